What follows belongs to an exercise in optimizing a design on an open flow for small area, a short achievable clock period and few clock cycles per item; a production flow would make more cautious choices.
In this exercise RTL edits were held to simulation tests only and were not proved equivalent to the original.
The runs stand in the order in which they began. Some may have run side by side, so a run need not build on the results above it, and the first need not be the original design.
The series may have gaps, and a smaller design here may also do less where the tests do not look.
Power and IR drop assume default switching activity.

## config.mk

```make
export PLATFORM = sky130hd
export DESIGN_NAME = online_linear_regression_fit
export DESIGN_NICKNAME = online_linear_regression_fit
export VERILOG_FILES = /design/flow/design.v
export SDC_FILE = /design/flow/constraint.sdc
export NUM_CORES = 4
export LEC_CHECK = 0
export CAP_MARGIN = 20
export CORE_MARGIN = 2
export CORE_UTILIZATION = 40
export SLEW_MARGIN = 20
```

## design.v

```verilog
`timescale 1ns / 1ps
package olr_pkg;
  localparam int X_BITS     = 10;
  localparam int COUNT_BITS = 12;
  localparam int Y_W        = 32;
  localparam int RES_W      = 32;
  localparam int SX_W  = X_BITS + COUNT_BITS;         
  localparam int SXX_W = 2 * X_BITS + COUNT_BITS;     
  localparam int SY_W  = Y_W + COUNT_BITS;            
  localparam int SXY_W = Y_W + X_BITS + COUNT_BITS;   
  localparam int D_W  = SXX_W + COUNT_BITS;           
  localparam int NS_W = 67;
  localparam int NO_W = 77;
  localparam int U_W = 23;
  localparam int A_W = 33;
  localparam int B_W = 55;
  localparam int SLOT   = 17;
  localparam int SLOT_W = 5;
endpackage
`timescale 1ns / 1ps
import olr_pkg::*;
module olr_div #(
  parameter int NUM_W = 77
) (
  input  logic                        clk,
  input  logic                        load,
  input  logic                        step,
  input  logic                        first,
  input  logic signed [NUM_W-1:0]     num,
  input  logic [D_W-1:0]              den,
  input  logic [D_W+1:0]              den3,
  output logic signed [RES_W-1:0]     res
);
  localparam int MAG_W = D_W + 33;    
  localparam int R_W   = D_W + 2;     
  logic               neg_r;
  logic               sat_r;
  logic [R_W-1:0]     rem_r;
  logic [31:0]        lo_r;
  logic [NUM_W-1:0]   mag_n;
  logic [MAG_W-1:0]   mag;
  logic [R_W-1:0]     r4;
  logic [R_W:0]       t1, t2, t3;
  logic               ge1, ge2, ge3;
  logic [D_W-1:0]     rem_sel;
  logic [1:0]         qd;
  logic               sat0;
  assign mag_n = num[NUM_W-1] ? NUM_W'(-num) : NUM_W'(num);
  assign mag   = MAG_W'(mag_n);
  assign r4  = {rem_r[D_W-1:0], lo_r[31:30]};
  assign t1  = {1'b0, r4} - {3'b000, den};
  assign t2  = {1'b0, r4} - {2'b00, den, 1'b0};
  assign t3  = {1'b0, r4} - {1'b0, den3};
  assign ge1 = !t1[R_W];
  assign ge2 = !t2[R_W];
  assign ge3 = !t3[R_W];
  assign sat0 = rem_r >= R_W'(den);
  always_comb begin
    if (ge3) begin
      rem_sel = t3[D_W-1:0];
      qd      = 2'd3;
    end else if (ge2) begin
      rem_sel = t2[D_W-1:0];
      qd      = 2'd2;
    end else if (ge1) begin
      rem_sel = t1[D_W-1:0];
      qd      = 2'd1;
    end else begin
      rem_sel = r4[D_W-1:0];
      qd      = 2'd0;
    end
  end
  always_ff @(posedge clk) begin
    if (load) begin
      neg_r <= num[NUM_W-1];
      sat_r <= 1'b0;
      rem_r <= mag[MAG_W-1:31];
      lo_r  <= {mag[30:0], 1'b0};
    end else if (step) begin
      if (first) sat_r <= sat0;
      rem_r <= R_W'(rem_sel);
      lo_r  <= {lo_r[29:0], qd};
    end
  end
  logic [32:0] q1;
  logic [31:0] rq;
  assign q1 = {1'b0, lo_r} + 33'd1;
  assign rq = q1[32:1];
  always_comb begin
    if (neg_r) res = sat_r ? {1'b1, {(RES_W-1){1'b0}}} : -$signed(rq);
    else       res = (sat_r || rq[31]) ? {1'b0, {(RES_W-1){1'b1}}} : $signed(rq);
  end
endmodule
`timescale 1ns / 1ps
import olr_pkg::*;
module olr_dp (
  input  logic                             clk,
  input  logic                             rst_n,
  input  logic [SLOT_W-1:0]                slot_c,
  input  logic                             adv,
  output logic                             dv,
  input  logic                             in_valid,
  output logic                             in_ready,
  input  logic [X_BITS-1:0]                x_coord,
  input  logic signed [Y_W-1:0]            y_value,
  output logic                             out_valid,
  input  logic                             out_ready,
  output logic signed [RES_W-1:0]          slope_value,
  output logic signed [RES_W-1:0]          offset_value,
  output logic                             fit_valid,
  output logic [COUNT_BITS-1:0]            points_seen,
  output logic                             point_dropped
);
  logic [COUNT_BITS-1:0]   n_r;
  logic [SX_W-1:0]         sx_r;
  logic signed [SY_W-1:0]  sy_r;
  logic [SXX_W-1:0]        sxx_r;
  logic signed [SXY_W-1:0] sxy_r;
  logic [D_W-1:0]          d_r;
  logic signed [NS_W-1:0]  ns_r;
  logic signed [NO_W-1:0]  no_r;
  logic                        xv_r;
  logic [3:0]                  xc_r;
  logic [X_BITS-1:0]           x_r;
  logic signed [Y_W-1:0]       y_r;
  logic [COUNT_BITS+9:0]       pn_r;     
  logic [SX_W+9:0]             psx_r;    
  logic signed [SY_W+9:0]      psy_r;    
  logic signed [Y_W+9:0]       pxy_r;    
  logic [2*X_BITS-1:0]         pxx_r;    
  logic xfirst, xbit, xstep, xdone, xfer, drop;
  logic last;
  assign last   = slot_c == SLOT_W'(SLOT - 1);
  assign xfirst = xc_r == 4'd0;
  assign xbit   = x_r[xc_r];
  assign xstep  = xv_r && (xc_r != 4'd10);
  assign xdone  = xv_r && (xc_r == 4'd10);
  assign xfer   = adv && xdone;
  assign drop   = n_r == {COUNT_BITS{1'b1}};
  assign in_ready = !xv_r;
  logic [COUNT_BITS:0]   pn_t;
  logic [SX_W:0]         psx_t;
  logic signed [SY_W:0]  psy_t;
  logic signed [Y_W:0]   pxy_t;
  logic [X_BITS:0]       pxx_t;
  assign pn_t  = (xfirst ? '0 : {1'b0, pn_r[COUNT_BITS+9:10]}) + (xbit ? {1'b0, n_r} : '0);
  assign psx_t = (xfirst ? '0 : {1'b0, psx_r[SX_W+9:10]}) + (xbit ? {1'b0, sx_r} : '0);
  assign psy_t = (xfirst ? '0 : {psy_r[SY_W+9], psy_r[SY_W+9:10]}) +
                 (xbit ? {sy_r[SY_W-1], sy_r} : '0);
  assign pxy_t = (xfirst ? '0 : {pxy_r[Y_W+9], pxy_r[Y_W+9:10]}) +
                 (xbit ? {y_r[Y_W-1], y_r} : '0);
  assign pxx_t = (xfirst ? '0 : {1'b0, pxx_r[2*X_BITS-1:10]}) + (xbit ? {1'b0, x_r} : '0);
  always_ff @(posedge clk) begin
    if (!rst_n) begin
      xv_r <= 1'b0;
    end else if (in_valid && !xv_r) begin
      xv_r <= 1'b1;
    end else if (xfer) begin
      xv_r <= 1'b0;
    end
  end
  always_ff @(posedge clk) begin
    if (in_valid && !xv_r) begin
      x_r  <= x_coord;
      y_r  <= y_value;
      xc_r <= 4'd0;
    end else if (xstep) begin
      xc_r  <= xc_r + 4'd1;
      pn_r  <= {pn_t, pn_r[9:1]};
      psx_r <= {psx_t, psx_r[9:1]};
      psy_r <= {psy_t, psy_r[9:1]};
      pxy_r <= {pxy_t, pxy_r[9:1]};
      pxx_r <= {pxx_t, pxx_r[9:1]};
    end
  end
  logic signed [U_W-1:0] u_nx;
  logic signed [A_W-1:0] a_nx;
  logic signed [B_W-1:0] b_nx;
  assign u_nx = $signed({1'b0, pn_r}) - $signed({1'b0, sx_r});
  assign a_nx = $signed({1'b0, sxx_r}) - $signed({1'b0, psx_r});
  assign b_nx = B_W'(psy_r) - B_W'(sxy_r);
  always_ff @(posedge clk) begin
    if (!rst_n) begin
      n_r   <= '0;
      sx_r  <= '0;
      sy_r  <= '0;
      sxx_r <= '0;
      sxy_r <= '0;
    end else if (xfer && !drop) begin
      n_r   <= n_r + 1'b1;
      sx_r  <= sx_r + SX_W'(x_r);
      sy_r  <= sy_r + SY_W'(y_r);
      sxx_r <= sxx_r + SXX_W'(pxx_r);
      sxy_r <= sxy_r + SXY_W'(pxy_r);
    end
  end
  logic                      yv_r;
  logic signed [U_W-1:0]     u_r;
  logic signed [A_W-1:0]     a_r;
  logic signed [B_W-1:0]     b_r;
  logic [Y_W-1:0]            yy_r;
  logic                      yyp_r;
  logic [11:0]               yx_r;
  logic                      yxp_r;
  logic signed [U_W:0]       accu_r;    
  logic [Y_W-1:0]            lu_r;      
  logic signed [B_W:0]       accab_r;   
  logic signed [U_W:0]       accxu_r;   
  logic [COUNT_BITS-1:0]     seen_y;
  logic                      drop_y;
  logic ystep, yfirst, xdig;
  assign ystep  = yv_r && !slot_c[4];
  assign yfirst = slot_c == '0;
  assign xdig   = slot_c < SLOT_W'(6);
  logic yneg, yone, ytwo, xneg, xone, xtwo;
  assign yneg = yy_r[1] && !(yy_r[0] && yyp_r);
  assign yone = yy_r[0] ^ yyp_r;
  assign ytwo = (yy_r[1] && !yy_r[0] && !yyp_r) || (!yy_r[1] && yy_r[0] && yyp_r);
  assign xneg = xdig && yx_r[1] && !(yx_r[0] && yxp_r);
  assign xone = xdig && (yx_r[0] ^ yxp_r);
  assign xtwo = xdig && ((yx_r[1] && !yx_r[0] && !yxp_r) || (!yx_r[1] && yx_r[0] && yxp_r));
  logic [U_W+2:0] ppu, ppxu;
  logic [A_W+2:0] ppa;
  logic [B_W+2:0] ppb;
  always_comb begin
    ppu  = (yone ? (U_W+3)'(u_r) : '0) | (ytwo ? (U_W+3)'(u_r) << 1 : '0);
    ppxu = (xone ? (U_W+3)'(u_r) : '0) | (xtwo ? (U_W+3)'(u_r) << 1 : '0);
    ppa  = (yone ? (A_W+3)'(a_r) : '0) | (ytwo ? (A_W+3)'(a_r) << 1 : '0);
    ppb  = (xone ? (B_W+3)'(b_r) : '0) | (xtwo ? (B_W+3)'(b_r) << 1 : '0);
    ppu  = ppu ^ {(U_W+3){yneg}};
    ppxu = ppxu ^ {(U_W+3){xneg}};
    ppa  = ppa ^ {(A_W+3){yneg}};
    ppb  = ppb ^ {(B_W+3){xneg}};
  end
  logic [U_W+2:0] accu_h, accxu_h, tu, txu;
  logic [B_W+2:0] accab_h, ppa_x, cs_s, cs_c, tab;
  logic [U_W+3:0] tu_w, txu_w;
  logic [B_W+3:0] tab_w;
  assign accu_h  = yfirst ? '0 : (U_W+3)'(accu_r);
  assign accxu_h = yfirst ? '0 : (U_W+3)'(accxu_r);
  assign accab_h = yfirst ? '0 : (B_W+3)'(accab_r);
  assign ppa_x   = (B_W+3)'($signed(ppa));
  assign tu_w  = {accu_h, 1'b1} + {ppu, yneg};
  assign txu_w = {accxu_h, 1'b1} + {ppxu, xneg};
  assign tu    = tu_w[U_W+3:1];
  assign txu   = txu_w[U_W+3:1];
  assign cs_s  = accab_h ^ ppa_x ^ ppb;
  assign cs_c  = ((accab_h & ppa_x) | (accab_h & ppb) | (ppa_x & ppb)) << 1;
  assign tab_w = {cs_s, 1'b1} + {cs_c[B_W+2:1], yneg, xneg};
  assign tab   = tab_w[B_W+3:1];
  always_ff @(posedge clk) begin
    if (xfer) begin
      u_r    <= drop ? '0 : u_nx;
      a_r    <= drop ? '0 : a_nx;
      b_r    <= drop ? '0 : b_nx;
      yy_r   <= drop ? '0 : y_r;
      yyp_r  <= 1'b0;
      yx_r   <= drop ? '0 : {2'b00, x_r};
      yxp_r  <= 1'b0;
      seen_y <= drop ? n_r : n_r + 1'b1;
      drop_y <= drop;
    end else if (ystep) begin
      accu_r  <= (U_W+1)'($signed(tu) >>> 2);
      lu_r    <= {tu[1:0], lu_r[Y_W-1:2]};
      accab_r <= (B_W+1)'($signed(tab) >>> 2);
      yy_r    <= {tab[1:0], yy_r[Y_W-1:2]};
      yyp_r   <= yy_r[1];
      if (xdig) begin
        accxu_r <= (U_W+1)'($signed(txu) >>> 2);
        yx_r    <= {txu[1:0], yx_r[11:2]};
        yxp_r   <= yx_r[1];
      end
    end
  end
  always_ff @(posedge clk) begin
    if (!rst_n) begin
      yv_r <= 1'b0;
    end else if (adv) begin
      yv_r <= xdone;
    end
  end
  logic signed [U_W+12:0] p_xu;
  logic signed [U_W+32:0] p_u;
  logic signed [B_W+32:0] p_ab;
  assign p_xu = {accxu_r, yx_r};
  assign p_u  = {accu_r, lu_r};
  assign p_ab = {accab_r, yy_r};
  logic [D_W-1:0]  d_a, d_b, d_s, d_c;
  logic [NS_W-1:0] s_a, s_b, s_s, s_c, s_m;
  assign d_a = D_W'(a_r);
  assign d_b = D_W'(p_xu);
  assign d_s = d_r ^ d_a ^ d_b;
  assign d_c = ((d_r & d_a) | (d_r & d_b) | (d_a & d_b)) << 1;
  assign s_a = NS_W'(p_u);
  assign s_b = ~(NS_W'(b_r));
  assign s_s = ns_r ^ s_a ^ s_b;
  assign s_c = {s_m[NS_W-2:0], 1'b1};
  assign s_m = (ns_r & s_a) | (ns_r & s_b) | (s_a & s_b);
  always_ff @(posedge clk) begin
    if (!rst_n) begin
      d_r  <= '0;
      ns_r <= '0;
      no_r <= '0;
    end else if (adv && yv_r) begin
      d_r  <= d_s + d_c;
      ns_r <= s_s + s_c;
      no_r <= no_r + NO_W'(p_ab);
    end
  end
  logic                  dv_r;
  logic                  fv_r;
  logic [D_W-1:0]        den_r;
  logic [D_W+1:0]        den3_r;
  logic [COUNT_BITS-1:0] seen_d;
  logic                  drop_d;
  logic                  dload, dstep, dfirst, fin;
  assign dload  = dv_r && slot_c == '0;
  assign dstep  = dv_r && slot_c != '0 && (!last || adv);
  assign dfirst = slot_c == SLOT_W'(1);
  assign fin    = fv_r && slot_c == '0;
  assign dv     = dv_r;
  always_ff @(posedge clk) begin
    if (!rst_n) begin
      dv_r <= 1'b0;
      fv_r <= 1'b0;
    end else if (adv) begin
      dv_r <= yv_r;
      fv_r <= dv_r;
    end
  end
  always_ff @(posedge clk) begin
    if (adv) begin
      seen_d <= seen_y;
      drop_d <= drop_y;
    end
    if (dload) begin
      den_r  <= d_r;
      den3_r <= {2'b00, d_r} + {1'b0, d_r, 1'b0};
    end
  end
  logic signed [RES_W-1:0] slope_q, offset_q;
  olr_div #(.NUM_W(NS_W)) u_div_slope (
    .clk   (clk),
    .load  (dload),
    .step  (dstep),
    .first (dfirst),
    .num   (ns_r),
    .den   (den_r),
    .den3  (den3_r),
    .res   (slope_q)
  );
  olr_div #(.NUM_W(NO_W)) u_div_offset (
    .clk   (clk),
    .load  (dload),
    .step  (dstep),
    .first (dfirst),
    .num   (no_r),
    .den   (den_r),
    .den3  (den3_r),
    .res   (offset_q)
  );
  logic                    ov_r;
  logic signed [RES_W-1:0] slope_r, offset_r;
  logic                    fit_r;
  logic [COUNT_BITS-1:0]   seen_r;
  logic                    drop_r;
  logic                    fit;
  assign fit = den_r != '0;
  always_ff @(posedge clk) begin
    if (!rst_n) begin
      ov_r <= 1'b0;
    end else if (fin) begin
      ov_r <= 1'b1;
    end else if (out_ready) begin
      ov_r <= 1'b0;
    end
  end
  always_ff @(posedge clk) begin
    if (adv && dv_r) begin
      seen_r <= seen_d;
      drop_r <= drop_d;
    end
    if (fin) begin
      fit_r    <= fit;
      slope_r  <= fit ? slope_q : '0;
      offset_r <= fit ? offset_q : '0;
    end
  end
  assign out_valid     = ov_r;
  assign slope_value   = slope_r;
  assign offset_value  = offset_r;
  assign fit_valid     = fit_r;
  assign points_seen   = seen_r;
  assign point_dropped = drop_r;
endmodule
`timescale 1ns / 1ps
import olr_pkg::*;
module olr_ctrl (
  input  logic              clk,
  input  logic              rst_n,
  input  logic              out_valid,
  input  logic              out_ready,
  input  logic              dv,
  output logic [SLOT_W-1:0] slot_c,
  output logic              adv
);
  logic [SLOT_W-1:0] c_r;
  logic              last;
  assign last = c_r == SLOT_W'(SLOT - 1);
  assign adv  = last && !(dv && out_valid && !out_ready);
  always_ff @(posedge clk) begin
    if (!rst_n) begin
      c_r <= '0;
    end else if (!last) begin
      c_r <= c_r + 1'b1;
    end else if (adv) begin
      c_r <= '0;
    end
  end
  assign slot_c = c_r;
endmodule
`timescale 1ns / 1ps
import olr_pkg::*;
module online_linear_regression_fit (
  input  logic                             clk,
  input  logic                             rst_n,
  input  logic                             in_valid,
  output logic                             in_ready,
  input  logic [olr_pkg::X_BITS-1:0]       in_x_coord,
  input  logic signed [olr_pkg::Y_W-1:0]   in_y_value,
  output logic                             out_valid,
  input  logic                             out_ready,
  output logic signed [olr_pkg::RES_W-1:0] out_slope_value,
  output logic signed [olr_pkg::RES_W-1:0] out_offset_value,
  output logic                             out_fit_valid,
  output logic [olr_pkg::COUNT_BITS-1:0]   out_points_seen,
  output logic                             out_point_dropped
);
  logic [SLOT_W-1:0] slot_c;
  logic              adv;
  logic              dv;
  olr_ctrl u_ctrl (
    .clk       (clk),
    .rst_n     (rst_n),
    .out_valid (out_valid),
    .out_ready (out_ready),
    .dv        (dv),
    .slot_c    (slot_c),
    .adv       (adv)
  );
  olr_dp u_dp (
    .clk           (clk),
    .rst_n         (rst_n),
    .slot_c        (slot_c),
    .adv           (adv),
    .dv            (dv),
    .in_valid      (in_valid),
    .in_ready      (in_ready),
    .x_coord       (in_x_coord),
    .y_value       (in_y_value),
    .out_valid     (out_valid),
    .out_ready     (out_ready),
    .slope_value   (out_slope_value),
    .offset_value  (out_offset_value),
    .fit_valid     (out_fit_valid),
    .points_seen   (out_points_seen),
    .point_dropped (out_point_dropped)
  );
endmodule
```

## constraint.sdc

```tcl
create_clock -name core_clock -period 9.0 [get_ports {clk}]
set_input_delay 1.8000 -clock core_clock [delete_from_list [all_inputs] [get_ports {clk}]]
set_output_delay 1.8000 -clock core_clock [all_outputs]
set_load 0.01 [all_outputs]
```

## run.sh

```bash
#!/bin/bash
# synth_recipe.tcl (not shown) runs the flow's synth.tcl, then flattens the netlist and writes it again
# the make line also repeats each setting of config.mk as NAME=value (left out here)
make -C /OpenROAD-flow-scripts/flow DESIGN_CONFIG=/design/flow/config.mk WORK_HOME=/design/flow/orfs CLKGATE_MAP_FILE= SYNTH_SCRIPT=/design/flow/synth_recipe.tcl finish
```

==> results of run 1 <==
==> synth_stat cells (all sizes together), types with 91 or more instances <==
| master | instances |
|---|---|
| nand2 | 1326 |
| a21oi | 1214 |
| ha | 1056 |
| edfxtp | 842 |
| nor2 | 826 |
| inv | 814 |
| o21ai | 791 |
| xnor2 | 671 |
| a21o | 586 |
| xor2 | 490 |
| clkbuf | 462 |
| dfxtp | 380 |
| and2 | 328 |
| nand3 | 311 |
| fa | 187 |
| nor3 | 175 |
| nand2b | 169 |
| nand4 | 164 |
| nor2b | 159 |
| a22oi | 149 |
| a211oi | 130 |
| o21bai | 124 |
| o21a | 123 |
| a31oi | 122 |
| and3 | 107 |
| o31ai | 95 |
| o211ai | 94 |
| or3 | 91 |
==> registers in the layout, indices dropped and copies added (netlist names), 33 cells and up <==
name,cells
u_dp.a_r,33
u_dp.no_r,77
u_dp.pxy_r,42
u_dp.ns_r,67
u_dp.den_r,43
u_dp.sxy_r,54
u_dp.accab_r,56
u_dp.b_r,55
u_dp.sy_r,44
u_dp.den3_r,46
u_dp.u_div_slope.rem_r,44
u_dp.psy_r,54
u_dp.u_div_offset.rem_r,46
u_dp.d_r,44
==> cell type report <==
type	instances	area share, %
Antenna cell	12	0.0253
Clock inverter	88	0.747
Tap cell	3570	3.76
Sequential cell	1222	27.7
Multi-Input combinational cell	10200	59.8
Timing Repair Buffer	203	1.60
Inverter	816	2.60
Clock buffer	199	3.72
==> where the power goes <==
group,switching (uW),internal [uW]
clock,2660,3940
sequential,108,6210
combinational,1320,887
==> worst paths after layout <==
| check | from | slack (ns) | end | cells past startpoint |
|---|---|---|---|---|
| max | u_ctrl.c_r[2]$_SDFFE_PN0N_ | 2.01 | u_dp.accab_r[50]$_DFFE_PP_ | 20 |
| min | u_dp.seen_d[5]$_DFFE_PP_ | 0.41 | u_dp.seen_r[5]$_DFFE_PP_ | 0 |
| max reg2reg | u_ctrl.c_r[2]$_SDFFE_PN0N_ | 2.01 | u_dp.accab_r[50]$_DFFE_PP_ | 20 |
| min reg2reg | u_dp.seen_d[5]$_DFFE_PP_ | 0.41 | u_dp.seen_r[5]$_DFFE_PP_ | 0 |
==> worst reg2reg max path, delay by kind of cell, from the launching register on <==
kind,cells,cell delay [ns]
xor gates and xnor gates,2,0.37
and+or+nand+nor,2,1.18
AOI/OAI and AO/OA,13,3.95
buffers and inverters,1,0.04
DFF,1,0.43
adders and majority gates,2,0.73
==> through the flow <==
stage          instances  instance area, um2  total power (uW)  util, %
2_1_floorplan      12800              109000              8070        -
3_3_place_gp       16000              113000              8620     41.9
3_5_place_dp       16000              113000              8630     41.9
4_1_cts            16300              119000             15300     43.8
5_1_grt            16300              119000             15700     43.9
6_report           16300              119000             15100     43.9
==> layer usage <==
layer / GRT usage [%] / part of all wire (%)
met5: 0 / 0.0064
met3: 3.33 / 6.6
met2: 38.6 / 43
met4: 10.9 / 4.8
met1: 35.1 / 46
==> cells by family after synthesis <==
| logic type | synth area share (%) |
|---|---|
| and+or+nand+nor | 17.0 |
| buffers and inverters | 4.63 |
| AOI/OAI and AO/OA | 22.6 |
| xor gates and xnor gates | 9.35 |
| DFF | 30.2 |
| adders and majority gates | 15.6 |
| muxes | 0.603 |
==> results.cfg, run 1 <==
[worst_setup_path]
crit_required_ns = 9.60
worst_setup_path_end_kind = flop
crit_path_cell_trace = a211oi_4 -> and2_2 -> a22oi_1 -> xnor2_1 -> fa_1 -> inv_1 -> ha_1 -> or2_2 -> a311oi_1 -> o41a_1 -> o21a_1 -> a2111o_1 -> a211oi_2 -> a2111oi_0 -> o21ai_1 -> a21oi_1 -> o21ai_2 -> a21oi_1 -> o21ai_1 -> xor2_1
max_stage_delay_ns = 0.88
cp_top_family = compound AO/OA/AOI/OAI gates
critPathBufInv = 1
cp-start-kind = flop
worstPathArrival_ns = 7.58
path_class = flop to flop
crit_fanout = 45
crit_slowest_cell = and2_2

[sta]
post-route-min-period_ns = 6.99
setup_viol = 0
relSlewSlack_pct = 25.6
tightest_slew_ns = 1.11
rsz0062_at_grt = no
whs_ns = 0.405
fin_skew_ns = 0.0923
worst_slack_ns = 2.01
fin_crit_sh_pct = 77.6
max_freq_mhz = 143
hold_viol_final = 0
tns_ns = 0
drv_slew = 0

[yosys]
synthTopCellsByArea = edfxtp_1, ha_1, dfxtp_1
yosys.area.top_type = edfxtp_1
async_flop_share_pct = 0
netlist_instances = 12800
synth_edf_count = 842
synth.net_count = 14000
ys_types = 107
syn_area_mm2 = 0.109
synth_warnings = 4
netlist.area_leader.share_pct = 23.2
synth-seq-cells = 1222
avgSynthCellArea_um2 = 8.53
synth.yosys.seq_area_share_pct = 30.2
synth_ff_type = edfxtp_1

[placement]
port_buffers = 125
post-place-ws_ns = 2.14
place_congestion = 0.987
dpl.hpwl_um = 279000

[clocking]
ctsResizeCount = 0
clkSlewWorstSetupHoldPaths_ns = 0.07
cts_tree = done
numClockSinks = 1222
root_buffer = clkbuf_16
numCtsBuffers = 161
clock_path_buffers = 4
worstSkewPairLatency_ns = 0.87
cts_max_level = 4
postCtsSetupRepairBufs = 0
ctsHoldBuffers = 0

[global_route]
grt-ovfl-total = 0
grt_pass1_wl_um = 541000
antenna_found_initial = 13
grt_max_degree = 143
track_usage_pct = 25.1
grt_pass1_vias = 88000

[detailed_routing]
dr.first_iter.drc_count = 7921
vias = 93800
finalWirelength_um = 358000
routedWlPerCell_um = 21.9
drc = 0
antenna_left = 0
drt_pass1_iterations = 6
vias_per_cell = 5.75

[floorplan]
dieHeight_um = 525
die_w_um = 525
io_pins = 126
die-area_mm2 = 0.276
rows = 191
initial_core_util_pct = 40.2
core_area_mm2 = 0.271

[power]
leakagePower_uw = 0.0492
vdd_drop_max_mv = 0.156
cellPowerDensity_mw_per_mm2 = 127

[worst_hold_path]
hold_path_class = flop to flop

[layout]
area_delta_synth_final_pct = 9.18
final_cell_mix = nand2_1, a21oi_1, ha_1, edfxtp_1, nor2_1
multiInputGateArea_mm2 = 0.0711
nets = 13900
post_route_cells_drive_above_1_share_pct = 3.74
nFillCells = 26900
seq_area_mm2 = 0.0329
layout_commonest_cell = nand2_1

[run_status]
status = timing/DRC/antenna clean

[run]
maxCapViolCount = 0
Testbench counts, summed over its fixed seeds: cycles 17,552, items 1,024.
==> inputs of run 2 (changes only) <==
--- a/config.mk
+++ b/config.mk
@@ -8,4 +8,5 @@
 export CAP_MARGIN = 20
 export CORE_MARGIN = 2
 export CORE_UTILIZATION = 40
+export SETUP_SLACK_MARGIN = 5
 export SLEW_MARGIN = 20
==> results.cfg, run 2 <==
[layout]
nFillCells = 25400
top_regs = u_dp.no_r (77), u_dp.ns_r (67), u_dp.accab_r (56)
multiInputGateArea_mm2 = 0.0778
largest_reg_flops = 77
registers.top_by_ff_count = u_dp.no_r
seq_area_mm2 = 0.0330
nets = 14700
layout_commonest_cell = nand2_1
post_route_cells_drive_above_1_share_pct = 17.3
area_delta_synth_final_pct = 23.9
final_cell_mix = nand2_1, a21oi_1, ha_1, edfxtp_1, nor2_1

[floorplan]
die-area_mm2 = 0.276
die_w_um = 525
core_area_mm2 = 0.271
rows = 191
initial_core_util_pct = 40.2
io_pins = 126
dieHeight_um = 525

[worst_hold_path]
min-delay-start = u_dp.seen_y[2]$_DFFE_PP_
hold_depth = 0
hold_path_class = flop to flop
hold_end = u_dp.seen_d[2]$_DFFE_PP_

[placement]
place_congestion = 0.976
post-place-ws_ns = 2.69
port_buffers = 125
dpl.hpwl_um = 281000

[worst_setup_path]
path_depth = 21
worstPathArrival_ns = 5.63
cp_top_family = compound AO/OA/AOI/OAI gates
timing.reg2reg.worst_path_depth = 21
reg2reg_slack_ns = 3.96
cp-start-kind = flop
max_stage_delay_ns = 0.53
crit_path_cell_trace = nand2b_4 -> o21ai_4 -> buf_12 -> a22oi_1 -> xor2_1 -> fa_1 -> inv_2 -> ha_4 -> o21a_1 -> nor2_2 -> o41a_1 -> o21a_2 -> a2111o_1 -> a211oi_4 -> a211o_1 -> nand2_1 -> o2111a_2 -> o21ba_4 -> o31ai_4 -> a21oi_2 -> xnor2_1
crit_fanout = 10
path_class = flop to flop
r2r_start = u_dp.yy_r[0]$_DFFE_PP_
rr_endpoint = u_dp.accab_r[52]$_DFFE_PP_
crit_slowest_cell = fa_1
critPathBufInv = 2
worst_setup_path_end_kind = flop
crit_required_ns = 9.59

[detailed_routing]
vias = 99900
drc = 0
vias_per_cell = 5.83
finalWirelength_um = 401000
antenna_left = 0
drt_pass1_iterations = 6
dr.first_iter.drc_count = 9412
routedWlPerCell_um = 23.4

[global_route]
grt-ovfl-total = 0
use_met3_pct = 3.98
grt_pass1_vias = 92300
grtUsageMet1_pct = 37.4
grt_max_degree = 152
antenna_found_initial = 13
busiest_layer = met2
gr-usage-met2_pct = 41.6
track_usage_pct = 27.4
grt_pass1_wl_um = 584000

[sta]
hold_viol_final = 0
drv_slew = 0
max_freq_mhz = 198
setup_viol = 0
tightest_slew_ns = 1.23
relSlewSlack_pct = 17.8
fin_crit_sh_pct = 56.0
worst_slack_ns = 3.96
post-route-min-period_ns = 5.04
rsz0062_at_grt = yes
tns_ns = 0
fin_skew_ns = 0.0996

[power]
clock_power_share_pct = 42.3
pwr-share-seq_pct = 39.5
p_comb_share_pct = 18.3
internal_power_uw = 11500
cellPowerDensity_mw_per_mm2 = 119
switchingPower_uw = 4450
vdd_drop_max_mv = 0.132
swShare_pct = 27.8
leakagePower_uw = 0.0554

[yosys]
netlist_instances = 12800
synth.yosys.seq_area_share_pct = 30.2
yosysMostFrequentCell = nand2_1
yosys.area.top_type = edfxtp_1
synth.net_count = 14000
avgSynthCellArea_um2 = 8.53
synth_common_cells = nand2_1, a21oi_1, ha_1
synth_edf_count = 842
syn_area_mm2 = 0.109
synth-seq-cells = 1222
ys_types = 107
synthTopCellsByArea = edfxtp_1, ha_1, dfxtp_1
synth_ff_type = edfxtp_1
async_flop_share_pct = 0
netlist.area_leader.share_pct = 23.2
synth_warnings = 4

[clocking]
root_buffer = clkbuf_16
clock_path_buffers = 4
numClockSinks = 1222
worstSkewPairLatency_ns = 0.89
ctsHoldBuffers = 0
clkSlewWorstSetupHoldPaths_ns = 0.06
cts_tree = done
numCtsBuffers = 161
cts_max_level = 4

[run]
maxCapViolCount = 0

[run_status]
status = timing/DRC/antenna clean
## run 2: area by class of cell
type                            instances  share of cell area, %
Antenna cell                            6                 0.0111
Clock buffer                          188                   3.19
Clock inverter                         97                  0.802
Inverter                              816                   2.42
Multi-Input combinational cell      10200                   57.8
Sequential cell                      1222                   24.5
Tap cell                             3570                   3.31
Timing Repair Buffer                 1014                   8.03
Timing Repair inverter                  2                 0.0130
## run 2: how the worst max path moves through the flow
stage,slack (ns),endpoint,startpoint
2_1_floorplan,4.05,u_dp.accab_r[52]$_DFFE_PP_,u_ctrl.c_r[4]$_SDFFE_PN0N_
3_3_place_gp,2.70,u_dp.accab_r[54]$_DFFE_PP_,u_ctrl.c_r[2]$_SDFFE_PN0N_
3_5_place_dp,2.69,u_dp.accab_r[50]$_DFFE_PP_,u_ctrl.c_r[2]$_SDFFE_PN0N_
4_1_cts,3.97,u_dp.accab_r[52]$_DFFE_PP_,u_ctrl.c_r[1]$_SDFFE_PN0N_
5_1_grt,3.80,u_dp.accab_r[52]$_DFFE_PP_,u_dp.yx_r[0]$_DFFE_PP_
6_report,3.96,u_dp.accab_r[52]$_DFFE_PP_,u_dp.yy_r[0]$_DFFE_PP_
## run 2: per-stage QoR
step	hold WS (ns)	utilization (%)	power, uW	instances	cell area [um2]
floorplan	0.400	-	8140	12800	110000
global placement	0.402	42.1	8670	16000	114000
detailed placement	0.405	42.1	8680	16000	114000
CTS	0.420	47.7	15900	16800	129000
global route	0.424	49.8	16500	17100	135000
finish	0.417	49.8	16000	17100	135000
## run 2: cell families (layout without fill, tap and decap cells)
group	Yosys count	after routing	share of synthesized area [%]
AOI/OAI and AO/OA	3872	3872	22.6
and+or+nand+nor	3861	3876	17.0
buffers and inverters	1333	2117	4.63
adders and majority gates	1243	1243	15.6
DFF	1222	1222	30.2
xor gates and xnor gates	1161	1161	9.35
muxes	62	62	0.603
other	0	6	0
## run 2: worst register-to-register path, stage by stage (launching register included)
cell	delay [ns]
edfxtp_1	0.48
nand2b_4	0.20
o21ai_4	0.16
buf_12	0.17
a22oi_1	0.09
xor2_1	0.18
fa_1	0.53
inv_2	0.05
ha_4	0.26
o21a_1	0.15
nor2_2	0.05
o41a_1	0.41
o21a_2	0.17
a2111o_1	0.47
a211oi_4	0.31
a211o_1	0.18
nand2_1	0.06
o2111a_2	0.17
o21ba_4	0.23
o31ai_4	0.22
a21oi_2	0.09
xnor2_1	0.12
## run 2: per-layer routing
layer,vias to the layer above,routed length [um]
li1,47500,-
met1,47800,174000
met2,3771,172000
met3,869,30000
met4,4,26100
met5,-,27
## run 2: what timing repair did
| action | in CTS | in global routing |
|---|---|---|
| gates resized for setup | 989 | 730 |
| setup buffers | 479 | 280 |
| pin swaps | 383 | 516 |
| gates cloned | 53 | 12 |
| endpoints found under the hold margin | 0 | 0 |
| setup endpoints to repair | 635 | 329 |
## run 2: power by group through the flow
stage / sequential, uW / clock [uW] / combinational, uW
6_report: 6310 / 6760 / 2920
3_5_place_dp: 6430 / 0 / 2240
3_3_place_gp: 6430 / 0 / 2240
2_1_floorplan: 6380 / 0 / 1760
5_1_grt: 6320 / 7060 / 3170
4_1_cts: 6310 / 6860 / 2690
==> inputs of run 3 (changes only) <==
--- a/design.v
+++ b/design.v
@@ -82,12 +82,16 @@
       lo_r  <= {lo_r[29:0], qd};
     end
   end
-  logic [32:0] q1;
+  logic [32:0] q_inc;
+  logic [31:0] q_dec;
   logic [31:0] rq;
-  assign q1 = {1'b0, lo_r} + 33'd1;
-  assign rq = q1[32:1];
+  logic        qz;
+  assign q_inc = {1'b0, lo_r} + 33'd1;
+  assign q_dec = lo_r - 32'd1;
+  assign rq    = q_inc[32:1];
+  assign qz    = lo_r == '0;
   always_comb begin
-    if (neg_r) res = sat_r ? {1'b1, {(RES_W-1){1'b0}}} : -$signed(rq);
+    if (neg_r) res = (sat_r || qz) ? {sat_r, {(RES_W-1){1'b0}}} : {1'b1, ~q_dec[31:1]};
     else       res = (sat_r || rq[31]) ? {1'b0, {(RES_W-1){1'b1}}} : $signed(rq);
   end
 endmodule
@@ -97,6 +101,7 @@
   input  logic                             clk,
   input  logic                             rst_n,
   input  logic [SLOT_W-1:0]                slot_c,
+  input  logic                             last,
   input  logic                             adv,
   output logic                             dv,
   input  logic                             in_valid,
@@ -128,11 +133,9 @@
   logic signed [SY_W+9:0]      psy_r;    
   logic signed [Y_W+9:0]       pxy_r;    
   logic [2*X_BITS-1:0]         pxx_r;    
-  logic xfirst, xbit, xstep, xdone, xfer, drop;
-  logic last;
-  assign last   = slot_c == SLOT_W'(SLOT - 1);
-  assign xfirst = xc_r == 4'd0;
-  assign xbit   = x_r[xc_r];
+  logic xbit, xstep, xdone, xfer, drop;
+  logic [3:0] xc_nx;
+  assign xc_nx = xc_r + 4'd1;
   assign xstep  = xv_r && (xc_r != 4'd10);
   assign xdone  = xv_r && (xc_r == 4'd10);
   assign xfer   = adv && xdone;
@@ -143,13 +146,13 @@
   logic signed [SY_W:0]  psy_t;
   logic signed [Y_W:0]   pxy_t;
   logic [X_BITS:0]       pxx_t;
-  assign pn_t  = (xfirst ? '0 : {1'b0, pn_r[COUNT_BITS+9:10]}) + (xbit ? {1'b0, n_r} : '0);
-  assign psx_t = (xfirst ? '0 : {1'b0, psx_r[SX_W+9:10]}) + (xbit ? {1'b0, sx_r} : '0);
-  assign psy_t = (xfirst ? '0 : {psy_r[SY_W+9], psy_r[SY_W+9:10]}) +
+  assign pn_t  = {1'b0, pn_r[COUNT_BITS+9:10]} + (xbit ? {1'b0, n_r} : '0);
+  assign psx_t = {1'b0, psx_r[SX_W+9:10]} + (xbit ? {1'b0, sx_r} : '0);
+  assign psy_t = {psy_r[SY_W+9], psy_r[SY_W+9:10]} +
                  (xbit ? {sy_r[SY_W-1], sy_r} : '0);
-  assign pxy_t = (xfirst ? '0 : {pxy_r[Y_W+9], pxy_r[Y_W+9:10]}) +
+  assign pxy_t = {pxy_r[Y_W+9], pxy_r[Y_W+9:10]} +
                  (xbit ? {y_r[Y_W-1], y_r} : '0);
-  assign pxx_t = (xfirst ? '0 : {1'b0, pxx_r[2*X_BITS-1:10]}) + (xbit ? {1'b0, x_r} : '0);
+  assign pxx_t = {1'b0, pxx_r[2*X_BITS-1:10]} + (xbit ? {1'b0, x_r} : '0);
   always_ff @(posedge clk) begin
     if (!rst_n) begin
       xv_r <= 1'b0;
@@ -161,11 +164,18 @@
   end
   always_ff @(posedge clk) begin
     if (in_valid && !xv_r) begin
-      x_r  <= x_coord;
-      y_r  <= y_value;
-      xc_r <= 4'd0;
+      x_r   <= x_coord;
+      y_r   <= y_value;
+      xc_r  <= 4'd0;
+      xbit  <= x_coord[0];
+      pn_r  <= '0;
+      psx_r <= '0;
+      psy_r <= '0;
+      pxy_r <= '0;
+      pxx_r <= '0;
     end else if (xstep) begin
-      xc_r  <= xc_r + 4'd1;
+      xc_r  <= xc_nx;
+      xbit  <= (xc_r == 4'd9) ? 1'b0 : x_r[xc_nx];
       pn_r  <= {pn_t, pn_r[9:1]};
       psx_r <= {psx_t, psx_r[9:1]};
       psy_r <= {psy_t, psy_r[9:1]};
@@ -198,27 +208,33 @@
   logic signed [U_W-1:0]     u_r;
   logic signed [A_W-1:0]     a_r;
   logic signed [B_W-1:0]     b_r;
-  logic [Y_W-1:0]            yy_r;
-  logic                      yyp_r;
-  logic [11:0]               yx_r;
-  logic                      yxp_r;
+  logic [Y_W-1:0]            yy_r;      
+  logic [11:0]               yx_r;      
+  logic [11:0]               lxb_r;     
   logic signed [U_W:0]       accu_r;    
   logic [Y_W-1:0]            lu_r;      
-  logic signed [B_W:0]       accab_r;   
+  logic signed [A_W:0]       acca_r;    
+  logic signed [B_W:0]       accxb_r;   
   logic signed [U_W:0]       accxu_r;   
   logic [COUNT_BITS-1:0]     seen_y;
   logic                      drop_y;
-  logic ystep, yfirst, xdig;
-  assign ystep  = yv_r && !slot_c[4];
-  assign yfirst = slot_c == '0;
-  assign xdig   = slot_c < SLOT_W'(6);
+  logic ystep, xdig_r;
+  assign ystep = yv_r && !slot_c[4];
+  always_ff @(posedge clk) begin
+    if (!rst_n) xdig_r <= 1'b0;
+    else        xdig_r <= adv || (xdig_r && slot_c != SLOT_W'(5));
+  end
+  function automatic logic [2:0] booth(input logic b2, input logic b1, input logic b0);
+    booth[2] = b2 && !(b1 && b0);
+    booth[1] = b1 ^ b0;
+    booth[0] = (b2 && !b1 && !b0) || (!b2 && b1 && b0);
+  endfunction
+  logic [2:0] ydig_r, xdig3_r;
   logic yneg, yone, ytwo, xneg, xone, xtwo;
-  assign yneg = yy_r[1] && !(yy_r[0] && yyp_r);
-  assign yone = yy_r[0] ^ yyp_r;
-  assign ytwo = (yy_r[1] && !yy_r[0] && !yyp_r) || (!yy_r[1] && yy_r[0] && yyp_r);
-  assign xneg = xdig && yx_r[1] && !(yx_r[0] && yxp_r);
-  assign xone = xdig && (yx_r[0] ^ yxp_r);
-  assign xtwo = xdig && ((yx_r[1] && !yx_r[0] && !yxp_r) || (!yx_r[1] && yx_r[0] && yxp_r));
+  assign {yneg, yone, ytwo} = ydig_r;
+  assign xneg = xdig_r && xdig3_r[2];
+  assign xone = xdig_r && xdig3_r[1];
+  assign xtwo = xdig_r && xdig3_r[0];
   logic [U_W+2:0] ppu, ppxu;
   logic [A_W+2:0] ppa;
   logic [B_W+2:0] ppb;
@@ -232,43 +248,47 @@
     ppa  = ppa ^ {(A_W+3){yneg}};
     ppb  = ppb ^ {(B_W+3){xneg}};
   end
-  logic [U_W+2:0] accu_h, accxu_h, tu, txu;
-  logic [B_W+2:0] accab_h, ppa_x, cs_s, cs_c, tab;
   logic [U_W+3:0] tu_w, txu_w;
-  logic [B_W+3:0] tab_w;
-  assign accu_h  = yfirst ? '0 : (U_W+3)'(accu_r);
-  assign accxu_h = yfirst ? '0 : (U_W+3)'(accxu_r);
-  assign accab_h = yfirst ? '0 : (B_W+3)'(accab_r);
-  assign ppa_x   = (B_W+3)'($signed(ppa));
-  assign tu_w  = {accu_h, 1'b1} + {ppu, yneg};
-  assign txu_w = {accxu_h, 1'b1} + {ppxu, xneg};
+  logic [A_W+3:0] ta_w;
+  logic [B_W+3:0] txb_w;
+  logic [U_W+2:0] tu, txu;
+  logic [A_W+2:0] ta;
+  logic [B_W+2:0] txb;
+  assign tu_w  = {(U_W+3)'(accu_r), 1'b1} + {ppu, yneg};
+  assign txu_w = {(U_W+3)'(accxu_r), 1'b1} + {ppxu, xneg};
+  assign ta_w  = {(A_W+3)'(acca_r), 1'b1} + {ppa, yneg};
+  assign txb_w = {(B_W+3)'(accxb_r), 1'b1} + {ppb, xneg};
   assign tu    = tu_w[U_W+3:1];
   assign txu   = txu_w[U_W+3:1];
-  assign cs_s  = accab_h ^ ppa_x ^ ppb;
-  assign cs_c  = ((accab_h & ppa_x) | (accab_h & ppb) | (ppa_x & ppb)) << 1;
-  assign tab_w = {cs_s, 1'b1} + {cs_c[B_W+2:1], yneg, xneg};
-  assign tab   = tab_w[B_W+3:1];
+  assign ta    = ta_w[A_W+3:1];
+  assign txb   = txb_w[B_W+3:1];
   always_ff @(posedge clk) begin
     if (xfer) begin
-      u_r    <= drop ? '0 : u_nx;
-      a_r    <= drop ? '0 : a_nx;
-      b_r    <= drop ? '0 : b_nx;
-      yy_r   <= drop ? '0 : y_r;
-      yyp_r  <= 1'b0;
-      yx_r   <= drop ? '0 : {2'b00, x_r};
-      yxp_r  <= 1'b0;
-      seen_y <= drop ? n_r : n_r + 1'b1;
-      drop_y <= drop;
+      u_r     <= drop ? '0 : u_nx;
+      a_r     <= drop ? '0 : a_nx;
+      b_r     <= drop ? '0 : b_nx;
+      yy_r    <= drop ? '0 : y_r;
+      yx_r    <= drop ? '0 : {2'b00, x_r};
+      ydig_r  <= drop ? '0 : booth(y_r[1], y_r[0], 1'b0);
+      xdig3_r <= drop ? '0 : booth(x_r[1], x_r[0], 1'b0);
+      seen_y  <= drop ? n_r : n_r + 1'b1;
+      drop_y  <= drop;
+      accu_r  <= '0;
+      acca_r  <= '0;
+      accxb_r <= '0;
+      accxu_r <= '0;
     end else if (ystep) begin
       accu_r  <= (U_W+1)'($signed(tu) >>> 2);
       lu_r    <= {tu[1:0], lu_r[Y_W-1:2]};
-      accab_r <= (B_W+1)'($signed(tab) >>> 2);
-      yy_r    <= {tab[1:0], yy_r[Y_W-1:2]};
-      yyp_r   <= yy_r[1];
-      if (xdig) begin
+      acca_r  <= (A_W+1)'($signed(ta) >>> 2);
+      yy_r    <= {ta[1:0], yy_r[Y_W-1:2]};
+      ydig_r  <= booth(yy_r[3], yy_r[2], yy_r[1]);
+      if (xdig_r) begin
         accxu_r <= (U_W+1)'($signed(txu) >>> 2);
         yx_r    <= {txu[1:0], yx_r[11:2]};
-        yxp_r   <= yx_r[1];
+        accxb_r <= (B_W+1)'($signed(txb) >>> 2);
+        lxb_r   <= {txb[1:0], lxb_r[11:2]};
+        xdig3_r <= booth(yx_r[3], yx_r[2], yx_r[1]);
       end
     end
   end
@@ -281,12 +301,15 @@
   end
   logic signed [U_W+12:0] p_xu;
   logic signed [U_W+32:0] p_u;
-  logic signed [B_W+32:0] p_ab;
+  logic signed [A_W+32:0] p_a;
+  logic signed [B_W+12:0] p_xb;
   assign p_xu = {accxu_r, yx_r};
   assign p_u  = {accu_r, lu_r};
-  assign p_ab = {accab_r, yy_r};
+  assign p_a  = {acca_r, yy_r};
+  assign p_xb = {accxb_r, lxb_r};
   logic [D_W-1:0]  d_a, d_b, d_s, d_c;
   logic [NS_W-1:0] s_a, s_b, s_s, s_c, s_m;
+  logic [NO_W-1:0] o_a, o_b, o_s, o_c;
   assign d_a = D_W'(a_r);
   assign d_b = D_W'(p_xu);
   assign d_s = d_r ^ d_a ^ d_b;
@@ -296,6 +319,10 @@
   assign s_s = ns_r ^ s_a ^ s_b;
   assign s_c = {s_m[NS_W-2:0], 1'b1};
   assign s_m = (ns_r & s_a) | (ns_r & s_b) | (s_a & s_b);
+  assign o_a = NO_W'(p_a);
+  assign o_b = NO_W'(p_xb);
+  assign o_s = no_r ^ o_a ^ o_b;
+  assign o_c = ((no_r & o_a) | (no_r & o_b) | (o_a & o_b)) << 1;
   always_ff @(posedge clk) begin
     if (!rst_n) begin
       d_r  <= '0;
@@ -304,7 +331,7 @@
     end else if (adv && yv_r) begin
       d_r  <= d_s + d_c;
       ns_r <= s_s + s_c;
-      no_r <= no_r + NO_W'(p_ab);
+      no_r <= o_s + o_c;
     end
   end
   logic                  dv_r;
@@ -313,11 +340,20 @@
   logic [D_W+1:0]        den3_r;
   logic [COUNT_BITS-1:0] seen_d;
   logic                  drop_d;
-  logic                  dload, dstep, dfirst, fin;
-  assign dload  = dv_r && slot_c == '0;
-  assign dstep  = dv_r && slot_c != '0 && (!last || adv);
-  assign dfirst = slot_c == SLOT_W'(1);
-  assign fin    = fv_r && slot_c == '0;
+  logic                  dload, dstep, fin;
+  logic                  c0_r, dfirst;
+  always_ff @(posedge clk) begin
+    if (!rst_n) begin
+      c0_r   <= 1'b0;
+      dfirst <= 1'b0;
+    end else begin
+      c0_r   <= adv;
+      dfirst <= c0_r;
+    end
+  end
+  assign dload  = dv_r && c0_r;
+  assign dstep  = dv_r && !c0_r && (!last || adv);
+  assign fin    = fv_r && c0_r;
   assign dv     = dv_r;
   always_ff @(posedge clk) begin
     if (!rst_n) begin
@@ -402,19 +438,23 @@
   input  logic              out_ready,
   input  logic              dv,
   output logic [SLOT_W-1:0] slot_c,
+  output logic              last,
   output logic              adv
 );
   logic [SLOT_W-1:0] c_r;
-  logic              last;
-  assign last = c_r == SLOT_W'(SLOT - 1);
-  assign adv  = last && !(dv && out_valid && !out_ready);
+  logic              last_r;
+  assign last = last_r;
+  assign adv  = last_r && !(dv && out_valid);
   always_ff @(posedge clk) begin
     if (!rst_n) begin
-      c_r <= '0;
-    end else if (!last) begin
-      c_r <= c_r + 1'b1;
+      c_r    <= '0;
+      last_r <= 1'b0;
+    end else if (!last_r) begin
+      c_r    <= c_r + 1'b1;
+      last_r <= c_r == SLOT_W'(SLOT - 2);
     end else if (adv) begin
-      c_r <= '0;
+      c_r    <= '0;
+      last_r <= 1'b0;
     end
   end
   assign slot_c = c_r;
@@ -438,6 +478,7 @@
 );
   logic [SLOT_W-1:0] slot_c;
   logic              adv;
+  logic              last;
   logic              dv;
   olr_ctrl u_ctrl (
     .clk       (clk),
@@ -446,12 +487,14 @@
     .out_ready (out_ready),
     .dv        (dv),
     .slot_c    (slot_c),
+    .last      (last),
     .adv       (adv)
   );
   olr_dp u_dp (
     .clk           (clk),
     .rst_n         (rst_n),
     .slot_c        (slot_c),
+    .last          (last),
     .adv           (adv),
     .dv            (dv),
     .in_valid      (in_valid),
==> results.cfg, run 3 <==
[detailed_routing]
routedWlPerCell_um = 22.1
drt_pass1_iterations = 6
antenna_left = 0
wl_met3_um = 23100
finalWirelength_um = 383000
dr_wl_met2_um = 167000
vias = 101000
highest_layer = met5
vias_per_cell = 5.80
dr.first_iter.drc_count = 8022
drc = 0
m1WireLength_um = 174000

[placement]
dpl.hpwl_um = 277000
dpl-instance-area_mm2 = 0.115
place_congestion = 0.940
port_buffers = 125
post-place-ws_ns = 3.30

[layout]
area_delta_synth_final_pct = 20.4
nFillCells = 26000
post_route_cells_drive_above_1_share_pct = 13.7
top_regs = u_dp.no_r (77), u_dp.ns_r (67), u_dp.accxb_r (56)
final_cell_mix = nand2_1, a21oi_1, ha_1, o21ai_0, nor2_1
finalInstanceArea_mm2 = 0.132
seq_area_mm2 = 0.0315
registers.top_by_ff_count = u_dp.no_r
largest_reg_flops = 77
multiInputGateArea_mm2 = 0.0793
layout_commonest_cell = nand2_1
nets = 15000

[worst_setup_path]
crit_path_cell_trace = fa_1 -> ha_2 -> fa_2 -> a211oi_4 -> o21bai_2 -> a211oi_2 -> o211ai_1 -> a211o_1 -> a21o_1 -> a31oi_4 -> o211ai_1 -> a21bo_2 -> a41oi_4 -> buf_4 -> o21ai_2 -> xnor2_1 -> o21ai_1
worst_setup_path_end_kind = flop
cpMostUsedCell = o211ai_1
crit_slowest_cell = fa_1
critPathBufInv = 1
max_stage_delay_ns = 0.48
crit_fanout = 3
cp_top_family = compound AO/OA/AOI/OAI gates
worstPathArrival_ns = 5.30
path_class = flop to flop
cp-start-kind = flop
crit_required_ns = 9.67

[clocking]
cts_tree = done
numClockSinks = 1277
clock_path_buffers = 4
clkSlewWorstSetupHoldPaths_ns = 0.06
worstSkewPairLatency_ns = 0.88
cts_max_level = 4
ctsHoldBuffers = 0
numCtsBuffers = 170
root_buffer = clkbuf_16

[yosys]
async_flop_share_pct = 0
synth_common_cells = nand2_1, a21oi_1, ha_1
synth-adder-area-share_pct = 16.2
synth_warnings = 4
yosys.area.top_type = edfxtp_1
synth-seq-cells = 1277
synth_compound_area_share_pct = 25.2
synthMuxAreaShare_pct = 0.281
syn_area_mm2 = 0.110
yosysMostFrequentCell = nand2_1
synth_ff_type = dfxtp_1
synth_xor_xnor_area_share_pct = 9.24
avgSynthCellArea_um2 = 8.34
synthTopCellsByArea = edfxtp_1, dfxtp_1, ha_1
synth_comb_area_leader = compound AO/OA/AOI/OAI gates
netlist_instances = 13200
netlist.area_leader.share_pct = 16.0
synth.net_count = 14500
ys_types = 101
synth_edf_count = 587
synth.yosys.seq_area_share_pct = 28.6
yosys.area_share.simple_pct = 16.1

[floorplan]
initial_core_util_pct = 40.2
rows = 192
core_area_mm2 = 0.274
io_pins = 126
die_w_um = 528
die-area_mm2 = 0.279
dieHeight_um = 528

[global_route]
track_usage_pct = 26.0
grt-ovfl-total = 0
grt_pass1_vias = 94300
grt_pass1_wl_um = 568000
antenna_found_initial = 12
grt_max_degree = 153

[power]
leakagePower_uw = 0.0572
cellPowerDensity_mw_per_mm2 = 125
vdd_drop_max_mv = 0.137

[sta]
fin_skew_ns = 0.0871
post-route-min-period_ns = 4.63
worst_slack_ns = 4.37
fin_crit_sh_pct = 51.4
max_freq_mhz = 216
tightest_slew_ns = 1.09
hold_viol_final = 0
rsz0062_at_grt = yes
tns_ns = 0
drv_slew = 0
relSlewSlack_pct = 26.5
whs_ns = 0.415
setup_viol = 0

[worst_hold_path]
hold_path_class = flop to flop

[run]
maxCapViolCount = 0

[run_status]
status = timing/DRC/antenna clean
run 3: cell types whose count changed in the layout (fill, tap and decap cells not counted), sizes merged, moves of 34 or more:
cell	change
inv	-44
clkbuf	+34
and2	-92
dfxtp	+310
nand3	-53
ha	+34
o22ai	+57
edfxtp	-255
nand2	+120
a22o	+46
o21ai	+262
buf	-214
nor2	-66
run 3: layer usage:
metal | vias to the layer above | GRT usage, %
met2 | 3112 | 40.8
met1 | 48100 | 36.4
met5 | - | 0
met3 | 666 | 2.81
met4 | 2 | 10.4
li1 | 48700 | -
run 3: area by class of cell:
class                      instances  area share [%]
clock inverter                    76           0.676
multi-input combinational      10600            59.9
clock buffer                     225            3.55
tap                             3589            3.39
timing repair buffer             793            6.50
antenna                            4         0.00756
sequential                      1277            23.8
inverter                         747            2.17
run 3: power by group:
part           internal [uW]  switching, uW
combinational           1390           1730
sequential              6230            224
clock                   4190           2800
total                  11800           4750
run 3: what timing repair did:
action	4_1_cts	5_1_grt
gates cloned	46	11
setup buffers	345	177
setup endpoints to repair	444	429
resized for setup	838	676
pin swaps	309	405
endpoints found under the hold margin	0	0
run 3: kinds of logic after synthesis:
| family | count (synthesis) |
|---|---|
| and+or+nand+nor | 3768 |
| muxes | 28 |
| xor gates and xnor gates | 1160 |
| DFF | 1277 |
| adders and majority gates | 1297 |
| buffers and inverters | 1281 |
| AOI/OAI and AO/OA | 4374 |
run 3: final timing paths:
check / slack, ns / cells after the start / startpoint / end
hold reg to reg: 0.42 / 0 / u_dp.seen_d[0]$_DFFE_PP_ / u_dp.seen_r[0]$_DFFE_PP_
hold / removal: 0.42 / 0 / u_dp.seen_d[0]$_DFFE_PP_ / u_dp.seen_r[0]$_DFFE_PP_
setup / recovery: 4.37 / 17 / u_dp.yy_r[1]$_DFFE_PP_ / u_dp.no_r[75]$_SDFFE_PN0P_
setup reg to reg: 4.37 / 17 / u_dp.yy_r[1]$_DFFE_PP_ / u_dp.no_r[75]$_SDFFE_PN0P_
run 3: per-stage QoR:
step	std cells	util [%]	power, uW
floorplan	13200	-	8420
global route	17300	48.4	17200
finish	17300	48.4	16600
global placement	16500	42.0	9050
detailed placement	16500	42.0	9060
CTS	17200	46.7	16400
Testbench counts for the RTL of run 3, summed over its fixed seeds: cycles 17,552, items 1,024.
==> inputs of run 4 (changes only) <==
--- a/design.v
+++ b/design.v
@@ -121,9 +121,16 @@
   logic signed [SY_W-1:0]  sy_r;
   logic [SXX_W-1:0]        sxx_r;
   logic signed [SXY_W-1:0] sxy_r;
+  logic [D_W-33:0]         d_hi;
+  logic [NS_W-33:0]        ns_hi;
+  logic [NO_W-33:0]        no_hi;
+  logic [31:0]             d_lo, ns_lo, no_lo;
   logic [D_W-1:0]          d_r;
   logic signed [NS_W-1:0]  ns_r;
   logic signed [NO_W-1:0]  no_r;
+  assign d_r  = {d_hi, d_lo};
+  assign ns_r = {ns_hi, ns_lo};
+  assign no_r = {no_hi, no_lo};
   logic                        xv_r;
   logic [3:0]                  xc_r;
   logic [X_BITS-1:0]           x_r;
@@ -210,20 +217,15 @@
   logic signed [B_W-1:0]     b_r;
   logic [Y_W-1:0]            yy_r;      
   logic [11:0]               yx_r;      
-  logic [11:0]               lxb_r;     
   logic signed [U_W:0]       accu_r;    
-  logic [Y_W-1:0]            lu_r;      
   logic signed [A_W:0]       acca_r;    
   logic signed [B_W:0]       accxb_r;   
   logic signed [U_W:0]       accxu_r;   
+  logic [1:0]                cd_r, cn_r, co_r;
   logic [COUNT_BITS-1:0]     seen_y;
   logic                      drop_y;
-  logic ystep, xdig_r;
+  logic ystep;
   assign ystep = yv_r && !slot_c[4];
-  always_ff @(posedge clk) begin
-    if (!rst_n) xdig_r <= 1'b0;
-    else        xdig_r <= adv || (xdig_r && slot_c != SLOT_W'(5));
-  end
   function automatic logic [2:0] booth(input logic b2, input logic b1, input logic b0);
     booth[2] = b2 && !(b1 && b0);
     booth[1] = b1 ^ b0;
@@ -232,9 +234,7 @@
   logic [2:0] ydig_r, xdig3_r;
   logic yneg, yone, ytwo, xneg, xone, xtwo;
   assign {yneg, yone, ytwo} = ydig_r;
-  assign xneg = xdig_r && xdig3_r[2];
-  assign xone = xdig_r && xdig3_r[1];
-  assign xtwo = xdig_r && xdig3_r[0];
+  assign {xneg, xone, xtwo} = xdig3_r;
   logic [U_W+2:0] ppu, ppxu;
   logic [A_W+2:0] ppa;
   logic [B_W+2:0] ppb;
@@ -262,6 +262,13 @@
   assign txu   = txu_w[U_W+3:1];
   assign ta    = ta_w[A_W+3:1];
   assign txb   = txb_w[B_W+3:1];
+  logic [3:0] sd, sn, so;
+  logic [1:0] a_bits, nb_bits;
+  assign a_bits  = a_r[2*slot_c[3:0] +: 2];
+  assign nb_bits = ~b_r[2*slot_c[3:0] +: 2];
+  assign sd = 4'(d_lo[1:0]) + 4'(txu[1:0]) + 4'(a_bits) + 4'(cd_r);
+  assign sn = 4'(ns_lo[1:0]) + 4'(tu[1:0]) + 4'(nb_bits) + 4'(cn_r);
+  assign so = 4'(no_lo[1:0]) + 4'(ta[1:0]) + 4'(txb[1:0]) + 4'(co_r);
   always_ff @(posedge clk) begin
     if (xfer) begin
       u_r     <= drop ? '0 : u_nx;
@@ -277,19 +284,21 @@
       acca_r  <= '0;
       accxb_r <= '0;
       accxu_r <= '0;
+      cd_r    <= 2'd0;
+      cn_r    <= 2'd1;
+      co_r    <= 2'd0;
     end else if (ystep) begin
       accu_r  <= (U_W+1)'($signed(tu) >>> 2);
-      lu_r    <= {tu[1:0], lu_r[Y_W-1:2]};
       acca_r  <= (A_W+1)'($signed(ta) >>> 2);
-      yy_r    <= {ta[1:0], yy_r[Y_W-1:2]};
+      accxu_r <= (U_W+1)'($signed(txu) >>> 2);
+      accxb_r <= (B_W+1)'($signed(txb) >>> 2);
+      yy_r    <= {2'b00, yy_r[Y_W-1:2]};
+      yx_r    <= {2'b00, yx_r[11:2]};
       ydig_r  <= booth(yy_r[3], yy_r[2], yy_r[1]);
-      if (xdig_r) begin
-        accxu_r <= (U_W+1)'($signed(txu) >>> 2);
-        yx_r    <= {txu[1:0], yx_r[11:2]};
-        accxb_r <= (B_W+1)'($signed(txb) >>> 2);
-        lxb_r   <= {txb[1:0], lxb_r[11:2]};
-        xdig3_r <= booth(yx_r[3], yx_r[2], yx_r[1]);
-      end
+      xdig3_r <= (slot_c < SLOT_W'(5)) ? booth(yx_r[3], yx_r[2], yx_r[1]) : 3'b000;
+      cd_r    <= sd[3:2];
+      cn_r    <= sn[3:2];
+      co_r    <= so[3:2];
     end
   end
   always_ff @(posedge clk) begin
@@ -299,39 +308,49 @@
       yv_r <= xdone;
     end
   end
-  logic signed [U_W+12:0] p_xu;
-  logic signed [U_W+32:0] p_u;
-  logic signed [A_W+32:0] p_a;
-  logic signed [B_W+12:0] p_xb;
-  assign p_xu = {accxu_r, yx_r};
-  assign p_u  = {accu_r, lu_r};
-  assign p_a  = {acca_r, yy_r};
-  assign p_xb = {accxb_r, lxb_r};
-  logic [D_W-1:0]  d_a, d_b, d_s, d_c;
-  logic [NS_W-1:0] s_a, s_b, s_s, s_c, s_m;
-  logic [NO_W-1:0] o_a, o_b, o_s, o_c;
-  assign d_a = D_W'(a_r);
-  assign d_b = D_W'(p_xu);
-  assign d_s = d_r ^ d_a ^ d_b;
-  assign d_c = ((d_r & d_a) | (d_r & d_b) | (d_a & d_b)) << 1;
-  assign s_a = NS_W'(p_u);
-  assign s_b = ~(NS_W'(b_r));
-  assign s_s = ns_r ^ s_a ^ s_b;
-  assign s_c = {s_m[NS_W-2:0], 1'b1};
-  assign s_m = (ns_r & s_a) | (ns_r & s_b) | (s_a & s_b);
-  assign o_a = NO_W'(p_a);
-  assign o_b = NO_W'(p_xb);
-  assign o_s = no_r ^ o_a ^ o_b;
-  assign o_c = ((no_r & o_a) | (no_r & o_b) | (o_a & o_b)) << 1;
+  localparam int DH = D_W - 32;
+  localparam int SH = NS_W - 32;
+  localparam int OH = NO_W - 32;
+  logic [DH-1:0] dh_b, dh_c, dh_z, dh_s1, dh_k1, dh_s2, dh_k2;
+  logic [SH-1:0] sh_b, sh_c, sh_z, sh_s1, sh_k1, sh_s2, sh_k2;
+  logic [OH-1:0] oh_b, oh_c, oh_z, oh_s1, oh_k1, oh_s2, oh_k2;
+  assign dh_b = DH'(accxu_r);
+  assign dh_c = {DH{a_r[A_W-1]}};
+  assign dh_z = DH'({cd_r[1], 1'b0});
+  assign sh_b = SH'(accu_r);
+  assign sh_c = SH'($signed(~b_r[B_W-1:32]));
+  assign sh_z = SH'({cn_r[1], 1'b0});
+  assign oh_b = OH'(acca_r);
+  assign oh_c = OH'(accxb_r);
+  assign oh_z = OH'({co_r[1], 1'b0});
+  assign dh_s1 = d_hi ^ dh_b ^ dh_c;
+  assign dh_k1 = {((d_hi & dh_b) | (d_hi & dh_c) | (dh_b & dh_c)), cd_r[0]};
+  assign dh_s2 = dh_s1 ^ dh_k1 ^ dh_z;
+  assign dh_k2 = {((dh_s1 & dh_k1) | (dh_s1 & dh_z) | (dh_k1 & dh_z)), 1'b0};
+  assign sh_s1 = ns_hi ^ sh_b ^ sh_c;
+  assign sh_k1 = {((ns_hi & sh_b) | (ns_hi & sh_c) | (sh_b & sh_c)), cn_r[0]};
+  assign sh_s2 = sh_s1 ^ sh_k1 ^ sh_z;
+  assign sh_k2 = {((sh_s1 & sh_k1) | (sh_s1 & sh_z) | (sh_k1 & sh_z)), 1'b0};
+  assign oh_s1 = no_hi ^ oh_b ^ oh_c;
+  assign oh_k1 = {((no_hi & oh_b) | (no_hi & oh_c) | (oh_b & oh_c)), co_r[0]};
+  assign oh_s2 = oh_s1 ^ oh_k1 ^ oh_z;
+  assign oh_k2 = {((oh_s1 & oh_k1) | (oh_s1 & oh_z) | (oh_k1 & oh_z)), 1'b0};
   always_ff @(posedge clk) begin
     if (!rst_n) begin
-      d_r  <= '0;
-      ns_r <= '0;
-      no_r <= '0;
+      d_hi  <= '0;
+      ns_hi <= '0;
+      no_hi <= '0;
+      d_lo  <= '0;
+      ns_lo <= '0;
+      no_lo <= '0;
+    end else if (ystep) begin
+      d_lo  <= {sd[1:0], d_lo[31:2]};
+      ns_lo <= {sn[1:0], ns_lo[31:2]};
+      no_lo <= {so[1:0], no_lo[31:2]};
     end else if (adv && yv_r) begin
-      d_r  <= d_s + d_c;
-      ns_r <= s_s + s_c;
-      no_r <= o_s + o_c;
+      d_hi  <= dh_s2 + dh_k2;
+      ns_hi <= sh_s2 + sh_k2;
+      no_hi <= oh_s2 + oh_k2;
     end
   end
   logic                  dv_r;
==> results.cfg, run 4 <==
[yosys]
ys_types = 95
synth_edf_count = 539
synth_common_cells = nand2_1, a21oi_1, ha_1
yosys.area.top_type = edfxtp_1
synth_ff_type = dfxtp_1
netlist_instances = 12700
async_flop_share_pct = 0
syn_area_mm2 = 0.104
synthTopCellsByArea = edfxtp_1, dfxtp_1, ha_1
synth.yosys.seq_area_share_pct = 29.0
synth.net_count = 13900
netlist.area_leader.share_pct = 15.6
avgSynthCellArea_um2 = 8.17
synth-seq-cells = 1234
synth_warnings = 4
yosysMostFrequentCell = nand2_1

[worst_setup_path]
max_stage_delay_ns = 0.57
crit_path_cell_trace = fa_1 -> fa_2 -> ha_4 -> fa_2 -> a21o_1 -> a21o_1 -> a21oi_2 -> o21a_2 -> o41ai_4 -> o41ai_4 -> o311ai_4 -> a41oi_2 -> o21ai_2 -> a21boi_1 -> nor3_1 -> o31a_1
crit_fanout = 3
rr_endpoint = u_dp.no_hi[43]$_SDFFE_PN0P_
startpoint = u_dp.acca_r[1]$_SDFFE_PP0P_
cp_top_family = compound AO/OA/AOI/OAI gates
worstPathArrival_ns = 4.97
r2r_start = u_dp.acca_r[1]$_SDFFE_PP0P_
critPathBufInv = 0
crit_slowest_cell = fa_1
crit_required_ns = 9.71
path_class = flop to flop
crit_path_end = u_dp.no_hi[43]$_SDFFE_PN0P_
reg2reg_slack_ns = 4.75
timing.reg2reg.worst_path_depth = 16
path_depth = 16
cp-start-kind = flop
worst_setup_path_end_kind = flop

[power]
cellPowerDensity_mw_per_mm2 = 136
leakagePower_uw = 0.0498
finalPower_uw = 16500
vdd_drop_max_mv = 0.176

[placement]
port_buffers = 125
place_congestion = 0.988
dpl.hpwl_um = 263000

[detailed_routing]
drt_pass1_iterations = 6
vias_per_cell = 5.79
drc = 0
dr.first_iter.drc_count = 8431
vias = 94900
antenna_left = 0
routedWlPerCell_um = 21.8
finalWirelength_um = 358000

[clocking]
cts_tree = done
worstSkewPairLatency_ns = 0.85
numClockSinks = 1234
clock_path_buffers = 3
cts_max_level = 4
clkSlewWorstSetupHoldPaths_ns = 0.06
numCtsBuffers = 155
root_buffer = clkbuf_16

[floorplan]
io_pins = 126
die_w_um = 513
dieHeight_um = 513
rows = 186
initial_core_util_pct = 40.3
die-area_mm2 = 0.263
core_area_mm2 = 0.257

[worst_hold_path]
hold_depth = 0
min-delay-start = u_dp.seen_y[11]$_DFFE_PP_
hold_path_class = flop to flop

[global_route]
track_usage_pct = 25.5
grt_pass1_wl_um = 528000
grt_max_degree = 177
antenna_found_initial = 8
grt-ovfl-total = 0
grt_pass1_vias = 87200

[sta]
fin_crit_sh_pct = 47.3
relSlewSlack_pct = 22.0
setup_viol = 0
fin_skew_ns = 0.0380
post-route-min-period_ns = 4.25
hold_viol_final = 0
tightest_slew_ns = 1.16
max_freq_mhz = 235
drv_slew = 0
rsz0062_at_grt = yes
tns_ns = 0

[run_status]
status = timing/DRC/antenna clean

[layout]
nFillCells = 25200
nets = 14100
final_core_util_pct = 46.9
post_route_cells_drive_above_1_share_pct = 10.8
area_delta_synth_final_pct = 16.3
multiInputGateArea_mm2 = 0.0725
final_cell_mix = nand2_1, a21oi_1, ha_1, o21ai_0, nor2_1
largest_reg_flops = 56
top_regs = u_dp.accxb_r (56), u_dp.b_r (55)
layout_commonest_cell = nand2_1
seq_area_mm2 = 0.0302
registers.top_by_ff_count = u_dp.accxb_r

[run]
maxCapViolCount = 0
## run 4: cell count changes after synthesis, moves of 81 or more
cell	before	now
a21oi_1	1244	1335
o21ai_0	1040	862
a21o_1	598	417
fa_1	207	126
nand2_1	1449	1654
xor2_1	510	369
## run 4: cell families (layout without fill, tap and decap cells)
| kind of cell | count (synthesis) | after routing | share of synthesized area, % |
|---|---|---|---|
| xor gates and xnor gates | 1071 | 1071 | 9.04 |
| other | 0 | 5 | 0 |
| adders and majority gates | 1211 | 1211 | 15.5 |
| muxes | 53 | 53 | 0.655 |
| DFF | 1234 | 1234 | 29.0 |
| and+or+nand+nor | 3913 | 3916 | 17.4 |
| AOI/OAI and AO/OA | 3979 | 3980 | 23.8 |
| buffers and inverters | 1231 | 1533 | 4.50 |
## run 4: layer usage
layer,wire length [um],track usage (%)
met5,38,0
met4,17300,11.0
met3,22000,2.95
met2,163000,41.4
met1,155000,34.1
## run 4: where the power goes
part / internal, uW / switching, uW / total [uW]
Clock: 3940 / 2760 / 6700
Sequential: 6030 / 215 / 6250
Combinational: 1520 / 2000 / 3520
Total: 11500 / 4980 / 16500
## run 4: per-stage QoR
| step | hold WS (ns) | cell area (um2) | worst slack [ns] | instances |
|---|---|---|---|---|
| 6_report | 0.413 | 121000 | 4.75 | 16400 |
| 2_1_floorplan | 0.400 | 104000 | 4.79 | 12700 |
| 4_1_cts | 0.416 | 117000 | 4.79 | 16200 |
| 3_5_place_dp | 0.405 | 108000 | 3.72 | 15800 |
| 5_1_grt | 0.421 | 121000 | 4.64 | 16400 |
| 3_3_place_gp | 0.400 | 108000 | 3.79 | 15800 |
## run 4: area by class of cell
type / count / area share, %
diodes: 5 / 0.0104
clock buffers: 218 / 3.67
clock inverters: 73 / 0.809
inverters: 705 / 2.29
multi-input cells: 10200 / 60.1
flip-flops and latches: 1234 / 25.0
well taps: 3384 / 3.51
repair buffers: 537 / 4.57
## run 4: worst min path at each step
stage / endpoint / slack (ns)
CTS: u_dp.seen_d[0]$_DFFE_PP_ / 0.42
finish: u_dp.seen_d[11]$_DFFE_PP_ / 0.41
detailed placement: u_dp.seen_d[0]$_DFFE_PP_ / 0.40
global placement: u_dp.seen_d[0]$_DFFE_PP_ / 0.40
floorplan: u_dp.drop_d$_DFFE_PP_ / 0.40
global route: u_dp.seen_d[0]$_DFFE_PP_ / 0.42
## run 4: timing repair
action | 4_1_cts | 5_1_grt
pin swaps | 118 | 212
cloned | 16 | 15
setup endpoints to repair | 332 | 261
setup buffers | 125 | 169
resized for setup | 435 | 482
hold buffers | 0 | 0
Testbench counts for the RTL of run 4, summed over its fixed seeds: cycles 17,552, items 1,024.
==> inputs of run 5 (changes only) <==
--- a/design.v
+++ b/design.v
@@ -104,6 +104,7 @@
   input  logic                             last,
   input  logic                             adv,
   output logic                             dv,
+  output logic                             out_full_n,
   input  logic                             in_valid,
   output logic                             in_ready,
   input  logic [X_BITS-1:0]                x_coord,
@@ -136,9 +137,9 @@
   logic [X_BITS-1:0]           x_r;
   logic signed [Y_W-1:0]       y_r;
   logic [COUNT_BITS+9:0]       pn_r;     
-  logic [SX_W+9:0]             psx_r;    
-  logic signed [SY_W+9:0]      psy_r;    
-  logic signed [Y_W+9:0]       pxy_r;    
+  logic signed [A_W+9:0]      pa_r;     
+  logic signed [B_W+9:0]      pnb_r;    
+  logic signed [B_W+9:0]      pxy_r;    
   logic [2*X_BITS-1:0]         pxx_r;    
   logic xbit, xstep, xdone, xfer, drop;
   logic [3:0] xc_nx;
@@ -147,28 +148,37 @@
   assign xdone  = xv_r && (xc_r == 4'd10);
   assign xfer   = adv && xdone;
   assign drop   = n_r == {COUNT_BITS{1'b1}};
-  assign in_ready = !xv_r;
   logic [COUNT_BITS:0]   pn_t;
-  logic [SX_W:0]         psx_t;
-  logic signed [SY_W:0]  psy_t;
-  logic signed [Y_W:0]   pxy_t;
+  logic [A_W+1:0]        pa_w;
+  logic [B_W+1:0]        pnb_w, pxy_w;
+  logic [A_W:0]          pa_t;
+  logic [B_W:0]          pnb_t, pxy_t;
   logic [X_BITS:0]       pxx_t;
   assign pn_t  = {1'b0, pn_r[COUNT_BITS+9:10]} + (xbit ? {1'b0, n_r} : '0);
-  assign psx_t = {1'b0, psx_r[SX_W+9:10]} + (xbit ? {1'b0, sx_r} : '0);
-  assign psy_t = {psy_r[SY_W+9], psy_r[SY_W+9:10]} +
-                 (xbit ? {sy_r[SY_W-1], sy_r} : '0);
-  assign pxy_t = {pxy_r[Y_W+9], pxy_r[Y_W+9:10]} +
-                 (xbit ? {y_r[Y_W-1], y_r} : '0);
+  assign pa_w  = {pa_r[A_W+9], pa_r[A_W+9:10], 1'b1} +
+                 {(xbit ? ~((A_W+1)'(sx_r)) : '0), xbit};
+  assign pnb_w = {pnb_r[B_W+9], pnb_r[B_W+9:10], 1'b1} +
+                 {(xbit ? ~((B_W+1)'(sy_r)) : '0), xbit};
+  assign pxy_w = {pxy_r[B_W+9], pxy_r[B_W+9:10], 1'b1} +
+                 {(xbit ? (B_W+1)'(y_r) : '0), 1'b0};
+  assign pa_t  = pa_w[A_W+1:1];
+  assign pnb_t = pnb_w[B_W+1:1];
+  assign pxy_t = pxy_w[B_W+1:1];
   assign pxx_t = {1'b0, pxx_r[2*X_BITS-1:10]} + (xbit ? {1'b0, x_r} : '0);
+  logic rdy_r;
   always_ff @(posedge clk) begin
     if (!rst_n) begin
-      xv_r <= 1'b0;
+      xv_r  <= 1'b0;
+      rdy_r <= 1'b1;
     end else if (in_valid && !xv_r) begin
-      xv_r <= 1'b1;
+      xv_r  <= 1'b1;
+      rdy_r <= 1'b0;
     end else if (xfer) begin
-      xv_r <= 1'b0;
+      xv_r  <= 1'b0;
+      rdy_r <= 1'b1;
     end
   end
+  assign in_ready = rdy_r;
   always_ff @(posedge clk) begin
     if (in_valid && !xv_r) begin
       x_r   <= x_coord;
@@ -176,16 +186,16 @@
       xc_r  <= 4'd0;
       xbit  <= x_coord[0];
       pn_r  <= '0;
-      psx_r <= '0;
-      psy_r <= '0;
-      pxy_r <= '0;
+      pa_r  <= {(A_W)'(sxx_r), 10'd0};
+      pnb_r <= {(B_W)'(sxy_r), 10'd0};
+      pxy_r <= {(B_W)'(sxy_r), 10'd0};
       pxx_r <= '0;
     end else if (xstep) begin
       xc_r  <= xc_nx;
       xbit  <= (xc_r == 4'd9) ? 1'b0 : x_r[xc_nx];
       pn_r  <= {pn_t, pn_r[9:1]};
-      psx_r <= {psx_t, psx_r[9:1]};
-      psy_r <= {psy_t, psy_r[9:1]};
+      pa_r  <= {pa_t, pa_r[9:1]};
+      pnb_r <= {pnb_t, pnb_r[9:1]};
       pxy_r <= {pxy_t, pxy_r[9:1]};
       pxx_r <= {pxx_t, pxx_r[9:1]};
     end
@@ -194,8 +204,8 @@
   logic signed [A_W-1:0] a_nx;
   logic signed [B_W-1:0] b_nx;
   assign u_nx = $signed({1'b0, pn_r}) - $signed({1'b0, sx_r});
-  assign a_nx = $signed({1'b0, sxx_r}) - $signed({1'b0, psx_r});
-  assign b_nx = B_W'(psy_r) - B_W'(sxy_r);
+  assign a_nx = pa_r[A_W-1:0];
+  assign b_nx = pnb_r[B_W-1:0];      
   always_ff @(posedge clk) begin
     if (!rst_n) begin
       n_r   <= '0;
@@ -208,13 +218,13 @@
       sx_r  <= sx_r + SX_W'(x_r);
       sy_r  <= sy_r + SY_W'(y_r);
       sxx_r <= sxx_r + SXX_W'(pxx_r);
-      sxy_r <= sxy_r + SXY_W'(pxy_r);
+      sxy_r <= pxy_r[SXY_W-1:0];
     end
   end
   logic                      yv_r;
   logic signed [U_W-1:0]     u_r;
   logic signed [A_W-1:0]     a_r;
-  logic signed [B_W-1:0]     b_r;
+  logic signed [B_W-1:0]     b_r;       
   logic [Y_W-1:0]            yy_r;      
   logic [11:0]               yx_r;      
   logic signed [U_W:0]       accu_r;    
@@ -222,7 +232,6 @@
   logic signed [B_W:0]       accxb_r;   
   logic signed [U_W:0]       accxu_r;   
   logic [1:0]                cd_r, cn_r, co_r;
-  logic [COUNT_BITS-1:0]     seen_y;
   logic                      drop_y;
   logic ystep;
   assign ystep = yv_r && !slot_c[4];
@@ -246,7 +255,7 @@
     ppu  = ppu ^ {(U_W+3){yneg}};
     ppxu = ppxu ^ {(U_W+3){xneg}};
     ppa  = ppa ^ {(A_W+3){yneg}};
-    ppb  = ppb ^ {(B_W+3){xneg}};
+    ppb  = ppb ^ {(B_W+3){!xneg}};
   end
   logic [U_W+3:0] tu_w, txu_w;
   logic [A_W+3:0] ta_w;
@@ -257,7 +266,7 @@
   assign tu_w  = {(U_W+3)'(accu_r), 1'b1} + {ppu, yneg};
   assign txu_w = {(U_W+3)'(accxu_r), 1'b1} + {ppxu, xneg};
   assign ta_w  = {(A_W+3)'(acca_r), 1'b1} + {ppa, yneg};
-  assign txb_w = {(B_W+3)'(accxb_r), 1'b1} + {ppb, xneg};
+  assign txb_w = {(B_W+3)'(accxb_r), 1'b1} + {ppb, !xneg};
   assign tu    = tu_w[U_W+3:1];
   assign txu   = txu_w[U_W+3:1];
   assign ta    = ta_w[A_W+3:1];
@@ -265,7 +274,7 @@
   logic [3:0] sd, sn, so;
   logic [1:0] a_bits, nb_bits;
   assign a_bits  = a_r[2*slot_c[3:0] +: 2];
-  assign nb_bits = ~b_r[2*slot_c[3:0] +: 2];
+  assign nb_bits = b_r[2*slot_c[3:0] +: 2];
   assign sd = 4'(d_lo[1:0]) + 4'(txu[1:0]) + 4'(a_bits) + 4'(cd_r);
   assign sn = 4'(ns_lo[1:0]) + 4'(tu[1:0]) + 4'(nb_bits) + 4'(cn_r);
   assign so = 4'(no_lo[1:0]) + 4'(ta[1:0]) + 4'(txb[1:0]) + 4'(co_r);
@@ -278,14 +287,13 @@
       yx_r    <= drop ? '0 : {2'b00, x_r};
       ydig_r  <= drop ? '0 : booth(y_r[1], y_r[0], 1'b0);
       xdig3_r <= drop ? '0 : booth(x_r[1], x_r[0], 1'b0);
-      seen_y  <= drop ? n_r : n_r + 1'b1;
       drop_y  <= drop;
       accu_r  <= '0;
       acca_r  <= '0;
       accxb_r <= '0;
       accxu_r <= '0;
       cd_r    <= 2'd0;
-      cn_r    <= 2'd1;
+      cn_r    <= 2'd0;
       co_r    <= 2'd0;
     end else if (ystep) begin
       accu_r  <= (U_W+1)'($signed(tu) >>> 2);
@@ -318,7 +326,7 @@
   assign dh_c = {DH{a_r[A_W-1]}};
   assign dh_z = DH'({cd_r[1], 1'b0});
   assign sh_b = SH'(accu_r);
-  assign sh_c = SH'($signed(~b_r[B_W-1:32]));
+  assign sh_c = SH'($signed(b_r[B_W-1:32]));
   assign sh_z = SH'({cn_r[1], 1'b0});
   assign oh_b = OH'(acca_r);
   assign oh_c = OH'(accxb_r);
@@ -357,7 +365,6 @@
   logic                  fv_r;
   logic [D_W-1:0]        den_r;
   logic [D_W+1:0]        den3_r;
-  logic [COUNT_BITS-1:0] seen_d;
   logic                  drop_d;
   logic                  dload, dstep, fin;
   logic                  c0_r, dfirst;
@@ -385,7 +392,6 @@
   end
   always_ff @(posedge clk) begin
     if (adv) begin
-      seen_d <= seen_y;
       drop_d <= drop_y;
     end
     if (dload) begin
@@ -415,6 +421,7 @@
     .res   (offset_q)
   );
   logic                    ov_r;
+  logic                    ovn_r;    
   logic signed [RES_W-1:0] slope_r, offset_r;
   logic                    fit_r;
   logic [COUNT_BITS-1:0]   seen_r;
@@ -423,16 +430,19 @@
   assign fit = den_r != '0;
   always_ff @(posedge clk) begin
     if (!rst_n) begin
-      ov_r <= 1'b0;
+      ov_r  <= 1'b0;
+      ovn_r <= 1'b1;
     end else if (fin) begin
-      ov_r <= 1'b1;
+      ov_r  <= 1'b1;
+      ovn_r <= 1'b0;
     end else if (out_ready) begin
-      ov_r <= 1'b0;
+      ov_r  <= 1'b0;
+      ovn_r <= 1'b1;
     end
   end
   always_ff @(posedge clk) begin
     if (adv && dv_r) begin
-      seen_r <= seen_d;
+      seen_r <= n_r - COUNT_BITS'(yv_r && !drop_y);
       drop_r <= drop_d;
     end
     if (fin) begin
@@ -442,6 +452,7 @@
     end
   end
   assign out_valid     = ov_r;
+  assign out_full_n    = ovn_r;
   assign slope_value   = slope_r;
   assign offset_value  = offset_r;
   assign fit_valid     = fit_r;
@@ -453,8 +464,7 @@
 module olr_ctrl (
   input  logic              clk,
   input  logic              rst_n,
-  input  logic              out_valid,
-  input  logic              out_ready,
+  input  logic              out_full_n,
   input  logic              dv,
   output logic [SLOT_W-1:0] slot_c,
   output logic              last,
@@ -463,7 +473,7 @@
   logic [SLOT_W-1:0] c_r;
   logic              last_r;
   assign last = last_r;
-  assign adv  = last_r && !(dv && out_valid);
+  assign adv  = last_r && !(dv && !out_full_n);
   always_ff @(posedge clk) begin
     if (!rst_n) begin
       c_r    <= '0;
@@ -499,11 +509,11 @@
   logic              adv;
   logic              last;
   logic              dv;
+  logic              out_full_n;
   olr_ctrl u_ctrl (
     .clk       (clk),
     .rst_n     (rst_n),
-    .out_valid (out_valid),
-    .out_ready (out_ready),
+    .out_full_n(out_full_n),
     .dv        (dv),
     .slot_c    (slot_c),
     .last      (last),
@@ -516,6 +526,7 @@
     .last          (last),
     .adv           (adv),
     .dv            (dv),
+    .out_full_n    (out_full_n),
     .in_valid      (in_valid),
     .in_ready      (in_ready),
     .x_coord       (in_x_coord),
==> results.cfg, run 5 <==
[run_status]
status = timing/DRC/antenna clean

[layout]
area_delta_synth_final_pct = 22.6
top_regs = u_dp.pnb_r (65), u_dp.pxy_r (65), u_dp.accxb_r (56)
post_route_cells_drive_above_1_share_pct = 16.2
final_cell_mix = nand2_1, a21oi_1, ha_1, o21ai_0, edfxtp_1
nets = 13500
layout_commonest_cell = nand2_1

[worst_setup_path]
crit_path_end = u_dp.u_div_slope.rem_r[23]$_DFFE_PP_
crit_slowest_cell = or4_4
worst_setup_path_end_kind = flop
timing.reg2reg.worst_path_depth = 12
crit_fanout = 4
startpoint = u_dp.ns_lo[8]$_SDFFE_PN0P_
rr_endpoint = u_dp.u_div_slope.rem_r[23]$_DFFE_PP_
reg2reg_slack_ns = 4.54
crit_path_cell_trace = or4_4 -> or4_4 -> or2_4 -> buf_4 -> or3_4 -> or4_4 -> or2_4 -> or3_4 -> or2_4 -> o31ai_4 -> xor2_2 -> a21oi_1
max_stage_delay_ns = 0.52
crit_required_ns = 9.52
path_class = flop to flop
cp-start-kind = flop
r2r_start = u_dp.ns_lo[8]$_SDFFE_PN0P_
worstPathArrival_ns = 4.98

[placement]
port_buffers = 125
place_congestion = 0.984
post-place-ws_ns = 3.15
dpl.hpwl_um = 259000

[floorplan]
io_pins = 126
rows = 183
die-area_mm2 = 0.255
die_w_um = 505
initial_core_util_pct = 40.3
dieHeight_um = 505
core_area_mm2 = 0.249

[worst_hold_path]
hold_path_class = flop to flop
hold_depth = 2

[clocking]
cts_max_level = 4
clock_path_buffers = 3
cts_tree = done
root_buffer = clkbuf_16
worstSkewPairLatency_ns = 0.87
ctsHoldBuffers = 0
clkSlewWorstSetupHoldPaths_ns = 0.07
numCtsBuffers = 154
numClockSinks = 1257

[sta]
hold_viol_final = 0
relSlewSlack_pct = 25.5
worst_slack_ns = 4.54
tightest_slew_ns = 1.12
tns_ns = 0
setup_viol = 0
drv_slew = 0
post-route-min-period_ns = 4.46
fin_crit_sh_pct = 49.6
rsz0062_at_grt = yes
fin_skew_ns = 0.0762
max_freq_mhz = 224

[yosys]
synth.yosys.seq_area_share_pct = 31.6
avgSynthCellArea_um2 = 8.45
async_flop_share_pct = 0
yosysMostFrequentCell = nand2_1
synth_warnings = 4
synth_common_cells = nand2_1, a21oi_1, ha_1
synth.net_count = 13000
synth_ff_type = edfxtp_1
synth-seq-cells = 1257
yosys.area.top_type = edfxtp_1
netlist_instances = 11900
ys_types = 92
syn_area_mm2 = 0.100
synthTopCellsByArea = edfxtp_1, ha_1, dfxtp_1
netlist.area_leader.share_pct = 19.7
synth_edf_count = 657

[detailed_routing]
vias = 93100
antenna_left = 0
highest_layer = met5
wl_met3_um = 21500
dr.first_iter.drc_count = 7760
drt_pass1_iterations = 6
m1WireLength_um = 148000
dr_wl_met2_um = 169000
vias_per_cell = 5.90
routedWlPerCell_um = 23.2
finalWirelength_um = 366000
drc = 0

[run]
maxCapViolCount = 0

[global_route]
grt_pass1_wl_um = 540000
grt_pass1_vias = 89300
grt_max_degree = 138
grt-ovfl-total = 0
track_usage_pct = 27.0
antenna_found_initial = 10

[power]
vdd_drop_max_mv = 0.178
cellPowerDensity_mw_per_mm2 = 165
leakagePower_uw = 0.0506
-- run 5: cell types whose count changed after synthesis, moves of 76 or more --
| cell | previous run | this run |
|---|---|---|
| edfxtp_1 | 539 | 657 |
| ha_1 | 1085 | 993 |
| and2_1 | 180 | 98 |
| nor2b_1 | 130 | 208 |
| xnor2_1 | 702 | 582 |
| inv_1 | 703 | 577 |
| nor2_1 | 764 | 651 |
| dfxtp_1 | 695 | 600 |
| a21oi_1 | 1335 | 1259 |
| nand2_1 | 1654 | 1543 |
-- run 5: what timing repair did --
action / 4_1_cts / 5_1_grt
endpoints found under the hold margin: 0 / 0
cloned: 31 / 9
setup buffers: 287 / 259
endpoints found under the setup margin: 618 / 409
resized for setup: 865 / 726
pin swaps: 322 / 533
-- run 5: logic make-up (layout without fill, tap and decap cells) --
family                   count (synthesis)  count (layout)  synth area share [%]
flip-flops                            1257            1257                  31.6
multiplexers                            58              58                 0.727
adder cells (fa/ha/maj)               1116            1116                  14.8
XOR/XNOR                               999             999                  8.72
buffers and inverters                 1102            1671                  4.13
AND/OR/NAND/NOR                       3530            3533                  16.3
other                                    0               3                     0
AO/OA/AOI/OAI                         3815            3815                  23.7
-- run 5: metrics by stage --
step / hold slack [ns] / util (%) / instances / instance area [um2] / total power, uW
6_report: 0.450 / 49.4 / 15800 / 123000 / 20200
5_1_grt: 0.475 / 49.4 / 15800 / 123000 / 21100
4_1_cts: 0.452 / 47.1 / 15500 / 117000 / 19600
3_5_place_dp: 0.446 / 42.1 / 14900 / 105000 / 11700
3_3_place_gp: 0.441 / 42.1 / 14900 / 105000 / 11600
2_1_floorplan: 0.400 / - / 11900 / 101000 / 10500
-- run 5: worst min-delay path by stage --
| stage | start | to | slack [ns] |
|---|---|---|---|
| 6_report | u_dp.no_hi[13]$_SDFFE_PN0P_ | u_dp.no_hi[13]$_SDFFE_PN0P_ | 0.45 |
| 4_1_cts | u_dp.no_hi[13]$_SDFFE_PN0P_ | u_dp.no_hi[13]$_SDFFE_PN0P_ | 0.45 |
| 3_3_place_gp | u_dp.pa_r[42]$_SDFFE_PP0P_ | u_dp.pa_r[42]$_SDFFE_PP0P_ | 0.44 |
| 5_1_grt | u_dp.sxy_r[4]$_SDFFE_PN0P_ | u_dp.sxy_r[4]$_SDFFE_PN0P_ | 0.48 |
| 2_1_floorplan | u_dp.drop_d$_DFFE_PP_ | u_dp.drop_r$_DFFE_PP_ | 0.40 |
| 3_5_place_dp | u_dp.no_hi[13]$_SDFFE_PN0P_ | u_dp.no_hi[13]$_SDFFE_PN0P_ | 0.45 |
-- run 5: routing by layer --
layer	vias to the layer above	track usage [%]
li1	43900	-
met1	45000	33.3
met2	3294	45.1
met3	907	3.53
met4	6	15.8
met5	-	0
-- run 5: power by group --
part / switching, uW / total [uW] / internal, uW
combinational: 3580 / 6560 / 2990
clock: 2870 / 6870 / 4000
sequential: 353 / 6810 / 6460
total: 6790 / 20200 / 13500
-- run 5: worst max-delay path, delay by kind of cell, from the launching register on --
| family | cells | cell delay, ns |
|---|---|---|
| XOR/XNOR | 1 | 0.31 |
| buffers and inverters | 1 | 0.13 |
| flip-flops | 1 | 0.34 |
| AO/OA/AOI/OAI | 2 | 0.33 |
| AND/OR/NAND/NOR | 8 | 3.03 |
-- run 5: layout make-up --
class,count,area [um2]
inverter,580,2310
timing repair inverter,4,30.0
clock inverter,86,1240
tap,3330,4170
multi-input combinational,9521,70900
fill,23300,126000
clock buffer,203,4360
timing repair buffer,798,8150
antenna,3,7.51
sequential,1257,31800
Testbench counts for the RTL of run 5, summed over its fixed seeds: cycles 17,552, items 1,024.
==> inputs of run 6 (changes only) <==
--- a/config.mk
+++ b/config.mk
@@ -8,5 +8,5 @@
 export CAP_MARGIN = 20
 export CORE_MARGIN = 2
 export CORE_UTILIZATION = 40
-export SETUP_SLACK_MARGIN = 5
+export SETUP_SLACK_MARGIN = 4
 export SLEW_MARGIN = 20
==> results.cfg, run 6 <==
[placement]
place_congestion = 0.979
port_buffers = 125
post-place-ws_ns = 3.03
dpl.hpwl_um = 250000

[yosys]
synth_edf_count = 657
synth.net_count = 13000
synthTopCellsByArea = edfxtp_1, ha_1, dfxtp_1
synth_warnings = 4
syn_area_mm2 = 0.100
netlist_instances = 11900
avgSynthCellArea_um2 = 8.45
synth_ff_type = edfxtp_1
ys_types = 92
synth.yosys.seq_area_share_pct = 31.6
yosysMostFrequentCell = nand2_1
synth_common_cells = nand2_1, a21oi_1, ha_1
yosys.area.top_type = edfxtp_1
netlist.area_leader.share_pct = 19.7
async_flop_share_pct = 0
synth-seq-cells = 1257

[detailed_routing]
vias = 88500
routedWlPerCell_um = 21.5
drc = 0
dr.first_iter.drc_count = 7173
antenna_left = 0
drt_pass1_iterations = 7
vias_per_cell = 5.82
finalWirelength_um = 327000

[worst_setup_path]
path_class = flop to flop
worstPathArrival_ns = 5.47
worst_setup_path_end_kind = flop
cp-start-kind = flop
crit_fanout = 7
crit_required_ns = 9.55
timing.reg2reg.worst_path_depth = 16

[clocking]
ctsHoldBuffers = 0
worstSkewPairLatency_ns = 0.84
clkSlewWorstSetupHoldPaths_ns = 0.06
root_buffer = clkbuf_16
clock_path_buffers = 3
numClockSinks = 1257
numCtsBuffers = 156
cts_max_level = 4
cts_tree = done

[layout]
nets = 12900
post_route_cells_drive_above_1_share_pct = 4.67
final_cell_mix = nand2_1, a21oi_1, ha_1, o21ai_0, edfxtp_1
area_delta_synth_final_pct = 10.3
top_regs = u_dp.pnb_r (65), u_dp.pxy_r (65), u_dp.accxb_r (56)
layout_commonest_cell = nand2_1
final_core_util_pct = 44.4

[sta]
drv_slew = 0
fin_skew_ns = 0.0664
setup_viol = 0
tns_ns = 0
worst_slack_ns = 4.09
max_freq_mhz = 203
rsz0062_at_grt = yes
post-route-min-period_ns = 4.91
hold_viol_final = 0
tightest_slew_ns = 1.21
fin_crit_sh_pct = 54.6
relSlewSlack_pct = 19.2

[floorplan]
initial_core_util_pct = 40.3
rows = 183
die-area_mm2 = 0.255
die_w_um = 505
core_area_mm2 = 0.249
dieHeight_um = 505
io_pins = 126

[power]
cellPowerDensity_mw_per_mm2 = 166
vdd_drop_max_mv = 0.187
finalPower_uw = 18300
leakagePower_uw = 0.0463

[global_route]
grt_max_degree = 162
grt-ovfl-total = 0
antenna_found_initial = 11
grt_pass1_vias = 85500
grt_pass1_wl_um = 502000
track_usage_pct = 24.7

[run]
maxCapViolCount = 0

[worst_hold_path]
hold_path_class = flop to flop
hold_depth = 0

[run_status]
status = timing/DRC/antenna clean
==> run 6: cell counts after synthesis <==
No cell type changed its count.
==> run 6: layer usage <==
metal,GRT usage (%),vias up,part of all wire [%]
li1,-,42700,-
met1,31.0,42300,42
met2,41.4,2742,47
met3,2.92,719,5.0
met4,13.3,4,6.2
met5,0,-,0.0098
==> run 6: what timing repair did <==
item                       in CTS  in global routing
pin swaps                       0                  6
gates resized for setup        31                 62
setup endpoints to repair      97                132
setup buffers                   3                 11
==> run 6: final cells by class <==
type                       instances  area [um2]
antenna                            1        2.50
clock buffer                     202        4330
clock inverter                    91        1140
fill                           24500      138000
inverter                         580        2210
multi-input combinational       9518       64900
sequential                      1257       31700
tap                             3330        4170
timing repair buffer             233        2200
==> run 6: per-stage QoR <==
step | cell area (um2) | hold WS (ns) | instances
final | 111000 | 0.423 | 15200
after global routing | 111000 | 0.427 | 15200
after CTS | 110000 | 0.424 | 15200
after detailed placement | 105000 | 0.410 | 14900
after global placement | 105000 | 0.422 | 14900
after floorplan | 100000 | 0.400 | 11900
==> run 6: worst paths after layout <==
kind,from,endpoint,slack [ns]
max,u_dp.den_r[1]$_DFFE_PP_,u_dp.u_div_offset.rem_r[43]$_DFFE_PP_,4.09
min,u_dp.drop_d$_DFFE_PP_,u_dp.drop_r$_DFFE_PP_,0.42
max reg2reg,u_dp.den_r[1]$_DFFE_PP_,u_dp.u_div_offset.rem_r[43]$_DFFE_PP_,4.09
min reg2reg,u_dp.drop_d$_DFFE_PP_,u_dp.drop_r$_DFFE_PP_,0.42
==> run 6: worst max-delay path: stages (launching register included) <==
cell and delay [ns]:
edfxtp_1 0.53, inv_1 0.35, ha_1 0.30, nor2b_1 0.16, o31a_1 0.28, o31ai_1 0.34
a211oi_1 0.23, a221o_1 0.47, a2111o_1 0.44, a21oi_1 0.21, o41ai_1 0.12, buf_4 0.16
a221oi_1 0.35, xnor2_1 0.13, mux2_2 0.28, o21ai_0 0.15, o221ai_1 0.13
==> run 6: power by group <==
group	total (uW)	internal [uW]	switching [uW]	leakage [uW]
Combinational	4890	2030	2860	0.0326
Sequential	6780	6460	318	0.0111
Clock	6660	3820	2850	0.00262
==> run 6: cells by family after synthesis <==
logic type	count (synthesis)	share of synthesized area (%)
AO/OA/AOI/OAI	3815	23.7
XOR/XNOR	999	8.72
adder cells (fa/ha/maj)	1116	14.8
buffers and inverters	1102	4.13
flip-flops	1257	31.6
multiplexers	58	0.727
AND/OR/NAND/NOR	3530	16.3
==> inputs of run 7 (changes only) <==
--- a/design.v
+++ b/design.v
@@ -9,11 +9,11 @@
   localparam int SY_W  = Y_W + COUNT_BITS;            
   localparam int SXY_W = Y_W + X_BITS + COUNT_BITS;   
   localparam int D_W  = SXX_W + COUNT_BITS;           
-  localparam int NS_W = 67;
-  localparam int NO_W = 77;
+  localparam int NS_W = 66;
+  localparam int NO_W = 76;
   localparam int U_W = 23;
   localparam int A_W = 33;
-  localparam int B_W = 55;
+  localparam int B_W = 54;
   localparam int SLOT   = 17;
   localparam int SLOT_W = 5;
 endpackage
@@ -137,9 +137,9 @@
   logic [X_BITS-1:0]           x_r;
   logic signed [Y_W-1:0]       y_r;
   logic [COUNT_BITS+9:0]       pn_r;     
-  logic signed [A_W+9:0]      pa_r;     
-  logic signed [B_W+9:0]      pnb_r;    
-  logic signed [B_W+9:0]      pxy_r;    
+  logic [SX_W+9:0]             psx_r;    
+  logic signed [SY_W+9:0]      psy_r;    
+  logic signed [Y_W+9:0]       pxy_r;    
   logic [2*X_BITS-1:0]         pxx_r;    
   logic xbit, xstep, xdone, xfer, drop;
   logic [3:0] xc_nx;
@@ -149,21 +149,16 @@
   assign xfer   = adv && xdone;
   assign drop   = n_r == {COUNT_BITS{1'b1}};
   logic [COUNT_BITS:0]   pn_t;
-  logic [A_W+1:0]        pa_w;
-  logic [B_W+1:0]        pnb_w, pxy_w;
-  logic [A_W:0]          pa_t;
-  logic [B_W:0]          pnb_t, pxy_t;
+  logic [SX_W:0]         psx_t;
+  logic signed [SY_W:0]  psy_t;
+  logic signed [Y_W:0]   pxy_t;
   logic [X_BITS:0]       pxx_t;
   assign pn_t  = {1'b0, pn_r[COUNT_BITS+9:10]} + (xbit ? {1'b0, n_r} : '0);
-  assign pa_w  = {pa_r[A_W+9], pa_r[A_W+9:10], 1'b1} +
-                 {(xbit ? ~((A_W+1)'(sx_r)) : '0), xbit};
-  assign pnb_w = {pnb_r[B_W+9], pnb_r[B_W+9:10], 1'b1} +
-                 {(xbit ? ~((B_W+1)'(sy_r)) : '0), xbit};
-  assign pxy_w = {pxy_r[B_W+9], pxy_r[B_W+9:10], 1'b1} +
-                 {(xbit ? (B_W+1)'(y_r) : '0), 1'b0};
-  assign pa_t  = pa_w[A_W+1:1];
-  assign pnb_t = pnb_w[B_W+1:1];
-  assign pxy_t = pxy_w[B_W+1:1];
+  assign psx_t = {1'b0, psx_r[SX_W+9:10]} + (xbit ? {1'b0, sx_r} : '0);
+  assign psy_t = {psy_r[SY_W+9], psy_r[SY_W+9:10]} +
+                 (xbit ? {sy_r[SY_W-1], sy_r} : '0);
+  assign pxy_t = {pxy_r[Y_W+9], pxy_r[Y_W+9:10]} +
+                 (xbit ? {y_r[Y_W-1], y_r} : '0);
   assign pxx_t = {1'b0, pxx_r[2*X_BITS-1:10]} + (xbit ? {1'b0, x_r} : '0);
   logic rdy_r;
   always_ff @(posedge clk) begin
@@ -186,16 +181,16 @@
       xc_r  <= 4'd0;
       xbit  <= x_coord[0];
       pn_r  <= '0;
-      pa_r  <= {(A_W)'(sxx_r), 10'd0};
-      pnb_r <= {(B_W)'(sxy_r), 10'd0};
-      pxy_r <= {(B_W)'(sxy_r), 10'd0};
+      psx_r <= '0;
+      psy_r <= '0;
+      pxy_r <= '0;
       pxx_r <= '0;
     end else if (xstep) begin
       xc_r  <= xc_nx;
       xbit  <= (xc_r == 4'd9) ? 1'b0 : x_r[xc_nx];
       pn_r  <= {pn_t, pn_r[9:1]};
-      pa_r  <= {pa_t, pa_r[9:1]};
-      pnb_r <= {pnb_t, pnb_r[9:1]};
+      psx_r <= {psx_t, psx_r[9:1]};
+      psy_r <= {psy_t, psy_r[9:1]};
       pxy_r <= {pxy_t, pxy_r[9:1]};
       pxx_r <= {pxx_t, pxx_r[9:1]};
     end
@@ -204,8 +199,8 @@
   logic signed [A_W-1:0] a_nx;
   logic signed [B_W-1:0] b_nx;
   assign u_nx = $signed({1'b0, pn_r}) - $signed({1'b0, sx_r});
-  assign a_nx = pa_r[A_W-1:0];
-  assign b_nx = pnb_r[B_W-1:0];      
+  assign a_nx = $signed({1'b0, sxx_r}) - $signed({1'b0, psx_r});
+  assign b_nx = B_W'(psy_r) - B_W'(sxy_r);
   always_ff @(posedge clk) begin
     if (!rst_n) begin
       n_r   <= '0;
@@ -218,13 +213,13 @@
       sx_r  <= sx_r + SX_W'(x_r);
       sy_r  <= sy_r + SY_W'(y_r);
       sxx_r <= sxx_r + SXX_W'(pxx_r);
-      sxy_r <= pxy_r[SXY_W-1:0];
+      sxy_r <= sxy_r + SXY_W'(pxy_r);
     end
   end
   logic                      yv_r;
   logic signed [U_W-1:0]     u_r;
   logic signed [A_W-1:0]     a_r;
-  logic signed [B_W-1:0]     b_r;       
+  logic signed [B_W-1:0]     b_r;
   logic [Y_W-1:0]            yy_r;      
   logic [11:0]               yx_r;      
   logic signed [U_W:0]       accu_r;    
@@ -255,7 +250,7 @@
     ppu  = ppu ^ {(U_W+3){yneg}};
     ppxu = ppxu ^ {(U_W+3){xneg}};
     ppa  = ppa ^ {(A_W+3){yneg}};
-    ppb  = ppb ^ {(B_W+3){!xneg}};
+    ppb  = ppb ^ {(B_W+3){xneg}};
   end
   logic [U_W+3:0] tu_w, txu_w;
   logic [A_W+3:0] ta_w;
@@ -266,7 +261,7 @@
   assign tu_w  = {(U_W+3)'(accu_r), 1'b1} + {ppu, yneg};
   assign txu_w = {(U_W+3)'(accxu_r), 1'b1} + {ppxu, xneg};
   assign ta_w  = {(A_W+3)'(acca_r), 1'b1} + {ppa, yneg};
-  assign txb_w = {(B_W+3)'(accxb_r), 1'b1} + {ppb, !xneg};
+  assign txb_w = {(B_W+3)'(accxb_r), 1'b1} + {ppb, xneg};
   assign tu    = tu_w[U_W+3:1];
   assign txu   = txu_w[U_W+3:1];
   assign ta    = ta_w[A_W+3:1];
@@ -274,7 +269,7 @@
   logic [3:0] sd, sn, so;
   logic [1:0] a_bits, nb_bits;
   assign a_bits  = a_r[2*slot_c[3:0] +: 2];
-  assign nb_bits = b_r[2*slot_c[3:0] +: 2];
+  assign nb_bits = ~b_r[2*slot_c[3:0] +: 2];
   assign sd = 4'(d_lo[1:0]) + 4'(txu[1:0]) + 4'(a_bits) + 4'(cd_r);
   assign sn = 4'(ns_lo[1:0]) + 4'(tu[1:0]) + 4'(nb_bits) + 4'(cn_r);
   assign so = 4'(no_lo[1:0]) + 4'(ta[1:0]) + 4'(txb[1:0]) + 4'(co_r);
@@ -293,7 +288,7 @@
       accxb_r <= '0;
       accxu_r <= '0;
       cd_r    <= 2'd0;
-      cn_r    <= 2'd0;
+      cn_r    <= 2'd1;
       co_r    <= 2'd0;
     end else if (ystep) begin
       accu_r  <= (U_W+1)'($signed(tu) >>> 2);
@@ -319,30 +314,30 @@
   localparam int DH = D_W - 32;
   localparam int SH = NS_W - 32;
   localparam int OH = NO_W - 32;
-  logic [DH-1:0] dh_b, dh_c, dh_z, dh_s1, dh_k1, dh_s2, dh_k2;
-  logic [SH-1:0] sh_b, sh_c, sh_z, sh_s1, sh_k1, sh_s2, sh_k2;
-  logic [OH-1:0] oh_b, oh_c, oh_z, oh_s1, oh_k1, oh_s2, oh_k2;
+  logic [DH-1:0] dh_b, dh_c, dh_s, dh_k;
+  logic [SH-1:0] sh_b, sh_c, sh_s, sh_k;
+  logic [OH-1:0] oh_b, oh_c, oh_s, oh_k;
+  logic [DH:0]   dh_w;
+  logic [SH:0]   sh_w;
+  logic [OH:0]   oh_w;
   assign dh_b = DH'(accxu_r);
   assign dh_c = {DH{a_r[A_W-1]}};
-  assign dh_z = DH'({cd_r[1], 1'b0});
   assign sh_b = SH'(accu_r);
-  assign sh_c = SH'($signed(b_r[B_W-1:32]));
-  assign sh_z = SH'({cn_r[1], 1'b0});
+  assign sh_c = SH'($signed(~b_r[B_W-1:32]));
   assign oh_b = OH'(acca_r);
   assign oh_c = OH'(accxb_r);
-  assign oh_z = OH'({co_r[1], 1'b0});
-  assign dh_s1 = d_hi ^ dh_b ^ dh_c;
-  assign dh_k1 = {((d_hi & dh_b) | (d_hi & dh_c) | (dh_b & dh_c)), cd_r[0]};
-  assign dh_s2 = dh_s1 ^ dh_k1 ^ dh_z;
-  assign dh_k2 = {((dh_s1 & dh_k1) | (dh_s1 & dh_z) | (dh_k1 & dh_z)), 1'b0};
-  assign sh_s1 = ns_hi ^ sh_b ^ sh_c;
-  assign sh_k1 = {((ns_hi & sh_b) | (ns_hi & sh_c) | (sh_b & sh_c)), cn_r[0]};
-  assign sh_s2 = sh_s1 ^ sh_k1 ^ sh_z;
-  assign sh_k2 = {((sh_s1 & sh_k1) | (sh_s1 & sh_z) | (sh_k1 & sh_z)), 1'b0};
-  assign oh_s1 = no_hi ^ oh_b ^ oh_c;
-  assign oh_k1 = {((no_hi & oh_b) | (no_hi & oh_c) | (oh_b & oh_c)), co_r[0]};
-  assign oh_s2 = oh_s1 ^ oh_k1 ^ oh_z;
-  assign oh_k2 = {((oh_s1 & oh_k1) | (oh_s1 & oh_z) | (oh_k1 & oh_z)), 1'b0};
+  assign dh_s = d_hi ^ dh_b ^ dh_c;
+  assign dh_k = {((d_hi[DH-2:0] & dh_b[DH-2:0]) | (d_hi[DH-2:0] & dh_c[DH-2:0]) |
+                  (dh_b[DH-2:0] & dh_c[DH-2:0])), |cd_r};
+  assign sh_s = ns_hi ^ sh_b ^ sh_c;
+  assign sh_k = {((ns_hi[SH-2:0] & sh_b[SH-2:0]) | (ns_hi[SH-2:0] & sh_c[SH-2:0]) |
+                  (sh_b[SH-2:0] & sh_c[SH-2:0])), |cn_r};
+  assign oh_s = no_hi ^ oh_b ^ oh_c;
+  assign oh_k = {((no_hi[OH-2:0] & oh_b[OH-2:0]) | (no_hi[OH-2:0] & oh_c[OH-2:0]) |
+                  (oh_b[OH-2:0] & oh_c[OH-2:0])), |co_r};
+  assign dh_w = {dh_s, 1'b1} + {dh_k, cd_r[1]};
+  assign sh_w = {sh_s, 1'b1} + {sh_k, cn_r[1]};
+  assign oh_w = {oh_s, 1'b1} + {oh_k, co_r[1]};
   always_ff @(posedge clk) begin
     if (!rst_n) begin
       d_hi  <= '0;
@@ -356,9 +351,9 @@
       ns_lo <= {sn[1:0], ns_lo[31:2]};
       no_lo <= {so[1:0], no_lo[31:2]};
     end else if (adv && yv_r) begin
-      d_hi  <= dh_s2 + dh_k2;
-      ns_hi <= sh_s2 + sh_k2;
-      no_hi <= oh_s2 + oh_k2;
+      d_hi  <= dh_w[DH:1];
+      ns_hi <= sh_w[SH:1];
+      no_hi <= oh_w[OH:1];
     end
   end
   logic                  dv_r;
--- a/config.mk
+++ b/config.mk
@@ -8,5 +8,5 @@
 export CAP_MARGIN = 20
 export CORE_MARGIN = 2
 export CORE_UTILIZATION = 40
-export SETUP_SLACK_MARGIN = 4
+export SETUP_SLACK_MARGIN = 5
 export SLEW_MARGIN = 20
==> results.cfg, run 7 <==
[yosys]
avgSynthCellArea_um2 = 8.17
yosysMostFrequentCell = nand2_1
netlist_instances = 12400
synthTopCellsByArea = edfxtp_1, dfxtp_1, ha_1
syn_area_mm2 = 0.101
synth.net_count = 13500
netlist.area_leader.share_pct = 15.2
synth_ff_type = dfxtp_1
synth_edf_count = 512
ys_types = 96
synth_warnings = 4
async_flop_share_pct = 0
synth-seq-cells = 1207
synth.yosys.seq_area_share_pct = 29.0
synth_common_cells = nand2_1, a21oi_1, ha_1
yosys.area.top_type = edfxtp_1

[sta]
setup_viol = 0
rsz0062_at_grt = yes
drv_slew = 0
tns_ns = 0
hold_viol_final = 0
fin_skew_ns = 0.0615
max_freq_mhz = 215
tightest_slew_ns = 1.31
relSlewSlack_pct = 11.8
fin_crit_sh_pct = 51.7
post-route-min-period_ns = 4.66

[global_route]
grt_pass1_vias = 90100
grt_pass1_wl_um = 546000
track_usage_pct = 27.2
grt_max_degree = 174
grt-ovfl-total = 0
antenna_found_initial = 13

[floorplan]
io_pins = 126
initial_core_util_pct = 40.2
die-area_mm2 = 0.256
core_area_mm2 = 0.251
dieHeight_um = 506
die_w_um = 506
rows = 184

[placement]
dpl.hpwl_um = 261000
port_buffers = 125
place_congestion = 0.989

[worst_hold_path]
hold_path_class = flop to flop

[layout]
registers.top_by_ff_count = u_dp.accxb_r
largest_reg_flops = 55
nets = 13900
layout_commonest_cell = nand2_1
area_delta_synth_final_pct = 20.6
post_route_cells_drive_above_1_share_pct = 14.3
final_core_util_pct = 48.5
final_cell_mix = nand2_1, a21oi_1, ha_1, nor2_1, dfxtp_1

[worst_setup_path]
crit_fanout = 4
crit_required_ns = 9.55
cp-start-kind = flop
worstPathArrival_ns = 5.21
path_class = flop to flop
worst_setup_path_end_kind = flop

[clocking]
clock_path_buffers = 3
cts_tree = done
root_buffer = clkbuf_16
clkSlewWorstSetupHoldPaths_ns = 0.06
cts_max_level = 4
worstSkewPairLatency_ns = 0.83
numClockSinks = 1207
numCtsBuffers = 154
ctsHoldBuffers = 0

[detailed_routing]
finalWirelength_um = 368000
dr.first_iter.drc_count = 6898
vias_per_cell = 5.83
drc = 0
routedWlPerCell_um = 22.6
antenna_left = 0
drt_pass1_iterations = 8
vias = 94700

[run]
maxCapViolCount = 0

[power]
vdd_drop_max_mv = 0.192
cellPowerDensity_mw_per_mm2 = 134
leakagePower_uw = 0.0507

[run_status]
status = timing/DRC/antenna clean
run 7: cell count changes after synthesis, sizes merged, moves of 69 or more:
cell	change
nor2b	-72
nor2	+73
nand3	+99
and2	+69
dfxtp	+95
edfxtp	-145
a21oi	+79
xnor2	+90
run 7: path summary, 6_finish.rpt:
| kind | endpoint | startpoint | cells after the start | slack, ns |
|---|---|---|---|---|
| max | u_dp.u_div_slope.rem_r[32]$_DFFE_PP_ | u_dp.ns_lo[28]$_SDFFE_PN0P_ | 13 | 4.34 |
| min | u_dp.drop_r$_DFFE_PP_ | u_dp.drop_d$_DFFE_PP_ | 0 | 0.42 |
| max reg2reg | u_dp.u_div_slope.rem_r[32]$_DFFE_PP_ | u_dp.ns_lo[28]$_SDFFE_PN0P_ | 13 | 4.34 |
| min reg2reg | u_dp.drop_r$_DFFE_PP_ | u_dp.drop_d$_DFFE_PP_ | 0 | 0.42 |
run 7: repair_timing:
action,4_1_cts,5_1_grt
setup endpoints to repair,386,257
cloned,30,11
pin swaps,314,453
setup buffers,310,212
gates resized for setup,754,609
run 7: area by class of cell:
class / instances / area [um2]
fillers: 23800 / 129000
multi-input cells: 10000 / 72500
flip-flops and latches: 1207 / 29400
repair buffers: 784 / 7860
clock buffers: 204 / 4300
well taps: 3348 / 4190
inverters: 618 / 2470
clock inverters: 84 / 1080
diodes: 5 / 12.5
run 7: worst max-delay path: stages (launching register included):
cell and delay (ns):
dfxtp_4 0.34, or4_4 0.55, or3_4 0.36, or4_4 0.45, nor2_4 0.10, nand3b_1 0.23
or3_4 0.41, or4_4 0.42, or4_4 0.45, or3_4 0.39, o31ai_4 0.19, xnor2_1 0.12
a21oi_2 0.31, a31oi_1 0.07
run 7: cell families (layout without fill, tap and decap cells):
family	count (synthesis)	in the layout	synth area share, %
AO/OA/AOI/OAI	3875	3879	23.9
AND/OR/NAND/NOR	3857	3857	17.8
flip-flops	1207	1207	29.0
buffers and inverters	1157	1690	4.33
adder cells (fa/ha/maj)	1121	1121	14.8
XOR/XNOR	1073	1073	9.31
multiplexers	70	70	0.830
other	0	5	0
run 7: per-stage QoR:
step                      cell area, um2  worst slack, ns  cells  hold WS, ns  power, uW
after floorplan                   101000             4.71  12400        0.400       8300
after global placement            106000             2.82  15400        0.405       8980
after detailed placement          106000             2.92  15400        0.408       9050
after CTS                         117000             4.34  16000        0.422      16100
after global routing              122000             4.23  16200        0.437      17000
final                             122000             4.34  16300        0.420      16300
run 7: per-layer routing:
metal	vias up	wire [um]	share of wire [%]	global-route usage, %
li1	45500	-	-	-
met1	45400	150000	41	33.3
met2	2963	171000	46	45.8
met3	842	22600	6.1	4.44
met4	14	23900	6.5	14.1
met5	-	90	0.024	0
run 7: power by group:
part           leakage [uW]  switching [uW]  total, uW  internal, uW
Clock               0.00261            2720       6640          3910
Sequential           0.0103             238       6120          5880
Combinational        0.0377            1970       3540          1570
Total                0.0507            4930      16300         11400
Testbench counts for the RTL of run 7, summed over its fixed seeds: cycles 17,552, items 1,024.
==> inputs of run 8 (changes only) <==
--- a/design.v
+++ b/design.v
@@ -14,8 +14,8 @@
   localparam int U_W = 23;
   localparam int A_W = 33;
   localparam int B_W = 54;
-  localparam int SLOT   = 17;
-  localparam int SLOT_W = 5;
+  localparam int SLOT   = 9;
+  localparam int SLOT_W = 4;
 endpackage
 `timescale 1ns / 1ps
 import olr_pkg::*;
@@ -97,6 +97,23 @@
 endmodule
 `timescale 1ns / 1ps
 import olr_pkg::*;
+module olr_add3 #(
+  parameter int W = 8
+) (
+  input  logic [W-1:0] a,
+  input  logic [W-1:0] b,
+  input  logic [W-1:0] c,
+  input  logic         cin0,
+  input  logic         cin1,
+  output logic [W-1:0] s
+);
+  logic [W-1:0] x, k;
+  logic [W:0]   w;
+  assign x = a ^ b ^ c;
+  assign k = {((a[W-2:0] & b[W-2:0]) | (a[W-2:0] & c[W-2:0]) | (b[W-2:0] & c[W-2:0])), cin0};
+  assign w = {x, 1'b1} + {k, cin1};
+  assign s = w[W:1];
+endmodule
 module olr_dp (
   input  logic                             clk,
   input  logic                             rst_n,
@@ -133,39 +150,59 @@
   assign ns_r = {ns_hi, ns_lo};
   assign no_r = {no_hi, no_lo};
   logic                        xv_r;
-  logic [3:0]                  xc_r;
+  logic [2:0]                  xc_r;
   logic [X_BITS-1:0]           x_r;
   logic signed [Y_W-1:0]       y_r;
+  logic [1:0]                  xd_r;     
   logic [COUNT_BITS+9:0]       pn_r;     
   logic [SX_W+9:0]             psx_r;    
   logic signed [SY_W+9:0]      psy_r;    
   logic signed [Y_W+9:0]       pxy_r;    
   logic [2*X_BITS-1:0]         pxx_r;    
-  logic xbit, xstep, xdone, xfer, drop;
-  logic [3:0] xc_nx;
-  assign xc_nx = xc_r + 4'd1;
-  assign xstep  = xv_r && (xc_r != 4'd10);
-  assign xdone  = xv_r && (xc_r == 4'd10);
+  logic xstep, xdone, xfer, drop, accept;
+  logic [2:0] xc_nx;
+  assign xc_nx  = xc_r + 3'd1;
+  assign accept = in_valid && !xv_r;
+  assign xstep  = xv_r && (xc_r != 3'd5);
+  assign xdone  = xv_r && (xc_r == 3'd5);
   assign xfer   = adv && xdone;
   assign drop   = n_r == {COUNT_BITS{1'b1}};
-  logic [COUNT_BITS:0]   pn_t;
-  logic [SX_W:0]         psx_t;
-  logic signed [SY_W:0]  psy_t;
-  logic signed [Y_W:0]   pxy_t;
-  logic [X_BITS:0]       pxx_t;
-  assign pn_t  = {1'b0, pn_r[COUNT_BITS+9:10]} + (xbit ? {1'b0, n_r} : '0);
-  assign psx_t = {1'b0, psx_r[SX_W+9:10]} + (xbit ? {1'b0, sx_r} : '0);
-  assign psy_t = {psy_r[SY_W+9], psy_r[SY_W+9:10]} +
-                 (xbit ? {sy_r[SY_W-1], sy_r} : '0);
-  assign pxy_t = {pxy_r[Y_W+9], pxy_r[Y_W+9:10]} +
-                 (xbit ? {y_r[Y_W-1], y_r} : '0);
-  assign pxx_t = {1'b0, pxx_r[2*X_BITS-1:10]} + (xbit ? {1'b0, x_r} : '0);
+  logic [COUNT_BITS+1:0] pn_t;
+  logic [SX_W+1:0]       psx_t;
+  logic [SY_W+1:0]       psy_t;
+  logic [Y_W+1:0]        pxy_t;
+  logic [X_BITS+1:0]     pxx_t;
+  olr_add3 #(.W(COUNT_BITS+2)) u_pn (
+    .a    ((COUNT_BITS+2)'(pn_r[COUNT_BITS+9:10])),
+    .b    (xd_r[0] ? (COUNT_BITS+2)'(n_r) : '0),
+    .c    (xd_r[1] ? (COUNT_BITS+2)'(n_r) << 1 : '0),
+    .cin0 (1'b0), .cin1 (1'b0), .s (pn_t));
+  olr_add3 #(.W(SX_W+2)) u_psx (
+    .a    ((SX_W+2)'(psx_r[SX_W+9:10])),
+    .b    (xd_r[0] ? (SX_W+2)'(sx_r) : '0),
+    .c    (xd_r[1] ? (SX_W+2)'(sx_r) << 1 : '0),
+    .cin0 (1'b0), .cin1 (1'b0), .s (psx_t));
+  olr_add3 #(.W(SY_W+2)) u_psy (
+    .a    ((SY_W+2)'($signed(psy_r[SY_W+9:10]))),
+    .b    (xd_r[0] ? (SY_W+2)'(sy_r) : '0),
+    .c    (xd_r[1] ? (SY_W+2)'(sy_r) << 1 : '0),
+    .cin0 (1'b0), .cin1 (1'b0), .s (psy_t));
+  olr_add3 #(.W(Y_W+2)) u_pxy (
+    .a    ((Y_W+2)'($signed(pxy_r[Y_W+9:10]))),
+    .b    (xd_r[0] ? (Y_W+2)'(y_r) : '0),
+    .c    (xd_r[1] ? (Y_W+2)'(y_r) << 1 : '0),
+    .cin0 (1'b0), .cin1 (1'b0), .s (pxy_t));
+  olr_add3 #(.W(X_BITS+2)) u_pxx (
+    .a    ((X_BITS+2)'(pxx_r[2*X_BITS-1:10])),
+    .b    (xd_r[0] ? (X_BITS+2)'(x_r) : '0),
+    .c    (xd_r[1] ? (X_BITS+2)'(x_r) << 1 : '0),
+    .cin0 (1'b0), .cin1 (1'b0), .s (pxx_t));
   logic rdy_r;
   always_ff @(posedge clk) begin
     if (!rst_n) begin
       xv_r  <= 1'b0;
       rdy_r <= 1'b1;
-    end else if (in_valid && !xv_r) begin
+    end else if (accept) begin
       xv_r  <= 1'b1;
       rdy_r <= 1'b0;
     end else if (xfer) begin
@@ -175,11 +212,11 @@
   end
   assign in_ready = rdy_r;
   always_ff @(posedge clk) begin
-    if (in_valid && !xv_r) begin
+    if (accept) begin
       x_r   <= x_coord;
       y_r   <= y_value;
-      xc_r  <= 4'd0;
-      xbit  <= x_coord[0];
+      xc_r  <= 3'd0;
+      xd_r  <= x_coord[1:0];
       pn_r  <= '0;
       psx_r <= '0;
       psy_r <= '0;
@@ -187,12 +224,12 @@
       pxx_r <= '0;
     end else if (xstep) begin
       xc_r  <= xc_nx;
-      xbit  <= (xc_r == 4'd9) ? 1'b0 : x_r[xc_nx];
-      pn_r  <= {pn_t, pn_r[9:1]};
-      psx_r <= {psx_t, psx_r[9:1]};
-      psy_r <= {psy_t, psy_r[9:1]};
-      pxy_r <= {pxy_t, pxy_r[9:1]};
-      pxx_r <= {pxx_t, pxx_r[9:1]};
+      xd_r  <= (xc_r == 3'd4) ? 2'b00 : x_r[2*xc_nx +: 2];
+      pn_r  <= {pn_t, pn_r[9:2]};
+      psx_r <= {psx_t, psx_r[9:2]};
+      psy_r <= {psy_t, psy_r[9:2]};
+      pxy_r <= {pxy_t, pxy_r[9:2]};
+      pxx_r <= {pxx_t, pxx_r[9:2]};
     end
   end
   logic signed [U_W-1:0] u_nx;
@@ -229,50 +266,68 @@
   logic [1:0]                cd_r, cn_r, co_r;
   logic                      drop_y;
   logic ystep;
-  assign ystep = yv_r && !slot_c[4];
+  assign ystep = yv_r && !slot_c[3];
   function automatic logic [2:0] booth(input logic b2, input logic b1, input logic b0);
     booth[2] = b2 && !(b1 && b0);
     booth[1] = b1 ^ b0;
     booth[0] = (b2 && !b1 && !b0) || (!b2 && b1 && b0);
   endfunction
-  logic [2:0] ydig_r, xdig3_r;
-  logic yneg, yone, ytwo, xneg, xone, xtwo;
-  assign {yneg, yone, ytwo} = ydig_r;
-  assign {xneg, xone, xtwo} = xdig3_r;
-  logic [U_W+2:0] ppu, ppxu;
-  logic [A_W+2:0] ppa;
-  logic [B_W+2:0] ppb;
-  always_comb begin
-    ppu  = (yone ? (U_W+3)'(u_r) : '0) | (ytwo ? (U_W+3)'(u_r) << 1 : '0);
-    ppxu = (xone ? (U_W+3)'(u_r) : '0) | (xtwo ? (U_W+3)'(u_r) << 1 : '0);
-    ppa  = (yone ? (A_W+3)'(a_r) : '0) | (ytwo ? (A_W+3)'(a_r) << 1 : '0);
-    ppb  = (xone ? (B_W+3)'(b_r) : '0) | (xtwo ? (B_W+3)'(b_r) << 1 : '0);
-    ppu  = ppu ^ {(U_W+3){yneg}};
-    ppxu = ppxu ^ {(U_W+3){xneg}};
-    ppa  = ppa ^ {(A_W+3){yneg}};
-    ppb  = ppb ^ {(B_W+3){xneg}};
-  end
-  logic [U_W+3:0] tu_w, txu_w;
-  logic [A_W+3:0] ta_w;
-  logic [B_W+3:0] txb_w;
-  logic [U_W+2:0] tu, txu;
-  logic [A_W+2:0] ta;
-  logic [B_W+2:0] txb;
-  assign tu_w  = {(U_W+3)'(accu_r), 1'b1} + {ppu, yneg};
-  assign txu_w = {(U_W+3)'(accxu_r), 1'b1} + {ppxu, xneg};
-  assign ta_w  = {(A_W+3)'(acca_r), 1'b1} + {ppa, yneg};
-  assign txb_w = {(B_W+3)'(accxb_r), 1'b1} + {ppb, xneg};
-  assign tu    = tu_w[U_W+3:1];
-  assign txu   = txu_w[U_W+3:1];
-  assign ta    = ta_w[A_W+3:1];
-  assign txb   = txb_w[B_W+3:1];
-  logic [3:0] sd, sn, so;
-  logic [1:0] a_bits, nb_bits;
-  assign a_bits  = a_r[2*slot_c[3:0] +: 2];
-  assign nb_bits = ~b_r[2*slot_c[3:0] +: 2];
-  assign sd = 4'(d_lo[1:0]) + 4'(txu[1:0]) + 4'(a_bits) + 4'(cd_r);
-  assign sn = 4'(ns_lo[1:0]) + 4'(tu[1:0]) + 4'(nb_bits) + 4'(cn_r);
-  assign so = 4'(no_lo[1:0]) + 4'(ta[1:0]) + 4'(txb[1:0]) + 4'(co_r);
+  logic [2:0] ydl_r, ydh_r, xdl_r, xdh_r;    
+  function automatic logic [U_W+4:0] ppl_u(input logic [2:0] d, input logic signed [U_W-1:0] m);
+    logic [U_W+4:0] v;
+    v = (d[1] ? (U_W+5)'(m) : '0) | (d[0] ? (U_W+5)'(m) << 1 : '0);
+    ppl_u = v ^ {(U_W+5){d[2]}};
+  endfunction
+  function automatic logic [U_W+4:0] pph_u(input logic [2:0] d, input logic signed [U_W-1:0] m);
+    logic [U_W+4:0] v;
+    v = (d[1] ? (U_W+5)'(m) : '0) | (d[0] ? (U_W+5)'(m) << 1 : '0);
+    v = v ^ {(U_W+5){d[2]}};
+    pph_u = {v[U_W+2:0], d[2], d[2]};
+  endfunction
+  function automatic logic [A_W+4:0] ppl_a(input logic [2:0] d, input logic signed [A_W-1:0] m);
+    logic [A_W+4:0] v;
+    v = (d[1] ? (A_W+5)'(m) : '0) | (d[0] ? (A_W+5)'(m) << 1 : '0);
+    ppl_a = v ^ {(A_W+5){d[2]}};
+  endfunction
+  function automatic logic [A_W+4:0] pph_a(input logic [2:0] d, input logic signed [A_W-1:0] m);
+    logic [A_W+4:0] v;
+    v = (d[1] ? (A_W+5)'(m) : '0) | (d[0] ? (A_W+5)'(m) << 1 : '0);
+    v = v ^ {(A_W+5){d[2]}};
+    pph_a = {v[A_W+2:0], d[2], d[2]};
+  endfunction
+  function automatic logic [B_W+4:0] ppl_b(input logic [2:0] d, input logic signed [B_W-1:0] m);
+    logic [B_W+4:0] v;
+    v = (d[1] ? (B_W+5)'(m) : '0) | (d[0] ? (B_W+5)'(m) << 1 : '0);
+    ppl_b = v ^ {(B_W+5){d[2]}};
+  endfunction
+  function automatic logic [B_W+4:0] pph_b(input logic [2:0] d, input logic signed [B_W-1:0] m);
+    logic [B_W+4:0] v;
+    v = (d[1] ? (B_W+5)'(m) : '0) | (d[0] ? (B_W+5)'(m) << 1 : '0);
+    v = v ^ {(B_W+5){d[2]}};
+    pph_b = {v[B_W+2:0], d[2], d[2]};
+  endfunction
+  logic [U_W+4:0] tu, txu;
+  logic [A_W+4:0] ta;
+  logic [B_W+4:0] txb;
+  olr_add3 #(.W(U_W+5)) u_tu (
+    .a ((U_W+5)'(accu_r)), .b (ppl_u(ydl_r, u_r)), .c (pph_u(ydh_r, u_r)),
+    .cin0 (ydl_r[2]), .cin1 (ydh_r[2]), .s (tu));
+  olr_add3 #(.W(U_W+5)) u_txu (
+    .a ((U_W+5)'(accxu_r)), .b (ppl_u(xdl_r, u_r)), .c (pph_u(xdh_r, u_r)),
+    .cin0 (xdl_r[2]), .cin1 (xdh_r[2]), .s (txu));
+  olr_add3 #(.W(A_W+5)) u_ta (
+    .a ((A_W+5)'(acca_r)), .b (ppl_a(ydl_r, a_r)), .c (pph_a(ydh_r, a_r)),
+    .cin0 (ydl_r[2]), .cin1 (ydh_r[2]), .s (ta));
+  olr_add3 #(.W(B_W+5)) u_txb (
+    .a ((B_W+5)'(accxb_r)), .b (ppl_b(xdl_r, b_r)), .c (pph_b(xdh_r, b_r)),
+    .cin0 (xdl_r[2]), .cin1 (xdh_r[2]), .s (txb));
+  logic [5:0] sd, sn, so;
+  logic [3:0] a_bits, nb_bits;
+  assign a_bits  = a_r[4*slot_c[2:0] +: 4];
+  assign nb_bits = ~b_r[4*slot_c[2:0] +: 4];
+  assign sd = 6'(d_lo[3:0]) + 6'(txu[3:0]) + 6'(a_bits) + 6'(cd_r);
+  assign sn = 6'(ns_lo[3:0]) + 6'(tu[3:0]) + 6'(nb_bits) + 6'(cn_r);
+  assign so = 6'(no_lo[3:0]) + 6'(ta[3:0]) + 6'(txb[3:0]) + 6'(co_r);
   always_ff @(posedge clk) begin
     if (xfer) begin
       u_r     <= drop ? '0 : u_nx;
@@ -280,8 +335,10 @@
       b_r     <= drop ? '0 : b_nx;
       yy_r    <= drop ? '0 : y_r;
       yx_r    <= drop ? '0 : {2'b00, x_r};
-      ydig_r  <= drop ? '0 : booth(y_r[1], y_r[0], 1'b0);
-      xdig3_r <= drop ? '0 : booth(x_r[1], x_r[0], 1'b0);
+      ydl_r   <= drop ? '0 : booth(y_r[1], y_r[0], 1'b0);
+      ydh_r   <= drop ? '0 : booth(y_r[3], y_r[2], y_r[1]);
+      xdl_r   <= drop ? '0 : booth(x_r[1], x_r[0], 1'b0);
+      xdh_r   <= drop ? '0 : booth(x_r[3], x_r[2], x_r[1]);
       drop_y  <= drop;
       accu_r  <= '0;
       acca_r  <= '0;
@@ -291,17 +348,19 @@
       cn_r    <= 2'd1;
       co_r    <= 2'd0;
     end else if (ystep) begin
-      accu_r  <= (U_W+1)'($signed(tu) >>> 2);
-      acca_r  <= (A_W+1)'($signed(ta) >>> 2);
-      accxu_r <= (U_W+1)'($signed(txu) >>> 2);
-      accxb_r <= (B_W+1)'($signed(txb) >>> 2);
-      yy_r    <= {2'b00, yy_r[Y_W-1:2]};
-      yx_r    <= {2'b00, yx_r[11:2]};
-      ydig_r  <= booth(yy_r[3], yy_r[2], yy_r[1]);
-      xdig3_r <= (slot_c < SLOT_W'(5)) ? booth(yx_r[3], yx_r[2], yx_r[1]) : 3'b000;
-      cd_r    <= sd[3:2];
-      cn_r    <= sn[3:2];
-      co_r    <= so[3:2];
+      accu_r  <= (U_W+1)'($signed(tu) >>> 4);
+      acca_r  <= (A_W+1)'($signed(ta) >>> 4);
+      accxu_r <= (U_W+1)'($signed(txu) >>> 4);
+      accxb_r <= (B_W+1)'($signed(txb) >>> 4);
+      yy_r    <= {4'b0000, yy_r[Y_W-1:4]};
+      yx_r    <= {4'b0000, yx_r[11:4]};
+      ydl_r   <= booth(yy_r[5], yy_r[4], yy_r[3]);
+      ydh_r   <= booth(yy_r[7], yy_r[6], yy_r[5]);
+      xdl_r   <= (slot_c < SLOT_W'(2)) ? booth(yx_r[5], yx_r[4], yx_r[3]) : 3'b000;
+      xdh_r   <= (slot_c < SLOT_W'(2)) ? booth(yx_r[7], yx_r[6], yx_r[5]) : 3'b000;
+      cd_r    <= sd[5:4];
+      cn_r    <= sn[5:4];
+      co_r    <= so[5:4];
     end
   end
   always_ff @(posedge clk) begin
@@ -314,30 +373,18 @@
   localparam int DH = D_W - 32;
   localparam int SH = NS_W - 32;
   localparam int OH = NO_W - 32;
-  logic [DH-1:0] dh_b, dh_c, dh_s, dh_k;
-  logic [SH-1:0] sh_b, sh_c, sh_s, sh_k;
-  logic [OH-1:0] oh_b, oh_c, oh_s, oh_k;
-  logic [DH:0]   dh_w;
-  logic [SH:0]   sh_w;
-  logic [OH:0]   oh_w;
-  assign dh_b = DH'(accxu_r);
-  assign dh_c = {DH{a_r[A_W-1]}};
-  assign sh_b = SH'(accu_r);
-  assign sh_c = SH'($signed(~b_r[B_W-1:32]));
-  assign oh_b = OH'(acca_r);
-  assign oh_c = OH'(accxb_r);
-  assign dh_s = d_hi ^ dh_b ^ dh_c;
-  assign dh_k = {((d_hi[DH-2:0] & dh_b[DH-2:0]) | (d_hi[DH-2:0] & dh_c[DH-2:0]) |
-                  (dh_b[DH-2:0] & dh_c[DH-2:0])), |cd_r};
-  assign sh_s = ns_hi ^ sh_b ^ sh_c;
-  assign sh_k = {((ns_hi[SH-2:0] & sh_b[SH-2:0]) | (ns_hi[SH-2:0] & sh_c[SH-2:0]) |
-                  (sh_b[SH-2:0] & sh_c[SH-2:0])), |cn_r};
-  assign oh_s = no_hi ^ oh_b ^ oh_c;
-  assign oh_k = {((no_hi[OH-2:0] & oh_b[OH-2:0]) | (no_hi[OH-2:0] & oh_c[OH-2:0]) |
-                  (oh_b[OH-2:0] & oh_c[OH-2:0])), |co_r};
-  assign dh_w = {dh_s, 1'b1} + {dh_k, cd_r[1]};
-  assign sh_w = {sh_s, 1'b1} + {sh_k, cn_r[1]};
-  assign oh_w = {oh_s, 1'b1} + {oh_k, co_r[1]};
+  logic [DH-1:0] dh_n;
+  logic [SH-1:0] sh_n;
+  logic [OH-1:0] oh_n;
+  olr_add3 #(.W(DH)) u_dh (
+    .a (d_hi), .b (DH'(accxu_r)), .c ({DH{a_r[A_W-1]}}),
+    .cin0 (|cd_r), .cin1 (cd_r[1]), .s (dh_n));
+  olr_add3 #(.W(SH)) u_sh (
+    .a (ns_hi), .b (SH'(accu_r)), .c (SH'($signed(~b_r[B_W-1:32]))),
+    .cin0 (|cn_r), .cin1 (cn_r[1]), .s (sh_n));
+  olr_add3 #(.W(OH)) u_oh (
+    .a (no_hi), .b (OH'(acca_r)), .c (OH'(accxb_r)),
+    .cin0 (|co_r), .cin1 (co_r[1]), .s (oh_n));
   always_ff @(posedge clk) begin
     if (!rst_n) begin
       d_hi  <= '0;
@@ -347,22 +394,25 @@
       ns_lo <= '0;
       no_lo <= '0;
     end else if (ystep) begin
-      d_lo  <= {sd[1:0], d_lo[31:2]};
-      ns_lo <= {sn[1:0], ns_lo[31:2]};
-      no_lo <= {so[1:0], no_lo[31:2]};
+      d_lo  <= {sd[3:0], d_lo[31:4]};
+      ns_lo <= {sn[3:0], ns_lo[31:4]};
+      no_lo <= {so[3:0], no_lo[31:4]};
     end else if (adv && yv_r) begin
-      d_hi  <= dh_w[DH:1];
-      ns_hi <= sh_w[SH:1];
-      no_hi <= oh_w[OH:1];
+      d_hi  <= dh_n;
+      ns_hi <= sh_n;
+      no_hi <= oh_n;
     end
   end
-  logic                  dv_r;
-  logic                  fv_r;
-  logic [D_W-1:0]        den_r;
-  logic [D_W+1:0]        den3_r;
-  logic                  drop_d;
-  logic                  dload, dstep, fin;
+  logic                  cur_r;
+  logic                  v0_r, v1_r, fv_r;
+  logic                  drop0_r, drop1_r;
   logic                  c0_r, dfirst;
+  logic [D_W-1:0]        den_r  [2];
+  logic [D_W+1:0]        den3_r [2];
+  logic signed [RES_W-1:0] slope_q [2];
+  logic signed [RES_W-1:0] offset_q [2];
+  logic [1:0]            dload, dstep, dfst;
+  logic                  fin;
   always_ff @(posedge clk) begin
     if (!rst_n) begin
       c0_r   <= 1'b0;
@@ -372,49 +422,60 @@
       dfirst <= c0_r;
     end
   end
-  assign dload  = dv_r && c0_r;
-  assign dstep  = dv_r && !c0_r && (!last || adv);
-  assign fin    = fv_r && c0_r;
-  assign dv     = dv_r;
   always_ff @(posedge clk) begin
     if (!rst_n) begin
-      dv_r <= 1'b0;
-      fv_r <= 1'b0;
+      cur_r <= 1'b0;
+      v0_r  <= 1'b0;
+      v1_r  <= 1'b0;
+      fv_r  <= 1'b0;
     end else if (adv) begin
-      dv_r <= yv_r;
-      fv_r <= dv_r;
+      cur_r <= !cur_r;
+      v0_r  <= yv_r;
+      v1_r  <= v0_r;
+      fv_r  <= v1_r;
     end
   end
   always_ff @(posedge clk) begin
     if (adv) begin
-      drop_d <= drop_y;
+      drop0_r <= drop_y;
+      drop1_r <= drop0_r;
     end
-    if (dload) begin
-      den_r  <= d_r;
-      den3_r <= {2'b00, d_r} + {1'b0, d_r, 1'b0};
-    end
-  end
-  logic signed [RES_W-1:0] slope_q, offset_q;
-  olr_div #(.NUM_W(NS_W)) u_div_slope (
-    .clk   (clk),
-    .load  (dload),
-    .step  (dstep),
-    .first (dfirst),
-    .num   (ns_r),
-    .den   (den_r),
-    .den3  (den3_r),
-    .res   (slope_q)
-  );
-  olr_div #(.NUM_W(NO_W)) u_div_offset (
-    .clk   (clk),
-    .load  (dload),
-    .step  (dstep),
-    .first (dfirst),
-    .num   (no_r),
-    .den   (den_r),
-    .den3  (den3_r),
-    .res   (offset_q)
-  );
+  end
+  assign fin = fv_r && c0_r;
+  assign dv  = v1_r;
+  for (genvar p = 0; p < 2; p++) begin : g_pair
+    logic ph0;
+    assign ph0      = cur_r == 1'(p);
+    assign dload[p] = ph0 && v0_r && c0_r;
+    assign dstep[p] = ph0 ? (v0_r && !c0_r && (!last || adv)) : (v1_r && !last);
+    assign dfst[p]  = ph0 && dfirst;
+    always_ff @(posedge clk) begin
+      if (dload[p]) begin
+        den_r[p]  <= d_r;
+        den3_r[p] <= {2'b00, d_r} + {1'b0, d_r, 1'b0};
+      end
+    end
+    olr_div #(.NUM_W(NS_W)) u_div_slope (
+      .clk   (clk),
+      .load  (dload[p]),
+      .step  (dstep[p]),
+      .first (dfst[p]),
+      .num   (ns_r),
+      .den   (den_r[p]),
+      .den3  (den3_r[p]),
+      .res   (slope_q[p])
+    );
+    olr_div #(.NUM_W(NO_W)) u_div_offset (
+      .clk   (clk),
+      .load  (dload[p]),
+      .step  (dstep[p]),
+      .first (dfst[p]),
+      .num   (no_r),
+      .den   (den_r[p]),
+      .den3  (den3_r[p]),
+      .res   (offset_q[p])
+    );
+  end
   logic                    ov_r;
   logic                    ovn_r;    
   logic signed [RES_W-1:0] slope_r, offset_r;
@@ -422,7 +483,12 @@
   logic [COUNT_BITS-1:0]   seen_r;
   logic                    drop_r;
   logic                    fit;
-  assign fit = den_r != '0;
+  logic [D_W-1:0]          den_f;
+  logic signed [RES_W-1:0] slope_f, offset_f;
+  assign den_f    = cur_r ? den_r[1] : den_r[0];
+  assign slope_f  = cur_r ? slope_q[1] : slope_q[0];
+  assign offset_f = cur_r ? offset_q[1] : offset_q[0];
+  assign fit      = den_f != '0;
   always_ff @(posedge clk) begin
     if (!rst_n) begin
       ov_r  <= 1'b0;
@@ -436,14 +502,14 @@
     end
   end
   always_ff @(posedge clk) begin
-    if (adv && dv_r) begin
-      seen_r <= n_r - COUNT_BITS'(yv_r && !drop_y);
-      drop_r <= drop_d;
+    if (adv && v1_r) begin
+      seen_r <= n_r - COUNT_BITS'(v0_r && !drop0_r) - COUNT_BITS'(yv_r && !drop_y);
+      drop_r <= drop1_r;
     end
     if (fin) begin
       fit_r    <= fit;
-      slope_r  <= fit ? slope_q : '0;
-      offset_r <= fit ? offset_q : '0;
+      slope_r  <= fit ? slope_f : '0;
+      offset_r <= fit ? offset_f : '0;
     end
   end
   assign out_valid     = ov_r;
==> results.cfg, run 8 <==
[run_status]
status = timing/DRC/antenna clean

[sta]
rsz0062_at_grt = yes
max_freq_mhz = 218
relSlewSlack_pct = 17.2
tns_ns = 0
hold_viol_final = 0
fin_crit_sh_pct = 50.9
fin_skew_ns = 0.106
worst_slack_ns = 4.42
setup_viol = 0
tightest_slew_ns = 1.24
drv_slew = 0
post-route-min-period_ns = 4.58

[worst_setup_path]
crit_fanout = 8
worstPathArrival_ns = 5.35
path_class = flop to flop
cp-start-kind = flop
worst_setup_path_end_kind = flop
crit_required_ns = 9.76

[yosys]
synth.net_count = 19100
synth_warnings = 10
async_flop_share_pct = 0
ys_types = 98
netlist_instances = 17200
yosys.area.top_type = edfxtp_1
yosysMostFrequentCell = nand2_1
synth_common_cells = nand2_1, a21oi_1, ha_1
avgSynthCellArea_um2 = 8.25
synth_ff_type = edfxtp_1
synthTopCellsByArea = edfxtp_1, ha_1, dfxtp_1
synth_edf_count = 749
syn_area_mm2 = 0.142
synth-seq-cells = 1457
synth.yosys.seq_area_share_pct = 25.8
netlist.area_leader.share_pct = 15.8

[floorplan]
die-area_mm2 = 0.360
dieHeight_um = 600
die_w_um = 600
io_pins = 126
core_area_mm2 = 0.353
rows = 218
initial_core_util_pct = 40.3

[global_route]
antenna_found_initial = 25
track_usage_pct = 29.7
grt_max_degree = 144
grt_pass1_vias = 128000
grt-ovfl-total = 0
grt_pass1_wl_um = 818000

[placement]
port_buffers = 125
dpl-instance-area_mm2 = 0.149
dpl.hpwl_um = 401000
place_congestion = 1.01
post-place-ws_ns = 3.23

[layout]
area_delta_synth_final_pct = 23.0
nets = 19700
post_route_cells_drive_above_1_share_pct = 17.1
largest_reg_flops = 92
registers.top_by_ff_count = u_dp.den3_r
finalInstanceArea_mm2 = 0.175
top_regs = u_dp.den3_r (92), u_dp.g_pair.u_div_offset.rem_r (90), u_dp.g_pair.u_div_slope.rem_r (88)
final_cell_mix = nand2_1, a21oi_1, ha_1, nor2_1, o21ai_0
layout_commonest_cell = nand2_1
final_core_util_pct = 49.5
nFillCells = 33000

[power]
cellPowerDensity_mw_per_mm2 = 145
vdd_drop_max_mv = 0.188
leakagePower_uw = 0.0725

[run]
maxCapViolCount = 0

[clocking]
clock_path_buffers = 4
cts_max_level = 4
worstSkewPairLatency_ns = 0.95
numCtsBuffers = 185
clkSlewWorstSetupHoldPaths_ns = 0.06
cts_tree = done
root_buffer = clkbuf_16
ctsHoldBuffers = 0
numClockSinks = 1457

[worst_hold_path]
hold_path_class = flop to flop

[detailed_routing]
drt_pass1_iterations = 9
drc = 0
finalWirelength_um = 568000
antenna_left = 0
vias_per_cell = 6.04
routedWlPerCell_um = 24.9
vias = 137000
dr.first_iter.drc_count = 13000
run 8: cell types whose count changed in the layout (fill, tap and decap cells not counted), moves of 199 or more:
cell,previous run,this run
a21o_1,485,684
a21oi_1,1218,1529
buf_4,491,697
edfxtp_1,512,749
fa_1,110,366
ha_1,931,1226
inv_1,560,889
nand2_1,1537,1782
nor2_1,700,973
o21ai_0,611,952
run 8: layout make-up:
cell class	count	area (um2)	share of cell area, %
Clock inverter	96	1030	0.590
Multi-Input combinational cell	14000	109000	62.2
Tap cell	4730	5920	3.38
Sequential cell	1457	36800	21.0
Antenna cell	10	25.0	0.0143
Inverter	1004	3990	2.28
Timing Repair inverter	1	5.00	0.00286
Clock buffer	244	5060	2.90
Timing Repair Buffer	1213	13400	7.63
run 8: report_power, final:
part / switching [uW] / internal, uW / total [uW] / leakage, uW
registers: 525 / 7370 / 7890 / 0.0127
logic: 5220 / 4490 / 9710 / 0.0568
clock network: 3370 / 4440 / 7810 / 0.00300
run 8: kinds of logic (layout without fill, tap and decap cells):
kind of cell             after synthesis  in the layout  share of synthesized area, %
AO/OA/AOI/OAI                       5650           5651                          25.0
AND/OR/NAND/NOR                     4988           4991                          16.7
adder cells (fa/ha/maj)             1799           1799                          17.9
buffers and inverters               1767           2558                          4.70
flip-flops                          1457           1457                          25.8
XOR/XNOR                            1443           1443                          8.89
multiplexers                         124            124                          1.05
other                                  0             10                             0
run 8: path summary, 6_finish.rpt:
| check | from | slack (ns) | to | depth (start not counted) |
|---|---|---|---|---|
| min reg2reg | u_dp.drop0_r$_DFFE_PP_ | 0.44 | u_dp.drop1_r$_DFFE_PP_ | 0 |
| max | u_dp.xdl_r[0]$_DFFE_PP_ | 4.42 | u_dp.accxb_r[44]$_SDFFE_PP0P_ | 23 |
| max reg2reg | u_dp.xdl_r[0]$_DFFE_PP_ | 4.42 | u_dp.accxb_r[44]$_SDFFE_PP0P_ | 23 |
| min | u_dp.drop0_r$_DFFE_PP_ | 0.44 | u_dp.drop1_r$_DFFE_PP_ | 0 |
run 8: critical path, stage by stage, from the launching register on:
cell      delay, ns
edfxtp_1       0.48
buf_6          0.16
buf_6          0.11
buf_6          0.13
buf_16         0.15
buf_12         0.14
a22oi_2        0.16
xor2_1         0.10
fa_1           0.50
inv_2          0.05
ha_4           0.30
nand4_1        0.14
nor2_1         0.18
nand4_1        0.15
a32oi_2        0.30
a32oi_4        0.14
a211oi_2       0.32
nor2_1         0.10
o31ai_1        0.22
a21o_1         0.19
buf_4          0.12
buf_6          0.08
xnor2_1        0.10
o21ai_1        0.08
run 8: repair_timing:
action                                  in CTS  in global routing
resized for setup                         1357               1040
pin swaps                                  524                701
cloned                                      66                 20
setup buffers                              479                349
endpoints found under the setup margin     566                688
hold endpoints to repair                     0                  0
run 8: layer usage:
metal / GRT usage [%] / routed length [um]
met5: 0 / 60
met4: 20.5 / 47700
met3: 5.00 / 46200
met2: 47.8 / 254000
met1: 36.3 / 220000
run 8: per-stage QoR:
step	instances	total power, uW	hold WS, ns
2_1_floorplan	17200	13300	0.400
3_3_place_gp	21500	15000	0.421
3_5_place_dp	21500	15100	0.426
4_1_cts	22400	24300	0.443
5_1_grt	22800	26500	0.458
6_report	22800	25400	0.442
Testbench counts for the RTL of run 8, summed over its fixed seeds: cycles 9,332, items 1,024.
==> inputs of run 9 (changes only) <==
--- a/config.mk
+++ b/config.mk
@@ -8,5 +8,5 @@
 export CAP_MARGIN = 20
 export CORE_MARGIN = 2
 export CORE_UTILIZATION = 40
-export SETUP_SLACK_MARGIN = 5
+export SETUP_SLACK_MARGIN = 4
 export SLEW_MARGIN = 20
==> results.cfg, run 9 <==
[placement]
dpl.hpwl_um = 403000
port_buffers = 125
place_congestion = 1.01

[worst_setup_path]
worstPathArrival_ns = 5.56
worst_setup_path_end_kind = flop
timing.reg2reg.worst_path_depth = 14
path_class = flop to flop
cp-start-kind = flop
crit_fanout = 20
crit_required_ns = 9.64

[clocking]
clkSlewWorstSetupHoldPaths_ns = 0.06
numClockSinks = 1457
worstSkewPairLatency_ns = 0.96
clock_path_buffers = 4
root_buffer = clkbuf_16
ctsHoldBuffers = 0
cts_max_level = 4
numCtsBuffers = 190
cts_tree = done

[power]
internal_power_uw = 15300
leakagePower_uw = 0.0657
finalPower_uw = 23500
vdd_drop_max_mv = 0.173
clock_power_share_pct = 35.6
swShare_pct = 34.8
pwr-share-seq_pct = 33.5
p_comb_share_pct = 30.9
cellPowerDensity_mw_per_mm2 = 151
switchingPower_uw = 8170

[floorplan]
dieHeight_um = 600
io_pins = 126
initial_core_util_pct = 40.3
rows = 218
die_w_um = 600
die-area_mm2 = 0.360
core_area_mm2 = 0.353

[sta]
post-route-min-period_ns = 4.92
setup_viol = 0
tns_ns = 0
fin_crit_sh_pct = 54.7
drv_slew = 0
rsz0062_at_grt = yes
relSlewSlack_pct = 12.0
fin_skew_ns = 0.111
hold_viol_final = 0
tightest_slew_ns = 1.31
max_freq_mhz = 203

[layout]
post_route_cells_drive_above_1_share_pct = 4.99
area_delta_synth_final_pct = 9.73
top_regs = u_dp.den3_r (92), u_dp.g_pair.u_div_offset.rem_r (90), u_dp.g_pair.u_div_slope.rem_r (88)
registers.top_by_ff_count = u_dp.den3_r
layout_commonest_cell = nand2_1
final_cell_mix = nand2_1, a21oi_1, ha_1, o21ai_0, nor2_1
nFillCells = 35000
largest_reg_flops = 92
nets = 18800

[detailed_routing]
routedWlPerCell_um = 23.6
vias = 130000
drc = 0
finalWirelength_um = 517000
antenna_left = 0
dr.first_iter.drc_count = 11700
vias_per_cell = 5.93
drt_pass1_iterations = 8

[yosys]
synth-seq-cells = 1457
netlist.area_leader.share_pct = 15.8
synth.net_count = 19100
synthTopCellsByArea = edfxtp_1, ha_1, dfxtp_1
syn_area_mm2 = 0.142
synth_common_cells = nand2_1, a21oi_1, ha_1
avgSynthCellArea_um2 = 8.25
yosys.area.top_type = edfxtp_1
synth_edf_count = 749
async_flop_share_pct = 0
ys_types = 98
synth_ff_type = edfxtp_1
synth_warnings = 10
synth.yosys.seq_area_share_pct = 25.8
yosysMostFrequentCell = nand2_1
netlist_instances = 17200

[global_route]
grtUsageMet1_pct = 35.0
gr-usage-met2_pct = 45.5
grt_pass1_vias = 123000
use_met3_pct = 3.67
grt-ovfl-total = 0
grt_max_degree = 152
antenna_found_initial = 19
grt_pass1_wl_um = 772000
track_usage_pct = 27.8
busiest_layer = met2

[run_status]
status = timing/DRC/antenna clean

[worst_hold_path]
hold_path_class = flop to flop
hold_depth = 0

[run]
maxCapViolCount = 0
-- run 9: cells by family after synthesis --
| logic type | after synthesis | share of synthesized area [%] |
|---|---|---|
| DFF | 1457 | 25.8 |
| adders and majority gates | 1799 | 17.9 |
| buffers and inverters | 1767 | 4.70 |
| muxes | 124 | 1.05 |
| and+or+nand+nor | 4988 | 16.7 |
| AOI/OAI and AO/OA | 5650 | 25.0 |
| xor gates and xnor gates | 1443 | 8.89 |
-- run 9: path summary, 6_finish.rpt --
path	end	slack [ns]	start
max reg2reg	u_dp.g_pair[1].u_div_offset.rem_r[43]$_DFFE_PP_	4.08	u_dp.g_pair[1].u_div_offset.rem_r[13]$_DFFE_PP_
max	u_dp.g_pair[1].u_div_offset.rem_r[43]$_DFFE_PP_	4.08	u_dp.g_pair[1].u_div_offset.rem_r[13]$_DFFE_PP_
min reg2reg	u_dp.drop_r$_DFFE_PP_	0.42	u_dp.drop1_r$_DFFE_PP_
min	u_dp.drop_r$_DFFE_PP_	0.42	u_dp.drop1_r$_DFFE_PP_
-- run 9: what timing repair did --
action | 4_1_cts | 5_1_grt
setup buffers | 19 | 16
gates cloned | 1 | 0
pin swaps | 3 | 11
gates resized for setup | 79 | 109
endpoints found under the setup margin | 241 | 207
-- run 9: area by class of cell --
class,count,area [um2],share of cell area (%)
well taps,4730,5920,3.79
multi-input cells,14000,99700,63.9
flip-flops and latches,1457,36700,23.5
clock inverters,114,1450,0.927
clock buffers,238,5250,3.36
inverters,1004,3820,2.45
repair buffers,329,3180,2.04
diodes,3,7.51,0.00481
-- run 9: power groups by stage --
stage | Clock [uW] | Combinational [uW] | Sequential [uW]
2_1_floorplan | 0 | 5450 | 7760
3_3_place_gp | 0 | 7010 | 8000
3_5_place_dp | 0 | 7070 | 8010
4_1_cts | 8520 | 7140 | 7870
5_1_grt | 8760 | 8080 | 7900
6_report | 8370 | 7250 | 7870
-- run 9: worst max-delay path: stages (launching register included) --
cell	delay, ns
edfxtp_1	0.50
ha_1	0.41
a221oi_1	0.30
o21ai_0	0.16
a221o_1	0.35
or3_1	0.34
o221ai_1	0.27
o21ai_1	0.21
a221o_2	0.48
a211oi_2	0.36
o21a_4	0.39
buf_4	0.38
nor2_2	0.18
a22oi_1	0.19
o21ai_0	0.10
-- run 9: metal layers --
metal  up-vias  wire [um]
met2      4506     234000
met4         4      35600
met5         -         27
li1      62100          -
met3      1049      33000
met1     62000     214000
-- run 9: through the flow --
step	hold WS, ns	instances	util, %	setup slack (ns)	cell area [um2]
finish	0.424	21900	44.2	4.08	156000
global route	0.439	21900	44.2	3.91	156000
CTS	0.428	21900	44.0	4.00	155000
detailed placement	0.413	21500	42.0	2.99	148000
global placement	0.408	21500	42.0	3.00	148000
floorplan	0.400	17200	-	4.17	142000
==> inputs of run 10 (changes only) <==
--- a/design.v
+++ b/design.v
@@ -19,34 +19,30 @@
 endpackage
 `timescale 1ns / 1ps
 import olr_pkg::*;
-module olr_div #(
-  parameter int NUM_W = 77
-) (
-  input  logic                        clk,
-  input  logic                        load,
-  input  logic                        step,
-  input  logic                        first,
-  input  logic signed [NUM_W-1:0]     num,
-  input  logic [D_W-1:0]              den,
-  input  logic [D_W+1:0]              den3,
-  output logic signed [RES_W-1:0]     res
+module olr_div (
+  input  logic                 clk,
+  input  logic                 load,
+  input  logic                 step,
+  input  logic                 first,
+  input  logic                 neg_in,
+  input  logic [D_W+32:0]      mag,
+  input  logic [D_W-1:0]       den,
+  input  logic [D_W+1:0]       den3,
+  output logic                 neg,
+  output logic                 sat,
+  output logic [31:0]          q
 );
-  localparam int MAG_W = D_W + 33;    
-  localparam int R_W   = D_W + 2;     
+  localparam int R_W = D_W + 2;     
   logic               neg_r;
   logic               sat_r;
   logic [R_W-1:0]     rem_r;
   logic [31:0]        lo_r;
-  logic [NUM_W-1:0]   mag_n;
-  logic [MAG_W-1:0]   mag;
   logic [R_W-1:0]     r4;
   logic [R_W:0]       t1, t2, t3;
   logic               ge1, ge2, ge3;
   logic [D_W-1:0]     rem_sel;
   logic [1:0]         qd;
   logic               sat0;
-  assign mag_n = num[NUM_W-1] ? NUM_W'(-num) : NUM_W'(num);
-  assign mag   = MAG_W'(mag_n);
   assign r4  = {rem_r[D_W-1:0], lo_r[31:30]};
   assign t1  = {1'b0, r4} - {3'b000, den};
   assign t2  = {1'b0, r4} - {2'b00, den, 1'b0};
@@ -72,9 +68,9 @@
   end
   always_ff @(posedge clk) begin
     if (load) begin
-      neg_r <= num[NUM_W-1];
+      neg_r <= neg_in;
       sat_r <= 1'b0;
-      rem_r <= mag[MAG_W-1:31];
+      rem_r <= mag[D_W+32:31];
       lo_r  <= {mag[30:0], 1'b0};
     end else if (step) begin
       if (first) sat_r <= sat0;
@@ -82,18 +78,9 @@
       lo_r  <= {lo_r[29:0], qd};
     end
   end
-  logic [32:0] q_inc;
-  logic [31:0] q_dec;
-  logic [31:0] rq;
-  logic        qz;
-  assign q_inc = {1'b0, lo_r} + 33'd1;
-  assign q_dec = lo_r - 32'd1;
-  assign rq    = q_inc[32:1];
-  assign qz    = lo_r == '0;
-  always_comb begin
-    if (neg_r) res = (sat_r || qz) ? {sat_r, {(RES_W-1){1'b0}}} : {1'b1, ~q_dec[31:1]};
-    else       res = (sat_r || rq[31]) ? {1'b0, {(RES_W-1){1'b1}}} : $signed(rq);
-  end
+  assign neg = neg_r;
+  assign sat = sat_r;
+  assign q   = lo_r;
 endmodule
 `timescale 1ns / 1ps
 import olr_pkg::*;
@@ -409,8 +396,6 @@
   logic                  c0_r, dfirst;
   logic [D_W-1:0]        den_r  [2];
   logic [D_W+1:0]        den3_r [2];
-  logic signed [RES_W-1:0] slope_q [2];
-  logic signed [RES_W-1:0] offset_q [2];
   logic [1:0]            dload, dstep, dfst;
   logic                  fin;
   always_ff @(posedge clk) begin
@@ -443,6 +428,19 @@
   end
   assign fin = fv_r && c0_r;
   assign dv  = v1_r;
+  localparam int MAG_W = D_W + 33;
+  logic [MAG_W-1:0] mag_s, mag_o;
+  logic [D_W+1:0]   d3;
+  logic [NS_W-1:0]  ns_abs;
+  logic [NO_W-1:0]  no_abs;
+  assign ns_abs = ns_r[NS_W-1] ? NS_W'(-ns_r) : NS_W'(ns_r);
+  assign no_abs = no_r[NO_W-1] ? NO_W'(-no_r) : NO_W'(no_r);
+  assign mag_s  = MAG_W'(ns_abs);
+  assign mag_o  = MAG_W'(no_abs);
+  assign d3     = {2'b00, d_r} + {1'b0, d_r, 1'b0};
+  logic [31:0] q_s [2];
+  logic [31:0] q_o [2];
+  logic [1:0]  neg_s, neg_o, sat_s, sat_o;
   for (genvar p = 0; p < 2; p++) begin : g_pair
     logic ph0;
     assign ph0      = cur_r == 1'(p);
@@ -452,30 +450,47 @@
     always_ff @(posedge clk) begin
       if (dload[p]) begin
         den_r[p]  <= d_r;
-        den3_r[p] <= {2'b00, d_r} + {1'b0, d_r, 1'b0};
+        den3_r[p] <= d3;
       end
     end
-    olr_div #(.NUM_W(NS_W)) u_div_slope (
-      .clk   (clk),
-      .load  (dload[p]),
-      .step  (dstep[p]),
-      .first (dfst[p]),
-      .num   (ns_r),
-      .den   (den_r[p]),
-      .den3  (den3_r[p]),
-      .res   (slope_q[p])
+    olr_div u_div_slope (
+      .clk    (clk),
+      .load   (dload[p]),
+      .step   (dstep[p]),
+      .first  (dfst[p]),
+      .neg_in (ns_r[NS_W-1]),
+      .mag    (mag_s),
+      .den    (den_r[p]),
+      .den3   (den3_r[p]),
+      .neg    (neg_s[p]),
+      .sat    (sat_s[p]),
+      .q      (q_s[p])
     );
-    olr_div #(.NUM_W(NO_W)) u_div_offset (
-      .clk   (clk),
-      .load  (dload[p]),
-      .step  (dstep[p]),
-      .first (dfst[p]),
-      .num   (no_r),
-      .den   (den_r[p]),
-      .den3  (den3_r[p]),
-      .res   (offset_q[p])
+    olr_div u_div_offset (
+      .clk    (clk),
+      .load   (dload[p]),
+      .step   (dstep[p]),
+      .first  (dfst[p]),
+      .neg_in (no_r[NO_W-1]),
+      .mag    (mag_o),
+      .den    (den_r[p]),
+      .den3   (den3_r[p]),
+      .neg    (neg_o[p]),
+      .sat    (sat_o[p]),
+      .q      (q_o[p])
     );
   end
+  function automatic logic [RES_W-1:0] round_q(input logic [31:0] q, input logic neg,
+                                               input logic sat);
+    logic [32:0] q_inc;
+    logic [31:0] q_dec;
+    logic [31:0] rq;
+    q_inc = {1'b0, q} + 33'd1;
+    q_dec = q - 32'd1;
+    rq    = q_inc[32:1];
+    if (neg) round_q = (sat || q == '0) ? {sat, {(RES_W-1){1'b0}}} : {1'b1, ~q_dec[31:1]};
+    else     round_q = (sat || rq[31]) ? {1'b0, {(RES_W-1){1'b1}}} : rq;
+  endfunction
   logic                    ov_r;
   logic                    ovn_r;    
   logic signed [RES_W-1:0] slope_r, offset_r;
@@ -486,8 +501,8 @@
   logic [D_W-1:0]          den_f;
   logic signed [RES_W-1:0] slope_f, offset_f;
   assign den_f    = cur_r ? den_r[1] : den_r[0];
-  assign slope_f  = cur_r ? slope_q[1] : slope_q[0];
-  assign offset_f = cur_r ? offset_q[1] : offset_q[0];
+  assign slope_f  = round_q(q_s[cur_r], neg_s[cur_r], sat_s[cur_r]);
+  assign offset_f = round_q(q_o[cur_r], neg_o[cur_r], sat_o[cur_r]);
   assign fit      = den_f != '0;
   always_ff @(posedge clk) begin
     if (!rst_n) begin
==> results.cfg, run 10 <==
[sta]
tns_ns = 0
fin_crit_sh_pct = 54.8
post-route-min-period_ns = 4.93
tightest_slew_ns = 1.26
relSlewSlack_pct = 15.9
drv_slew = 0
max_freq_mhz = 203
rsz0062_at_grt = yes
hold_viol_final = 0
setup_viol = 0
whs_ns = 0.433
fin_skew_ns = 0.0702

[floorplan]
die_w_um = 597
initial_core_util_pct = 40.3
rows = 217
die-area_mm2 = 0.357
dieHeight_um = 597
io_pins = 126
core_area_mm2 = 0.350

[run_status]
status = timing/DRC/antenna clean

[layout]
top_regs = u_dp.den3_r (92), u_dp.g_pair.u_div_offset.rem_r (90), u_dp.g_pair.u_div_slope.rem_r (88)
layout_commonest_cell = nand2_1
area_delta_synth_final_pct = 10.3
registers.top_by_ff_count = u_dp.den3_r
largest_reg_flops = 92
nets = 18400
final_cell_mix = nand2_1, a21oi_1, ha_1, o21ai_0, inv_1
post_route_cells_drive_above_1_share_pct = 5.35

[power]
cellPowerDensity_mw_per_mm2 = 143
vdd_drop_max_mv = 0.173
leakagePower_uw = 0.0671

[placement]
place_congestion = 0.980
port_buffers = 125
dpl.hpwl_um = 376000

[yosys]
syn_area_mm2 = 0.141
synth_ff_type = edfxtp_1
synth.yosys.seq_area_share_pct = 26.0
synth-seq-cells = 1457
ys_types = 92
yosysMostFrequentCell = nand2_1
synth.net_count = 18600
synth_common_cells = nand2_1, a21oi_1, ha_1
yosys.area.top_type = edfxtp_1
async_flop_share_pct = 0
avgSynthCellArea_um2 = 8.38
synth_edf_count = 749
netlist_instances = 16800
netlist.area_leader.share_pct = 16.0
synthTopCellsByArea = edfxtp_1, ha_1, dfxtp_1
synth_warnings = 9

[clocking]
clkSlewWorstSetupHoldPaths_ns = 0.07
root_buffer = clkbuf_16
ctsHoldBuffers = 0
numCtsBuffers = 189
cts_max_level = 4
clock_path_buffers = 4
worstSkewPairLatency_ns = 0.90
cts_tree = done
numClockSinks = 1457

[global_route]
grt-ovfl-total = 0
track_usage_pct = 26.1
grt_pass1_wl_um = 724000
grt_pass1_vias = 119000
antenna_found_initial = 39
grt_max_degree = 201

[detailed_routing]
vias_per_cell = 5.80
routedWlPerCell_um = 22.7
drt_pass1_iterations = 9
vias = 124000
drc = 0
antenna_left = 0
finalWirelength_um = 485000
dr.first_iter.drc_count = 9783

[worst_setup_path]
path_class = flop to flop
cp-start-kind = flop
worst_setup_path_end_kind = flop
crit_required_ns = 9.74
crit_fanout = 6
worstPathArrival_ns = 5.68

[run]
maxCapViolCount = 0

[worst_hold_path]
hold_path_class = flop to flop
-- run 10: cell types whose count changed after synthesis, moves of 46 or more --
| cell | change |
|---|---|
| a211oi_1 | -73 |
| a21boi_0 | +135 |
| a21o_1 | +82 |
| a21oi_1 | -298 |
| and2_1 | +171 |
| and3_1 | -46 |
| inv_1 | -68 |
| nand3_1 | -49 |
| nor2_1 | -196 |
| o21ai_0 | +77 |
| o22ai_1 | -74 |
| xnor2_1 | +58 |
| xor2_1 | +54 |
-- run 10: final cells by class --
cell class | instances | area (um2)
inverters | 937 | 3570
clock buffers | 237 | 5240
multi-input cells | 13600 | 98900
diodes | 7 | 17.5
fillers | 34600 | 194000
well taps | 4599 | 5750
flip-flops and latches | 1457 | 36700
clock inverters | 106 | 1200
repair buffers | 379 | 3860
-- run 10: stage by stage --
stage	instance area, um2	power [uW]	setup WS [ns]	utilization (%)	instances
after detailed placement	147000	14100	3.07	41.9	20900
after floorplan	141000	12500	4.00	-	16800
after CTS	154000	22300	3.83	44.0	21300
after global routing	155000	23400	3.84	44.4	21400
after global placement	147000	14100	3.05	41.9	20900
final	155000	22200	4.07	44.4	21400
-- run 10: cells by family (layout without fill, tap and decap cells) --
logic type      count (synthesis)  after routing  synth area share [%]
compound gates               5379           5381                  24.2
simple gates                 4754           4754                  16.2
fa+ha+maj                    1793           1793                  18.0
buf+inv                      1698           1659                  4.55
xor+xnor                     1556           1556                  9.69
flops                        1457           1457                  26.0
mux                           159            159                  1.31
other cells                     0              7                     0
-- run 10: worst paths after layout --
path / startpoint / to / slack (ns) / depth (start not counted)
worst max-delay path: u_dp.ns_lo[3]$_SDFFE_PN0P_ / u_dp.g_pair[0].u_div_slope.rem_r[33]$_DFFE_PP_ / 4.07 / 13
worst min register to register: u_dp.drop1_r$_DFFE_PP_ / u_dp.drop_r$_DFFE_PP_ / 0.43 / 0
worst max register to register: u_dp.ns_lo[3]$_SDFFE_PN0P_ / u_dp.g_pair[0].u_div_slope.rem_r[33]$_DFFE_PP_ / 4.07 / 13
worst min-delay path: u_dp.drop1_r$_DFFE_PP_ / u_dp.drop_r$_DFFE_PP_ / 0.43 / 0
-- run 10: metal layers --
layer | share of wire (%) | global-route usage (%) | vias to the layer above
li1 | - | - | 60100
met1 | 43 | 33.7 | 59400
met2 | 45 | 42.9 | 3660
met3 | 6.3 | 3.34 | 910
met4 | 5.9 | 12.7 | 18
met5 | 0.024 | 0 | -
-- run 10: repair_timing --
item,in CTS,in global routing
endpoints found under the setup margin,276,241
setup buffers,29,36
pin swaps,15,27
resized for setup,113,161
gates cloned,3,13
-- run 10: power breakdown --
| part | internal [uW] | switching, uW | total [uW] |
|---|---|---|---|
| registers | 7300 | 534 | 7830 |
| logic | 2690 | 3610 | 6300 |
| clock network | 4760 | 3310 | 8070 |
-- run 10: worst max-delay path, cell delays in order (launching register included) --
cell	delay (ns)
dfxtp_4	0.41
or3_4	0.35
or3b_4	0.43
or4_4	0.53
or4_4	0.49
or3_4	0.46
nor2_1	0.15
nand2_1	0.10
or4_4	0.47
nor2_1	0.14
a21boi_0	0.12
xnor2_1	0.65
nand2_1	0.31
o21ai_0	0.15
Testbench counts for the RTL of run 10, summed over its fixed seeds: cycles 9,332, items 1,024.
==> inputs of run 11 (changes only) <==
--- a/config.mk
+++ b/config.mk
@@ -8,5 +8,5 @@
 export CAP_MARGIN = 20
 export CORE_MARGIN = 2
 export CORE_UTILIZATION = 40
-export SETUP_SLACK_MARGIN = 4
+export SETUP_SLACK_MARGIN = 3
 export SLEW_MARGIN = 20
==> results.cfg, run 11 <==
[yosys]
avgSynthCellArea_um2 = 8.38
async_flop_share_pct = 0
yosysMostFrequentCell = nand2_1
synth_common_cells = nand2_1, a21oi_1, ha_1
syn_area_mm2 = 0.141
synth_warnings = 9
netlist.area_leader.share_pct = 16.0
synth-seq-cells = 1457
synthTopCellsByArea = edfxtp_1, ha_1, dfxtp_1
synth_ff_type = edfxtp_1
yosys.area.top_type = edfxtp_1
synth.net_count = 18600
synth.yosys.seq_area_share_pct = 26.0
ys_types = 92
synth_edf_count = 749
netlist_instances = 16800

[layout]
top_regs = u_dp.den3_r (92), u_dp.g_pair.u_div_offset.rem_r (90), u_dp.g_pair.u_div_slope.rem_r (88)
nFillCells = 35000
largest_reg_flops = 92
multiInputGateArea_mm2 = 0.0980
seq_area_mm2 = 0.0367
instances_no_fill = 21300
layout_commonest_cell = nand2_1
final_cell_mix = nand2_1, a21oi_1, ha_1, o21ai_0, inv_1
finalInstanceArea_mm2 = 0.153
area_delta_synth_final_pct = 8.65
post_route_cells_drive_above_1_share_pct = 4.07
registers.top_by_ff_count = u_dp.den3_r
nets = 18400

[worst_hold_path]
hold_path_class = flop to flop
hold_depth = 0
min-delay-start = u_dp.drop1_r$_DFFE_PP_
hold_end = u_dp.drop_r$_DFFE_PP_

[run]
maxCapViolCount = 0

[placement]
dp.cells = 20900
place_congestion = 1.00
port_buffers = 125
dpl.hpwl_um = 374000
dpl-instance-area_mm2 = 0.147

[worst_setup_path]
reg2reg_slack_ns = 3.29
worstPathArrival_ns = 6.25
crit_fanout = 51
worst_setup_path_end_kind = flop
r2r_start = u_dp.den3_r[1][0]$_DFFE_PP_
rr_endpoint = u_dp.g_pair[1].u_div_offset.rem_r[9]$_DFFE_PP_
cp-start-kind = flop
crit_required_ns = 9.55
path_class = flop to flop
timing.reg2reg.worst_path_depth = 16

[floorplan]
dieHeight_um = 597
core_area_mm2 = 0.350
initial_core_util_pct = 40.3
rows = 217
die_w_um = 597
io_pins = 126
die-area_mm2 = 0.357

[detailed_routing]
antenna_left = 0
dr.first_iter.drc_count = 10200
vias_per_cell = 5.79
drt_pass1_iterations = 9
vias = 123000
finalWirelength_um = 477000
drc = 0
routedWlPerCell_um = 22.4

[clocking]
root_buffer = clkbuf_16
worstSkewPairLatency_ns = 0.90
numCtsBuffers = 186
cts_max_level = 4
clkSlewWorstSetupHoldPaths_ns = 0.06
cts_tree = done
clock_path_buffers = 4
numClockSinks = 1457

[sta]
whs_ns = 0.436
drv_slew = 0
post-route-min-period_ns = 5.71
hold_viol_final = 0
tightest_slew_ns = 1.23
fin_skew_ns = 0.0761
relSlewSlack_pct = 17.4
rsz0062_at_grt = yes
max_freq_mhz = 175
setup_viol = 0
fin_crit_sh_pct = 63.4
tns_ns = 0

[global_route]
track_usage_pct = 26.0
grt-ovfl-total = 0
grt_max_degree = 188
antenna_found_initial = 41
grt_pass1_wl_um = 723000
grt_pass1_vias = 118000

[power]
cellPowerDensity_mw_per_mm2 = 142
leakagePower_uw = 0.0662
vdd_drop_max_mv = 0.161

[run_status]
status = timing/DRC/antenna clean
## run 11: cell counts after synthesis
No cell type changed its count.
## run 11: critical path, stage by stage (launching register included)
cell and delay [ns]:
edfxtp_1 0.58, ha_1 0.39, fa_1 0.42, nand2b_1 0.21, a21oi_1 0.30, o31a_1 0.26, a21oi_1 0.19, a211oi_1 0.71
a211o_1 0.39, a21oi_1 0.18, o21ai_4 0.56, buf_12 0.32, mux2_2 0.37, nor2_1 0.09, a211oi_1 0.06, a211oi_1 0.24
a21oi_1 0.06
## run 11: worst max path at each step
stage	end	from	slack, ns
3_3_place_gp	u_dp.accxb_r[50]$_SDFFE_PP0P_	u_dp.xdl_r[1]$_DFFE_PP_	2.97
2_1_floorplan	u_dp.g_pair[1].u_div_offset.lo_r[10]$_DFFE_PP_	u_dp.cur_r$_SDFFE_PN0P_	3.05
3_5_place_dp	u_dp.accxb_r[50]$_SDFFE_PP0P_	u_dp.xdl_r[1]$_DFFE_PP_	3.00
4_1_cts	u_dp.cd_r[1]$_SDFFE_PP0P_	u_dp.xdl_r[2]$_DFFE_PP_	3.09
5_1_grt	u_dp.accxb_r[50]$_SDFFE_PP0P_	u_dp.xdl_r[0]$_DFFE_PP_	2.93
6_report	u_dp.g_pair[1].u_div_offset.rem_r[9]$_DFFE_PP_	u_dp.den3_r[1][0]$_DFFE_PP_	3.29
## run 11: area by class of cell
type / count / share of cell area, %
timing repair buffer: 311 / 1.83
sequential: 1457 / 24.0
multi-input combinational: 13600 / 64.1
tap: 4599 / 3.76
clock buffer: 257 / 3.47
inverter: 937 / 2.32
antenna: 12 / 0.0196
clock inverter: 80 / 0.529
## run 11: through the flow
stage	power (uW)	worst slack, ns	util (%)
2_1_floorplan	12500	3.05	-
3_5_place_dp	14100	3.00	41.9
5_1_grt	22900	2.93	43.7
4_1_cts	21800	3.09	43.7
3_3_place_gp	14100	2.97	41.9
6_report	21700	3.29	43.7
## run 11: kinds of logic after synthesis
logic type                 share of synthesized area [%]
AOI/OAI and AO/OA                                   24.2
and+or+nand+nor                                     16.2
adders and majority gates                           18.0
buffers and inverters                               4.55
xor gates and xnor gates                            9.69
DFF                                                 26.0
muxes                                               1.31
## run 11: timing repair
| item | in CTS | in global routing |
|---|---|---|
| endpoints found under the setup margin | 1 | 16 |
| resized for setup | 1 | 8 |
| setup buffers | 0 | 17 |
| hold buffers | 0 | 0 |
## run 11: layer usage
metal	part of all wire (%)	vias to the layer above	track usage (%)	wire (um)
li1	-	60000	-	-
met1	43	59000	34.2	207000
met2	46	3551	42.6	217000
met3	5.9	774	3.15	28200
met4	5.1	12	11.8	24200
met5	0.017	-	0	83
## run 11: report_power, final
part           leakage (uW)  internal (uW)  switching [uW]
Combinational        0.0506           2610            3560
Clock               0.00299           4470            3250
Sequential           0.0125           7300             528
==> inputs of run 12 (changes only) <==
--- a/config.mk
+++ b/config.mk
@@ -8,5 +8,5 @@
 export CAP_MARGIN = 20
 export CORE_MARGIN = 2
 export CORE_UTILIZATION = 40
-export SETUP_SLACK_MARGIN = 3
+export SETUP_SLACK_MARGIN = 4.5
 export SLEW_MARGIN = 20
==> results.cfg, run 12 <==
[worst_hold_path]
hold_end = u_dp.drop_r$_DFFE_PP_
hold_path_class = flop to flop
min-delay-start = u_dp.drop1_r$_DFFE_PP_
hold_depth = 0

[yosys]
netlist_instances = 16800
yosys.area.top_type = edfxtp_1
synth_warnings = 9
synth_edf_count = 749
synthTopCellsByArea = edfxtp_1, ha_1, dfxtp_1
synth.net_count = 18600
synth-seq-cells = 1457
syn_area_mm2 = 0.141
yosysMostFrequentCell = nand2_1
avgSynthCellArea_um2 = 8.38
synth_ff_type = edfxtp_1
synth_common_cells = nand2_1, a21oi_1, ha_1
netlist.area_leader.share_pct = 16.0
async_flop_share_pct = 0
ys_types = 92
synth.yosys.seq_area_share_pct = 26.0

[detailed_routing]
wl_met3_um = 31100
drc = 0
highest_layer = met5
antenna_left = 0
dr_wl_met2_um = 229000
m1WireLength_um = 211000
drt_pass1_iterations = 9
routedWlPerCell_um = 23.2
vias_per_cell = 5.85
dr.first_iter.drc_count = 10300
finalWirelength_um = 501000
vias = 126000

[layout]
final_cell_mix = nand2_1, a21oi_1, ha_1, o21ai_0, inv_1
top_regs = u_dp.den3_r (92), u_dp.g_pair.u_div_offset.rem_r (90), u_dp.g_pair.u_div_slope.rem_r (88)
nets = 18600
largest_reg_flops = 92
area_delta_synth_final_pct = 13.9
instances_no_fill = 21600
registers.top_by_ff_count = u_dp.den3_r
layout_commonest_cell = nand2_1
post_route_cells_drive_above_1_share_pct = 9.15

[worst_setup_path]
crit_slowest_cell = or4_4
worstPathArrival_ns = 5.31
worst_setup_path_end_kind = flop
rr_endpoint = u_dp.g_pair[1].u_div_slope.rem_r[29]$_DFFE_PP_
max_stage_delay_ns = 0.51
timing.reg2reg.worst_path_depth = 15
crit_path_cell_trace = buf_6 -> clkinvlp_4 -> ha_4 -> or3b_4 -> or4_4 -> or4_4 -> or3_4 -> nor2_2 -> nand2_1 -> or4_4 -> or2_4 -> o41a_1 -> xnor2_4 -> buf_12 -> o221ai_2
cpMostUsedCell = or4_4
reg2reg_slack_ns = 4.27
path_class = flop to flop
crit_fanout = 5
r2r_start = u_dp.ns_lo[1]$_SDFFE_PN0P_
cp-start-kind = flop
crit_required_ns = 9.58

[placement]
post-place-ws_ns = 2.88
port_buffers = 125
dp.cells = 20900
place_congestion = 0.968
dpl.hpwl_um = 376000

[global_route]
grt_pass1_wl_um = 741000
grt_max_degree = 198
track_usage_pct = 26.8
antenna_found_initial = 34
grt-ovfl-total = 0
grt_pass1_vias = 121000

[floorplan]
initial_core_util_pct = 40.3
die_w_um = 597
dieHeight_um = 597
rows = 217
io_pins = 126
core_area_mm2 = 0.350
die-area_mm2 = 0.357

[power]
p_comb_share_pct = 31.0
pwr-share-seq_pct = 34.7
clock_power_share_pct = 34.4
vdd_drop_max_mv = 0.162
cellPowerDensity_mw_per_mm2 = 141
switchingPower_uw = 7730
swShare_pct = 34.3
internal_power_uw = 14800
leakagePower_uw = 0.0687

[clocking]
numCtsBuffers = 187
root_buffer = clkbuf_16
worstSkewPairLatency_ns = 0.91
clock_path_buffers = 4
cts_max_level = 4
cts_tree = done
numClockSinks = 1457
ctsHoldBuffers = 0
clkSlewWorstSetupHoldPaths_ns = 0.06

[sta]
max_freq_mhz = 212
relSlewSlack_pct = 20.6
fin_skew_ns = 0.0810
tightest_slew_ns = 1.18
rsz0062_at_grt = yes
post-route-min-period_ns = 4.73
worst_slack_ns = 4.27
fin_crit_sh_pct = 52.5
tns_ns = 0
setup_viol = 0
hold_viol_final = 0
drv_slew = 0
whs_ns = 0.425

[run_status]
status = timing/DRC/antenna clean

[run]
maxCapViolCount = 0
[run 12: changes by cell type in the layout (fill, tap and decap cells not counted), sizes merged]
cell	before	now
buf	187	430
clkinvlp	11	25
bufbuf	0	12
bufinv	12	16
diode	12	14
inv	944	942
clkbuf	257	256
o21ai	1248	1249
[run 12: repair_timing]
action / CTS / global route
hold endpoints to repair: 0 / 0
setup buffers: 130 / 120
cloned: 18 / 20
resized for setup: 488 / 488
setup endpoints to repair: 491 / 370
pin swaps: 117 / 228
[run 12: layer usage]
metal	vias up	global-route usage, %
li1	60500	-
met1	60600	34.4
met2	4167	44.0
met3	991	3.56
met4	6	13.6
met5	-	0
[run 12: final cells by class]
type,count,area (um2)
Clock inverter,96,978
Fill cell,34100,189000
Clock buffer,238,5100
Tap cell,4599,5750
Timing Repair Buffer,584,6380
Sequential cell,1457,36700
Inverter,937,3580
Multi-Input combinational cell,13600,102000
Antenna cell,14,35.0
[run 12: stage by stage]
stage / utilization (%) / total power [uW] / area (um2)
finish: 45.9 / 22600 / 160000
global route: 45.9 / 23800 / 160000
detailed placement: 42.0 / 14100 / 147000
floorplan: - / 12500 / 141000
global placement: 41.9 / 14100 / 147000
CTS: 44.8 / 22200 / 157000
[run 12: cell families after synthesis]
kind of cell,after synthesis,share of synthesized area [%]
muxes,159,1.31
and+or+nand+nor,4754,16.2
DFF,1457,26.0
xor gates and xnor gates,1556,9.69
AOI/OAI and AO/OA,5379,24.2
adders and majority gates,1793,18.0
buffers and inverters,1698,4.55
[run 12: power by group through the flow]
stage	sequential, uW	clock, uW	combinational, uW
after detailed placement	7980	0	6120
after global placement	7980	0	6080
after CTS	7840	7870	6500
after floorplan	7710	0	4790
after global routing	7870	8110	7770
final	7830	7760	6990
[run 12: how the worst max path moves through the flow]
stage | from | to | slack (ns) | cells after the start
2_1_floorplan | u_dp.xdl_r[1]$_DFFE_PP_ | u_dp.accxb_r[50]$_SDFFE_PP0P_ | 4.50 | 21
3_3_place_gp | u_dp.den3_r[0][0]$_DFFE_PP_ | u_dp.g_pair[0].u_div_offset.rem_r[0]$_DFFE_PP_ | 2.89 | 14
3_5_place_dp | u_dp.den3_r[0][0]$_DFFE_PP_ | u_dp.g_pair[0].u_div_offset.rem_r[0]$_DFFE_PP_ | 2.88 | 14
4_1_cts | u_dp.ns_lo[1]$_SDFFE_PN0P_ | u_dp.g_pair[1].u_div_slope.rem_r[29]$_DFFE_PP_ | 4.30 | 15
5_1_grt | u_dp.xdl_r[1]$_DFFE_PP_ | u_dp.cd_r[1]$_SDFFE_PP0P_ | 4.15 | 19
6_report | u_dp.ns_lo[1]$_SDFFE_PN0P_ | u_dp.g_pair[1].u_div_slope.rem_r[29]$_DFFE_PP_ | 4.27 | 15
[run 12: critical path, delay by kind of cell, from the launching register on]
| kind | cells | cell delay, ns |
|---|---|---|
| buffers and inverters | 3 | 0.45 |
| adder cells (fa/ha/maj) | 1 | 0.16 |
| AND/OR/NAND/NOR | 8 | 2.75 |
| flip-flops | 1 | 0.31 |
| AO/OA/AOI/OAI | 2 | 0.49 |
| XOR/XNOR | 1 | 0.19 |
==> inputs of run 13 (changes only) <==
--- a/config.mk
+++ b/config.mk
@@ -7,6 +7,6 @@
 export LEC_CHECK = 0
 export CAP_MARGIN = 20
 export CORE_MARGIN = 2
-export CORE_UTILIZATION = 40
-export SETUP_SLACK_MARGIN = 4.5
+export CORE_UTILIZATION = 50
+export SETUP_SLACK_MARGIN = 4
 export SLEW_MARGIN = 20
==> results.cfg, run 13 <==
[layout]
post_route_cells_drive_above_1_share_pct = 5.06
area_delta_synth_final_pct = 8.99
nets = 18400
instances_no_fill = 20500
registers.top_by_ff_count = u_dp.den3_r
layout_commonest_cell = nand2_1
top_regs = u_dp.den3_r (92), u_dp.g_pair.u_div_offset.rem_r (90), u_dp.g_pair.u_div_slope.rem_r (88)
largest_reg_flops = 92
nFillCells = 26600
final_cell_mix = nand2_1, a21oi_1, ha_1, o21ai_0, inv_1

[floorplan]
core_area_mm2 = 0.280
die-area_mm2 = 0.286
dieHeight_um = 535
rows = 194
io_pins = 126
initial_core_util_pct = 50.3
die_w_um = 535

[sta]
fin_skew_ns = 0.0860
rsz0062_at_grt = yes
tns_ns = 0
fin_crit_sh_pct = 55.2
max_freq_mhz = 201
drv_slew = 0
post-route-min-period_ns = 4.97
hold_viol_final = 0
tightest_slew_ns = 1.23
worst_slack_ns = 4.03
relSlewSlack_pct = 17.3
setup_viol = 0

[worst_setup_path]
crit_fanout = 39
cp-start-kind = flop
rr_endpoint = u_dp.g_pair[1].u_div_offset.rem_r[9]$_DFFE_PP_
crit_required_ns = 9.57
r2r_start = u_dp.g_pair[1].u_div_offset.lo_r[30]$_DFFE_PP_
cp_top_family = compound AO/OA/AOI/OAI gates
worstPathArrival_ns = 5.54
cpMostUsedCell = a21oi_1
critPathBufInv = 4
crit_path_cell_trace = inv_1 -> ha_1 -> fa_1 -> nand2b_1 -> a21oi_1 -> o31a_1 -> a21oi_1 -> buf_4 -> a211oi_4 -> a211o_1 -> a21oi_1 -> o21ai_4 -> buf_4 -> buf_12 -> mux2_2 -> nor2_1 -> a211oi_1 -> a211oi_1 -> a21oi_1
worst_setup_path_end_kind = flop
path_class = flop to flop
max_stage_delay_ns = 0.52
timing.reg2reg.worst_path_depth = 19
reg2reg_slack_ns = 4.03
crit_slowest_cell = edfxtp_1

[yosys]
synth-adder-area-share_pct = 18.0
async_flop_share_pct = 0
yosys.area_share.simple_pct = 16.2
synthMuxAreaShare_pct = 1.31
synth.net_count = 18600
synth_edf_count = 749
synth_xor_xnor_area_share_pct = 9.69
yosysMostFrequentCell = nand2_1
netlist_instances = 16800
synth_ff_type = edfxtp_1
synth.yosys.seq_area_share_pct = 26.0
yosys.area.top_type = edfxtp_1
synth_common_cells = nand2_1, a21oi_1, ha_1
netlist.area_leader.share_pct = 16.0
synth-seq-cells = 1457
syn_area_mm2 = 0.141
synthTopCellsByArea = edfxtp_1, ha_1, dfxtp_1
synth_comb_area_leader = compound AO/OA/AOI/OAI gates
ys_types = 92
synth_compound_area_share_pct = 24.2
avgSynthCellArea_um2 = 8.38
synth_warnings = 9

[detailed_routing]
antenna_left = 0
routedWlPerCell_um = 23.8
vias_per_cell = 6.04
vias = 124000
drt_pass1_iterations = 8
dr.first_iter.drc_count = 9276
finalWirelength_um = 486000
drc = 0

[global_route]
grt_pass1_vias = 119000
grt-ovfl-total = 0
track_usage_pct = 33.1
grt_max_degree = 189
grt_pass1_wl_um = 732000
antenna_found_initial = 30

[placement]
place_congestion = 1.04
dp.cells = 20100
port_buffers = 125
dpl.hpwl_um = 380000
post-place-ws_ns = 3.04

[worst_hold_path]
min-delay-start = u_dp.drop1_r$_DFFE_PP_
hold_end = u_dp.drop_r$_DFFE_PP_
hold_path_class = flop to flop
hold_depth = 0

[clocking]
numCtsBuffers = 191
worstSkewPairLatency_ns = 0.92
numClockSinks = 1457
cts_tree = done
clkSlewWorstSetupHoldPaths_ns = 0.06
clock_path_buffers = 4
root_buffer = clkbuf_16
cts_max_level = 4

[power]
vdd_drop_max_mv = 0.189
cellPowerDensity_mw_per_mm2 = 143
leakagePower_uw = 0.0668

[run_status]
status = timing/DRC/antenna clean

[run]
maxCapViolCount = 0
run 13: metal layers:
metal  up-vias  global-route usage [%]  routed length [um]
li1      60100                       -                   -
met1     59200                    40.3              200000
met2      3471                    55.7              227000
met3      1004                    4.37               26400
met4        12                    19.8               33300
met5         -                       0                  83
run 13: repair_timing:
item / 4_1_cts / 5_1_grt
hold buffers: 0 / 0
gates cloned: 2 / 1
setup buffers: 29 / 28
pin swaps: 11 / 23
resized for setup: 85 / 134
endpoints found under the setup margin: 242 / 219
run 13: layout make-up:
type / count / area, um2 / area share, %
Tap cell: 3724 / 4660 / 3.04
Inverter: 937 / 3560 / 2.32
Sequential cell: 1457 / 36700 / 23.9
Clock buffer: 243 / 5250 / 3.42
Timing Repair Buffer: 354 / 3390 / 2.21
Multi-Input combinational cell: 13600 / 98800 / 64.4
Antenna cell: 20 / 50.0 / 0.0326
Clock inverter: 101 / 1060 / 0.692
run 13: logic make-up (layout without fill, tap and decap cells):
logic type                 after synthesis  count (layout)
AOI/OAI and AO/OA                     5379            5380
and+or+nand+nor                       4754            4754
adders and majority gates             1793            1793
buffers and inverters                 1698            1635
xor gates and xnor gates              1556            1556
DFF                                   1457            1457
muxes                                  159             159
other                                    0              20
run 13: worst max-delay path by stage:
stage,cells after the start,start,end
finish,19,u_dp.g_pair[1].u_div_offset.lo_r[30]$_DFFE_PP_,u_dp.g_pair[1].u_div_offset.rem_r[9]$_DFFE_PP_
global route,19,u_dp.xdl_r[0]$_DFFE_PP_,u_dp.accxb_r[50]$_SDFFE_PP0P_
CTS,18,u_dp.xdl_r[1]$_DFFE_PP_,u_dp.accxb_r[50]$_SDFFE_PP0P_
detailed placement,18,u_dp.xdl_r[1]$_DFFE_PP_,u_dp.accxb_r[50]$_SDFFE_PP0P_
global placement,16,u_dp.den_r[1][1]$_DFFE_PP_,u_dp.g_pair[1].u_div_slope.rem_r[0]$_DFFE_PP_
floorplan,19,u_dp.xdl_r[2]$_DFFE_PP_,u_dp.accxb_r[50]$_SDFFE_PP0P_
run 13: stage by stage:
stage	total power, uW	hold slack, ns	util (%)	instance area (um2)
after CTS	22000	0.437	54.5	153000
after global routing	23200	0.449	54.9	153000
after detailed placement	14100	0.416	52.1	146000
final	22000	0.423	54.9	153000
after global placement	14000	0.414	52.0	145000
after floorplan	12500	0.400	-	141000
run 13: where the power goes:
group          internal, uW  leakage (uW)  switching, uW  total (uW)
clock network          4640       0.00310           3260        7890
registers              7300        0.0125            533        7830
logic                  2670        0.0512           3610        6270
total                 14600        0.0668           7400       22000
run 13: worst reg2reg max path, delay by kind of cell (launching register included):
| kind | cells | cell delay, ns |
|---|---|---|
| AO/OA/AOI/OAI | 10 | 2.07 |
| AND/OR/NAND/NOR | 2 | 0.29 |
| buffers and inverters | 4 | 0.71 |
| adder cells (fa/ha/maj) | 2 | 0.69 |
| multiplexers | 1 | 0.41 |
| flip-flops | 1 | 0.52 |
==> inputs of run 14 (changes only) <==
--- a/design.v
+++ b/design.v
@@ -142,9 +142,9 @@
   logic signed [Y_W-1:0]       y_r;
   logic [1:0]                  xd_r;     
   logic [COUNT_BITS+9:0]       pn_r;     
-  logic [SX_W+9:0]             psx_r;    
-  logic signed [SY_W+9:0]      psy_r;    
-  logic signed [Y_W+9:0]       pxy_r;    
+  logic signed [A_W+9:0]      pa_r;     
+  logic signed [B_W+10:0]     pnb_r;    
+  logic signed [B_W+10:0]     pxy_r;    
   logic [2*X_BITS-1:0]         pxx_r;    
   logic xstep, xdone, xfer, drop, accept;
   logic [2:0] xc_nx;
@@ -155,29 +155,28 @@
   assign xfer   = adv && xdone;
   assign drop   = n_r == {COUNT_BITS{1'b1}};
   logic [COUNT_BITS+1:0] pn_t;
-  logic [SX_W+1:0]       psx_t;
-  logic [SY_W+1:0]       psy_t;
-  logic [Y_W+1:0]        pxy_t;
+  logic [A_W+1:0]        pa_t;
+  logic [B_W+2:0]        pnb_t, pxy_t;
   logic [X_BITS+1:0]     pxx_t;
   olr_add3 #(.W(COUNT_BITS+2)) u_pn (
     .a    ((COUNT_BITS+2)'(pn_r[COUNT_BITS+9:10])),
     .b    (xd_r[0] ? (COUNT_BITS+2)'(n_r) : '0),
     .c    (xd_r[1] ? (COUNT_BITS+2)'(n_r) << 1 : '0),
     .cin0 (1'b0), .cin1 (1'b0), .s (pn_t));
-  olr_add3 #(.W(SX_W+2)) u_psx (
-    .a    ((SX_W+2)'(psx_r[SX_W+9:10])),
-    .b    (xd_r[0] ? (SX_W+2)'(sx_r) : '0),
-    .c    (xd_r[1] ? (SX_W+2)'(sx_r) << 1 : '0),
-    .cin0 (1'b0), .cin1 (1'b0), .s (psx_t));
-  olr_add3 #(.W(SY_W+2)) u_psy (
-    .a    ((SY_W+2)'($signed(psy_r[SY_W+9:10]))),
-    .b    (xd_r[0] ? (SY_W+2)'(sy_r) : '0),
-    .c    (xd_r[1] ? (SY_W+2)'(sy_r) << 1 : '0),
-    .cin0 (1'b0), .cin1 (1'b0), .s (psy_t));
-  olr_add3 #(.W(Y_W+2)) u_pxy (
-    .a    ((Y_W+2)'($signed(pxy_r[Y_W+9:10]))),
-    .b    (xd_r[0] ? (Y_W+2)'(y_r) : '0),
-    .c    (xd_r[1] ? (Y_W+2)'(y_r) << 1 : '0),
+  olr_add3 #(.W(A_W+2)) u_pa (
+    .a    ((A_W+2)'($signed(pa_r[A_W+9:10]))),
+    .b    (~(xd_r[0] ? (A_W+2)'(sx_r) : '0)),
+    .c    (~(xd_r[1] ? (A_W+2)'(sx_r) << 1 : '0)),
+    .cin0 (1'b1), .cin1 (1'b1), .s (pa_t));
+  olr_add3 #(.W(B_W+3)) u_pnb (
+    .a    ((B_W+3)'($signed(pnb_r[B_W+10:10]))),
+    .b    (~(xd_r[0] ? (B_W+3)'(sy_r) : '0)),
+    .c    (~(xd_r[1] ? (B_W+3)'(sy_r) << 1 : '0)),
+    .cin0 (1'b1), .cin1 (1'b1), .s (pnb_t));
+  olr_add3 #(.W(B_W+3)) u_pxy (
+    .a    ((B_W+3)'($signed(pxy_r[B_W+10:10]))),
+    .b    (xd_r[0] ? (B_W+3)'(y_r) : '0),
+    .c    (xd_r[1] ? (B_W+3)'(y_r) << 1 : '0),
     .cin0 (1'b0), .cin1 (1'b0), .s (pxy_t));
   olr_add3 #(.W(X_BITS+2)) u_pxx (
     .a    ((X_BITS+2)'(pxx_r[2*X_BITS-1:10])),
@@ -205,16 +204,16 @@
       xc_r  <= 3'd0;
       xd_r  <= x_coord[1:0];
       pn_r  <= '0;
-      psx_r <= '0;
-      psy_r <= '0;
-      pxy_r <= '0;
+      pa_r  <= {(A_W)'(sxx_r), 10'd0};
+      pnb_r <= {(B_W+1)'(sxy_r), 10'd0};
+      pxy_r <= {(B_W+1)'(sxy_r), 10'd0};
       pxx_r <= '0;
     end else if (xstep) begin
       xc_r  <= xc_nx;
       xd_r  <= (xc_r == 3'd4) ? 2'b00 : x_r[2*xc_nx +: 2];
       pn_r  <= {pn_t, pn_r[9:2]};
-      psx_r <= {psx_t, psx_r[9:2]};
-      psy_r <= {psy_t, psy_r[9:2]};
+      pa_r  <= {pa_t, pa_r[9:2]};
+      pnb_r <= {pnb_t, pnb_r[9:2]};
       pxy_r <= {pxy_t, pxy_r[9:2]};
       pxx_r <= {pxx_t, pxx_r[9:2]};
     end
@@ -223,8 +222,8 @@
   logic signed [A_W-1:0] a_nx;
   logic signed [B_W-1:0] b_nx;
   assign u_nx = $signed({1'b0, pn_r}) - $signed({1'b0, sx_r});
-  assign a_nx = $signed({1'b0, sxx_r}) - $signed({1'b0, psx_r});
-  assign b_nx = B_W'(psy_r) - B_W'(sxy_r);
+  assign a_nx = pa_r[A_W-1:0];
+  assign b_nx = pnb_r[B_W-1:0];      
   always_ff @(posedge clk) begin
     if (!rst_n) begin
       n_r   <= '0;
@@ -237,13 +236,13 @@
       sx_r  <= sx_r + SX_W'(x_r);
       sy_r  <= sy_r + SY_W'(y_r);
       sxx_r <= sxx_r + SXX_W'(pxx_r);
-      sxy_r <= sxy_r + SXY_W'(pxy_r);
+      sxy_r <= pxy_r[SXY_W-1:0];
     end
   end
   logic                      yv_r;
   logic signed [U_W-1:0]     u_r;
   logic signed [A_W-1:0]     a_r;
-  logic signed [B_W-1:0]     b_r;
+  logic signed [B_W-1:0]     b_r;       
   logic [Y_W-1:0]            yy_r;      
   logic [11:0]               yx_r;      
   logic signed [U_W:0]       accu_r;    
@@ -293,6 +292,9 @@
     v = v ^ {(B_W+5){d[2]}};
     pph_b = {v[B_W+2:0], d[2], d[2]};
   endfunction
+  logic [2:0] xdl_nb, xdh_nb;
+  assign xdl_nb = {!xdl_r[2], xdl_r[1:0]};
+  assign xdh_nb = {!xdh_r[2], xdh_r[1:0]};
   logic [U_W+4:0] tu, txu;
   logic [A_W+4:0] ta;
   logic [B_W+4:0] txb;
@@ -306,12 +308,12 @@
     .a ((A_W+5)'(acca_r)), .b (ppl_a(ydl_r, a_r)), .c (pph_a(ydh_r, a_r)),
     .cin0 (ydl_r[2]), .cin1 (ydh_r[2]), .s (ta));
   olr_add3 #(.W(B_W+5)) u_txb (
-    .a ((B_W+5)'(accxb_r)), .b (ppl_b(xdl_r, b_r)), .c (pph_b(xdh_r, b_r)),
-    .cin0 (xdl_r[2]), .cin1 (xdh_r[2]), .s (txb));
+    .a ((B_W+5)'(accxb_r)), .b (ppl_b(xdl_nb, b_r)), .c (pph_b(xdh_nb, b_r)),
+    .cin0 (xdl_nb[2]), .cin1 (xdh_nb[2]), .s (txb));
   logic [5:0] sd, sn, so;
   logic [3:0] a_bits, nb_bits;
   assign a_bits  = a_r[4*slot_c[2:0] +: 4];
-  assign nb_bits = ~b_r[4*slot_c[2:0] +: 4];
+  assign nb_bits = b_r[4*slot_c[2:0] +: 4];
   assign sd = 6'(d_lo[3:0]) + 6'(txu[3:0]) + 6'(a_bits) + 6'(cd_r);
   assign sn = 6'(ns_lo[3:0]) + 6'(tu[3:0]) + 6'(nb_bits) + 6'(cn_r);
   assign so = 6'(no_lo[3:0]) + 6'(ta[3:0]) + 6'(txb[3:0]) + 6'(co_r);
@@ -332,7 +334,7 @@
       accxb_r <= '0;
       accxu_r <= '0;
       cd_r    <= 2'd0;
-      cn_r    <= 2'd1;
+      cn_r    <= 2'd0;
       co_r    <= 2'd0;
     end else if (ystep) begin
       accu_r  <= (U_W+1)'($signed(tu) >>> 4);
@@ -367,7 +369,7 @@
     .a (d_hi), .b (DH'(accxu_r)), .c ({DH{a_r[A_W-1]}}),
     .cin0 (|cd_r), .cin1 (cd_r[1]), .s (dh_n));
   olr_add3 #(.W(SH)) u_sh (
-    .a (ns_hi), .b (SH'(accu_r)), .c (SH'($signed(~b_r[B_W-1:32]))),
+    .a (ns_hi), .b (SH'(accu_r)), .c (SH'($signed(b_r[B_W-1:32]))),
     .cin0 (|cn_r), .cin1 (cn_r[1]), .s (sh_n));
   olr_add3 #(.W(OH)) u_oh (
     .a (no_hi), .b (OH'(acca_r)), .c (OH'(accxb_r)),
--- a/config.mk
+++ b/config.mk
@@ -7,6 +7,6 @@
 export LEC_CHECK = 0
 export CAP_MARGIN = 20
 export CORE_MARGIN = 2
-export CORE_UTILIZATION = 50
+export CORE_UTILIZATION = 40
 export SETUP_SLACK_MARGIN = 4
 export SLEW_MARGIN = 20
==> results.cfg, run 14 <==
[floorplan]
rows = 216
dieHeight_um = 594
initial_core_util_pct = 40.2
die_w_um = 594
core_area_mm2 = 0.346
die-area_mm2 = 0.353
io_pins = 126

[sta]
hold_viol_final = 0
relSlewSlack_pct = -22.0
whs_ns = 0.439
setup_viol = 0
post-route-min-period_ns = 4.99
tns_ns = 0
drv_slew = 9
max_freq_mhz = 200
fin_crit_sh_pct = 55.4
tightest_slew_ns = 1.81
fin_skew_ns = 0.0736
rsz0062_at_grt = yes

[layout]
registers.top_by_ff_count = u_dp.den3_r
final_cell_mix = nand2_1, a21oi_1, ha_1, o21ai_0, inv_1
area_delta_synth_final_pct = 10.2
layout_commonest_cell = nand2_1
top_regs = u_dp.den3_r (92), u_dp.g_pair.u_div_offset.rem_r (90), u_dp.g_pair.u_div_slope.rem_r (88)
post_route_cells_drive_above_1_share_pct = 5.20
largest_reg_flops = 92
nets = 18100

[clocking]
clkSlewWorstSetupHoldPaths_ns = 0.06
numCtsBuffers = 191
cts_tree = done
worstSkewPairLatency_ns = 0.94
clock_path_buffers = 4
cts_max_level = 4
numClockSinks = 1502
root_buffer = clkbuf_16

[run_status]
failed_checks = capacitance limit, slew limit
status = complete, but fails checks

[yosys]
synth-seq-cells = 1502
synthTopCellsByArea = edfxtp_1, ha_1, dfxtp_1
synth_warnings = 9
synth_ff_type = edfxtp_1
syn_area_mm2 = 0.139
async_flop_share_pct = 0
netlist.area_leader.share_pct = 19.2
synth.net_count = 18200
ys_types = 99
yosysMostFrequentCell = nand2_1
netlist_instances = 16400
synth_edf_count = 891
synth.yosys.seq_area_share_pct = 28.0
avgSynthCellArea_um2 = 8.48
synth_common_cells = nand2_1, a21oi_1, ha_1
yosys.area.top_type = edfxtp_1

[detailed_routing]
drc = 0
vias_per_cell = 5.84
routedWlPerCell_um = 23.2
drt_pass1_iterations = 6
finalWirelength_um = 488000
antenna_left = 0
vias = 123000
dr.first_iter.drc_count = 11200

[global_route]
antenna_found_initial = 18
grt_pass1_wl_um = 726000
track_usage_pct = 26.5
grt_pass1_vias = 114000
grt-ovfl-total = 0
grt_max_degree = 165

[worst_setup_path]
max_stage_delay_ns = 0.68
cpMostUsedCell = nand2b_1
path_class = flop to flop
crit_slowest_cell = xor2_1
worst_setup_path_end_kind = flop
critPathBufInv = 0
worstPathArrival_ns = 5.64
cp-start-kind = flop
cp_top_family = simple AND/OR/NAND/NOR gates
crit_path_cell_trace = nor4_1 -> nand2_1 -> or3b_1 -> nor3_2 -> nand2b_1 -> nand2b_1 -> nand2b_1 -> o31ai_1 -> xor2_1 -> nor2_1 -> a31oi_1 -> o21ai_0
rr_endpoint = u_dp.g_pair[0].u_div_slope.rem_r[29]$_DFFE_PP_
timing.reg2reg.worst_path_depth = 12
reg2reg_slack_ns = 4.01
crit_required_ns = 9.65
crit_fanout = 7
startpoint = u_dp.ns_lo[2]$_SDFFE_PN0P_
r2r_start = u_dp.ns_lo[2]$_SDFFE_PN0P_

[placement]
dpl.hpwl_um = 376000
place_congestion = 0.958
port_buffers = 125

[worst_hold_path]
hold_depth = 0
min-delay-start = u_dp.drop_y$_DFFE_PP_
hold_end = u_dp.drop0_r$_DFFE_PP_
hold_path_class = flop to flop

[power]
leakagePower_uw = 0.0638
vdd_drop_max_mv = 0.162
cellPowerDensity_mw_per_mm2 = 161

[run]
maxCapViolCount = 1
[run 14: cell count changes after synthesis, sizes merged, moves of 115 or more]
cell / change
edfxtp: +142
o21ai: -156
and2: -246
a21o: -124
nand2: +115
a21oi: +179
a21boi: -132
[run 14: through the flow]
stage / power [uW] / util (%) / instance area, um2 / std cells / worst slack, ns
6_report: 24700 / 44.3 / 153000 / 21000 / 4.01
5_1_grt: 26100 / 44.3 / 153000 / 21000 / 3.89
4_1_cts: 24500 / 44.0 / 152000 / 21000 / 3.90
3_5_place_dp: 16300 / 42.0 / 145000 / 20600 / 2.39
3_3_place_gp: 16200 / 42.0 / 145000 / 20600 / 2.40
2_1_floorplan: 14300 / - / 139000 / 16400 / 3.98
[run 14: what timing repair did]
action	in CTS	in global routing
pin swaps	7	25
hold buffers	0	0
setup buffers	34	39
endpoints found under the setup margin	297	268
gates resized for setup	76	144
gates cloned	3	3
[run 14: worst reg2reg max path: cells and delay by family (launching register included)]
kind	cells	cell delay [ns]
XOR/XNOR	1	0.68
flip-flops	1	0.47
AND/OR/NAND/NOR	8	2.96
AO/OA/AOI/OAI	3	0.63
[run 14: worst max path at each step]
stage                                                            to  slack (ns)  cells after the start
floorplan           u_dp.g_pair[0].u_div_offset.rem_r[15]$_DFFE_PP_        3.98                     10
global placement                      u_dp.accxb_r[53]$_SDFFE_PP0P_        2.40                     15
detailed placement                    u_dp.accxb_r[53]$_SDFFE_PP0P_        2.39                     15
CTS                                        u_dp.pnb_r[60]$_DFFE_PP_        3.90                     19
global route                               u_dp.pnb_r[64]$_DFFE_PP_        3.89                     19
finish               u_dp.g_pair[0].u_div_slope.rem_r[29]$_DFFE_PP_        4.01                     12
[run 14: cell type report]
| cell class | count | area [um2] |
|---|---|---|
| Multi-Input combinational cell | 13200 | 94700 |
| Clock buffer | 256 | 5390 |
| Fill cell | 34300 | 193000 |
| Sequential cell | 1502 | 39000 |
| Tap cell | 4578 | 5730 |
| Timing Repair Buffer | 393 | 3770 |
| Inverter | 1009 | 3840 |
| Antenna cell | 8 | 20.0 |
| Clock inverter | 100 | 1040 |
[run 14: cell families (layout without fill, tap and decap cells)]
logic type      after synthesis  in the layout  synth area share, %
compound gates             5217           5218                 23.6
simple gates               4658           4658                 15.6
fa+ha+maj                  1720           1720                 17.7
buf+inv                    1735           1758                 4.75
other cells                   0              8                    0
mux                         152            152                 1.27
flops                      1502           1502                 28.0
xor+xnor                   1439           1439                 9.05
[run 14: power by group]
part | internal [uW] | switching, uW | leakage [uW]
clock network | 4660 | 3420 | 0.00313
logic | 3450 | 4810 | 0.0473
registers | 7790 | 525 | 0.0134
total | 15900 | 8760 | 0.0638
[run 14: metal layers]
metal	part of all wire [%]	global-route usage [%]
met2	45	42.9
met3	6.1	2.77
met5	0.0094	0
met4	5.3	12.0
met1	43	35.5
Testbench counts for the RTL of run 14, summed over its fixed seeds: cycles 9,332, items 1,024.
==> inputs of run 15 (changes only) <==
--- a/config.mk
+++ b/config.mk
@@ -8,5 +8,5 @@
 export CAP_MARGIN = 20
 export CORE_MARGIN = 2
 export CORE_UTILIZATION = 40
-export SETUP_SLACK_MARGIN = 4
+export SETUP_SLACK_MARGIN = 4.5
 export SLEW_MARGIN = 20
==> results.cfg, run 15 <==
[power]
vdd_drop_max_mv = 0.195
finalPower_uw = 25700
leakagePower_uw = 0.0653
cellPowerDensity_mw_per_mm2 = 162

[sta]
fin_crit_sh_pct = 52.0
relSlewSlack_pct = 13.6
whs_ns = 0.441
drv_slew = 0
setup_viol = 0
tightest_slew_ns = 1.29
hold_viol_final = 0
post-route-min-period_ns = 4.68
worst_slack_ns = 4.32
rsz0062_at_grt = yes
fin_skew_ns = 0.0796
tns_ns = 0
max_freq_mhz = 214

[detailed_routing]
drc = 0
dr.first_iter.drc_count = 11500
routedWlPerCell_um = 23.9
finalWirelength_um = 507000
vias_per_cell = 5.91
vias = 125000
antenna_left = 0
drt_pass1_iterations = 7

[worst_setup_path]
crit_fanout = 8
crit_required_ns = 9.74
crit_path_cell_trace = buf_6 -> inv_4 -> ha_4 -> fa_2 -> nor2b_4 -> o31a_1 -> o211ai_1 -> nand4b_1 -> nand4b_1 -> o31ai_4 -> o22a_1 -> a31oi_4 -> buf_6 -> buf_6 -> buf_8 -> clkbuf_16 -> nand2_2 -> o211ai_1 -> o21ai_1 -> a221oi_1
reg2reg_slack_ns = 4.32
r2r_start = u_dp.g_pair[0].u_div_slope.lo_r[30]$_DFFE_PP_
worst_setup_path_end_kind = flop
cp-start-kind = flop
rr_endpoint = u_dp.g_pair[0].u_div_slope.rem_r[8]$_DFFE_PP_
startpoint = u_dp.g_pair[0].u_div_slope.lo_r[30]$_DFFE_PP_
timing.reg2reg.worst_path_depth = 20
cpMostUsedCell = buf_6
path_class = flop to flop
worstPathArrival_ns = 5.42
crit_slowest_cell = o211ai_1
max_stage_delay_ns = 0.49

[yosys]
synth_common_cells = nand2_1, a21oi_1, ha_1
synth.net_count = 18200
synth_warnings = 9
netlist.area_leader.share_pct = 19.2
ys_types = 99
netlist_instances = 16400
async_flop_share_pct = 0
synthTopCellsByArea = edfxtp_1, ha_1, dfxtp_1
yosysMostFrequentCell = nand2_1
syn_area_mm2 = 0.139
yosys.area.top_type = edfxtp_1
synth-seq-cells = 1502
synth_edf_count = 891
synth.yosys.seq_area_share_pct = 28.0
avgSynthCellArea_um2 = 8.48
synth_ff_type = edfxtp_1

[layout]
final_cell_mix = nand2_1, a21oi_1, ha_1, o21ai_0, inv_1
largest_reg_flops = 92
post_route_cells_drive_above_1_share_pct = 8.66
nets = 18200
top_regs = u_dp.den3_r (92), u_dp.g_pair.u_div_offset.rem_r (90), u_dp.g_pair.u_div_slope.rem_r (88)
finalInstanceArea_mm2 = 0.158
area_delta_synth_final_pct = 13.5
layout_commonest_cell = nand2_1
registers.top_by_ff_count = u_dp.den3_r

[placement]
place_congestion = 0.979
port_buffers = 125
post-place-ws_ns = 3.11
dpl.hpwl_um = 382000
dpl-instance-area_mm2 = 0.145

[clocking]
worstSkewPairLatency_ns = 0.94
clkSlewWorstSetupHoldPaths_ns = 0.07
clock_path_buffers = 4
root_buffer = clkbuf_16
cts_max_level = 4
cts_tree = done
numClockSinks = 1502
numCtsBuffers = 192

[global_route]
antenna_found_initial = 15
grt_max_degree = 174
grt_pass1_vias = 117000
grt-ovfl-total = 0
track_usage_pct = 27.4
grt_pass1_wl_um = 747000

[worst_hold_path]
hold_depth = 0
min-delay-start = u_dp.drop0_r$_DFFE_PP_
hold_end = u_dp.drop1_r$_DFFE_PP_
hold_path_class = flop to flop

[floorplan]
core_area_mm2 = 0.346
die_w_um = 594
die-area_mm2 = 0.353
io_pins = 126
initial_core_util_pct = 40.2
rows = 216
dieHeight_um = 594

[run]
maxCapViolCount = 0

[run_status]
status = timing/DRC/antenna clean
==> run 15: changes by cell type in the layout (fill, tap and decap cells not counted), moves of 31 or more <==
cell	change
o21ai_0	-70
buf_4	+82
ha_4	+34
a22oi_2	+31
ha_1	-71
a21oi_2	+47
ha_2	+37
a22oi_1	-31
o21ai_1	+39
a21oi_1	-52
==> run 15: kinds of logic (layout without fill, tap and decap cells) <==
group	after synthesis	after routing	share of synthesized area [%]
compound gates	5217	5219	23.6
buf+inv	1735	1909	4.75
other cells	0	6	0
mux	152	152	1.27
simple gates	4658	4659	15.6
flops	1502	1502	28.0
xor+xnor	1439	1439	9.05
fa+ha+maj	1720	1720	17.7
==> run 15: cell type report <==
type                    instances  area (um2)
clock inverters               107        1170
multi-input cells           13200       97200
inverters                    1009        3880
well taps                    4578        5730
fillers                     33900      188000
diodes                          6        15.0
repair buffers                546        5850
flip-flops and latches       1502       39000
clock buffers                 247        5240
==> run 15: stage by stage <==
step	instances	utilization, %
2_1_floorplan	16400	-
3_3_place_gp	20600	42.0
3_5_place_dp	20600	42.0
4_1_cts	21100	44.8
5_1_grt	21200	45.7
6_report	21200	45.7
==> run 15: timing repair <==
action                                  4_1_cts  5_1_grt
cloned                                       20       14
setup buffers                               106       99
endpoints found under the setup margin      479      339
resized for setup                           386      488
pin swaps                                    77      179
hold buffers                                  0        0
==> run 15: worst max-delay path by stage <==
stage          cells past startpoint                                             to
6_report                          20  u_dp.g_pair[0].u_div_slope.rem_r[8]$_DFFE_PP_
5_1_grt                           19                       u_dp.pnb_r[63]$_DFFE_PP_
4_1_cts                           20                       u_dp.pnb_r[63]$_DFFE_PP_
3_5_place_dp                      16                  u_dp.accxb_r[53]$_SDFFE_PP0P_
3_3_place_gp                      16                  u_dp.accxb_r[53]$_SDFFE_PP0P_
2_1_floorplan                      3                        u_dp.pa_r[10]$_DFFE_PP_
==> run 15: power by group <==
| part | switching [uW] | total [uW] | internal, uW | leakage, uW |
|---|---|---|---|---|
| sequential | 510 | 8300 | 7790 | 0.0134 |
| combinational | 5260 | 9260 | 4000 | 0.0488 |
| clock | 3490 | 8120 | 4630 | 0.00314 |
| total | 9260 | 25700 | 16400 | 0.0653 |
==> run 15: layer usage <==
layer | wire length [um] | GRT usage (%) | vias up
li1 | - | - | 59300
met1 | 215000 | 35.8 | 60600
met2 | 227000 | 43.9 | 4310
met3 | 33300 | 3.57 | 1028
met4 | 31400 | 14.6 | 4
met5 | 25 | 0 | -
==> run 15: worst max-delay path, delay by kind of cell (launching register included) <==
family | cells | cell delay (ns)
AOI/OAI and AO/OA | 8 | 2.11
and+or+nand+nor | 4 | 0.82
buffers and inverters | 6 | 0.76
DFF | 1 | 0.38
adders and majority gates | 2 | 0.38
==> inputs of run 16 (changes only) <==
==> design.v: back to that of run 10 <==
--- a/config.mk
+++ b/config.mk
@@ -7,6 +7,6 @@
 export LEC_CHECK = 0
 export CAP_MARGIN = 20
 export CORE_MARGIN = 2
-export CORE_UTILIZATION = 40
+export CORE_UTILIZATION = 45
 export SETUP_SLACK_MARGIN = 4.5
 export SLEW_MARGIN = 20
==> results.cfg, run 16 <==
[sta]
rsz0062_at_grt = yes
tns_ns = 0
hold_viol_final = 0
setup_viol = 0
max_freq_mhz = 214
relSlewSlack_pct = 17.2
fin_crit_sh_pct = 51.8
drv_slew = 0
post-route-min-period_ns = 4.67
tightest_slew_ns = 1.23
fin_skew_ns = 0.0583
worst_slack_ns = 4.33

[power]
vdd_drop_max_mv = 0.199
clock_power_share_pct = 34.2
leakagePower_uw = 0.0686
swShare_pct = 34.3
finalPower_uw = 22700
switchingPower_uw = 7770
internal_power_uw = 14900
cellPowerDensity_mw_per_mm2 = 142
p_comb_share_pct = 31.3
pwr-share-seq_pct = 34.5

[worst_setup_path]
r2r_start = u_dp.xdl_r[1]$_DFFE_PP_
cp_top_family = compound AO/OA/AOI/OAI gates
cpMostUsedCell = buf_4
worstPathArrival_ns = 5.41
cp-start-kind = flop
timing.reg2reg.worst_path_depth = 21
path_class = flop to flop
worst_setup_path_end_kind = flop
crit_fanout = 7
rr_endpoint = u_dp.accxb_r[42]$_SDFFE_PP0P_
max_stage_delay_ns = 0.59
crit_path_cell_trace = buf_12 -> buf_16 -> a22oi_2 -> xnor2_2 -> fa_1 -> ha_4 -> a2111oi_4 -> buf_4 -> o21ai_4 -> a211oi_4 -> buf_4 -> nor3_2 -> nand2b_4 -> a31o_4 -> a41oi_4 -> nor3b_2 -> a21o_1 -> a21oi_2 -> o21ai_1 -> xnor2_1 -> o22ai_1
critPathBufInv = 4
reg2reg_slack_ns = 4.33
crit_slowest_cell = fa_1
crit_required_ns = 9.74

[yosys]
synthMuxAreaShare_pct = 1.31
synth_ff_type = edfxtp_1
yosys.area_share.simple_pct = 16.2
synth_comb_area_leader = compound AO/OA/AOI/OAI gates
synth_compound_area_share_pct = 24.2
synth-seq-cells = 1457
avgSynthCellArea_um2 = 8.38
synthTopCellsByArea = edfxtp_1, ha_1, dfxtp_1
netlist_instances = 16800
ys_types = 92
synth.yosys.seq_area_share_pct = 26.0
yosysMostFrequentCell = nand2_1
synth_common_cells = nand2_1, a21oi_1, ha_1
synth-adder-area-share_pct = 18.0
synth_xor_xnor_area_share_pct = 9.69
synth.net_count = 18600
netlist.area_leader.share_pct = 16.0
yosys.area.top_type = edfxtp_1
syn_area_mm2 = 0.141
synth_edf_count = 749
async_flop_share_pct = 0
synth_warnings = 9

[run]
maxCapViolCount = 0

[clocking]
cts_max_level = 4
clkSlewWorstSetupHoldPaths_ns = 0.06
cts_tree = done
worstSkewPairLatency_ns = 0.91
ctsHoldBuffers = 0
root_buffer = clkbuf_16
numCtsBuffers = 183
clock_path_buffers = 4
numClockSinks = 1457

[placement]
post-place-ws_ns = 3.21
dpl.hpwl_um = 371000
place_congestion = 1.02
port_buffers = 125

[floorplan]
initial_core_util_pct = 45.2
rows = 205
die_w_um = 563
dieHeight_um = 563
io_pins = 126
core_area_mm2 = 0.312
die-area_mm2 = 0.317

[layout]
area_delta_synth_final_pct = 13.6
post_route_cells_drive_above_1_share_pct = 9.11
final_cell_mix = nand2_1, a21oi_1, ha_1, o21ai_0, xnor2_1
registers.top_by_ff_count = u_dp.den3_r
nets = 18600
top_regs = u_dp.den3_r (92), u_dp.g_pair.u_div_offset.rem_r (90), u_dp.g_pair.u_div_slope.rem_r (88)
layout_commonest_cell = nand2_1
largest_reg_flops = 92

[detailed_routing]
finalWirelength_um = 501000
routedWlPerCell_um = 23.7
vias = 126000
dr.first_iter.drc_count = 10500
drt_pass1_iterations = 7
drc = 0
antenna_left = 0
vias_per_cell = 5.96

[global_route]
grt-ovfl-total = 0
track_usage_pct = 30.1
grt_max_degree = 191
grt_pass1_vias = 120000
antenna_found_initial = 33
grt_pass1_wl_um = 739000

[worst_hold_path]
min-delay-start = u_dp.drop1_r$_DFFE_PP_
hold_depth = 0
hold_end = u_dp.drop_r$_DFFE_PP_
hold_path_class = flop to flop

[run_status]
status = timing/DRC/antenna clean
## run 16: cell types whose count changed after synthesis, sizes merged, moves of 63 or more
| cell | before | now |
|---|---|---|
| clkbuf | 602 | 679 |
| dfxtp | 611 | 708 |
| inv | 1008 | 934 |
| nand2 | 1912 | 1797 |
| ha | 1301 | 1403 |
| a21o | 643 | 767 |
| a21boi | 50 | 182 |
| o21ai | 1092 | 1248 |
| xor2 | 545 | 628 |
| nor2 | 912 | 849 |
| edfxtp | 891 | 749 |
| a21oi | 1661 | 1482 |
| and2 | 226 | 472 |
| a211oi | 243 | 163 |
## run 16: cells by family after synthesis
kind of cell	count (synthesis)
mux	159
xor+xnor	1556
fa+ha+maj	1793
flops	1457
buf+inv	1698
simple gates	4754
compound gates	5379
## run 16: repair_timing
item                                    in CTS  in global routing
setup buffers                              136                116
endpoints found under the setup margin     407                323
resized for setup                          487                505
cloned                                      24                 17
pin swaps                                  119                242
## run 16: cell type report
cell class | count | area, um2
repair buffers | 580 | 6380
clock inverters | 87 | 1010
inverters | 937 | 3580
fillers | 29600 | 152000
multi-input cells | 13600 | 102000
well taps | 4140 | 5180
clock buffers | 251 | 5080
flip-flops and latches | 1457 | 36700
diodes | 15 | 37.5
## run 16: worst max-delay path by stage
stage,startpoint,endpoint,depth (start not counted)
floorplan,u_dp.xdl_r[1]$_DFFE_PP_,u_dp.accxb_r[50]$_SDFFE_PP0P_,21
detailed placement,u_dp.den_r[1][1]$_DFFE_PP_,u_dp.g_pair[1].u_div_slope.rem_r[0]$_DFFE_PP_,16
CTS,u_dp.xdl_r[1]$_DFFE_PP_,u_dp.accxb_r[52]$_SDFFE_PP0P_,21
global route,u_dp.xdl_r[1]$_DFFE_PP_,u_dp.accxb_r[48]$_SDFFE_PP0P_,22
global placement,u_dp.den_r[1][1]$_DFFE_PP_,u_dp.g_pair[1].u_div_slope.rem_r[0]$_DFFE_PP_,16
finish,u_dp.xdl_r[1]$_DFFE_PP_,u_dp.accxb_r[42]$_SDFFE_PP0P_,21
## run 16: metrics by stage
stage | hold slack, ns | util (%) | instance area (um2) | cells
after floorplan | 0.400 | - | 141000 | 16800
after global placement | 0.415 | 46.9 | 146000 | 20500
after detailed placement | 0.418 | 46.9 | 146000 | 20500
after CTS | 0.431 | 50.2 | 156000 | 21000
after global routing | 0.435 | 51.3 | 160000 | 21100
final | 0.432 | 51.3 | 160000 | 21100
## run 16: layer usage
layer | vias to the layer above | part of all wire [%] | track usage (%)
li1 | 60500 | - | -
met1 | 60200 | 41 | 38.0
met2 | 4056 | 46 | 49.7
met3 | 1049 | 6.2 | 3.92
met4 | 16 | 6.6 | 16.7
met5 | - | 0.022 | 0
## run 16: worst reg2reg max path, cell delays in order (launching register included)
cell	delay (ns)
edfxtp_1	0.41
buf_12	0.18
buf_16	0.17
a22oi_2	0.23
xnor2_2	0.11
fa_1	0.59
ha_4	0.22
a2111oi_4	0.32
buf_4	0.18
o21ai_4	0.06
a211oi_4	0.34
buf_4	0.18
nor3_2	0.04
nand2b_4	0.17
a31o_4	0.25
a41oi_4	0.24
nor3b_2	0.09
a21o_1	0.22
a21oi_2	0.17
o21ai_1	0.09
xnor2_1	0.18
o22ai_1	0.08
## run 16: power by group through the flow
stage                     Clock, uW  Combinational [uW]  Sequential (uW)
after floorplan                   0                4790             7710
after global placement            0                6100             7960
after detailed placement          0                6130             7970
after CTS                      7860                6570             7820
after global routing           8100                7860             7870
final                          7740                7090             7820
Testbench counts for the RTL of run 16, summed over its fixed seeds: cycles 9,332, items 1,024.

==> port drivers added, routing unchanged <==
Ports are ideal in the flow. The routed layouts listed here were re-timed in OpenROAD.
Step 1 assumes that a clkbuf_16 drives the clock port and a buf_2 every other input.
Step 2, shift: input delay + t, output delay - t, t = (earliest + latest rising clock arrival at the registers) / 2. This alone moves slack from input paths to output paths.
Slacks: ideal / step 1 / step 2; pairs: ideal / step 1.
run | shift t [ns] | setup WS [ns] | worst setup path at the end | latest minus earliest clock arrival (ns) | worst data-port slew with drivers (ns)
run 1 | 0.916 | 2.014 / 2.014 / 2.014 | register to register | 0.093 / 0.093 | 0.04
run 2 | 0.928 | 3.959 / 3.959 / 3.959 | register to register | 0.100 / 0.100 | 0.10
run 3 | 0.927 | 4.372 / 4.372 / 4.298 | input to register | 0.088 / 0.087 | 0.10
run 4 | 0.917 | 4.746 / 4.746 / 4.569 | input to register | 0.052 / 0.052 | 0.04
run 5 | 0.927 | 4.539 / 4.539 / 4.182 | input to register | 0.087 / 0.087 | 0.09
run 6 | 0.918 | 4.086 / 4.086 / 4.086 | register to register | 0.078 / 0.079 | 0.10
run 7 | 0.895 | 4.343 / 4.343 / 4.156 | input to register | 0.062 / 0.061 | 0.12
run 8 | 1.011 | 4.416 / 4.416 / 4.416 | register to register | 0.110 / 0.110 | 0.04
run 9 | 1.010 | 4.077 / 4.077 / 4.077 | register to register | 0.123 / 0.124 | 0.04
run 10 | 0.972 | 4.066 / 4.066 / 4.066 | register to register | 0.076 / 0.077 | 0.14
run 11 | 0.968 | 3.294 / 3.294 / 3.294 | register to register | 0.080 / 0.080 | 0.16
run 12 | 0.978 | 4.273 / 4.273 / 4.273 | register to register | 0.083 / 0.083 | 0.13
run 13 | 0.977 | 4.028 / 4.028 / 4.028 | register to register | 0.089 / 0.088 | 0.10
run 14 | 1.009 | 4.012 / 4.012 / 3.612 | input to register | 0.077 / 0.076 | 0.07
run 15 | 1.008 | 4.321 / 4.321 / 3.787 | input to register | 0.080 / 0.080 | 0.06
run 16 | 0.994 | 4.334 / 4.334 / 4.334 | register to register | 0.060 / 0.060 | 0.10
The setup slack of run 15, which loses most, moves by 0.000 ns with the drivers and by -0.534 ns with both steps.
